Background: an optimization exercise with open tools, aiming at small area, a short achievable clock period and few clock cycles per item. Do not read the settings as production practice. RTL that was checked went through simulation tests only; none was proved equivalent to the original. Order is by start time. A run may have started before the one above it ended, and the first run may already hold edits. Some runs may be left out. An edit can pass the tests and still lose a function that they never use. Function not checked in runs 3 to 10, 13 to 17 and 19 to 21: the RTL went through the layout flow alone. Power and IR drop assume default switching activity.

File: config.mk
export PLATFORM = sky130hd
export DESIGN_NAME = unsorted_set_table
export DESIGN_NICKNAME = unsorted_set_table
export VERILOG_FILES = /design/flow/design.v
export SDC_FILE = /design/flow/constraint.sdc
export NUM_CORES = 4
export LEC_CHECK = 0
export CAP_MARGIN = 20
export CORE_MARGIN = 2
export CORE_UTILIZATION = 40
export PLACE_DENSITY = 0.6
export SLEW_MARGIN = 20
File: constraint.sdc
create_clock -name core_clock -period 5.0 [get_ports {clk}]
set_input_delay 1.0000 -clock core_clock [delete_from_list [all_inputs] [get_ports {clk}]]
set_output_delay 1.0000 -clock core_clock [all_outputs]
set_load 0.01 [all_outputs]
File: design.v
package ust_pkg;
	localparam int DEPTH = 16;
	localparam int CNT_W = $clog2(DEPTH + 1);
	localparam int VAL_W = 32;
	localparam int OUT_CNT_W = 5;
	localparam int RES_W = 2 + OUT_CNT_W;
	localparam logic [1:0] ACT_ADD      = 2'd0;
	localparam logic [1:0] ACT_CONTAINS = 2'd1;
	localparam logic [1:0] ACT_REMOVE   = 2'd2;
	localparam logic [1:0] ACT_CLEAR    = 2'd3;
endpackage
module ust_cell (
	input  logic                      clk,
	input  logic                      we,
	input  logic [ust_pkg::VAL_W-1:0] wdata,
	input  logic [ust_pkg::VAL_W-1:0] key,
	output logic                      eq
);
	logic [ust_pkg::VAL_W-1:0] entry_q;
	always_ff @(posedge clk) begin
		if (we) begin
			entry_q <= wdata;
		end
	end
	assign eq = (entry_q == key);
endmodule
module unsorted_set_table (
	input  logic                          clk,
	input  logic                          arst_n,
	input  logic                          req_valid,
	output logic                          req_ready,
	input  logic [1:0]                    req_action,
	input  logic [ust_pkg::VAL_W-1:0]     req_value,
	output logic                          rsp_valid,
	input  logic                          rsp_ready,
	output logic                          rsp_hit,
	output logic                          rsp_full_res,
	output logic [ust_pkg::OUT_CNT_W-1:0] rsp_entry_count
);
	localparam int DEPTH = ust_pkg::DEPTH;
	localparam int RES_W = ust_pkg::RES_W;
	logic                      accept;
	logic                      r_valid_q;
	logic [1:0]                r_act_q;
	logic [ust_pkg::VAL_W-1:0] r_value_q;
	assign accept = req_valid && req_ready;
	always_ff @(posedge clk or negedge arst_n) begin
		if (!arst_n) begin
			r_valid_q <= 1'b0;
		end else begin
			r_valid_q <= accept;
		end
	end
	always_ff @(posedge clk) begin
		r_act_q   <= req_action;
		r_value_q <= req_value;
	end
	logic [DEPTH-1:0]          valid_q;
	logic [DEPTH-1:0]          valid_d;
	logic [ust_pkg::CNT_W-1:0] count_q;
	logic [ust_pkg::CNT_W-1:0] count_d;
	logic [DEPTH-1:0]          eq;
	logic [DEPTH-1:0]          match;
	logic [DEPTH-1:0]          match_first;
	logic [DEPTH-1:0]          free_first;
	logic [DEPTH-1:0]          we;
	logic                      any;
	logic                      full;
	logic                      hit_d;
	logic                      full_d;
	for (genvar i = 0; i < DEPTH; i++) begin : g_cell
		ust_cell u_cell (
			.clk   (clk),
			.we    (we[i]),
			.wdata (r_value_q),
			.key   (r_value_q),
			.eq    (eq[i])
		);
	end
	function automatic logic [DEPTH-1:0] lowest(input logic [DEPTH-1:0] v);
		logic [DEPTH-1:0] below;
		below = {v[DEPTH-2:0], 1'b0};
		for (int s = 1; s < DEPTH; s = s * 2) begin
			below = below | (below << s);
		end
		lowest = v & ~below;
	endfunction
	assign match       = eq & valid_q;
	assign any         = |match;
	assign match_first = lowest(match);
	assign free_first  = lowest(~valid_q);
	assign full        = count_q[ust_pkg::CNT_W-1];
	always_comb begin
		valid_d = valid_q;
		count_d = count_q;
		we      = '0;
		hit_d   = 1'b0;
		full_d  = 1'b0;
		unique case (r_act_q)
			ust_pkg::ACT_ADD: begin
				if (full) begin
					full_d = 1'b1;
				end else begin
					we      = free_first;
					valid_d = valid_q | free_first;
					count_d = count_q + ust_pkg::CNT_W'(1);
					hit_d   = 1'b1;
				end
			end
			ust_pkg::ACT_CONTAINS: begin
				hit_d = any;
			end
			ust_pkg::ACT_REMOVE: begin
				if (any) begin
					valid_d = valid_q & ~match_first;
					count_d = count_q - ust_pkg::CNT_W'(1);
					hit_d   = 1'b1;
				end
			end
			default: begin
				valid_d = '0;
				count_d = '0;
			end
		endcase
		if (!r_valid_q) begin
			valid_d = valid_q;
			count_d = count_q;
			we      = '0;
		end
	end
	always_ff @(posedge clk or negedge arst_n) begin
		if (!arst_n) begin
			valid_q <= '0;
			count_q <= '0;
		end else begin
			valid_q <= valid_d;
			count_q <= count_d;
		end
	end
	logic [RES_W-1:0] res;
	logic [RES_W-1:0] q0_q, q1_q, q2_q;
	logic             v0_q, v1_q, v2_q;
	logic             take;
	logic [1:0]       pend_q;
	logic [1:0]       pend_d;
	logic             block_q;
	assign res  = {hit_d, full_d, ust_pkg::OUT_CNT_W'(count_d)};
	assign take = v0_q && rsp_ready;
	always_ff @(posedge clk or negedge arst_n) begin
		if (!arst_n) begin
			v0_q <= 1'b0;
			v1_q <= 1'b0;
			v2_q <= 1'b0;
		end else begin
			if (take) begin
				v0_q <= v1_q || r_valid_q;
				v1_q <= v2_q || (v1_q && r_valid_q);
				v2_q <= v2_q && r_valid_q;
			end else begin
				v0_q <= v0_q || r_valid_q;
				v1_q <= v1_q || (v0_q && r_valid_q);
				v2_q <= v2_q || (v1_q && r_valid_q);
			end
		end
	end
	always_ff @(posedge clk) begin
		if (take) begin
			q0_q <= v1_q ? q1_q : res;
			q1_q <= v2_q ? q2_q : res;
			q2_q <= res;
		end else begin
			q0_q <= v0_q ? q0_q : res;
			q1_q <= v1_q ? q1_q : res;
			q2_q <= v2_q ? q2_q : res;
		end
	end
	always_comb begin
		pend_d = pend_q;
		if (accept && !take) pend_d = pend_q + 2'd1;
		if (!accept && take) pend_d = pend_q - 2'd1;
	end
	always_ff @(posedge clk or negedge arst_n) begin
		if (!arst_n) begin
			pend_q  <= '0;
			block_q <= 1'b0;
		end else begin
			pend_q  <= pend_d;
			block_q <= (pend_d == 2'd3);
		end
	end
	assign req_ready       = !block_q;
	assign rsp_valid       = v0_q;
	assign rsp_hit         = q0_q[RES_W-1];
	assign rsp_full_res    = q0_q[RES_W-2];
	assign rsp_entry_count = q0_q[ust_pkg::OUT_CNT_W-1:0];
endmodule
File: run.sh
#!/bin/bash
# synth_recipe.tcl (not shown) runs the flow's synth.tcl, then flattens the netlist and writes it again
# the make line also repeats each setting of config.mk as NAME=value (left out here)
make -C /OpenROAD-flow-scripts/flow DESIGN_CONFIG=/design/flow/config.mk WORK_HOME=/design/flow/orfs CLKGATE_MAP_FILE= SYNTH_SCRIPT=/design/flow/synth_recipe.tcl finish
==> run summary, run 1 <==
min cycle time layout=4040 ps; crit path launch type=flop; combinational power share=roughly 8.4%; Worst Path Max Fanout=27; slowest CP cell=dfxtp_2; ys async rst share=under 10%; DRT antenna net count=0; worst rel slew slack=between 20% and 30%; unrepaired setup endpoints after global routing=no; cell family with most CP delay=simple AND/OR/NAND/NOR gates; via count=16,009; clock power share=a little over two fifths; Die Wd=about 260 um; dpl hpwl=between 40,000 and 50,000 um; initial drt markers=around 1,900; Crit path top cell by count=buf_4; DR WL/cell=about 25 um; Yosys reg bits=595; sw frac=between 20% and 30%; row cnt=between 90 and 100; post-cts hold buffer count=0; CTS tree=built; setup bufs post-CTS=0; Root Buffer=clkbuf_16; die height=about 260 um; drt total wl=71,200 um; Cell Int Power=a little under 9 mW; Final Hold Violating Endpoints=0; Final Max Slew Viols=0; Worst R2R Setup Slack=~960 ps; Top Ports=47; # H-tree levels=3; f_max=between 200 and 250 MHz; Buf/Inv on CP=2; Finish-stage setup viols=0; maximum vdd drop=roughly 230 uV; drt first pass iters=6; vias in the first global route=15,696; Vias/cell=5.59; class of the worst hold path=reg -> reg; NumNets Final=roughly 2,000; synth warn=2; CP endpoint kind=flop; Clock Tree Buf Depth=3; Reg clk slew, reported paths=60 ps; Setup Skew=roughly 23 ps; Data required, critical path=5330 ps; P_sw=roughly 2.8 mW; Reg power frac=around 49%; period utilization=between 80 and 90%; Cell Area, Synth=0.0262 sq mm; post-synth cell types=57; worst path cell trace=buf_4 > xnor2_1 > nand4_1 > or3b_1 > or3_1 > nand4_2 > nor4_2 > buf_4 > and3_1 > a2111oi_4 > a31oi_1; post-route setup slack=964 ps; die area=between 0.06 and 0.07 sq mm; crit path DAT=around 4400 ps; Post-Synthesis Cells=approximately 1,800; Overall Global Routing Usage=about a fifth; Post-synth EDFFs=between 500 and 600; sequential share of the synthesized area=about two thirds; Area Overhead vs Synth=15.7%; Main synth FF type=edfxtp_1; Setup Crit Path Kind=reg -> reg; P per Cell Area=approximately 390 mW/mm^2; status=timing/DRC/antenna clean; ratio of cells with drive above 1 in the final layout=~12%; global-route wire length before repair=roughly 110,000 um; gp weighted congestion=approximately 0.88; Leakage Power=9.88 nW; largest net degree at the start of global routing=33; antenna cells=0; share of the synthesized area in the top cell type=59.5%; Worst Tran Pin Value=between 1000 and 1500 ps; core area=approximately 0.065 sq mm; Port Buffers=46; detailed-route DRC error count=0; overall power=around 12 mW; Post-Syn Nets=~1,900; Worst-Skew Late Latency=roughly 600 ps; crit-path max cell delay=about 1000 ps; # resized after CTS=0; Max-Cap Viols=0; CTS Buf Count=between 60 and 70; Initial Util=40.6%; top post-synthesis cells by area=edfxtp_1 (59%), xor2_1 (12%), xnor2_1 (5.0%); area leader, netlist=edfxtp_1; CTS sink count=slightly below 600; pre-CTS setup slack=1020 ps; total overflow reported by the global router=0; initial antenna violation count=2; Syn Area/Cell=14.3 sq um
## sequential cells by signal (all words and copies together) (netlist names)
signal / flops
valid_q: 16
v1_q: 1
g_cell.u_cell.entry_q: 512
r_act_q: 2
block_q: 1
r_valid_q: 1
count_q: 5
v2_q: 1
q0_q: 7
r_value_q: 32
v0_q: 1
q2_q: 7
q1_q: 7
pend_q: 2
## worst paths after layout
path	start	depth (start not counted)	end
hold / removal	q2_q[1]	2	q2_q[1]
setup / recovery	r_value_q[27]	11	q0_q[3]
min in group asynchronous	arst_n	2	block_q
hold reg to reg	q2_q[1]	2	q2_q[1]
setup reg to reg	r_value_q[27]	11	q0_q[3]
max in group asynchronous	arst_n	2	valid_q[5]
## cell usage after synthesis, types with 6 or more instances
| library cell | count |
|---|---|
| edfxtp_1 | 519 |
| xor2_1 | 368 |
| nor4_1 | 163 |
| xnor2_1 | 149 |
| nand4_1 | 75 |
| nand2_1 | 58 |
| dfxtp_1 | 48 |
| nand3_1 | 43 |
| nor3_1 | 43 |
| o21ai_0 | 33 |
| dfrtp_1 | 28 |
| buf_2 | 26 |
| a21oi_1 | 24 |
| nor2_1 | 24 |
| inv_1 | 23 |
| buf_4 | 20 |
| buf_6 | 20 |
| nand4b_1 | 14 |
| or4_1 | 14 |
| a31oi_1 | 13 |
| clkbuf_1 | 13 |
| or3_1 | 13 |
| nor4b_1 | 9 |
| o22ai_1 | 9 |
| and3_1 | 8 |
| o21a_1 | 7 |
| ha_1 | 6 |
| nor2b_1 | 6 |
## placed cells by master, fill, tap and decap left out, drive strengths merged, types with 5 or more instances in the layout
cell type and n:
o21a 7, o21ai 35, and2 5, nand4b 14, nand3 44, o22ai 9, nor4 163, clkdlybuf4s50 46
buf 81, inv 29, a31oi 13, xnor2 149, ha 6, nand4 77, edfxtp 519, nand2 58
nor4b 9, nor2b 6, xor2 368, clkinv 15, and3 8, or4 16, a21oi 25, dfxtp 48
nor3 43, dfrtp 28, bufinv 6, or3 13, nor2 24, mux2 5, clkbuf 94
## worst min-delay path, delay by kind of cell, from the launching register on
family / cells / cell delay (ps)
simple gates: 1 / 50
flops: 1 / 310
compound gates: 1 / 50
## routing by layer
metal  vias to the layer above  track usage (%)  part of all wire, %
li1                       7131                -                    -
met3                       155             3.59                  6.9
met4                         0             7.82                  3.7
met2                       675             32.5                   45
met1                      8048             30.0                   45
met5                         -                0                    0
## metrics by stage
stage	area, sq um	TNS (ps)	utilization [%]	instances	hold WS [ps]
finish	30300	0	46.9	2862	460
global route	30300	0	46.9	2862	489
CTS	30300	0	46.9	2861	463
detailed placement	28100	0	43.5	2740	448
global placement	28100	0	43.5	2740	439
floorplan	26200	-308	-	1838	425
## cells by family after synthesis
family	Yosys count	synth area share, %
mux	5	0.215
compound gates	112	2.70
simple gates	499	11.2
buf+inv	104	2.47
flops	595	65.8
xor+xnor	517	17.3
fa+ha+maj	6	0.287
## power groups by stage
| stage | registers [mW] | clock network (mW) | logic (mW) |
|---|---|---|---|
| floorplan | 5.76 | 0 | 0.663 |
| global placement | 5.87 | 0 | 0.960 |
| detailed placement | 5.88 | 0 | 0.976 |
| CTS | 5.78 | 5.07 | 0.980 |
| global route | 5.80 | 5.26 | 1.07 |
| finish | 5.78 | 4.97 | 0.986 |
## layout make-up
type / count / area [sq um]
clock buffer: 94 / 1880
clock inverter: 27 / 332
fill: 5595 / 34300
inverter: 25 / 93.8
multi-input combinational: 1139 / 8430
sequential: 595 / 17300
tap: 855 / 1070
timing repair buffer: 127 / 1230
Testbench counts, summed over its fixed seeds: cycles 9,616, ops 9,600.
==> run 2: changes to the inputs <==
--- a/config.mk
+++ b/config.mk
@@ -9,4 +9,5 @@
 export CORE_MARGIN = 2
 export CORE_UTILIZATION = 40
 export PLACE_DENSITY = 0.6
+export SETUP_SLACK_MARGIN = 2.8
 export SLEW_MARGIN = 20
==> run 2 against run 1 <==
Critical endpoint is now q0_q[1]. Clock skew rose by 12 ps. Critical path type unchanged. Non-clock buffer count up 190. Sequential share of layout area decreased by 6.2 points.
==> run summary, run 2 <==
post-cts hold buffer count=0 (unchanged); gp weighted congestion=0.870 (-1.3%); antenna cells=0 (unchanged); status=timing/DRC/antenna clean; share of the synthesized area in the top cell type=59.5% (unchanged); core area=0.0646 sq mm (unchanged); Reg power frac=48.2% (-1.0 points); Die Wd=260 um (unchanged); worst rel slew slack=29.8% (+2.5 points); Setup TNS=0 ps (unchanged); sequential share of the synthesized area=65.8% (unchanged); Area Overhead vs Synth=30.6%; unrepaired setup endpoints after global routing=yes; P per Cell Area=345 mW/mm^2 (-11%); NumNets Final=2,190 (+9.6%); Crit path top cell by count=nand4_1; vias in the first global route=17,388 (+11%); combinational power share=12.4% (+4.0 points); # H-tree levels=3 (unchanged); most frequent cells in the layout=edfxtp_1 (519), xor2_1 (347), xnor2_1 (132); CTS Buf Count=66 (unchanged); Finish-stage setup viols=0 (unchanged); Max-Cap Viols=0 (unchanged); slowest CP cell=or4b_1; Root Buffer=clkbuf_16; CTS sink count=595 (unchanged); synth warn=2 (unchanged); DR WL/cell=29.9 um (+20%); f_max=319 MHz (+29%); Cells after DPL=2,685 (-2.0%); Post-Layout Cell Count=3,053 (+6.7%); Worst Tran Pin Value=1050 ps (-36.9 ps); Post-synth EDFFs=519 (unchanged); area leader, netlist=edfxtp_1; drt total wl=91,200 um (+28%); overall power=11.8 mW (+0.50%); CP endpoint kind=flop; commonest non-fill, non-tap cell in the layout=edfxtp_1; Final Hold Violating Endpoints=0 (unchanged); ratio of cells with drive above 1 in the final layout=26.3% (+14 points); Overall Global Routing Usage=26.6% (+5.5 points); Syn Area/Cell=14.3 sq um (unchanged); worst path cell trace=buf_4 > buf_4 > xnor2_1 > nand4_1 > nor4_2 > nand4_1 > nand4_1 > nor4_4 > or4b_1 > nand3_2 > o21ai_1; initial drt markers=2,545 (+32%); drt first pass iters=6 (unchanged); wire length on met1=35,700 um (+13%); Post-Syn Nets=1,882 (unchanged); post-synth cell types=57 (unchanged); crit-path max cell delay=550 ps (-480 ps); crit path launch type=flop; period utilization=62.7% (-18 points); largest net degree at the start of global routing=33 (unchanged); DRT antenna net count=0 (unchanged); die area=0.0676 sq mm (unchanged); pre-CTS setup slack=1250 ps (+228 ps); Worst-Skew Late Latency=620 ps (+20 ps); detailed-route DRC error count=0 (unchanged); post-route setup slack=1860 ps (+899 ps); die height=260 um (unchanged); via count=18,002 (+12%); top flop regs=g_cell.u_cell.entry_q: 512 flops, r_value_q: 32 flops, valid_q: 16 flops; fill count=5,232 (-6.5%); Cell Area, Synth=0.0262 sq mm (unchanged); Clock Tree Buf Depth=3 (unchanged); ys async rst share=4.71% (unchanged); Leakage Power=11.5 nW (+17%); row cnt=93 (unchanged); Port Buffers=46 (unchanged); commonest cells in the netlist=edfxtp_1 (519), xor2_1 (368), nor4_1 (163); global-route wire length before repair=126,000 um (+20%); clock power share=39.4% (-3.0 points); max reg flops=512 (unchanged); Data required, critical path=5350 ps (+20 ps); sw frac=25.6% (+1.5 points); Vias/cell=5.90 (+5.4%); Worst Path Max Fanout=4 (-85%); final core utilization=53.0% (+6.0 points); Buf/Inv on CP=2 (unchanged); met2 wire len=41,800 um (+31%); Final Max Slew Viols=0 (unchanged); Setup Skew=35.1 ps (+11.8 ps); Top Ports=47 (unchanged); Post-Synthesis Cells=1,838 (unchanged); Largest Register=g_cell.u_cell.entry_q; top sig layer=met5; Initial Util=40.6% (unchanged); Yosys reg bits=595 (unchanged); CTS tree=built; Cell Int Power=8.77 mW (-1.5%); Main synth FF type=edfxtp_1; crit path DAT=3480 ps (-890 ps); met3 wire len=9100 um (+85%); min cycle time layout=3140 ps (-899 ps); total overflow reported by the global router=0 (unchanged); initial antenna violation count=6 (+4); class of the worst hold path=reg -> reg; Reg clk slew, reported paths=50 ps (about the same); dpl hpwl=38,200 um (-17%); cell family with most CP delay=simple AND/OR/NAND/NOR gates; cell with the most instances after synthesis=edfxtp_1; maximum vdd drop=262 uV (+16%); P_sw=3.02 mW (+6.7%); top post-synthesis cells by area=edfxtp_1 (59%), xor2_1 (12%), xnor2_1 (5.0%); Setup Crit Path Kind=reg -> reg
==> run 2: power groups by stage <==
stage                     Clock [mW]  Sequential, mW  Combinational [mW]
final                           4.65            5.68                1.47
after global routing            4.86            5.70                1.54
after CTS                       4.68            5.68                1.38
after detailed placement           0            6.00               0.808
after global placement             0            5.99               0.793
after floorplan                    0            5.76               0.715
==> run 2: layout make-up <==
type,instances,area [sq um],area share [%]
flip-flops and latches,595,17400,50.8
multi-input cells,1141,9490,27.7
repair buffers,317,4130,12.1
clock buffers,93,1850,5.39
well taps,855,1070,3.13
clock inverters,27,186,0.545
inverters,25,106,0.311
==> run 2: cells by family after synthesis <==
family,Yosys count,synth area share (%)
flops,595,65.8
xor+xnor,517,17.3
simple gates,499,11.2
compound gates,112,2.70
buf+inv,104,2.47
fa+ha+maj,6,0.287
mux,5,0.215
==> run 2: worst paths after layout <==
check                           slack [ps]          start  cells past startpoint          end
worst max-delay path                  1860  r_value_q[16]                     11      q0_q[1]
worst min-delay path                   460        q2_q[5]                      2      q2_q[5]
worst max register to register        1860  r_value_q[16]                     11      q0_q[1]
worst min register to register         460        q2_q[5]                      2      q2_q[5]
max in group asynchronous             3820         arst_n                      2         v0_q
min in group asynchronous              830         arst_n                      2  valid_q[14]
==> run 2: stage by stage <==
stage	hold slack, ps	instance area (sq um)
after floorplan	425	27100
after global placement	435	27900
after detailed placement	449	27900
after CTS	460	33300
after global routing	481	34200
final	463	34200
==> run 2: worst reg2reg max path: stages (launching register included) <==
cell	delay [ps]
dfxtp_4	350
buf_4	170
buf_4	170
xnor2_1	180
nand4_1	240
nor4_2	370
nand4_1	280
nand4_1	270
nor4_4	110
or4b_1	550
nand3_2	120
o21ai_1	60
==> run 2: per-layer routing <==
| metal | vias up | global-route usage (%) |
|---|---|---|
| met3 | 246 | 4.70 |
| met1 | 9150 | 36.3 |
| met4 | 2 | 11.2 |
| met5 | - | 0 |
| li1 | 7510 | - |
| met2 | 1094 | 42.1 |
==> run 2: repair_timing <==
action / 4_1_cts / 5_1_grt
resized for setup: 159 / 98
endpoints found under the setup margin: 560 / 444
setup buffers: 201 / 30
pin swaps: 49 / 46
cloned: 11 / 6
==> run 3: changes to the inputs <==
--- a/design.v
+++ b/design.v
@@ -40,43 +40,64 @@
 	localparam int DEPTH = ust_pkg::DEPTH;
 	localparam int RES_W = ust_pkg::RES_W;
 	logic                      accept;
-	logic                      r_valid_q;
-	logic [1:0]                r_act_q;
-	logic [ust_pkg::VAL_W-1:0] r_value_q;
+	logic                      a_valid_q;
+	logic [1:0]                a_act_q;
+	logic [ust_pkg::VAL_W-1:0] a_value_q;
 	assign accept = req_valid && req_ready;
 	always_ff @(posedge clk or negedge arst_n) begin
 		if (!arst_n) begin
-			r_valid_q <= 1'b0;
-		end else begin
-			r_valid_q <= accept;
-		end
-	end
-	always_ff @(posedge clk) begin
-		r_act_q   <= req_action;
-		r_value_q <= req_value;
+			a_valid_q <= 1'b0;
+		end else begin
+			a_valid_q <= accept;
+		end
+	end
+	always_ff @(posedge clk) begin
+		a_act_q   <= req_action;
+		a_value_q <= req_value;
+	end
+	logic [DEPTH-1:0]          we;
+	logic [DEPTH-1:0]          eq;
+	logic [ust_pkg::VAL_W-1:0] b_value_q;
+	for (genvar i = 0; i < DEPTH; i++) begin : g_cell
+		ust_cell u_cell (
+			.clk   (clk),
+			.we    (we[i]),
+			.wdata (b_value_q),
+			.key   (a_value_q),
+			.eq    (eq[i])
+		);
+	end
+	logic                      b_valid_q;
+	logic [1:0]                b_act_q;
+	logic [DEPTH-1:0]          b_eq_q;
+	logic                      b_eq_prev_q;
+	logic [DEPTH-1:0]          we_q;
+	always_ff @(posedge clk or negedge arst_n) begin
+		if (!arst_n) begin
+			b_valid_q <= 1'b0;
+			we_q      <= '0;
+		end else begin
+			b_valid_q <= a_valid_q;
+			we_q      <= we;
+		end
+	end
+	always_ff @(posedge clk) begin
+		b_act_q     <= a_act_q;
+		b_value_q   <= a_value_q;
+		b_eq_q      <= eq;
+		b_eq_prev_q <= (a_value_q == b_value_q);
 	end
 	logic [DEPTH-1:0]          valid_q;
 	logic [DEPTH-1:0]          valid_d;
 	logic [ust_pkg::CNT_W-1:0] count_q;
 	logic [ust_pkg::CNT_W-1:0] count_d;
-	logic [DEPTH-1:0]          eq;
 	logic [DEPTH-1:0]          match;
 	logic [DEPTH-1:0]          match_first;
 	logic [DEPTH-1:0]          free_first;
-	logic [DEPTH-1:0]          we;
 	logic                      any;
 	logic                      full;
 	logic                      hit_d;
 	logic                      full_d;
-	for (genvar i = 0; i < DEPTH; i++) begin : g_cell
-		ust_cell u_cell (
-			.clk   (clk),
-			.we    (we[i]),
-			.wdata (r_value_q),
-			.key   (r_value_q),
-			.eq    (eq[i])
-		);
-	end
 	function automatic logic [DEPTH-1:0] lowest(input logic [DEPTH-1:0] v);
 		logic [DEPTH-1:0] below;
 		below = {v[DEPTH-2:0], 1'b0};
@@ -85,7 +106,7 @@
 		end
 		lowest = v & ~below;
 	endfunction
-	assign match       = eq & valid_q;
+	assign match       = ((b_eq_q & ~we_q) | (we_q & {DEPTH{b_eq_prev_q}})) & valid_q;
 	assign any         = |match;
 	assign match_first = lowest(match);
 	assign free_first  = lowest(~valid_q);
@@ -96,7 +117,7 @@
 		we      = '0;
 		hit_d   = 1'b0;
 		full_d  = 1'b0;
-		unique case (r_act_q)
+		unique case (b_act_q)
 			ust_pkg::ACT_ADD: begin
 				if (full) begin
 					full_d = 1'b1;
@@ -122,7 +143,7 @@
 				count_d = '0;
 			end
 		endcase
-		if (!r_valid_q) begin
+		if (!b_valid_q) begin
 			valid_d = valid_q;
 			count_d = count_q;
 			we      = '0;
@@ -137,47 +158,48 @@
 			count_q <= count_d;
 		end
 	end
+	localparam int QN = 4;
 	logic [RES_W-1:0] res;
-	logic [RES_W-1:0] q0_q, q1_q, q2_q;
-	logic             v0_q, v1_q, v2_q;
+	logic [RES_W-1:0] q_q [QN];
+	logic [QN-1:0]    v_q;
+	logic [QN-1:0]    v_d;
 	logic             take;
-	logic [1:0]       pend_q;
-	logic [1:0]       pend_d;
+	logic [2:0]       pend_q;
+	logic [2:0]       pend_d;
 	logic             block_q;
 	assign res  = {hit_d, full_d, ust_pkg::OUT_CNT_W'(count_d)};
-	assign take = v0_q && rsp_ready;
-	always_ff @(posedge clk or negedge arst_n) begin
-		if (!arst_n) begin
-			v0_q <= 1'b0;
-			v1_q <= 1'b0;
-			v2_q <= 1'b0;
-		end else begin
+	assign take = v_q[0] && rsp_ready;
+	always_comb begin
+		for (int k = 0; k < QN; k++) begin
 			if (take) begin
-				v0_q <= v1_q || r_valid_q;
-				v1_q <= v2_q || (v1_q && r_valid_q);
-				v2_q <= v2_q && r_valid_q;
+				v_d[k] = ((k + 1 < QN) ? v_q[(k + 1) % QN] : 1'b0)
+				      || (b_valid_q && ((k == 0) || v_q[k]));
 			end else begin
-				v0_q <= v0_q || r_valid_q;
-				v1_q <= v1_q || (v0_q && r_valid_q);
-				v2_q <= v2_q || (v1_q && r_valid_q);
-			end
-		end
-	end
-	always_ff @(posedge clk) begin
-		if (take) begin
-			q0_q <= v1_q ? q1_q : res;
-			q1_q <= v2_q ? q2_q : res;
-			q2_q <= res;
-		end else begin
-			q0_q <= v0_q ? q0_q : res;
-			q1_q <= v1_q ? q1_q : res;
-			q2_q <= v2_q ? q2_q : res;
+				v_d[k] = v_q[k] || (b_valid_q && ((k == 0) || v_q[(k + QN - 1) % QN]));
+			end
+		end
+	end
+	always_ff @(posedge clk or negedge arst_n) begin
+		if (!arst_n) begin
+			v_q <= '0;
+		end else begin
+			v_q <= v_d;
+		end
+	end
+	always_ff @(posedge clk) begin
+		for (int k = 0; k < QN; k++) begin
+			if (take) begin
+				if ((k + 1 < QN) && v_q[(k + 1) % QN]) q_q[k] <= q_q[(k + 1) % QN];
+				else q_q[k] <= res;
+			end else begin
+				if (!v_q[k]) q_q[k] <= res;
+			end
 		end
 	end
 	always_comb begin
 		pend_d = pend_q;
-		if (accept && !take) pend_d = pend_q + 2'd1;
-		if (!accept && take) pend_d = pend_q - 2'd1;
+		if (accept && !take) pend_d = pend_q + 3'd1;
+		if (!accept && take) pend_d = pend_q - 3'd1;
 	end
 	always_ff @(posedge clk or negedge arst_n) begin
 		if (!arst_n) begin
@@ -185,12 +207,12 @@
 			block_q <= 1'b0;
 		end else begin
 			pend_q  <= pend_d;
-			block_q <= (pend_d == 2'd3);
+			block_q <= (pend_d == 3'(QN));
 		end
 	end
 	assign req_ready       = !block_q;
-	assign rsp_valid       = v0_q;
-	assign rsp_hit         = q0_q[RES_W-1];
-	assign rsp_full_res    = q0_q[RES_W-2];
-	assign rsp_entry_count = q0_q[ust_pkg::OUT_CNT_W-1:0];
+	assign rsp_valid       = v_q[0];
+	assign rsp_hit         = q_q[0][RES_W-1];
+	assign rsp_full_res    = q_q[0][RES_W-2];
+	assign rsp_entry_count = q_q[0][ust_pkg::OUT_CNT_W-1:0];
 endmodule
--- a/config.mk
+++ b/config.mk
@@ -9,5 +9,5 @@
 export CORE_MARGIN = 2
 export CORE_UTILIZATION = 40
 export PLACE_DENSITY = 0.6
-export SETUP_SLACK_MARGIN = 2.8
+export SETUP_SLACK_MARGIN = 3.0
 export SLEW_MARGIN = 20
==> run 3 against run 2 <==
Global-route usage shrank 2.7 points. Routed wire length shrank 5.1%. Sequential share of layout area grew 3.3 points. Worst hold slack lost 140 ps. Sequential cell count grew 77. Synthesized cell count shrank 1.5%. Worst setup slack gained 480 ps. Largest power group unchanged. Clock-buffer cell count grew 12. Critical path type unchanged. Non-clock buffer count grew 8. Still clean on timing, DRC and antenna. Largest cell class unchanged. Die area grew 3.3%. Via count shrank 6.1%.
==> run summary, run 3 <==
status=timing/DRC/antenna clean; maximum vdd drop=252 uV (-3.8%); Post-Synthesis Cells=1,810 (-1.5%); Cell Int Power=9.77 mW (+11%); top flop regs=g_cell.u_cell.entry_q: 512 flops, a_value_q: 32 flops, b_value_q: 32 flops; Post-Layout Cell Count=3,067 (+0.46%); most frequent cells in the layout=xor2_1 (544), edfxtp_1 (519), buf_4 (136); Max-Cap Viols=0 (unchanged); Finish-stage setup viols=0 (unchanged); worst path cell trace=buf_6 > mux2_2 > a222oi_1 > buf_4 > nand4_4 > buf_4 > buf_4 > o311ai_4 > buf_12 > clkbuf_2 > buf_4 > o21ai_1; unrepaired setup endpoints after global routing=yes; Area Overhead vs Synth=29.5%; drt total wl=86,600 um (-5.1%); CTS sink count=672 (+13%); global-route wire length before repair=118,000 um (-6.4%); initial drt markers=1,916 (-25%); Worst Path Max Fanout=6 (+2); sw frac=24.5% (-1.2 points); commonest cells in the netlist=xor2_1 (544), edfxtp_1 (519), nor4_1 (136); cell with the most instances after synthesis=xor2_1; die area=0.0698 sq mm (+3.3%); crit path launch type=flop; detailed-route DRC error count=0 (unchanged); Setup Crit Path Kind=reg -> reg; Root Buffer=clkbuf_16; combinational power share=9.9% (-2.5 points); share of the synthesized area in the top cell type=57.5% (-1.9 points); Initial Util=40.3% (-0.24 points); Overall Global Routing Usage=23.9% (-2.7 points); crit-path max cell delay=360 ps (-190 ps); Cell Area, Synth=0.0271 sq mm (+3.4%); Clock Tree Buf Depth=3 (unchanged); Worst-Skew Late Latency=630 ps (about the same); CP endpoint kind=flop; Worst Tran Pin Value=714 ps (-339 ps); Main synth FF type=edfxtp_1; Post-synth EDFFs=519 (unchanged); # H-tree levels=3 (unchanged); f_max=377 MHz (+18%); P per Cell Area=369 mW/mm^2 (+6.9%); Top Ports=47 (unchanged); Buf/Inv on CP=7 (+5); synth warn=3 (+1); ys async rst share=6.99% (+2.3 points); class of the worst hold path=reg -> reg; Post-Syn Nets=1,856 (-1.4%); largest net degree at the start of global routing=48 (+45%); Largest Register=g_cell.u_cell.entry_q; Cells after DPL=2,711 (+0.97%); gp weighted congestion=0.845 (-2.9%); top post-synthesis cells by area=edfxtp_1 (58%), xor2_1 (18%), dfxtp_1 (7.8%); NumNets Final=2,182 (-0.37%); CTS tree=built; total overflow reported by the global router=0 (unchanged); area leader, netlist=edfxtp_1; Final Max Slew Viols=0 (unchanged); Yosys reg bits=672 (+13%); Reg clk slew, reported paths=60 ps (about the same); dpl hpwl=43,300 um (+13%); Port Buffers=46 (unchanged); row cnt=95 (+2.2%); Data required, critical path=5510 ps (+160 ps); slowest CP cell=dfxtp_4; sequential share of the synthesized area=69.7% (+3.9 points); clock power share=40.4% (+1.0 points); Reg power frac=49.7% (+1.5 points); Final Hold Violating Endpoints=0 (unchanged); min cycle time layout=2650 ps (-484 ps); ratio of cells with drive above 1 in the final layout=25.1% (-1.3 points); drt first pass iters=6 (unchanged); Vias/cell=5.51 (-6.5%); crit path DAT=3160 ps (-320 ps); initial antenna violation count=1 (-5); Syn Area/Cell=15.0 sq um (+5.0%); CTS Buf Count=73 (+11%); post-cts hold buffer count=0 (unchanged); P_sw=3.16 mW (+4.7%); vias in the first global route=16,351 (-6.0%); Crit path top cell by count=buf_4; commonest non-fill, non-tap cell in the layout=xor2_1; worst rel slew slack=52.0% (+22 points); DR WL/cell=28.2 um (-5.5%); Setup TNS=0 ps (unchanged); Die Wd=264 um (+1.7%); Leakage Power=12.6 nW (+9.2%); Setup Skew=34.8 ps (-0.241 ps); post-synth cell types=51 (-11%); core area=0.0672 sq mm (+4.0%); max reg flops=512 (unchanged); period utilization=53.0% (-9.7 points); cell family with most CP delay=buffers and inverters; DRT antenna net count=0 (unchanged); die height=264 um (+1.7%); via count=16,907 (-6.1%); final core utilization=52.2% (-0.73 points)
-- run 3: layout make-up --
type                       instances  area [sq um]
multi-input combinational       1047          8640
sequential                       672         19000
tap                              873          1090
clock inverter                    27           254
timing repair buffer             325          3990
antenna                            1          2.50
fill                            5338         32100
inverter                          17          78.8
clock buffer                     105          2030
-- run 3: power by group through the flow --
stage / logic [mW] / clock network, mW / registers, mW
floorplan: 0.681 / 0 / 6.45
global placement: 0.984 / 0 / 6.57
detailed placement: 1.00 / 0 / 6.58
CTS: 1.17 / 5.29 / 6.42
global route: 1.37 / 5.52 / 6.45
finish: 1.28 / 5.23 / 6.42
-- run 3: worst paths after layout --
check,endpoint,slack [ps],cells after the start,from
max,valid_q[0],2350,12,b_eq_prev_q
min,b_act_q[1],320,0,a_act_q[1]
max reg2reg,valid_q[0],2350,12,b_eq_prev_q
min reg2reg,b_act_q[1],320,0,a_act_q[1]
max in group asynchronous,valid_q[5],4000,2,arst_n
min in group asynchronous,v_q[2],490,2,arst_n
-- run 3: stage by stage --
stage	hold WS [ps]	area (sq um)	setup slack, ps	power, mW
finish	324	35100	2350	12.9
global route	331	35100	2230	13.3
CTS	326	34000	2460	12.9
detailed placement	313	29100	1500	7.58
global placement	322	29100	1580	7.55
floorplan	310	27400	2080	7.13
-- run 3: per-layer routing --
metal / wire (um) / global-route usage (%) / up-vias
met5: 0 / 0 / -
met4: 3880 / 10.9 / 0
met3: 6920 / 3.37 / 171
met2: 41200 / 38.6 / 799
met1: 34600 / 32.0 / 8683
li1: - / - / 7254
-- run 3: cell families after synthesis --
kind of cell	synth area share, %
flops	69.7
xor+xnor	17.7
simple gates	6.77
compound gates	3.01
buf+inv	1.36
mux	1.08
fa+ha+maj	0.370
-- run 3: repair_timing --
item,CTS,global route
setup buffers,136,43
gates cloned,30,14
pin swaps,37,30
gates resized for setup,223,84
setup endpoints to repair,604,529
==> run 4: changes to the inputs <==
--- a/design.v
+++ b/design.v
@@ -158,8 +158,9 @@
 			count_q <= count_d;
 		end
 	end
-	localparam int QN = 4;
-	logic [RES_W-1:0] res;
+	localparam int QN = 5;
+	logic [RES_W-1:0] res_q;
+	logic             res_v_q;
 	logic [RES_W-1:0] q_q [QN];
 	logic [QN-1:0]    v_q;
 	logic [QN-1:0]    v_d;
@@ -167,15 +168,24 @@
 	logic [2:0]       pend_q;
 	logic [2:0]       pend_d;
 	logic             block_q;
-	assign res  = {hit_d, full_d, ust_pkg::OUT_CNT_W'(count_d)};
+	always_ff @(posedge clk or negedge arst_n) begin
+		if (!arst_n) begin
+			res_v_q <= 1'b0;
+		end else begin
+			res_v_q <= b_valid_q;
+		end
+	end
+	always_ff @(posedge clk) begin
+		res_q <= {hit_d, full_d, ust_pkg::OUT_CNT_W'(count_d)};
+	end
 	assign take = v_q[0] && rsp_ready;
 	always_comb begin
 		for (int k = 0; k < QN; k++) begin
 			if (take) begin
 				v_d[k] = ((k + 1 < QN) ? v_q[(k + 1) % QN] : 1'b0)
-				      || (b_valid_q && ((k == 0) || v_q[k]));
+				      || (res_v_q && ((k == 0) || v_q[k]));
 			end else begin
-				v_d[k] = v_q[k] || (b_valid_q && ((k == 0) || v_q[(k + QN - 1) % QN]));
+				v_d[k] = v_q[k] || (res_v_q && ((k == 0) || v_q[(k + QN - 1) % QN]));
 			end
 		end
 	end
@@ -190,9 +200,9 @@
 		for (int k = 0; k < QN; k++) begin
 			if (take) begin
 				if ((k + 1 < QN) && v_q[(k + 1) % QN]) q_q[k] <= q_q[(k + 1) % QN];
-				else q_q[k] <= res;
+				else q_q[k] <= res_q;
 			end else begin
-				if (!v_q[k]) q_q[k] <= res;
+				if (!v_q[k]) q_q[k] <= res_q;
 			end
 		end
 	end
==> run 4 against run 3 <==
Still clean on timing, DRC and antenna. Total power up 5.0%. Register-to-register slack better by 330 ps. Global-route usage up 1.2 points. Area after synthesis rose by 1.2%. Clock-buffer cell count is 4 higher. Via count rose by 1.0%. Worst setup slack improved by 330 ps. Critical path type unchanged. Critical endpoint is now count_q[4]. Largest cell class unchanged.
==> run summary, run 4 <==
sequential share of the synthesized area=70.1% (+0.35 points); total overflow reported by the global router=0 (unchanged); min cycle time layout=2320 ps (-331 ps); overall power=13.6 mW (+5.0%); ys async rst share=7.12% (+0.13 points); Finish-stage setup viols=0 (unchanged); Max-Cap Viols=0 (unchanged); area leader, netlist=edfxtp_1; P per Cell Area=390 mW/mm^2 (+5.7%); core area=0.0675 sq mm (+0.53%); Port Buffers=46 (unchanged); gp weighted congestion=0.847 (+0.25%); Post-synth EDFFs=519 (unchanged); share of the synthesized area in the top cell type=56.8% (-0.71 points); crit path launch type=flop; Yosys reg bits=688 (+2.4%); initial drt markers=1,860 (-2.9%); status=timing/DRC/antenna clean; Area after DPL=0.0294 sq mm (+1.2%); Initial Util=40.6% (+0.29 points); row cnt=95 (unchanged); initial antenna violation count=3 (+2); Root Buffer=clkbuf_16; cell family with most CP delay=simple AND/OR/NAND/NOR gates; top post-synthesis cells by area=edfxtp_1 (57%), xor2_1 (17%), dfxtp_1 (8.8%); Worst Path Max Fanout=8 (+2); cell with the most instances after synthesis=xor2_1; Largest Register=g_cell.u_cell.entry_q; post-cts hold buffer count=0 (unchanged); die area=0.0707 sq mm (+1.2%); Reg clk slew, reported paths=60 ps (about the same); die height=266 um (+0.61%); crit path DAT=2820 ps (-340 ps); global-route wire length before repair=123,000 um (+4.4%); Syn Area/Cell=15.0 sq um (+0.42%); Setup Skew=33.8 ps (-0.974 ps); Clock Tree Buf Depth=3 (unchanged); via count=17,082 (+1.0%); Worst Tran Pin Value=864 ps (+150 ps); DR WL/cell=29.8 um (+5.7%); Data required, critical path=5500 ps (about the same); Die Wd=266 um (+0.61%); Area Overhead vs Synth=27.0%; commonest non-fill, non-tap cell in the layout=xor2_1; Cell Area, Synth=0.0274 sq mm (+1.2%); fill count=5,456 (+2.2%); post-synth cell types=59 (+16%); Setup TNS=0 ps (unchanged); ratio of cells with drive above 1 in the final layout=23.9% (-1.2 points); NumNets Final=2,146 (-1.6%); top flop regs=g_cell.u_cell.entry_q: 512 flops, q_q: 35 flops; Worst-Skew Late Latency=620 ps (about the same); drt first pass iters=7 (+1); Overall Global Routing Usage=25.1% (+1.2 points); post-route setup slack=2680 ps (+331 ps); unrepaired setup endpoints after global routing=yes; Main synth FF type=edfxtp_1; Buf/Inv on CP=3 (-4); Crit path top cell by count=buf_4; vias in the first global route=16,694 (+2.1%); period utilization=46.4% (-6.6 points); Vias/cell=5.63 (+2.2%); commonest cells in the netlist=xor2_1 (544), edfxtp_1 (519), nor4_1 (138); Leakage Power=12.5 nW (-0.99%); slowest CP cell=or4_2; synth warn=3 (unchanged); CP endpoint kind=flop; Final Max Slew Viols=0 (unchanged); Post-Synthesis Cells=1,825 (+0.83%); dpl hpwl=48,300 um (+11%); register area=0.0193 sq mm (+1.7%); CTS Buf Count=73 (unchanged); DRT antenna net count=0 (unchanged); maximum vdd drop=247 uV (-2.2%); CTS tree=built; pre-CTS setup slack=1960 ps (+460 ps); detailed-route DRC error count=0 (unchanged); crit-path max cell delay=650 ps (+290 ps); worst rel slew slack=42.3% (-9.7 points); largest net degree at the start of global routing=50 (+4.2%); worst path cell trace=buf_6 > mux2_2 > o2bb2ai_2 > nand4b_1 > buf_4 > nor2_4 > buf_4 > or4_2 > o311ai_2; most frequent cells in the layout=xor2_1 (544), edfxtp_1 (519), nor4_1 (124); # H-tree levels=3 (unchanged); f_max=431 MHz (+14%); Setup Crit Path Kind=reg -> reg; area of the multi-input gates=0.00854 sq mm (-1.2%); Post-Syn Nets=1,871 (+0.81%); Final Hold Violating Endpoints=0 (unchanged); CTS sink count=688 (+2.4%); Final Cell Area=0.0348 sq mm (-0.70%); Top Ports=47 (unchanged); max reg flops=512 (unchanged); drt total wl=90,500 um (+4.5%); class of the worst hold path=reg -> reg
[run 4: cell count changes in the layout (fill, tap and decap cells not counted), sizes merged, moves of 6 or more]
cell,delta
buf,-55
nor2,+34
a21oi,-24
o22ai,+17
dfxtp,+14
o21ai,-11
nor3b,-10
a31oi,-8
inv,+8
nand2,-8
mux2,+6
[run 4: what timing repair did]
action	CTS	global route
setup buffers	111	20
gates resized for setup	205	89
gates cloned	23	10
setup endpoints to repair	577	576
pin swaps	37	21
[run 4: metal layers]
layer,vias up,GRT usage (%),share of wire (%)
met5,-,0,0.025
met3,189,4.27,8.5
met4,4,11.4,4.5
met2,835,41.1,48
li1,7197,-,-
met1,8857,32.7,39
[run 4: through the flow]
stage	util (%)	instances	hold WS, ps
after floorplan	-	1825	310
after global placement	43.5	2734	340
after detailed placement	43.6	2734	312
after CTS	50.5	3002	337
after global routing	51.6	3032	342
final	51.6	3033	339
[run 4: logic make-up (layout without fill, tap and decap cells)]
kind of cell | after synthesis | after routing | synth area share, %
compound gates | 98 | 98 | 2.49
xor+xnor | 546 | 546 | 17.4
fa+ha+maj | 8 | 8 | 0.365
buf+inv | 99 | 424 | 1.41
flops | 688 | 688 | 70.1
mux | 31 | 31 | 1.28
other cells | 0 | 1 | 0
simple gates | 355 | 364 | 6.95
[run 4: final timing paths]
check                             from    endpoint  slack, ps  cells past startpoint
max                        b_eq_prev_q  count_q[4]       2680                      9
min in group asynchronous       arst_n     we_q[8]        510                      2
min                         a_act_q[1]  b_act_q[1]        340                      0
min reg2reg                 a_act_q[1]  b_act_q[1]        340                      0
max in group asynchronous       arst_n   b_valid_q       3970                      2
max reg2reg                b_eq_prev_q  count_q[4]       2680                      9
[run 4: where the power goes]
part | switching [mW] | total (mW) | leakage [nW] | internal, mW
logic | 0.758 | 1.26 | 4.94 | 0.498
registers | 0.283 | 6.68 | 6.32 | 6.40
clock network | 2.24 | 5.64 | 1.22 | 3.40
[run 4: layout make-up]
class,count,area share (%)
Clock inverter,25,0.894
Timing Repair Buffer,267,9.43
Antenna cell,1,0.00718
Sequential cell,688,55.4
Clock buffer,109,6.30
Tap cell,873,3.14
Inverter,23,0.273
Multi-Input combinational cell,1047,24.5
==> run 5: changes to the inputs <==
--- a/design.v
+++ b/design.v
@@ -70,22 +70,19 @@
 	logic                      b_valid_q;
 	logic [1:0]                b_act_q;
 	logic [DEPTH-1:0]          b_eq_q;
-	logic                      b_eq_prev_q;
-	logic [DEPTH-1:0]          we_q;
+	logic                      eq_prev;
+	assign eq_prev = (a_value_q == b_value_q);
 	always_ff @(posedge clk or negedge arst_n) begin
 		if (!arst_n) begin
 			b_valid_q <= 1'b0;
-			we_q      <= '0;
 		end else begin
 			b_valid_q <= a_valid_q;
-			we_q      <= we;
-		end
-	end
-	always_ff @(posedge clk) begin
-		b_act_q     <= a_act_q;
-		b_value_q   <= a_value_q;
-		b_eq_q      <= eq;
-		b_eq_prev_q <= (a_value_q == b_value_q);
+		end
+	end
+	always_ff @(posedge clk) begin
+		b_act_q   <= a_act_q;
+		b_value_q <= a_value_q;
+		b_eq_q    <= (eq & ~we) | (we & {DEPTH{eq_prev}});
 	end
 	logic [DEPTH-1:0]          valid_q;
 	logic [DEPTH-1:0]          valid_d;
@@ -106,7 +103,7 @@
 		end
 		lowest = v & ~below;
 	endfunction
-	assign match       = ((b_eq_q & ~we_q) | (we_q & {DEPTH{b_eq_prev_q}})) & valid_q;
+	assign match       = b_eq_q & valid_q;
 	assign any         = |match;
 	assign match_first = lowest(match);
 	assign free_first  = lowest(~valid_q);
==> run 5 against run 4 <==
Cell area fell by 0.61%. Critical endpoint is now g_cell[12].u_cell.entry_q[4]. Worst setup slack improved by 52 ps. Via count rose by 0.97%. Highest routed layer unchanged. Non-clock buffer count rose by 22. Largest cell class unchanged. Clock power barely moved.
==> run summary, run 5 <==
status=timing/DRC/antenna clean; min cycle time layout=2270 ps (-51.6 ps); Reg power frac=48.1% (-1.1 points); commonest cells in the netlist=xnor2_1 (546), edfxtp_1 (519), nand4_1 (143); Finish-stage setup viols=0 (unchanged); Worst Hold Launch=a_act_q[0]; commonest non-fill, non-tap cell in the layout=xnor2_1; dpl hpwl=53,300 um (+11%); Die Wd=264 um (-0.69%); Initial Util=40.3% (-0.28 points); Worst R2R Setup Slack=2730 ps (+50 ps); sw frac=24.4% (+0.27 points); initial antenna violation count=3 (unchanged); Worst-Skew Late Latency=640 ps (+20 ps); P per Cell Area=387 mW/mm^2 (-0.76%); NumNets Final=2,147 (+0.047%); crit path DAT=2600 ps (-220 ps); Post-Synthesis Cells=1,809 (-0.88%); antenna cells=0 (-1); Cell Area, Synth=0.0270 sq mm (-1.4%); initial drt markers=2,362 (+27%); ys async rst share=4.92% (-2.2 points); DR WL/cell=31.0 um (+3.9%); Root Buffer=clkbuf_16; ratio of cells with drive above 1 in the final layout=24.8% (+0.89 points); Max-Cap Viols=0 (unchanged); Worst R2R End=g_cell[12].u_cell.entry_q[4]; Top Ports=47 (unchanged); vias in the first global route=16,735 (+0.25%); Cell Int Power=10.1 mW (-1.7%); top post-synthesis cells by area=edfxtp_1 (58%), xnor2_1 (18%), dfxtp_1 (8.8%); P_sw=3.27 mW (-0.24%); Setup Skew=32.4 ps (-1.46 ps); clock power share=42.0% (+0.5 points); Port Buffers=46 (unchanged); largest net degree at the start of global routing=34 (-32%); Final Max Slew Viols=0 (unchanged); Cells after DPL=2,737 (+0.11%); Area Overhead vs Synth=28.1%; Overall Global Routing Usage=26.0% (+0.95 points); Final Hold Violating Endpoints=0 (unchanged); Data required, critical path=5330 ps (-170 ps); R2R depth=9 (unchanged); GRT Max-Usage Layer=met2; CTS sink count=671 (-2.5%); max reg flops=512 (unchanged); row cnt=95 (unchanged); Vias/cell=5.68 (+0.91%); unrepaired setup endpoints after global routing=yes; die area=0.0697 sq mm (-1.4%); RR Startpoint=valid_q[1]; Setup TNS=0 ps (unchanged); Syn Area/Cell=14.9 sq um (-0.53%); top flop regs=g_cell.u_cell.entry_q: 512 flops, q_q: 35 flops; CP endpoint kind=flop; post-route setup slack=2730 ps (+51.6 ps); CTS Buf Count=74 (+1.4%); hold endpoint=b_act_q[0]; overall power=13.4 mW (-1.4%); Reg clk slew, reported paths=70 ps (about the same); drt first pass iters=7 (unchanged); Clock Tree Buf Depth=3 (unchanged); share of the synthesized area in the top cell type=57.6% (+0.81 points); Final Cell Area=0.0346 sq mm (-0.61%); post-cts hold buffer count=0 (unchanged); Setup crit start=valid_q[1]; period utilization=45.4% (-1.0 points); combinational power share=9.8% (+0.5 points); most frequent cells in the layout=xnor2_1 (543), edfxtp_1 (519), nand4_1 (143); Post-Syn Nets=1,855 (-0.86%); Area after DPL=0.0291 sq mm (-1.1%); M3 GR Usage=3.68% (-0.59 points); drt total wl=94,000 um (+3.9%); synth warn=3 (unchanged); Worst Tran Pin Value=846 ps (-17.4 ps); Worst Path Max Fanout=4 (-4); met1 usage=34.8% (+2.1 points); DRT antenna net count=0 (unchanged); total overflow reported by the global router=0 (unchanged); via count=17,248 (+0.97%); die height=264 um (-0.69%); hold path depth=0 (unchanged); CTS tree=built; gp weighted congestion=0.872 (+2.9%); detailed-route DRC error count=0 (unchanged); global-route wire length before repair=128,000 um (+3.3%); Largest Register=g_cell.u_cell.entry_q; Main synth FF type=edfxtp_1; pre-CTS setup slack=2020 ps (+56.6 ps); Setup Crit Path Kind=reg -> reg; crit path launch type=flop; sequential share of the synthesized area=69.5% (-0.56 points); Post-Layout Cell Count=3,035 (+0.066%); worst rel slew slack=43.6% (+1.2 points); Post-synth EDFFs=519 (unchanged); f_max=441 MHz (+2.3%); GR Util met2=42.9% (+1.8 points); area leader, netlist=edfxtp_1; post-synth cell types=51 (-14%); Leakage Power=11.2 nW (-10%); Yosys reg bits=671 (-2.5%); class of the worst hold path=reg -> reg; core area=0.0670 sq mm (-0.70%); # H-tree levels=3 (unchanged); maximum vdd drop=292 uV (+18%); cell with the most instances after synthesis=xnor2_1
run 5: cell count changes in the layout (fill, tap and decap cells not counted), sizes merged, moves of 5 or more:
cell / previous run / this run
and3: 1 / 6
nor4: 138 / 37
mux2i: 2 / 16
buf: 222 / 241
nand2: 48 / 63
nand4: 40 / 143
xor2: 544 / 1
nand3: 11 / 19
xnor2: 2 / 546
nor2: 92 / 62
dfrtp: 49 / 33
mux2: 29 / 15
clkinv: 12 / 19
run 5: power by group through the flow:
| stage | clock, mW | sequential (mW) | combinational [mW] |
|---|---|---|---|
| after global routing | 5.88 | 6.47 | 1.40 |
| after global placement | 0 | 6.58 | 1.13 |
| after detailed placement | 0 | 6.59 | 1.16 |
| final | 5.63 | 6.45 | 1.31 |
| after floorplan | 0 | 6.50 | 0.744 |
| after CTS | 5.68 | 6.45 | 1.23 |
run 5: worst max-delay path by stage:
| stage | endpoint | slack [ps] | depth (start not counted) |
|---|---|---|---|
| after global routing | g_cell[12].u_cell.entry_q[4] | 2690 | 9 |
| after detailed placement | g_cell[14].u_cell.entry_q[17] | 2020 | 4 |
| after global placement | b_eq_q[15] | 2070 | 6 |
| after floorplan | g_cell[12].u_cell.entry_q[0] | 2240 | 4 |
| final | g_cell[12].u_cell.entry_q[4] | 2730 | 9 |
| after CTS | rsp_valid | 2810 | 1 |
run 5: repair_timing:
item,in CTS,in global routing
pin swaps,32,35
setup endpoints to repair,565,548
gates resized for setup,238,102
gates cloned,20,11
setup buffers,82,48
run 5: stage by stage:
step                util (%)  hold slack (ps)
finish                  51.7              326
CTS                     49.9              329
floorplan                  -              310
detailed placement      43.4              314
global route            51.7              330
global placement        43.4              331
run 5: per-layer routing:
layer | part of all wire [%] | routed length, um | vias up
met4 | 4.6 | 4340 | 2
met2 | 48 | 44900 | 1039
met1 | 38 | 35900 | 8764
li1 | - | - | 7207
met3 | 9.3 | 8760 | 236
met5 | 0.014 | 13 | -
run 5: layout make-up:
| class | count | area [sq um] |
|---|---|---|
| fillers | 5544 | 32400 |
| clock buffers | 105 | 2110 |
| well taps | 873 | 1090 |
| flip-flops and latches | 671 | 18900 |
| multi-input cells | 1045 | 8620 |
| repair buffers | 289 | 3400 |
| clock inverters | 32 | 395 |
| inverters | 20 | 81.3 |
run 5: logic make-up (layout without fill, tap and decap cells):
group | Yosys count | after routing | synth area share, %
compound gates | 94 | 94 | 2.42
fa+ha+maj | 8 | 8 | 0.370
xor+xnor | 547 | 547 | 17.7
buf+inv | 96 | 446 | 1.54
mux | 31 | 31 | 1.22
flops | 671 | 671 | 69.5
simple gates | 362 | 365 | 7.22
run 5: critical path, stage by stage, from the launching register on:
cell and delay [ps]:
dfrtp_2 380, nand4_1 260, nor3_4 250, buf_6 150, nand3_4 90, buf_6 150
nor3b_4 230, buf_6 190, buf_6 140, buf_16 110
==> run 6: changes to the inputs <==
--- a/design.v
+++ b/design.v
@@ -40,48 +40,34 @@
 	localparam int DEPTH = ust_pkg::DEPTH;
 	localparam int RES_W = ust_pkg::RES_W;
 	logic                      accept;
-	logic                      a_valid_q;
-	logic [1:0]                a_act_q;
-	logic [ust_pkg::VAL_W-1:0] a_value_q;
-	assign accept = req_valid && req_ready;
-	always_ff @(posedge clk or negedge arst_n) begin
-		if (!arst_n) begin
-			a_valid_q <= 1'b0;
-		end else begin
-			a_valid_q <= accept;
-		end
-	end
-	always_ff @(posedge clk) begin
-		a_act_q   <= req_action;
-		a_value_q <= req_value;
-	end
 	logic [DEPTH-1:0]          we;
 	logic [DEPTH-1:0]          eq;
+	logic                      eq_prev;
 	logic [ust_pkg::VAL_W-1:0] b_value_q;
+	assign accept = req_valid && req_ready;
 	for (genvar i = 0; i < DEPTH; i++) begin : g_cell
 		ust_cell u_cell (
 			.clk   (clk),
 			.we    (we[i]),
 			.wdata (b_value_q),
-			.key   (a_value_q),
+			.key   (req_value),
 			.eq    (eq[i])
 		);
 	end
+	assign eq_prev = (req_value == b_value_q);
 	logic                      b_valid_q;
 	logic [1:0]                b_act_q;
 	logic [DEPTH-1:0]          b_eq_q;
-	logic                      eq_prev;
-	assign eq_prev = (a_value_q == b_value_q);
 	always_ff @(posedge clk or negedge arst_n) begin
 		if (!arst_n) begin
 			b_valid_q <= 1'b0;
 		end else begin
-			b_valid_q <= a_valid_q;
-		end
-	end
-	always_ff @(posedge clk) begin
-		b_act_q   <= a_act_q;
-		b_value_q <= a_value_q;
+			b_valid_q <= accept;
+		end
+	end
+	always_ff @(posedge clk) begin
+		b_act_q   <= req_action;
+		b_value_q <= req_value;
 		b_eq_q    <= (eq & ~we) | (we & {DEPTH{eq_prev}});
 	end
 	logic [DEPTH-1:0]          valid_q;
@@ -155,7 +141,7 @@
 			count_q <= count_d;
 		end
 	end
-	localparam int QN = 5;
+	localparam int QN = 4;
 	logic [RES_W-1:0] res_q;
 	logic             res_v_q;
 	logic [RES_W-1:0] q_q [QN];
==> run 6 against run 5 <==
Clock skew about the same. Fmax increased by 4.0%. Routed wire length increased by 2.8%. Via count increased by 3.1%. Sequential power decreased by 7.0%. Sequential cell count decreased by 43. Synthesized cell count decreased by 3.5%. Critical endpoint is now g_cell[10].u_cell.entry_q[6]. Highest routed layer is now met4.
==> run summary, run 6 <==
status=timing/DRC/antenna clean; commonest cells in the netlist=xnor2_1 (547), edfxtp_1 (519), nand4_1 (141); fill count=4,973 (-10%); total overflow reported by the global router=0 (unchanged); Cell Area, Synth=0.0261 sq mm (-3.3%); Post-Syn Nets=1,792 (-3.4%); gp weighted congestion=0.898 (+3.0%); top flop regs=g_cell.u_cell.entry_q: 512 flops, b_value_q: 32 flops, q_q: 28 flops; core area=0.0646 sq mm (-3.7%); Post-synth EDFFs=519 (unchanged); drt total wl=96,600 um (+2.8%); Worst R2R End=g_cell[10].u_cell.entry_q[6]; Reg clk slew, reported paths=60 ps (about the same); detailed-route DRC error count=0 (unchanged); crit path launch type=flop; most frequent cells in the layout=edfxtp_1 (519), xnor2_1 (497), buf_4 (182); hold endpoint=pend_q[2]; Post-Synthesis Cells=1,746 (-3.5%); Port Buffers=46 (unchanged); Setup Crit Path Kind=reg -> reg; register area=0.0180 sq mm (-5.1%); Die Wd=260 um (-1.7%); NumNets Final=2,177 (+1.4%); dpl hpwl=51,700 um (-3.0%); M3 GR Usage=4.78% (+1.1 points); min cycle time layout=2180 ps (-88.0 ps); row cnt=93 (-2.1%); Initial Util=40.5% (+0.13 points); CTS tree=built; overall power=12.6 mW (-6.2%); P per Cell Area=354 mW/mm^2 (-8.4%); Main synth FF type=edfxtp_1; CTS Buf Count=69 (-6.8%); maximum vdd drop=393 uV (+35%); Area after DPL=0.0283 sq mm (-2.7%); Setup Skew=32.3 ps (-0.123 ps); DR WL/cell=31.8 um (+2.6%); crit path DAT=2500 ps (-100 ps); GRT Max-Usage Layer=met2; Final Hold Violating Endpoints=0 (unchanged); Setup crit start=valid_q[7]; worst rel slew slack=58.6% (+15 points); Final Max Slew Viols=0 (unchanged); Clock Tree Buf Depth=3 (unchanged); die area=0.0674 sq mm (-3.3%); vias in the first global route=16,317 (-2.5%); GR Util met2=42.5% (-0.46 points); # H-tree levels=3 (unchanged); initial drt markers=2,626 (+11%); top post-synthesis cells by area=edfxtp_1 (60%), xnor2_1 (18%), dfxtp_1 (6.0%); cell with the most instances after synthesis=xnor2_1; Max-Cap Viols=0 (unchanged); post-cts hold buffer count=0 (unchanged); antenna cells=0 (unchanged); Root Buffer=clkbuf_16; hold path depth=1 (+1); Overall Global Routing Usage=26.7% (+0.65 points); area leader, netlist=edfxtp_1; RR Startpoint=valid_q[7]; post-synth cell types=56 (+9.8%); largest net degree at the start of global routing=34 (unchanged); Worst Path Max Fanout=8 (+4); class of the worst hold path=reg -> reg; Worst Hold Launch=pend_q[2]; drt first pass iters=7 (unchanged); Vias/cell=5.85 (+2.9%); Final Cell Area=0.0355 sq mm (+2.4%); f_max=458 MHz (+4.0%); synth warn=3 (unchanged); Leakage Power=11.8 nW (+5.4%); Top Ports=47 (unchanged); initial antenna violation count=1 (-2); die height=260 um (-1.7%); commonest non-fill, non-tap cell in the layout=edfxtp_1; CTS sink count=628 (-6.4%); ys async rst share=4.94% (+0.018 points); Syn Area/Cell=15.0 sq um (+0.14%); Yosys reg bits=628 (-6.4%); sequential share of the synthesized area=68.6% (-0.93 points); Worst R2R Setup Slack=2820 ps (+90 ps); Largest Register=g_cell.u_cell.entry_q; Area Overhead vs Synth=35.7%; period utilization=43.6% (-1.8 points); via count=17,788 (+3.1%); max reg flops=512 (unchanged); Worst Tran Pin Value=616 ps (-231 ps); global-route wire length before repair=125,000 um (-1.7%); area of the multi-input gates=0.00915 sq mm (+6.1%); Setup TNS=0 ps (unchanged); Finish-stage setup viols=0 (unchanged); met1 usage=36.4% (+1.7 points); R2R depth=6 (-3); Data required, critical path=5320 ps (about the same); unrepaired setup endpoints after global routing=yes; CP endpoint kind=flop; DRT antenna net count=0 (unchanged); share of the synthesized area in the top cell type=59.6% (+2.0 points); Post-Layout Cell Count=3,041 (+0.20%); Cells after DPL=2,676 (-2.2%); ratio of cells with drive above 1 in the final layout=31.3% (+6.5 points); Worst-Skew Late Latency=630 ps (about the same)
==> run 6: cell types whose count changed after synthesis, moves of 4 or more <==
| cell | delta |
|---|---|
| nor2_1 | -11 |
| a41oi_1 | +4 |
| o22a_1 | +5 |
| o211ai_1 | -7 |
| a211oi_2 | +4 |
| nand3_1 | -4 |
| o21ai_0 | -6 |
| o22ai_1 | -10 |
| inv_1 | -5 |
| dfxtp_1 | -41 |
| o311ai_0 | -4 |
| a31oi_1 | +6 |
==> run 6: where the power goes <==
group / total (mW) / leakage [nW] / internal, mW / switching, mW
Clock: 5.07 / 1.09 / 2.94 / 2.13
Sequential: 6.00 / 5.71 / 5.86 / 0.139
Combinational: 1.48 / 5.01 / 0.629 / 0.855
==> run 6: worst max-delay path, stage by stage (launching register included) <==
cell and delay, ps:
dfrtp_2 410, nand4_1 160, buf_4 180, or4_4 540, nor3_4 160, buf_12 200
clkbuf_16 200
==> run 6: area by class of cell <==
class	count	share of cell area, %
clock buffers	97	5.51
multi-input cells	1027	25.8
inverters	16	0.173
flip-flops and latches	628	50.6
well taps	855	3.02
clock inverters	29	0.748
repair buffers	389	14.1
==> run 6: per-layer routing <==
metal	part of all wire (%)	vias to the layer above
met2	46	1189
met4	5.1	0
met3	11	284
met1	38	9116
met5	0	-
li1	-	7199
==> run 6: logic make-up after synthesis <==
kind of cell	count (synthesis)	synth area share, %
compound gates	90	2.52
mux	30	1.22
simple gates	347	7.24
flops	628	68.6
xor+xnor	547	18.3
buf+inv	96	1.72
fa+ha+maj	8	0.383
==> run 6: per-stage QoR <==
| stage | util (%) | worst slack (ps) | hold slack [ps] |
|---|---|---|---|
| 6_report | 54.9 | 2820 | 470 |
| 5_1_grt | 54.9 | 2790 | 488 |
| 4_1_cts | 51.2 | 2840 | 475 |
| 3_5_place_dp | 43.8 | 730 | 465 |
| 3_3_place_gp | 43.8 | 781 | 452 |
| 2_1_floorplan | - | 2200 | 352 |
==> run 6: timing repair <==
item / CTS / global route
setup buffers: 121 / 65
gates resized for setup: 441 / 231
pin swaps: 66 / 82
cloned: 18 / 35
endpoints found under the setup margin: 573 / 524
==> run 6: worst max path at each step <==
stage | slack, ps | cells past startpoint | endpoint
2_1_floorplan | 2200 | 4 | g_cell[15].u_cell.entry_q[0]
6_report | 2820 | 6 | g_cell[10].u_cell.entry_q[6]
5_1_grt | 2790 | 6 | valid_q[5]
3_5_place_dp | 730 | 7 | b_eq_q[14]
3_3_place_gp | 780 | 7 | b_eq_q[14]
4_1_cts | 2840 | 2 | req_ready
==> run 7: changes to the inputs <==
--- a/design.v
+++ b/design.v
@@ -76,7 +76,9 @@
 	logic [ust_pkg::CNT_W-1:0] count_d;
 	logic [DEPTH-1:0]          match;
 	logic [DEPTH-1:0]          match_first;
-	logic [DEPTH-1:0]          free_first;
+	logic [DEPTH-1:0]          alloc_q;
+	logic [DEPTH-1:0]          alloc_d;
+	logic [DEPTH-1:0]          alloc_next;
 	logic                      any;
 	logic                      full;
 	logic                      hit_d;
@@ -92,11 +94,12 @@
 	assign match       = b_eq_q & valid_q;
 	assign any         = |match;
 	assign match_first = lowest(match);
-	assign free_first  = lowest(~valid_q);
+	assign alloc_next  = lowest(~valid_q & ~alloc_q);
 	assign full        = count_q[ust_pkg::CNT_W-1];
 	always_comb begin
 		valid_d = valid_q;
 		count_d = count_q;
+		alloc_d = alloc_q;
 		we      = '0;
 		hit_d   = 1'b0;
 		full_d  = 1'b0;
@@ -105,8 +108,9 @@
 				if (full) begin
 					full_d = 1'b1;
 				end else begin
-					we      = free_first;
-					valid_d = valid_q | free_first;
+					we      = alloc_q;
+					valid_d = valid_q | alloc_q;
+					alloc_d = alloc_next;
 					count_d = count_q + ust_pkg::CNT_W'(1);
 					hit_d   = 1'b1;
 				end
@@ -118,17 +122,20 @@
 				if (any) begin
 					valid_d = valid_q & ~match_first;
 					count_d = count_q - ust_pkg::CNT_W'(1);
+					if (full) alloc_d = match_first;
 					hit_d   = 1'b1;
 				end
 			end
 			default: begin
 				valid_d = '0;
 				count_d = '0;
+				alloc_d = DEPTH'(1);
 			end
 		endcase
 		if (!b_valid_q) begin
 			valid_d = valid_q;
 			count_d = count_q;
+			alloc_d = alloc_q;
 			we      = '0;
 		end
 	end
@@ -136,9 +143,11 @@
 		if (!arst_n) begin
 			valid_q <= '0;
 			count_q <= '0;
+			alloc_q <= DEPTH'(1);
 		end else begin
 			valid_q <= valid_d;
 			count_q <= count_d;
+			alloc_q <= alloc_d;
 		end
 	end
 	localparam int QN = 4;
==> run 7 against run 6 <==
Clock-buffer cell count is 4 lower. Still clean. Largest power group unchanged. Worst setup slack got worse by 77 ps. Worst hold slack lost 63 ps. Clock skew shrank 11 ps. Critical path type unchanged.
==> run summary, run 7 <==
post-route setup slack=2740 ps (-77.0 ps); Post-Syn Nets=1,879 (+4.9%); Worst Path Max Fanout=3 (-5); die height=263 um (+1.3%); Yosys reg bits=644 (+2.5%); fill count=5,311 (+6.8%); crit path DAT=2810 ps (+310 ps); largest net degree at the start of global routing=48 (+41%); Vias/cell=5.71 (-2.4%); sequential share of the synthesized area=68.2% (-0.33 points); maximum vdd drop=232 uV (-41%); Die Wd=263 um (+1.3%); unrepaired setup endpoints after global routing=yes; Leakage Power=11.7 nW (-0.69%); total overflow reported by the global router=0 (unchanged); drt total wl=91,700 um (-5.1%); commonest non-fill, non-tap cell in the layout=edfxtp_1; Port Buffers=46 (unchanged); Post-synth EDFFs=519 (unchanged); Setup Crit Path Kind=reg -> reg; Post-Synthesis Cells=1,833 (+5.0%); Worst R2R Setup Slack=2740 ps (-80 ps); P per Cell Area=360 mW/mm^2 (+1.6%); Post-Layout Cell Count=3,084 (+1.4%); overall power=12.7 mW (+1.3%); synth warn=3 (unchanged); Worst Tran Pin Value=656 ps (+40.8 ps); Setup Skew=21.5 ps (-10.7 ps); ratio of cells with drive above 1 in the final layout=31.6% (+0.33 points); core area=0.0661 sq mm (+2.4%); vias in the first global route=16,970 (+4.0%); antenna cells=0 (unchanged); DR WL/cell=29.7 um (-6.4%); max reg flops=512 (unchanged); Worst R2R End=alloc_q[13]; post-synth cell types=64 (+14%); Setup crit start=b_act_q[1]; initial drt markers=2,121 (-19%); row cnt=94 (+1.1%); Max-Cap Viols=0 (unchanged); clock power share=39.4% (-1.0 points); die area=0.0692 sq mm (+2.7%); top flop regs=g_cell.u_cell.entry_q: 512 flops, b_value_q: 32 flops, q_q: 28 flops; DRT antenna net count=0 (unchanged); Cell Int Power=9.54 mW (+1.2%); top sig layer=met4; ys async rst share=7.30% (+2.4 points); Cell Area, Synth=0.0268 sq mm (+2.7%); Reg power frac=48.5% (+0.7 points); CTS tree=built; Finish-stage setup viols=0 (unchanged); CP endpoint kind=flop; # H-tree levels=3 (unchanged); Critical path destination=alloc_q[13]; Clock Tree Buf Depth=3 (unchanged); area leader, netlist=edfxtp_1; cell with the most instances after synthesis=xnor2_1; pre-CTS setup slack=805 ps (+74.7 ps); Main synth FF type=edfxtp_1; Data required, critical path=5550 ps (+230 ps); Root Buffer=clkbuf_16; dpl hpwl=53,500 um (+3.3%); min cycle time layout=2260 ps (+77.0 ps); Cells after DPL=2,755 (+3.0%); detailed-route DRC error count=0 (unchanged); Syn Area/Cell=14.6 sq um (-2.1%); met3 wire len=8670 um (-18%); area of the multi-input gates=0.00974 sq mm (+6.4%); Top Ports=47 (unchanged); gp weighted congestion=0.876 (-2.4%); status=timing/DRC/antenna clean; share of the synthesized area in the top cell type=58.0% (-1.6 points); R2R depth=7 (+1); Setup TNS=0 ps (unchanged); wire length on met1=35,200 um (-5.0%); Initial Util=40.6% (+0.15 points); Area after DPL=0.0294 sq mm (+3.7%); crit path launch type=flop; class of the worst hold path=in -> async; period utilization=45.2% (+1.5 points); NumNets Final=2,210 (+1.5%); Final Max Slew Viols=0 (unchanged); drt first pass iters=6 (-1); sw frac=25.0% (+0.081 points); met2 wire len=43,700 um (-0.99%); Largest Register=g_cell.u_cell.entry_q; f_max=443 MHz (-3.4%); post-cts hold buffer count=0 (unchanged); Reg clk slew, reported paths=60 ps (about the same); commonest cells in the netlist=xnor2_1 (547), edfxtp_1 (519), nand4_1 (142); Final Hold Violating Endpoints=0 (unchanged); via count=17,602 (-1.0%); top post-synthesis cells by area=edfxtp_1 (58%), xnor2_1 (18%), dfxtp_1 (5.8%); initial antenna violation count=4 (+3); Worst-Skew Late Latency=620 ps (about the same); Area Overhead vs Synth=31.7%; most frequent cells in the layout=edfxtp_1 (519), xnor2_1 (456), nand4_1 (142); register area=0.0183 sq mm (+2.2%); P_sw=3.17 mW (+1.6%); combinational power share=12.1% (+0.3 points); Final Cell Area=0.0354 sq mm (-0.30%); CTS sink count=644 (+2.5%); RR Startpoint=b_act_q[1]; worst rel slew slack=56.2% (-2.4 points); CTS Buf Count=70 (+1.4%); Overall Global Routing Usage=26.0% (-0.68 points); global-route wire length before repair=127,000 um (+1.0%)
run 7: cell types whose count changed in the layout (fill, tap and decap cells not counted), sizes merged, moves of 12 or more:
cell	delta
nand3	+12
clkinvlp	+36
clkbuf	-25
mux2	+14
a21oi	+25
dfrtp	+15
nand2	-15
o21ai	+32
buf	-44
mux2i	-16
run 7: repair_timing:
action	in CTS	in global routing
pin swaps	45	55
cloned	24	5
resized for setup	432	189
endpoints found under the hold margin	0	0
setup endpoints to repair	581	599
setup buffers	131	41
run 7: area by class of cell:
class,instances,area share [%]
repair buffers,323,10.4
flip-flops and latches,644,51.9
well taps,864,3.06
multi-input cells,1075,27.5
repair inverters,16,0.340
clock inverters,35,0.701
clock buffers,93,5.52
inverters,34,0.552
run 7: cell families (layout without fill, tap and decap cells):
| family | count (synthesis) | in the layout | share of synthesized area (%) |
|---|---|---|---|
| AOI/OAI and AO/OA | 149 | 150 | 3.67 |
| adders and majority gates | 8 | 8 | 0.373 |
| xor gates and xnor gates | 547 | 547 | 17.8 |
| muxes | 28 | 28 | 1.29 |
| DFF | 644 | 644 | 68.2 |
| buffers and inverters | 116 | 501 | 1.66 |
| and+or+nand+nor | 341 | 342 | 6.92 |
run 7: metal layers:
layer,vias to the layer above,track usage [%]
met5,-,0
met4,0,11.3
met3,199,5.73
met2,998,42.3
met1,8989,33.5
li1,7416,-
run 7: per-stage QoR:
stage,hold WS [ps],util [%]
after floorplan,395,-
after global placement,437,44.4
after detailed placement,442,44.4
after CTS,459,51.6
after global routing,453,53.5
final,407,53.5
run 7: critical path, stage by stage (launching register included):
cell and delay (ps):
dfxtp_2 330, inv_2 70, ha_4 160, o221ai_2 120, or4_4 530, or4b_4 600
o32ai_2 210, mux2_4 170
run 7: worst min path at each step:
stage / from / to / slack, ps / cells after the start
global route: arst_n / alloc_q[14] / 450 / 1
CTS: b_value_q[4] / g_cell[4].u_cell.entry_q[4] / 460 / 0
detailed placement: b_value_q[4] / g_cell[10].u_cell.entry_q[4] / 440 / 0
floorplan: b_valid_q / res_v_q / 390 / 0
global placement: b_value_q[4] / g_cell[4].u_cell.entry_q[4] / 440 / 0
finish: arst_n / alloc_q[14] / 410 / 1
run 7: power by group through the flow:
stage	Sequential (mW)	Combinational, mW	Clock [mW]
floorplan	6.27	0.849	0
global route	6.19	1.62	5.28
detailed placement	6.28	1.25	0
finish	6.17	1.54	5.01
global placement	6.27	1.23	0
CTS	6.16	1.42	5.06
==> run 8: changes to the inputs <==
--- a/design.v
+++ b/design.v
@@ -39,50 +39,6 @@
 );
 	localparam int DEPTH = ust_pkg::DEPTH;
 	localparam int RES_W = ust_pkg::RES_W;
-	logic                      accept;
-	logic [DEPTH-1:0]          we;
-	logic [DEPTH-1:0]          eq;
-	logic                      eq_prev;
-	logic [ust_pkg::VAL_W-1:0] b_value_q;
-	assign accept = req_valid && req_ready;
-	for (genvar i = 0; i < DEPTH; i++) begin : g_cell
-		ust_cell u_cell (
-			.clk   (clk),
-			.we    (we[i]),
-			.wdata (b_value_q),
-			.key   (req_value),
-			.eq    (eq[i])
-		);
-	end
-	assign eq_prev = (req_value == b_value_q);
-	logic                      b_valid_q;
-	logic [1:0]                b_act_q;
-	logic [DEPTH-1:0]          b_eq_q;
-	always_ff @(posedge clk or negedge arst_n) begin
-		if (!arst_n) begin
-			b_valid_q <= 1'b0;
-		end else begin
-			b_valid_q <= accept;
-		end
-	end
-	always_ff @(posedge clk) begin
-		b_act_q   <= req_action;
-		b_value_q <= req_value;
-		b_eq_q    <= (eq & ~we) | (we & {DEPTH{eq_prev}});
-	end
-	logic [DEPTH-1:0]          valid_q;
-	logic [DEPTH-1:0]          valid_d;
-	logic [ust_pkg::CNT_W-1:0] count_q;
-	logic [ust_pkg::CNT_W-1:0] count_d;
-	logic [DEPTH-1:0]          match;
-	logic [DEPTH-1:0]          match_first;
-	logic [DEPTH-1:0]          alloc_q;
-	logic [DEPTH-1:0]          alloc_d;
-	logic [DEPTH-1:0]          alloc_next;
-	logic                      any;
-	logic                      full;
-	logic                      hit_d;
-	logic                      full_d;
 	function automatic logic [DEPTH-1:0] lowest(input logic [DEPTH-1:0] v);
 		logic [DEPTH-1:0] below;
 		below = {v[DEPTH-2:0], 1'b0};
@@ -91,16 +47,65 @@
 		end
 		lowest = v & ~below;
 	endfunction
+	logic                      accept;
+	logic [DEPTH-1:0]          valid_q;
+	logic [DEPTH-1:0]          valid_d;
+	logic [ust_pkg::CNT_W-1:0] count_q;
+	logic [ust_pkg::CNT_W-1:0] count_d;
+	logic                      b_valid_q;
+	logic [1:0]                b_act_q;
+	logic [DEPTH-1:0]          b_eq_q;
+	logic [DEPTH-1:0]          b_slot_q;
+	assign accept = req_valid && req_ready;
+	logic [DEPTH-1:0]          eq;
+	logic [DEPTH-1:0]          held;
+	logic [DEPTH-1:0]          free_first;
+	logic [DEPTH-1:0]          freed;
+	logic [DEPTH-1:0]          slot;
+	logic [DEPTH-1:0]          we;
+	for (genvar i = 0; i < DEPTH; i++) begin : g_cell
+		ust_cell u_cell (
+			.clk   (clk),
+			.we    (we[i]),
+			.wdata (req_value),
+			.key   (req_value),
+			.eq    (eq[i])
+		);
+	end
+	assign held       = valid_q | ((b_valid_q && (b_act_q == ust_pkg::ACT_ADD)) ? b_slot_q : '0);
+	assign free_first = lowest(~held);
+	always_comb begin
+		freed = '0;
+		if (b_valid_q && (b_act_q == ust_pkg::ACT_CLEAR)) freed = DEPTH'(1);
+		if (b_valid_q && (b_act_q == ust_pkg::ACT_REMOVE)) freed = lowest(b_eq_q);
+	end
+	assign slot       = (|free_first) ? free_first : freed;
+	assign we         = (accept && (req_action == ust_pkg::ACT_ADD)) ? slot : '0;
+	always_ff @(posedge clk or negedge arst_n) begin
+		if (!arst_n) begin
+			b_valid_q <= 1'b0;
+		end else begin
+			b_valid_q <= accept;
+		end
+	end
+	always_ff @(posedge clk) begin
+		b_act_q  <= req_action;
+		b_eq_q   <= eq;
+		b_slot_q <= slot;
+	end
+	logic [DEPTH-1:0]          match;
+	logic [DEPTH-1:0]          match_first;
+	logic                      any;
+	logic                      full;
+	logic                      hit_d;
+	logic                      full_d;
 	assign match       = b_eq_q & valid_q;
 	assign any         = |match;
 	assign match_first = lowest(match);
-	assign alloc_next  = lowest(~valid_q & ~alloc_q);
 	assign full        = count_q[ust_pkg::CNT_W-1];
 	always_comb begin
 		valid_d = valid_q;
 		count_d = count_q;
-		alloc_d = alloc_q;
-		we      = '0;
 		hit_d   = 1'b0;
 		full_d  = 1'b0;
 		unique case (b_act_q)
@@ -108,9 +113,7 @@
 				if (full) begin
 					full_d = 1'b1;
 				end else begin
-					we      = alloc_q;
-					valid_d = valid_q | alloc_q;
-					alloc_d = alloc_next;
+					valid_d = valid_q | b_slot_q;
 					count_d = count_q + ust_pkg::CNT_W'(1);
 					hit_d   = 1'b1;
 				end
@@ -122,32 +125,26 @@
 				if (any) begin
 					valid_d = valid_q & ~match_first;
 					count_d = count_q - ust_pkg::CNT_W'(1);
-					if (full) alloc_d = match_first;
 					hit_d   = 1'b1;
 				end
 			end
 			default: begin
 				valid_d = '0;
 				count_d = '0;
-				alloc_d = DEPTH'(1);
 			end
 		endcase
 		if (!b_valid_q) begin
 			valid_d = valid_q;
 			count_d = count_q;
-			alloc_d = alloc_q;
-			we      = '0;
 		end
 	end
 	always_ff @(posedge clk or negedge arst_n) begin
 		if (!arst_n) begin
 			valid_q <= '0;
 			count_q <= '0;
-			alloc_q <= DEPTH'(1);
 		end else begin
 			valid_q <= valid_d;
 			count_q <= count_d;
-			alloc_q <= alloc_d;
 		end
 	end
 	localparam int QN = 4;
==> run 8 against run 7 <==
Register-to-register slack got worse by 710 ps. Sequential cell count decreased by 32. Critical path depth increased by 8. Fmax decreased by 24%. Critical endpoint is now g_cell[12].u_cell.entry_q[1]. Routed wire length decreased by 25%. Worst setup slack got worse by 710 ps. Combinational power decreased by 25%.
==> run summary, run 8 <==
status=timing/DRC/antenna clean; drt total wl=69,200 um (-25%); Finish-stage setup viols=0 (unchanged); largest net degree at the start of global routing=33 (-31%); commonest non-fill, non-tap cell in the layout=edfxtp_1; ratio of cells with drive above 1 in the final layout=22.6% (-9.1 points); Worst R2R End=g_cell[12].u_cell.entry_q[1]; Overall Global Routing Usage=20.5% (-5.5 points); die height=258 um (-1.9%); GRT Max-Usage Layer=met2; DRT antenna net count=0 (unchanged); NumNets Final=2,074 (-6.2%); share of the synthesized area in the top cell type=60.4% (+2.3 points); crit path launch type=flop; Area Overhead vs Synth=27.5%; worst rel slew slack=57.6% (+1.4 points); Cell Area, Synth=0.0258 sq mm (-3.8%); unrepaired setup endpoints after global routing=yes; GR Util met2=33.0% (-9.4 points); gp weighted congestion=0.947 (+8.1%); Largest Register=g_cell.u_cell.entry_q; Syn Area/Cell=14.5 sq um (-0.97%); initial drt markers=1,319 (-38%); maximum vdd drop=298 uV (+28%); Max-Cap Viols=0 (unchanged); Clock Tree Buf Depth=3 (unchanged); Port Buffers=46 (unchanged); Post-Syn Nets=1,827 (-2.8%); Vias/cell=5.36 (-6.1%); Final Max Slew Viols=0 (unchanged); global-route wire length before repair=101,000 um (-20%); cell with the most instances after synthesis=edfxtp_1; min cycle time layout=2970 ps (+711 ps); via count=15,727 (-11%); Worst Hold Launch=pend_q[2]; synth warn=3 (unchanged); RR Startpoint=b_act_q[1]; Setup Crit Path Kind=reg -> reg; die area=0.0666 sq mm (-3.8%); initial antenna violation count=0 (-4); Cell Int Power=9.05 mW (-5.1%); antenna cells=0 (unchanged); Setup Skew=28.3 ps (+6.75 ps); hold endpoint=pend_q[2]; DR WL/cell=23.6 um (-21%); hold path depth=1; P_sw=2.82 mW (-11%); vias in the first global route=15,579 (-8.2%); Yosys reg bits=612 (-5.0%); Worst Tran Pin Value=636 ps (-20.5 ps); commonest cells in the netlist=edfxtp_1 (519), xor2_1 (512), nor4_1 (134); dpl hpwl=38,800 um (-27%); post-synth cell types=59 (-7.8%); Worst Path Max Fanout=8 (+5); CTS sink count=612 (-5.0%); core area=0.0641 sq mm (-3.0%); Final Hold Violating Endpoints=0 (unchanged); top post-synthesis cells by area=edfxtp_1 (60%), xor2_1 (17%), dfxtp_1 (4.8%); Post-Synthesis Cells=1,780 (-2.9%); Fin Hold WS=467 ps (+59.9 ps); # H-tree levels=3 (unchanged); total overflow reported by the global router=0 (unchanged); Setup TNS=0 ps (unchanged); fill count=5,229 (-1.5%); Die Wd=258 um (-1.9%); Data required, critical path=5330 ps (-220 ps); top flop regs=g_cell.u_cell.entry_q: 512 flops, q_q: 28 flops; Main synth FF type=edfxtp_1; Root Buffer=clkbuf_16; row cnt=93 (-1.1%); f_max=337 MHz (-24%); clock power share=41.0% (+1.6 points); Post-synth EDFFs=519 (unchanged); P per Cell Area=361 mW/mm^2 (+0.25%); Top Ports=47 (unchanged); crit path DAT=3300 ps (+490 ps); combinational power share=9.8% (-2.3 points); Reg power frac=49.2% (+0.7 points); met1 usage=28.8% (-4.7 points); Worst R2R Setup Slack=2030 ps (-710 ps); Reg clk slew, reported paths=60 ps (about the same); CTS tree=built; Initial Util=40.3% (-0.35 points); max reg flops=512 (unchanged); Leakage Power=11.6 nW (-1.0%); Worst-Skew Late Latency=620 ps (about the same); M3 GR Usage=3.15% (-2.6 points); class of the worst hold path=reg -> reg; drt first pass iters=5 (-1); sequential share of the synthesized area=68.2% (-0.074 points); R2R depth=15 (+8); most frequent cells in the layout=edfxtp_1 (519), xor2_1 (512), nor4_1 (127); sw frac=23.8% (-1.2 points); CP endpoint kind=flop; ys async rst share=5.07% (-2.2 points); CTS Buf Count=67 (-4.3%); area leader, netlist=edfxtp_1; period utilization=59.4% (+14 points); detailed-route DRC error count=0 (unchanged)
[run 8: changes by cell type after synthesis, moves of 11 or more]
cell | previous run | this run
nand4_1 | 142 | 49
clkbuf_1 | 77 | 65
dfxtp_1 | 78 | 62
dfrtp_1 | 46 | 31
o21ai_0 | 39 | 16
xor2_1 | 0 | 512
nand2_1 | 47 | 58
buf_1 | 1 | 14
inv_1 | 34 | 19
a31oi_1 | 4 | 27
nor4_1 | 34 | 134
xnor2_1 | 547 | 2
[run 8: metrics by stage]
step | setup slack, ps | util, % | instance area [sq um] | std cells | power, mW
final | 2030 | 51.4 | 32900 | 2933 | 11.9
after global routing | 1960 | 51.4 | 32900 | 2933 | 12.3
after CTS | 2090 | 49.8 | 31900 | 2883 | 11.9
after detailed placement | 1060 | 43.0 | 27600 | 2650 | 6.99
after global placement | 1090 | 43.0 | 27600 | 2650 | 6.95
after floorplan | 1640 | - | 26400 | 1780 | 6.61
[run 8: cell type report]
cell class | instances | area (sq um) | share of cell area [%]
clock buffer | 91 | 1860 | 5.65
inverter | 19 | 71.3 | 0.217
timing repair buffer | 264 | 3430 | 10.4
clock inverter | 29 | 308 | 0.935
multi-input combinational | 1063 | 8580 | 26.1
sequential | 612 | 17600 | 53.5
tap | 855 | 1070 | 3.25
[run 8: per-layer routing]
metal,routed length [um],up-vias
met1,31500,7997
met3,3490,129
li1,-,7071
met4,1690,0
met2,32500,530
met5,0,-
[run 8: critical path: stages (launching register included)]
cell and delay [ps]:
dfxtp_2 340, inv_2 50, ha_4 200, buf_6 150
buf_6 120, a31oi_4 250, nor2b_4 90, o311ai_4 290
buf_6 180, buf_12 110, buf_16 100, buf_6 90
nand4_1 170, a21oi_4 230, buf_12 160, clkbuf_16 160
[run 8: repair_timing]
item                                    4_1_cts  5_1_grt
pin swaps                                    32       36
hold buffers                                  0        0
gates resized for setup                     244       88
setup buffers                                87       38
cloned                                       26       12
endpoints found under the setup margin      581      572
[run 8: cells by family (layout without fill, tap and decap cells)]
| kind of cell | count (synthesis) | after routing | synth area share, % |
|---|---|---|---|
| compound gates | 133 | 136 | 3.33 |
| xor+xnor | 514 | 514 | 17.4 |
| fa+ha+maj | 9 | 9 | 0.436 |
| buf+inv | 109 | 403 | 1.68 |
| flops | 612 | 612 | 68.2 |
| mux | 17 | 17 | 0.732 |
| simple gates | 386 | 387 | 8.21 |
[run 8: worst max-delay path by stage]
stage / to / startpoint / slack, ps
3_5_place_dp: g_cell[5].u_cell.entry_q[0] / b_valid_q / 1060
5_1_grt: g_cell[12].u_cell.entry_q[19] / b_act_q[1] / 1960
6_report: g_cell[12].u_cell.entry_q[1] / b_act_q[1] / 2030
2_1_floorplan: g_cell[9].u_cell.entry_q[0] / b_act_q[1] / 1640
3_3_place_gp: g_cell[2].u_cell.entry_q[21] / b_valid_q / 1090
4_1_cts: g_cell[9].u_cell.entry_q[7] / b_act_q[0] / 2090
[run 8: power groups by stage]
stage          clock network, mW  logic (mW)  registers [mW]
4_1_cts                     4.97        1.12            5.84
2_1_floorplan                  0       0.686            5.92
3_3_place_gp                   0        1.00            5.95
5_1_grt                     5.17        1.26            5.86
6_report                    4.87        1.16            5.85
3_5_place_dp                   0        1.04            5.96
==> run 9: changes to the inputs <==
--- a/design.v
+++ b/design.v
@@ -52,13 +52,21 @@
 	logic [DEPTH-1:0]          valid_d;
 	logic [ust_pkg::CNT_W-1:0] count_q;
 	logic [ust_pkg::CNT_W-1:0] count_d;
+	logic                      full_q;
+	logic                      full_d;
+	logic                      last_q;
+	logic                      last_d;
 	logic                      b_valid_q;
-	logic [1:0]                b_act_q;
+	logic                      b_add_q;
+	logic                      b_con_q;
+	logic                      b_rem_q;
+	logic                      b_clr_q;
 	logic [DEPTH-1:0]          b_eq_q;
 	logic [DEPTH-1:0]          b_slot_q;
 	assign accept = req_valid && req_ready;
 	logic [DEPTH-1:0]          eq;
 	logic [DEPTH-1:0]          held;
+	logic                      none_free;
 	logic [DEPTH-1:0]          free_first;
 	logic [DEPTH-1:0]          freed;
 	logic [DEPTH-1:0]          slot;
@@ -72,79 +80,66 @@
 			.eq    (eq[i])
 		);
 	end
-	assign held       = valid_q | ((b_valid_q && (b_act_q == ust_pkg::ACT_ADD)) ? b_slot_q : '0);
+	assign held       = valid_q | (b_add_q ? b_slot_q : '0);
+	assign none_free  = full_q || (b_add_q && last_q);
 	assign free_first = lowest(~held);
-	always_comb begin
-		freed = '0;
-		if (b_valid_q && (b_act_q == ust_pkg::ACT_CLEAR)) freed = DEPTH'(1);
-		if (b_valid_q && (b_act_q == ust_pkg::ACT_REMOVE)) freed = lowest(b_eq_q);
-	end
-	assign slot       = (|free_first) ? free_first : freed;
-	assign we         = (accept && (req_action == ust_pkg::ACT_ADD)) ? slot : '0;
+	assign freed      = b_clr_q ? DEPTH'(1) : (b_rem_q ? lowest(b_eq_q) : '0);
+	assign slot       = none_free ? freed : free_first;
+	assign we         = slot;
 	always_ff @(posedge clk or negedge arst_n) begin
 		if (!arst_n) begin
 			b_valid_q <= 1'b0;
+			b_add_q   <= 1'b0;
+			b_con_q   <= 1'b0;
+			b_rem_q   <= 1'b0;
+			b_clr_q   <= 1'b0;
 		end else begin
 			b_valid_q <= accept;
-		end
-	end
-	always_ff @(posedge clk) begin
-		b_act_q  <= req_action;
+			b_add_q   <= accept && (req_action == ust_pkg::ACT_ADD);
+			b_con_q   <= accept && (req_action == ust_pkg::ACT_CONTAINS);
+			b_rem_q   <= accept && (req_action == ust_pkg::ACT_REMOVE);
+			b_clr_q   <= accept && (req_action == ust_pkg::ACT_CLEAR);
+		end
+	end
+	always_ff @(posedge clk) begin
 		b_eq_q   <= eq;
 		b_slot_q <= slot;
 	end
 	logic [DEPTH-1:0]          match;
 	logic [DEPTH-1:0]          match_first;
 	logic                      any;
-	logic                      full;
+	logic                      add_ok;
+	logic                      rem_ok;
+	logic [ust_pkg::CNT_W-1:0] count_inc;
+	logic [ust_pkg::CNT_W-1:0] count_dec;
 	logic                      hit_d;
-	logic                      full_d;
+	logic                      res_full_d;
 	assign match       = b_eq_q & valid_q;
 	assign any         = |match;
 	assign match_first = lowest(match);
-	assign full        = count_q[ust_pkg::CNT_W-1];
-	always_comb begin
-		valid_d = valid_q;
-		count_d = count_q;
-		hit_d   = 1'b0;
-		full_d  = 1'b0;
-		unique case (b_act_q)
-			ust_pkg::ACT_ADD: begin
-				if (full) begin
-					full_d = 1'b1;
-				end else begin
-					valid_d = valid_q | b_slot_q;
-					count_d = count_q + ust_pkg::CNT_W'(1);
-					hit_d   = 1'b1;
-				end
-			end
-			ust_pkg::ACT_CONTAINS: begin
-				hit_d = any;
-			end
-			ust_pkg::ACT_REMOVE: begin
-				if (any) begin
-					valid_d = valid_q & ~match_first;
-					count_d = count_q - ust_pkg::CNT_W'(1);
-					hit_d   = 1'b1;
-				end
-			end
-			default: begin
-				valid_d = '0;
-				count_d = '0;
-			end
-		endcase
-		if (!b_valid_q) begin
-			valid_d = valid_q;
-			count_d = count_q;
-		end
-	end
+	assign add_ok      = b_add_q && !full_q;
+	assign rem_ok      = b_rem_q && any;
+	assign count_inc   = count_q + ust_pkg::CNT_W'(1);
+	assign count_dec   = count_q - ust_pkg::CNT_W'(1);
+	assign valid_d = b_clr_q ? '0
+	               : ((valid_q & ~(b_rem_q ? match_first : '0)) | (add_ok ? b_slot_q : '0));
+	assign count_d = b_clr_q ? '0 : (add_ok ? count_inc : (rem_ok ? count_dec : count_q));
+	assign hit_d   = add_ok || ((b_con_q || b_rem_q) && any);
+	assign res_full_d = b_add_q && full_q;
+	assign full_d  = !b_clr_q && (add_ok ? last_q : (rem_ok ? 1'b0 : full_q));
+	assign last_d  = !b_clr_q && (add_ok ? (count_q == ust_pkg::CNT_W'(DEPTH - 2))
+	                          : (rem_ok ? full_q : last_q));
 	always_ff @(posedge clk or negedge arst_n) begin
 		if (!arst_n) begin
 			valid_q <= '0;
 			count_q <= '0;
+			full_q  <= 1'b0;
+			last_q  <= 1'b0;
 		end else begin
 			valid_q <= valid_d;
 			count_q <= count_d;
+			full_q  <= full_d;
+			last_q  <= last_d;
 		end
 	end
 	localparam int QN = 4;
@@ -165,7 +160,7 @@
 		end
 	end
 	always_ff @(posedge clk) begin
-		res_q <= {hit_d, full_d, ust_pkg::OUT_CNT_W'(count_d)};
+		res_q <= {hit_d, res_full_d, ust_pkg::OUT_CNT_W'(count_d)};
 	end
 	assign take = v_q[0] && rsp_ready;
 	always_comb begin
--- a/config.mk
+++ b/config.mk
@@ -9,5 +9,5 @@
 export CORE_MARGIN = 2
 export CORE_UTILIZATION = 40
 export PLACE_DENSITY = 0.6
-export SETUP_SLACK_MARGIN = 3.0
+export SETUP_SLACK_MARGIN = 2.88
 export SLEW_MARGIN = 20
==> run 9 against run 8 <==
Register-to-register slack improved by 340 ps. Sequential share of layout area increased by 3.7 points. Die area decreased by 1.8%. Synthesized cell count fell by 5.7%. Routed wire length fell by 9.8%. Still clean. Worst setup slack better by 340 ps. Clock power up 1%. Clock-buffer cell count fell by 9. Fmax is 13% higher. Global-route usage is 2.0 points lower. Worst hold slack got worse by 120 ps. Total power grew 5.8%. Largest power group unchanged.
==> run summary, run 9 <==
ratio of cells with drive above 1 in the final layout=19.2% (-3.4 points); Cell Area, Synth=0.0253 sq mm (-1.9%); drt total wl=62,400 um (-9.8%); Setup Skew=31.2 ps (+2.99 ps); cell with the most instances after synthesis=edfxtp_1; Worst Tran Pin Value=978 ps (+342 ps); Main synth FF type=edfxtp_1; worst path cell trace=or3_4 > or4_4 > nand4bb_4 > or3_4 > o32ai_4 > buf_6 > clkbuf_16; commonest cells in the netlist=edfxtp_1 (519), xor2_1 (512), nor4_1 (131); largest net degree at the start of global routing=38 (+15%); CTS Buf Count=67 (unchanged); die area=0.0654 sq mm (-1.8%); min cycle time layout=2630 ps (-342 ps); Final Hold Violating Endpoints=0 (unchanged); dpl hpwl=31,400 um (-19%); gp weighted congestion=0.793 (-16%); Setup TNS=0 ps (unchanged); Area Overhead vs Synth=22.4%; Syn Area/Cell=15.1 sq um (+4.1%); Reg clk slew, reported paths=60 ps (about the same); hold endpoint=res_v_q; top post-synthesis cells by area=edfxtp_1 (62%), xor2_1 (18%), dfxtp_1 (4.7%); detailed-route DRC error count=0 (unchanged); Setup crit start=b_eq_q[4]; Yosys reg bits=616 (+0.65%); Final Cell Area=0.0310 sq mm (-5.8%); Overall Global Routing Usage=18.5% (-2.0 points); R2R depth=7 (-8); CTS tree=built; die height=256 um (-0.92%); period utilization=52.6% (-6.8 points); Post-Synthesis Cells=1,678 (-5.7%); share of the synthesized area in the top cell type=61.5% (+1.1 points); Top Ports=47 (unchanged); f_max=381 MHz (+13%); via count=14,378 (-8.6%); Root Buffer=clkbuf_16; # H-tree levels=3 (unchanged); global-route wire length before repair=90,000 um (-11%); post-synth cell types=55 (-6.8%); vias in the first global route=14,115 (-9.4%); Post-Syn Nets=1,721 (-5.8%); crit-path max cell delay=430 ps (+90 ps); slowest CP cell=or4_4; initial antenna violation count=1 (+1); top flop regs=g_cell.u_cell.entry_q: 512 flops, q_q: 28 flops; Setup Crit Path Kind=reg -> reg; pre-CTS setup slack=1410 ps (+347 ps); row cnt=92 (-1.1%); Finish-stage setup viols=0 (unchanged); class of the worst hold path=reg -> reg; Worst R2R Setup Slack=2370 ps (+340 ps); commonest non-fill, non-tap cell in the layout=edfxtp_1; Fin Hold WS=347 ps (-120 ps); final core utilization=49.3% (-2.0 points); post-route setup slack=2370 ps (+342 ps); RR Startpoint=b_eq_q[4]; Largest Register=g_cell.u_cell.entry_q; crit path launch type=flop; Data required, critical path=5320 ps (about the same); DR WL/cell=22.6 um (-4.4%); NumNets Final=1,910 (-7.9%); hold path depth=0 (-1); Die Wd=256 um (-0.92%); max reg flops=512 (unchanged); unrepaired setup endpoints after global routing=yes; Crit path top cell by count=or3_4; status=timing/DRC/antenna clean; Worst Hold Launch=b_valid_q; Initial Util=40.3% (+0.046 points); Vias/cell=5.19 (-3.1%); ys async rst share=6.01% (+0.94 points); area leader, netlist=edfxtp_1; Leakage Power=10.9 nW (-5.9%); drt first pass iters=8 (+3); core area=0.0629 sq mm (-2.0%); most frequent cells in the layout=edfxtp_1 (519), xor2_1 (512), nor4_1 (128); crit path DAT=2950 ps (-350 ps); Worst-Skew Late Latency=610 ps (about the same); Clock Tree Buf Depth=3 (unchanged); Post-synth EDFFs=519 (unchanged); P per Cell Area=405 mW/mm^2 (+12%); maximum vdd drop=258 uV (-13%); worst rel slew slack=34.8% (-23 points); Worst Path Max Fanout=8 (unchanged); initial drt markers=1,135 (-14%); Worst R2R End=g_cell[14].u_cell.entry_q[9]; Area after DPL=0.0267 sq mm (-3.0%); Max-Cap Viols=0 (unchanged); CP endpoint kind=flop; Final Max Slew Viols=0 (unchanged); DRT antenna net count=0 (unchanged); total overflow reported by the global router=0 (unchanged); CTS sink count=616 (+0.65%); Port Buffers=46 (unchanged); post-cts hold buffer count=0 (unchanged); sequential share of the synthesized area=69.9% (+1.7 points); synth warn=3 (unchanged)
==> run 9: cell type report <==
type                            instances  area, sq um
Multi-Input combinational cell        984         7920
Timing Repair Buffer                  181         2050
Clock buffer                           82         1820
Antenna cell                            1         2.50
Clock inverter                         41          382
Inverter                               17         63.8
Tap cell                              846         1060
Sequential cell                       616        17700
Fill cell                            5279        31800
==> run 9: where the power goes <==
group	switching (mW)	internal, mW	leakage (nW)
Sequential	0.202	6.06	5.69
Clock	2.02	2.91	1.09
Combinational	0.866	0.506	4.14
==> run 9: per-stage QoR <==
| step | total power, mW | cells |
|---|---|---|
| after floorplan | 7.20 | 1678 |
| after global placement | 7.59 | 2517 |
| after detailed placement | 7.64 | 2517 |
| after CTS | 12.6 | 2723 |
| after global routing | 13.0 | 2767 |
| final | 12.6 | 2768 |
==> run 9: worst max-delay path, delay by kind of cell, from the launching register on <==
| kind | cells | cell delay [ps] |
|---|---|---|
| flip-flops | 1 | 360 |
| buffers and inverters | 2 | 330 |
| AO/OA/AOI/OAI | 1 | 260 |
| AND/OR/NAND/NOR | 4 | 1400 |
==> run 9: cell families after synthesis <==
| logic type | synth area share, % |
|---|---|
| AOI/OAI and AO/OA | 2.68 |
| xor gates and xnor gates | 17.8 |
| adders and majority gates | 0.247 |
| buffers and inverters | 1.43 |
| DFF | 69.9 |
| muxes | 0.795 |
| and+or+nand+nor | 7.18 |
==> run 9: worst max path at each step <==
stage,end,slack (ps),cells after the start
2_1_floorplan,g_cell[15].u_cell.entry_q[0],2000,5
3_3_place_gp,g_cell[15].u_cell.entry_q[27],1460,5
3_5_place_dp,g_cell[13].u_cell.entry_q[29],1410,5
4_1_cts,g_cell[14].u_cell.entry_q[22],2260,7
5_1_grt,g_cell[14].u_cell.entry_q[9],2310,7
6_report,g_cell[14].u_cell.entry_q[9],2370,7
==> run 9: repair_timing <==
action | in CTS | in global routing
cloned | 19 | 12
setup buffers | 64 | 32
setup endpoints to repair | 565 | 519
endpoints found under the hold margin | 0 | 0
pin swaps | 22 | 22
resized for setup | 143 | 54
==> run 9: routing by layer <==
metal  GRT usage (%)  up-vias  part of all wire [%]  wire length [um]
met5               0        -                 0.018                11
met4            7.65        2                   3.8              2390
met3            3.35      120                   4.9              3030
met2            30.9      391                    49             30400
met1            23.7     7303                    43             26600
li1                -     6562                     -                 -
==> run 10: changes to the inputs <==
--- a/config.mk
+++ b/config.mk
@@ -8,6 +8,9 @@
 export CAP_MARGIN = 20
 export CORE_MARGIN = 2
 export CORE_UTILIZATION = 40
+export CTS_BUF_LIST = sky130_fd_sc_hd__clkbuf_8 sky130_fd_sc_hd__clkbuf_16
+export CTS_CLUSTER_DIAMETER = 60
+export CTS_CLUSTER_SIZE = 20
 export PLACE_DENSITY = 0.6
 export SETUP_SLACK_MARGIN = 2.88
 export SLEW_MARGIN = 20
==> run 10 against run 9 <==
Area after synthesis stayed put. Cell area is 2.2% lower. Fmax is 3.7% lower. Worst setup slack worse by 100 ps. Sequential share of layout area is 1.3 points higher. Combinational power hardly changed. Sequential power hardly changed. Routed wire length is 0.99% lower. Still clean on timing, DRC and antenna.
==> run summary, run 10 <==
CTS Buf Count=45 (-33%); Reg clk slew, reported paths=80 ps (+20 ps); Leakage Power=10.6 nW (-2.9%); sequential share of the synthesized area=69.9% (unchanged); CP endpoint kind=flop; crit path launch type=flop; vias in the first global route=14,055 (-0.43%); Main synth FF type=edfxtp_1; area leader, netlist=edfxtp_1; largest family of logic cells by synthesized area=XOR/XNOR gates; Root Buffer=clkbuf_16; top flop regs=g_cell.u_cell.entry_q: 512 flops, q_q: 28 flops; Top Ports=47 (unchanged); P per Cell Area=380 mW/mm^2 (-6.3%); drt total wl=61,800 um (-0.99%); max reg flops=512 (unchanged); Post-Syn Nets=1,721 (unchanged); min cycle time layout=2730 ps (+101 ps); Max-Cap Viols=0 (unchanged); most frequent cells in the layout=edfxtp_1 (519), xor2_1 (512), nor4_1 (128); class of the worst hold path=reg -> reg; XOR/XNOR Fraction of Synth Area=17.8% (unchanged); Area Overhead vs Synth=19.7%; initial drt markers=1,153 (+1.6%); top post-synthesis cells by area=edfxtp_1 (62%), xor2_1 (18%), dfxtp_1 (4.7%); Worst-Skew Late Latency=620 ps (about the same); share of the synthesized area in the top cell type=61.5% (unchanged); commonest cells in the netlist=edfxtp_1 (519), xor2_1 (512), nor4_1 (131); Port Buffers=46 (unchanged); total overflow reported by the global router=0 (unchanged); f_max=366 MHz (-3.7%); global-route wire length before repair=90,200 um (+0.24%); post-synthesis simple-gate area fraction=7.18% (unchanged); mux share of post-synthesis cell area=0.795% (unchanged); area of the multi-input gates=0.00788 sq mm (-0.41%); fill count=5,353 (+1.4%); drt first pass iters=6 (-2); NumNets Final=1,884 (-1.4%); Setup TNS=0 ps (unchanged); Initial Util=40.3% (unchanged); CTS tree=built; Cell Area, Synth=0.0253 sq mm (unchanged); Syn Area/Cell=15.1 sq um (unchanged); Vias/cell=5.20 (+0.19%); final core utilization=48.2% (-1.1 points); dpl hpwl=31,400 um (unchanged); compound-cell area share of the yosys netlist=2.68% (unchanged); synth warn=3 (unchanged); period utilization=54.6% (+2.0 points); cell with the most instances after synthesis=edfxtp_1; Die Wd=256 um (unchanged); Clock Tree Buf Depth=3 (unchanged); core area=0.0629 sq mm (unchanged); die height=256 um (unchanged); # H-tree levels=2 (-1); worst rel slew slack=34.1% (-0.65 points); Worst Tran Pin Value=988 ps (+9.78 ps); Post-synth EDFFs=519 (unchanged); Data required, critical path=5310 ps (about the same); Post-Synthesis Cells=1,678 (unchanged); row cnt=92 (unchanged); Worst Path Max Fanout=5 (-3); Largest Register=g_cell.u_cell.entry_q; Final Max Slew Viols=0 (unchanged); initial antenna violation count=0 (-1); die area=0.0654 sq mm (unchanged); Yosys reg bits=616 (unchanged); Fin Hold WS=354 ps (+7.07 ps); CTS sink count=616 (unchanged); gp weighted congestion=0.793 (unchanged); unrepaired setup endpoints after global routing=yes; Setup Skew=38.3 ps (+7.08 ps); maximum vdd drop=242 uV (-6.3%); register area=0.0177 sq mm (unchanged); ys async rst share=6.01% (unchanged); detailed-route DRC error count=0 (unchanged); commonest non-fill, non-tap cell in the layout=edfxtp_1; Final Hold Violating Endpoints=0 (unchanged); crit path DAT=3030 ps (+80 ps); post-synth cell types=55 (unchanged); via count=14,176 (-1.4%); DRT antenna net count=0 (unchanged); Setup Crit Path Kind=reg -> reg; DR WL/cell=22.7 um (+0.61%); ratio of cells with drive above 1 in the final layout=17.9% (-1.3 points); adder-cell area share of the yosys netlist=0.247% (unchanged); largest net degree at the start of global routing=38 (unchanged); status=timing/DRC/antenna clean; Overall Global Routing Usage=18.4% (-0.12 points); Finish-stage setup viols=0 (unchanged)
==> run 10: cell counts after synthesis <==
No cell type changed its count.
==> run 10: worst max-delay path, cell delays in order (launching register included) <==
cell	delay (ps)
dfxtp_4	350
or3_4	380
or4_4	440
nand4bb_4	230
or3_4	400
buf_6	150
o22ai_4	120
buf_6	140
buf_6	100
buf_12	110
==> run 10: per-layer routing <==
metal / vias to the layer above / track usage [%] / share of wire (%)
li1: 6492 / - / -
met1: 7260 / 24.3 / 43
met2: 341 / 31.4 / 50
met3: 83 / 2.50 / 4.4
met4: 0 / 5.75 / 2.7
met5: - / 0 / 0
==> run 10: power breakdown <==
group	internal, mW	switching, mW
combinational	0.503	0.856
clock	1.97	1.92
sequential	6.05	0.206
==> run 10: worst paths after layout <==
| check | start | to | slack, ps | depth (start not counted) |
|---|---|---|---|---|
| max reg2reg | b_eq_q[3] | g_cell[13].u_cell.entry_q[19] | 2270 | 9 |
| min | b_valid_q | res_v_q | 350 | 0 |
| max | b_eq_q[3] | g_cell[13].u_cell.entry_q[19] | 2270 | 9 |
| min in group asynchronous | arst_n | valid_q[6] | 550 | 1 |
| min reg2reg | b_valid_q | res_v_q | 350 | 0 |
| max in group asynchronous | arst_n | b_add_q | 3730 | 1 |
==> run 10: per-stage QoR <==
step / instance area (sq um) / worst slack (ps) / total power, mW / instances
after floorplan: 25600 / 2000 / 7.20 / 1678
after global placement: 26700 / 1460 / 7.59 / 2517
after detailed placement: 26700 / 1410 / 7.64 / 2517
after CTS: 29700 / 2220 / 11.6 / 2692
after global routing: 30300 / 2240 / 12.0 / 2723
final: 30300 / 2270 / 11.5 / 2724
==> run 10: kinds of logic after synthesis <==
kind of cell             after synthesis
AO/OA/AOI/OAI                        102
XOR/XNOR                             514
adder cells (fa/ha/maj)                5
buffers and inverters                 94
flip-flops                           616
multiplexers                          18
AND/OR/NAND/NOR                      329
==> run 10: area by class of cell <==
class,count,share of cell area [%]
Tap cell,846,3.49
Clock inverter,33,1.13
Clock buffer,50,4.09
Sequential cell,616,58.5
Timing Repair Buffer,177,6.61
Multi-Input combinational cell,984,26.0
Antenna cell,1,0.00825
Inverter,17,0.210
==> run 10: repair_timing <==
action / 4_1_cts / 5_1_grt
pin swaps: 23 / 15
hold buffers: 0 / 0
gates cloned: 22 / 9
gates resized for setup: 141 / 63
setup endpoints to repair: 565 / 492
setup buffers: 70 / 22
==> run 11: changes to the inputs <==
--- a/design.v
+++ b/design.v
@@ -38,18 +38,20 @@
 	output logic [ust_pkg::OUT_CNT_W-1:0] rsp_entry_count
 );
 	localparam int DEPTH = ust_pkg::DEPTH;
+	localparam int SLOTS = DEPTH + 1;
 	localparam int RES_W = ust_pkg::RES_W;
-	function automatic logic [DEPTH-1:0] lowest(input logic [DEPTH-1:0] v);
-		logic [DEPTH-1:0] below;
-		below = {v[DEPTH-2:0], 1'b0};
-		for (int s = 1; s < DEPTH; s = s * 2) begin
-			below = below | (below << s);
+	function automatic logic [SLOTS-1:0] lowest(input logic [SLOTS-1:0] v);
+		logic [SLOTS-1:0] below;
+		below[0] = 1'b0;
+		for (int i = 1; i < SLOTS; i++) begin
+			below[i] = below[i-1] | v[i-1];
 		end
 		lowest = v & ~below;
 	endfunction
 	logic                      accept;
-	logic [DEPTH-1:0]          valid_q;
-	logic [DEPTH-1:0]          valid_d;
+	logic                      take_add;
+	logic [SLOTS-1:0]          valid_q;
+	logic [SLOTS-1:0]          valid_d;
 	logic [ust_pkg::CNT_W-1:0] count_q;
 	logic [ust_pkg::CNT_W-1:0] count_d;
 	logic                      full_q;
@@ -61,31 +63,43 @@
 	logic                      b_con_q;
 	logic                      b_rem_q;
 	logic                      b_clr_q;
-	logic [DEPTH-1:0]          b_eq_q;
-	logic [DEPTH-1:0]          b_slot_q;
-	assign accept = req_valid && req_ready;
-	logic [DEPTH-1:0]          eq;
-	logic [DEPTH-1:0]          held;
-	logic                      none_free;
-	logic [DEPTH-1:0]          free_first;
-	logic [DEPTH-1:0]          freed;
-	logic [DEPTH-1:0]          slot;
-	logic [DEPTH-1:0]          we;
-	for (genvar i = 0; i < DEPTH; i++) begin : g_cell
+	logic [SLOTS-1:0]          b_eq_q;
+	logic [SLOTS-1:0]          b_slot_q;
+	logic [SLOTS-1:0]          slot_q;
+	logic [SLOTS-1:0]          slot_d;
+	logic                      add_ok;
+	assign accept   = req_valid && req_ready;
+	assign take_add = accept && (req_action == ust_pkg::ACT_ADD);
+	logic [SLOTS-1:0]          eq;
+	logic [SLOTS-1:0]          held;
+	logic [SLOTS-1:0]          free_1;
+	logic [SLOTS-1:0]          free_2;
+	for (genvar i = 0; i < SLOTS; i++) begin : g_cell
 		ust_cell u_cell (
 			.clk   (clk),
-			.we    (we[i]),
+			.we    (slot_q[i]),
 			.wdata (req_value),
 			.key   (req_value),
 			.eq    (eq[i])
 		);
 	end
-	assign held       = valid_q | (b_add_q ? b_slot_q : '0);
-	assign none_free  = full_q || (b_add_q && last_q);
-	assign free_first = lowest(~held);
-	assign freed      = b_clr_q ? DEPTH'(1) : (b_rem_q ? lowest(b_eq_q) : '0);
-	assign slot       = none_free ? freed : free_first;
-	assign we         = slot;
+	assign held   = valid_q | (add_ok ? b_slot_q : '0);
+	assign free_1 = lowest(~held);
+	assign free_2 = lowest(~held & ~slot_q);
+	always_comb begin
+		if (b_clr_q) begin
+			slot_d = (take_add && slot_q[0]) ? SLOTS'(2) : SLOTS'(1);
+		end else begin
+			slot_d = take_add ? free_2 : free_1;
+		end
+	end
+	always_ff @(posedge clk or negedge arst_n) begin
+		if (!arst_n) begin
+			slot_q <= SLOTS'(1);
+		end else begin
+			slot_q <= slot_d;
+		end
+	end
 	always_ff @(posedge clk or negedge arst_n) begin
 		if (!arst_n) begin
 			b_valid_q <= 1'b0;
@@ -95,7 +109,7 @@
 			b_clr_q   <= 1'b0;
 		end else begin
 			b_valid_q <= accept;
-			b_add_q   <= accept && (req_action == ust_pkg::ACT_ADD);
+			b_add_q   <= take_add;
 			b_con_q   <= accept && (req_action == ust_pkg::ACT_CONTAINS);
 			b_rem_q   <= accept && (req_action == ust_pkg::ACT_REMOVE);
 			b_clr_q   <= accept && (req_action == ust_pkg::ACT_CLEAR);
@@ -103,12 +117,11 @@
 	end
 	always_ff @(posedge clk) begin
 		b_eq_q   <= eq;
-		b_slot_q <= slot;
-	end
-	logic [DEPTH-1:0]          match;
-	logic [DEPTH-1:0]          match_first;
+		b_slot_q <= slot_q;
+	end
+	logic [SLOTS-1:0]          match;
+	logic [SLOTS-1:0]          match_first;
 	logic                      any;
-	logic                      add_ok;
 	logic                      rem_ok;
 	logic [ust_pkg::CNT_W-1:0] count_inc;
 	logic [ust_pkg::CNT_W-1:0] count_dec;
--- a/config.mk
+++ b/config.mk
@@ -8,9 +8,6 @@
 export CAP_MARGIN = 20
 export CORE_MARGIN = 2
 export CORE_UTILIZATION = 40
-export CTS_BUF_LIST = sky130_fd_sc_hd__clkbuf_8 sky130_fd_sc_hd__clkbuf_16
-export CTS_CLUSTER_DIAMETER = 60
-export CTS_CLUSTER_SIZE = 20
 export PLACE_DENSITY = 0.6
 export SETUP_SLACK_MARGIN = 2.88
 export SLEW_MARGIN = 20
==> run 11 against run 10 <==
Still clean on timing, DRC and antenna. Synthesized cell count is 8.2% higher. Clock power is about 30% higher. Combinational power is 7% lower. Routed wire length is 0.94% lower. Via count is 3.7% higher. Total power is 14% higher. Utilization is 1.5 points lower. Global-route usage is 0.81 points lower. Register-to-register slack better by 600 ps. Critical endpoint is now rsp_valid. Largest cell class unchanged.
==> run summary, run 11 <==
Worst Tran Pin Value=785 ps (-203 ps); Setup Crit Path Kind=reg -> out; unrepaired setup endpoints after global routing=yes; detailed-route DRC error count=0 (unchanged); status=timing/DRC/antenna clean; adder-cell area share of the yosys netlist=0.228% (-0.019 points); compound-cell area share of the yosys netlist=2.83% (+0.15 points); Setup TNS=0 ps (unchanged); via count=14,704 (+3.7%); Max-Cap Viols=0 (unchanged); DRT antenna net count=0 (unchanged); max reg flops=544 (+6.3%); Finish-stage setup viols=0 (unchanged); total overflow reported by the global router=0 (unchanged); Setup Skew=29.0 ps (-9.33 ps); NumNets Final=1,974 (+4.8%); drt first pass iters=4 (-2); f_max=457 MHz (+25%); synth warn=3 (unchanged); global-route wire length before repair=93,000 um (+3.1%); Cells after DPL=2,709 (+7.6%); dpl hpwl=36,100 um (+15%); mux share of post-synthesis cell area=0.612% (-0.18 points); period utilization=43.8% (-11 points); # H-tree levels=3 (+1); post-synth cell types=68 (+24%); Post-Synthesis Cells=1,816 (+8.2%); CTS Buf Count=69 (+53%); XOR/XNOR Fraction of Synth Area=17.5% (-0.22 points); Main synth FF type=edfxtp_1; CP endpoint kind=output port; Reg clk slew, reported paths=60 ps (-20 ps); Initial Util=40.6% (+0.28 points); Vias/cell=5.14 (-1.1%); Post-Layout Cell Count=2,858 (+4.9%); commonest non-fill, non-tap cell in the layout=edfxtp_1; Worst-Skew Late Latency=610 ps (about the same); drt total wl=61,200 um (-0.94%); Overall Global Routing Usage=17.6% (-0.81 points); Die Wd=266 um (+3.9%); DR WL/cell=21.4 um (-5.6%); top post-synthesis cells by area=edfxtp_1 (60%), xor2_1 (17%), dfrtp_1 (4.9%); gp weighted congestion=0.824 (+3.8%); Root Buffer=clkbuf_16; crit-path max cell delay=450 ps (about the same); Leakage Power=11.1 nW (+4.4%); ys async rst share=8.23% (+2.2 points); share of the synthesized area in the top cell type=60.4% (-1.1 points); Final Hold Violating Endpoints=0 (unchanged); Buf/Inv on CP=1 (-3); P per Cell Area=414 mW/mm^2 (+9.0%); largest net degree at the start of global routing=56 (+47%); most frequent cells in the layout=edfxtp_1 (551), xor2_1 (544), nor4_1 (135); min cycle time layout=2190 ps (-541 ps); antenna cells=0 (-1); Cell Area, Synth=0.0274 sq mm (+8.2%); area of the multi-input gates=0.00805 sq mm (+2.1%); ratio of cells with drive above 1 in the final layout=13.9% (-4.0 points); Area Overhead vs Synth=15.2%; initial drt markers=1,230 (+6.7%); top flop regs=g_cell.u_cell.entry_q: 544 flops, q_q: 28 flops; largest family of logic cells by synthesized area=XOR/XNOR gates; Final Max Slew Viols=0 (unchanged); area leader, netlist=edfxtp_1; Port Buffers=46 (unchanged); register area=0.0192 sq mm (+8.2%); sequential share of the synthesized area=69.9% (about the same); vias in the first global route=14,787 (+5.2%); Worst Path Max Fanout=5 (unchanged); die area=0.0706 sq mm (+8.0%); worst rel slew slack=47.7% (+14 points); cell family with most CP delay=flip-flops; die height=266 um (+3.9%); crit path launch type=flop; core area=0.0675 sq mm (+7.4%); row cnt=95 (+3.3%); worst path cell trace=buf_6; Syn Area/Cell=15.1 sq um (about the same); cell with the most instances after synthesis=edfxtp_1; Largest Register=g_cell.u_cell.entry_q; initial antenna violation count=0 (unchanged); fill count=5,815 (+8.6%); Top Ports=47 (unchanged); post-synthesis simple-gate area fraction=7.55% (+0.37 points); commonest cells in the netlist=edfxtp_1 (551), xor2_1 (544), nor4_1 (138); Post-synth EDFFs=551 (+6.2%); CTS tree=built; Post-Syn Nets=1,859 (+8.0%); Data required, critical path=4000 ps (-1310 ps); Yosys reg bits=668 (+8.4%); slowest CP cell=dfrtp_2; crit path DAT=1190 ps (-1840 ps); CTS sink count=668 (+8.4%); maximum vdd drop=211 uV (-13%); class of the worst hold path=reg -> reg; Clock Tree Buf Depth=3 (unchanged)
[run 11: cell types whose count changed after synthesis, moves of 5 or more]
cell      change
edfxtp_1     +32
xor2_1       +32
dfrtp_1      +17
buf_1        -12
nand2_1      +11
clkbuf_1      +8
nand4_1       +7
nor3_1        +7
nor4_1        +7
a32o_1        -5
nand3b_1      +5
[run 11: cell families (layout without fill, tap and decap cells)]
family                   count (synthesis)  in the layout
XOR/XNOR                               549            549
flip-flops                             668            668
adder cells (fa/ha/maj)                  5              5
AND/OR/NAND/NOR                        372            373
multiplexers                            15             15
buffers and inverters                   91            259
AO/OA/AOI/OAI                          116            116
[run 11: repair_timing]
| action | CTS | global route |
|---|---|---|
| setup endpoints to repair | 63 | 63 |
| gates cloned | 1 | 0 |
| pin swaps | 13 | 10 |
| resized for setup | 95 | 37 |
| hold buffers | 0 | 0 |
| setup buffers | 19 | 4 |
[run 11: per-layer routing]
metal,GRT usage (%),share of wire (%),up-vias
met5,0,0,-
met4,7.09,3.2,0
met3,2.62,3.9,89
met2,29.2,49,306
met1,23.2,44,7447
li1,-,-,6862
[run 11: stage by stage]
stage	power [mW]	cell area [sq um]	hold slack, ps	setup WS (ps)	util (%)
floorplan	7.59	27600	331	2620	-
global placement	7.99	28900	341	1670	42.8
detailed placement	8.06	28900	343	1580	42.8
CTS	13.2	31400	353	2760	46.5
global route	13.6	31600	357	2770	46.8
finish	13.1	31600	348	2810	46.8
[run 11: layout make-up]
cell class	instances	area share (%)
inverters	15	0.178
multi-input cells	1058	25.5
clock buffers	90	6.18
well taps	873	3.46
flip-flops and latches	668	60.7
repair buffers	119	3.05
clock inverters	35	0.931
[run 11: power breakdown]
group / switching, mW / internal, mW / leakage, nW / total, mW
sequential: 0.268 / 6.47 / 6.24 / 6.74
combinational: 0.775 / 0.493 / 3.73 / 1.27
clock: 2.09 / 2.97 / 1.10 / 5.06
total: 3.14 / 9.93 / 11.1 / 13.1
[run 11: path summary, 6_finish.rpt]
check	slack [ps]	start	depth (start not counted)	to
worst min-delay path	350	b_valid_q	0	res_v_q
max in group asynchronous	3870	arst_n	2	valid_q[6]
min in group asynchronous	570	arst_n	2	b_rem_q
worst min register to register	350	b_valid_q	0	res_v_q
worst max register to register	2870	full_q	7	slot_q[15]
worst max-delay path	2810	v_q[0]	1	rsp_valid
Testbench counts for the RTL of run 11, summed over its fixed seeds: cycles 9,624, ops 9,600.
==> run 12: changes to the inputs <==
--- a/config.mk
+++ b/config.mk
@@ -8,6 +8,9 @@
 export CAP_MARGIN = 20
 export CORE_MARGIN = 2
 export CORE_UTILIZATION = 40
+export CTS_BUF_LIST = sky130_fd_sc_hd__clkbuf_8 sky130_fd_sc_hd__clkbuf_16
+export CTS_CLUSTER_DIAMETER = 60
+export CTS_CLUSTER_SIZE = 20
 export PLACE_DENSITY = 0.6
 export SETUP_SLACK_MARGIN = 2.88
 export SLEW_MARGIN = 20
==> run 12 against run 11 <==
Still clean on timing, DRC and antenna. Register-to-register slack about the same. Via count decreased by 0.65%. Die area unchanged. Sequential power about the same. Utilization decreased by 1.1 points. Largest power group unchanged. Highest routed layer unchanged.
==> run summary, run 12 <==
status=timing/DRC/antenna clean; max reg flops=544 (unchanged); drt first pass iters=5 (+1); CTS tree=built; Area after DPL=0.0289 sq mm (unchanged); Worst Tran Pin Value=791 ps (+6.73 ps); global-route wire length before repair=92,400 um (-0.59%); Final Hold Violating Endpoints=0 (unchanged); Area Overhead vs Synth=12.5%; maximum vdd drop=233 uV (+11%); Setup Crit Path Kind=reg -> out; Post-synth EDFFs=551 (unchanged); top post-synthesis cells by area=edfxtp_1 (60%), xor2_1 (17%), dfrtp_1 (4.9%); R2R depth=5 (-2); Largest Register=g_cell.u_cell.entry_q; unrepaired setup endpoints after global routing=yes; post-cts hold buffer count=0 (unchanged); fill count=5,872 (+0.98%); crit path launch type=flop; dpl hpwl=36,100 um (unchanged); commonest cells in the netlist=edfxtp_1 (551), xor2_1 (544), nor4_1 (138); Initial Util=40.6% (unchanged); NumNets Final=1,949 (-1.3%); largest net degree at the start of global routing=56 (unchanged); Final Cell Area=0.0308 sq mm (-2.3%); vias in the first global route=14,557 (-1.6%); Main synth FF type=edfxtp_1; cell family with most CP delay=flip-flops; Fin Hold WS=355 ps (+7.50 ps); gp weighted congestion=0.824 (unchanged); Cell Area, Synth=0.0274 sq mm (unchanged); hold path depth=0 (unchanged); ys async rst share=8.23% (unchanged); Die Wd=266 um (unchanged); row cnt=95 (unchanged); CTS Buf Count=47 (-32%); Setup Skew=36.7 ps (+7.69 ps); Overall Global Routing Usage=17.4% (-0.20 points); final core utilization=45.7% (-1.1 points); Worst Path Max Fanout=5 (unchanged); Yosys reg bits=668 (unchanged); slowest CP cell=dfrtp_2; die area=0.0706 sq mm (unchanged); most frequent cells in the layout=edfxtp_1 (551), xor2_1 (544), nor4_1 (136); via count=14,609 (-0.65%); detailed-route DRC error count=0 (unchanged); CTS sink count=668 (unchanged); Final Max Slew Viols=0 (unchanged); Data required, critical path=4000 ps (about the same); crit path DAT=1200 ps (about the same); period utilization=44.0% (+0.28 points); Setup TNS=0 ps (unchanged); worst rel slew slack=47.2% (-0.45 points); cell with the most instances after synthesis=edfxtp_1; top flop regs=g_cell.u_cell.entry_q: 544 flops, q_q: 28 flops; Max-Cap Viols=0 (unchanged); Vias/cell=5.20 (+0.98%); Port Buffers=46 (unchanged); Finish-stage setup viols=0 (unchanged); worst path cell trace=buf_6; Buf/Inv on CP=1 (unchanged); Syn Area/Cell=15.1 sq um (unchanged); initial antenna violation count=0 (unchanged); ratio of cells with drive above 1 in the final layout=12.7% (-1.2 points); P per Cell Area=388 mW/mm^2 (-6.1%); share of the synthesized area in the top cell type=60.4% (unchanged); crit-path max cell delay=450 ps (about the same); min cycle time layout=2200 ps (+14.2 ps); # H-tree levels=2 (-1); DR WL/cell=21.8 um (+1.6%); commonest non-fill, non-tap cell in the layout=edfxtp_1; total overflow reported by the global router=0 (unchanged); Worst-Skew Late Latency=610 ps (about the same); Post-Synthesis Cells=1,816 (unchanged); class of the worst hold path=reg -> reg; f_max=454 MHz (-0.64%); synth warn=3 (unchanged); Post-Syn Nets=1,859 (unchanged); drt total wl=61,200 um (about the same); sequential share of the synthesized area=69.9% (unchanged); Clock Tree Buf Depth=3 (unchanged); core area=0.0675 sq mm (unchanged); initial drt markers=1,135 (-7.7%); Top Ports=47 (unchanged); antenna cells=0 (unchanged); Root Buffer=clkbuf_16; DRT antenna net count=0 (unchanged); die height=266 um (unchanged); area leader, netlist=edfxtp_1; Leakage Power=10.7 nW (-3.2%); Reg clk slew, reported paths=80 ps (+20 ps); Stages on worst setup path=1 (unchanged); post-synth cell types=68 (unchanged); CP endpoint kind=output port
[run 12: report_power, final]
part / switching (mW) / leakage [nW] / internal (mW)
Clock: 1.99 / 0.765 / 2.01
Sequential: 0.271 / 6.24 / 6.46
Combinational: 0.769 / 3.71 / 0.476
[run 12: repair_timing]
item                       in CTS  in global routing
gates cloned                    2                  0
gates resized for setup        93                 41
setup buffers                  16                  3
pin swaps                      12                  9
setup endpoints to repair      63                 63
[run 12: cell families after synthesis]
logic type      synth area share, %
buf+inv                        1.31
compound gates                 2.83
simple gates                   7.55
mux                           0.612
xor+xnor                       17.5
flops                          69.9
fa+ha+maj                     0.228
[run 12: metal layers]
| metal | global-route usage, % | routed length, um | up-vias |
|---|---|---|---|
| met5 | 0 | 0 | - |
| met4 | 6.92 | 2260 | 0 |
| met1 | 23.2 | 26900 | 7429 |
| li1 | - | - | 6783 |
| met3 | 2.26 | 2360 | 93 |
| met2 | 28.9 | 29700 | 304 |
[run 12: layout make-up]
class                   count  area, sq um  share of cell area [%]
repair buffers            115          906                    2.94
well taps                 873         1090                    3.54
flip-flops and latches    668        19200                    62.2
multi-input cells        1059         8050                    26.1
clock buffers              48         1200                    3.89
clock inverters            34          367                    1.19
inverters                  15         56.3                   0.183
[run 12: worst paths after layout]
| path | slack (ps) | endpoint | start |
|---|---|---|---|
| setup reg to reg | 2870 | valid_q[16] | valid_q[6] |
| hold / removal | 360 | res_v_q | b_valid_q |
| hold reg to reg | 360 | res_v_q | b_valid_q |
| setup / recovery | 2800 | rsp_valid | v_q[0] |
| max in group asynchronous | 3880 | valid_q[6] | arst_n |
| min in group asynchronous | 560 | b_rem_q | arst_n |
[run 12: through the flow]
step	total power, mW	cells	setup slack, ps
6_report	12.0	2812	2800
2_1_floorplan	7.59	1816	2620
4_1_cts	12.1	2809	2740
3_3_place_gp	7.99	2709	1670
3_5_place_dp	8.06	2709	1580
5_1_grt	12.5	2812	2750
==> run 13: changes to the inputs <==
--- a/design.v
+++ b/design.v
@@ -65,8 +65,11 @@
 	logic                      b_clr_q;
 	logic [SLOTS-1:0]          b_eq_q;
 	logic [SLOTS-1:0]          b_slot_q;
-	logic [SLOTS-1:0]          slot_q;
-	logic [SLOTS-1:0]          slot_d;
+	logic [SLOTS-1:0]          slot;
+	logic [SLOTS-1:0]          slot1_q;
+	logic [SLOTS-1:0]          slot2_q;
+	logic [SLOTS-1:0]          slot1_d;
+	logic [SLOTS-1:0]          slot2_d;
 	logic                      add_ok;
 	assign accept   = req_valid && req_ready;
 	assign take_add = accept && (req_action == ust_pkg::ACT_ADD);
@@ -77,27 +80,25 @@
 	for (genvar i = 0; i < SLOTS; i++) begin : g_cell
 		ust_cell u_cell (
 			.clk   (clk),
-			.we    (slot_q[i]),
+			.we    (slot[i]),
 			.wdata (req_value),
 			.key   (req_value),
 			.eq    (eq[i])
 		);
 	end
+	assign slot   = b_add_q ? slot2_q : slot1_q;
 	assign held   = valid_q | (add_ok ? b_slot_q : '0);
 	assign free_1 = lowest(~held);
-	assign free_2 = lowest(~held & ~slot_q);
-	always_comb begin
-		if (b_clr_q) begin
-			slot_d = (take_add && slot_q[0]) ? SLOTS'(2) : SLOTS'(1);
-		end else begin
-			slot_d = take_add ? free_2 : free_1;
-		end
-	end
-	always_ff @(posedge clk or negedge arst_n) begin
-		if (!arst_n) begin
-			slot_q <= SLOTS'(1);
-		end else begin
-			slot_q <= slot_d;
+	assign free_2 = lowest(~held & ~slot);
+	assign slot1_d = b_clr_q ? SLOTS'(1) : free_1;
+	assign slot2_d = b_clr_q ? (slot[0] ? SLOTS'(2) : SLOTS'(1)) : free_2;
+	always_ff @(posedge clk or negedge arst_n) begin
+		if (!arst_n) begin
+			slot1_q <= SLOTS'(1);
+			slot2_q <= SLOTS'(1);
+		end else begin
+			slot1_q <= slot1_d;
+			slot2_q <= slot2_d;
 		end
 	end
 	always_ff @(posedge clk or negedge arst_n) begin
@@ -117,7 +118,7 @@
 	end
 	always_ff @(posedge clk) begin
 		b_eq_q   <= eq;
-		b_slot_q <= slot_q;
+		b_slot_q <= slot;
 	end
 	logic [SLOTS-1:0]          match;
 	logic [SLOTS-1:0]          match_first;
@@ -164,7 +165,9 @@
 	logic             take;
 	logic [2:0]       pend_q;
 	logic [2:0]       pend_d;
-	logic             block_q;
+	logic             ready_q;
+	logic             head_q;
+	logic [QN-1:0]    vh;
 	always_ff @(posedge clk or negedge arst_n) begin
 		if (!arst_n) begin
 			res_v_q <= 1'b0;
@@ -175,31 +178,34 @@
 	always_ff @(posedge clk) begin
 		res_q <= {hit_d, res_full_d, ust_pkg::OUT_CNT_W'(count_d)};
 	end
-	assign take = v_q[0] && rsp_ready;
+	assign vh   = {v_q[QN-1:1], head_q};
+	assign take = head_q && rsp_ready;
 	always_comb begin
 		for (int k = 0; k < QN; k++) begin
 			if (take) begin
-				v_d[k] = ((k + 1 < QN) ? v_q[(k + 1) % QN] : 1'b0)
-				      || (res_v_q && ((k == 0) || v_q[k]));
+				v_d[k] = ((k + 1 < QN) ? vh[(k + 1) % QN] : 1'b0)
+				      || (res_v_q && ((k == 0) || vh[k]));
 			end else begin
-				v_d[k] = v_q[k] || (res_v_q && ((k == 0) || v_q[(k + QN - 1) % QN]));
+				v_d[k] = vh[k] || (res_v_q && ((k == 0) || vh[(k + QN - 1) % QN]));
 			end
 		end
 	end
 	always_ff @(posedge clk or negedge arst_n) begin
 		if (!arst_n) begin
-			v_q <= '0;
-		end else begin
-			v_q <= v_d;
+			v_q    <= '0;
+			head_q <= 1'b0;
+		end else begin
+			v_q    <= v_d;
+			head_q <= |v_d;
 		end
 	end
 	always_ff @(posedge clk) begin
 		for (int k = 0; k < QN; k++) begin
 			if (take) begin
-				if ((k + 1 < QN) && v_q[(k + 1) % QN]) q_q[k] <= q_q[(k + 1) % QN];
+				if ((k + 1 < QN) && vh[(k + 1) % QN]) q_q[k] <= q_q[(k + 1) % QN];
 				else q_q[k] <= res_q;
 			end else begin
-				if (!v_q[k]) q_q[k] <= res_q;
+				if (!vh[k]) q_q[k] <= res_q;
 			end
 		end
 	end
@@ -211,13 +217,13 @@
 	always_ff @(posedge clk or negedge arst_n) begin
 		if (!arst_n) begin
 			pend_q  <= '0;
-			block_q <= 1'b0;
+			ready_q <= 1'b1;
 		end else begin
 			pend_q  <= pend_d;
-			block_q <= (pend_d == 3'(QN));
-		end
-	end
-	assign req_ready       = !block_q;
+			ready_q <= (pend_d != 3'(QN));
+		end
+	end
+	assign req_ready       = ready_q;
 	assign rsp_valid       = v_q[0];
 	assign rsp_hit         = q_q[0][RES_W-1];
 	assign rsp_full_res    = q_q[0][RES_W-2];
==> run 13 against run 12 <==
Still clean. Sequential power is 2% higher. Routed wire length is 12% higher. Via count is 7.5% higher. Sequential cell count is 18 higher. Synthesized cell count is 4.8% higher. First-iteration DRC count is 18% higher. Fmax is 1.9% lower. Largest power group unchanged.
==> run summary, run 13 <==
status=timing/DRC/antenna clean; Top Ports=47 (unchanged); gp weighted congestion=0.798 (-3.1%); area leader, netlist=edfxtp_1; CTS Buf Count=48 (+2.1%); period utilization=44.9% (+0.85 points); fill count=6,105 (+4.0%); Yosys reg bits=686 (+2.7%); CTS sink count=686 (+2.7%); post-synth cell types=69 (+1.5%); Final Max Slew Viols=0 (unchanged); CP endpoint kind=output port; pre-CTS setup slack=1930 ps (+349 ps); antenna cells=0 (unchanged); detailed-route DRC error count=0 (unchanged); via count=15,698 (+7.5%); commonest non-fill, non-tap cell in the layout=edfxtp_1; Post-synth EDFFs=551 (unchanged); ratio of cells with drive above 1 in the final layout=15.0% (+2.4 points); Data required, critical path=4000 ps (about the same); unrepaired setup endpoints after global routing=yes; Clock Tree Buf Depth=3 (unchanged); DR WL/cell=23.1 um (+6.1%); Setup Crit Path Kind=reg -> out; Worst Path Max Fanout=2 (-3); worst rel slew slack=33.7% (-13 points); Initial Util=40.5% (-0.12 points); Max-Cap Viols=0 (unchanged); vias in the first global route=15,600 (+7.2%); maximum vdd drop=298 uV (+28%); core area=0.0703 sq mm (+4.1%); Buf/Inv on CP=1 (unchanged); dpl hpwl=40,300 um (+12%); Die Wd=271 um (+1.8%); cell family with most CP delay=flip-flops; P per Cell Area=385 mW/mm^2 (-0.89%); Setup Skew=34.6 ps (-2.11 ps); worst path cell trace=buf_6; most frequent cells in the layout=edfxtp_1 (551), xor2_1 (544), nor4_1 (132); Port Buffers=46 (unchanged); post-route setup slack=2760 ps (-42.4 ps); Area Overhead vs Synth=13.9%; Overall Global Routing Usage=18.5% (+1.1 points); share of the synthesized area in the top cell type=58.2% (-2.2 points); largest net degree at the start of global routing=74 (+32%); Finish-stage setup viols=0 (unchanged); max reg flops=544 (unchanged); synth warn=3 (unchanged); crit path DAT=1240 ps (+40 ps); row cnt=97 (+2.1%); crit-path max cell delay=540 ps (+90 ps); slowest CP cell=dfstp_2; drt total wl=68,700 um (+12%); Syn Area/Cell=14.9 sq um (-0.98%); top flop regs=g_cell.u_cell.entry_q: 544 flops, q_q: 28 flops; Post-Synthesis Cells=1,903 (+4.8%); class of the worst hold path=reg -> reg; drt first pass iters=5 (unchanged); die area=0.0732 sq mm (+3.7%); Worst-Skew Late Latency=620 ps (about the same); Root Buffer=clkbuf_16; sequential share of the synthesized area=69.0% (-0.95 points); initial drt markers=1,342 (+18%); Cell Area, Synth=0.0284 sq mm (+3.8%); DRT antenna net count=0 (unchanged); ys async rst share=10.6% (+2.4 points); top post-synthesis cells by area=edfxtp_1 (58%), xor2_1 (17%), dfrtp_1 (6.2%); Setup TNS=0 ps (unchanged); Reg clk slew, reported paths=70 ps (about the same); cell with the most instances after synthesis=edfxtp_1; Post-Syn Nets=1,946 (+4.7%); Worst Tran Pin Value=994 ps (+202 ps); total overflow reported by the global router=0 (unchanged); Final Hold Violating Endpoints=0 (unchanged); Largest Register=g_cell.u_cell.entry_q; f_max=446 MHz (-1.9%); NumNets Final=2,039 (+4.6%); Main synth FF type=edfxtp_1; Leakage Power=11.4 nW (+6.1%); initial antenna violation count=2 (+2); global-route wire length before repair=102,000 um (+10%); commonest cells in the netlist=edfxtp_1 (551), xor2_1 (544), nor4_1 (140); min cycle time layout=2240 ps (+42.4 ps); die height=271 um (+1.8%); crit path launch type=flop; # H-tree levels=2 (unchanged); CTS tree=built; Vias/cell=5.28 (+1.6%)
-- run 13: cell types whose count changed after synthesis, moves of 5 or more --
cell,delta
o22ai_1,+7
nand3b_1,-5
nor2b_1,+13
inv_1,+15
nor2_1,-5
dfrtp_1,+16
mux2_2,+19
buf_2,+34
nand2b_1,+12
nand4_1,-6
clkbuf_1,-27
a31oi_1,+5
-- run 13: cells by family after synthesis --
logic type,synth area share (%)
flops,69.0
xor+xnor,16.8
simple gates,7.86
compound gates,2.97
buf+inv,1.81
mux,1.35
fa+ha+maj,0.220
-- run 13: layout make-up --
class                   count  area [sq um]  share of cell area, %
flip-flops and latches    686         19600                   60.6
multi-input cells        1102          8670                   26.8
clock buffers              53          1300                   4.03
inverters                  30           113                  0.348
clock inverters            35           337                   1.04
well taps                 940          1180                   3.63
repair buffers            128          1160                   3.57
-- run 13: per-layer routing --
| metal | global-route usage (%) | share of wire (%) | vias up | routed length, um |
|---|---|---|---|---|
| met5 | 0 | 0 | - | 0 |
| met4 | 4.16 | 1.9 | 0 | 1340 |
| met3 | 2.25 | 4.3 | 87 | 2950 |
| met2 | 30.6 | 48 | 368 | 33100 |
| met1 | 26.1 | 46 | 8162 | 31300 |
| li1 | - | - | 7081 | - |
-- run 13: power by group --
group          total [mW]  internal [mW]  switching (mW)
registers            6.88           6.65           0.225
clock network        4.17           2.09            2.08
logic                1.41          0.529           0.886
total                12.5           9.27            3.19
-- run 13: through the flow --
stage	cells	hold WS, ps	cell area (sq um)	util (%)	power [mW]
2_1_floorplan	1903	331	28500	-	7.83
3_3_place_gp	2850	338	29900	42.5	8.28
3_5_place_dp	2850	343	29900	42.5	8.33
4_1_cts	2963	362	31900	45.4	12.5
5_1_grt	2974	367	32400	46.1	13.0
6_report	2974	358	32400	46.1	12.5
-- run 13: final timing paths --
path,start,end,slack [ps],depth (start not counted)
max in group asynchronous,arst_n,b_add_q,3700,1
worst min register to register,b_valid_q,res_v_q,360,0
worst max-delay path,ready_q,req_ready,2760,1
worst max register to register,b_add_q,g_cell[12].u_cell.entry_q[12],2850,4
worst min-delay path,b_valid_q,res_v_q,360,0
min in group asynchronous,arst_n,count_q[1],550,1
-- run 13: timing repair --
item / CTS / global route
endpoints found under the setup margin: 651 / 153
resized for setup: 91 / 68
pin swaps: 9 / 11
hold buffers: 0 / 0
endpoints found under the hold margin: 0 / 0
gates cloned: 2 / 2
setup buffers: 23 / 9
==> run 14: changes to the inputs <==
--- a/config.mk
+++ b/config.mk
@@ -7,10 +7,10 @@
 export LEC_CHECK = 0
 export CAP_MARGIN = 20
 export CORE_MARGIN = 2
-export CORE_UTILIZATION = 40
+export CORE_UTILIZATION = 55
 export CTS_BUF_LIST = sky130_fd_sc_hd__clkbuf_8 sky130_fd_sc_hd__clkbuf_16
-export CTS_CLUSTER_DIAMETER = 60
-export CTS_CLUSTER_SIZE = 20
-export PLACE_DENSITY = 0.6
+export CTS_CLUSTER_DIAMETER = 70
+export CTS_CLUSTER_SIZE = 25
+export PLACE_DENSITY = 0.7
 export SETUP_SLACK_MARGIN = 2.88
 export SLEW_MARGIN = 20
==> run 14 against run 13 <==
Utilization increased by 15 points. Total power shrank 4.7%. Worst setup slack gained 12 ps. Critical path type unchanged. Worst hold slack about the same. Non-clock buffer count is 20 lower. First-iteration DRC count up 15%. Highest routed layer unchanged. Combinational power down 4%. Largest cell class unchanged. Clock skew is 12 ps lower.
==> run summary, run 14 <==
status=timing/DRC/antenna clean; DRT antenna net count=0 (unchanged); Syn Area/Cell=14.9 sq um (unchanged); die height=231 um (-15%); NumNets Final=2,009 (-1.5%); min cycle time layout=2230 ps (-11.8 ps); antenna cells=0 (unchanged); slowest CP cell=dfstp_2; period utilization=44.7% (-0.24 points); post-synth cell types=69 (unchanged); Worst Path Max Fanout=2 (unchanged); DR WL/cell=24.5 um (+6.3%); maximum vdd drop=385 uV (+29%); Worst R2R End=slot1_q[4]; die area=0.0535 sq mm (-27%); total overflow reported by the global router=0 (unchanged); commonest non-fill, non-tap cell in the layout=edfxtp_1; cell with the most instances after synthesis=edfxtp_1; top post-synthesis cells by area=edfxtp_1 (58%), xor2_1 (17%), dfrtp_1 (6.2%); Leakage Power=11.0 nW (-2.9%); Setup Crit Path Kind=reg -> out; Final Max Slew Viols=0 (unchanged); sequential share of the synthesized area=69.0% (unchanged); dpl hpwl=39,100 um (-2.9%); row cnt=83 (-14%); drt first pass iters=5 (unchanged); CTS Buf Count=38 (-21%); post-synthesis simple-gate area fraction=7.86% (unchanged); Port Buffers=46 (unchanged); hold path depth=0 (unchanged); Area Overhead vs Synth=10.1%; CTS tree=built; Setup TNS=0 ps (unchanged); Post-Layout Cell Count=2,674 (-10%); class of the worst hold path=reg -> reg; initial antenna violation count=0 (-2); Vias/cell=5.86 (+11%); vias in the first global route=15,143 (-2.9%); adder-cell area share of the yosys netlist=0.220% (unchanged); gp weighted congestion=0.868 (+8.8%); most frequent cells in the layout=edfxtp_1 (551), xor2_1 (544), nor4_1 (138); Largest Register=g_cell.u_cell.entry_q; Main synth FF type=edfxtp_1; # H-tree levels=2 (unchanged); Top Ports=47 (unchanged); area leader, netlist=edfxtp_1; Post-Syn Nets=1,946 (unchanged); f_max=448 MHz (+0.53%); R2R depth=8 (+4); worst path cell trace=buf_6; CP endpoint kind=output port; commonest cells in the netlist=edfxtp_1 (551), xor2_1 (544), nor4_1 (140); Worst R2R Setup Slack=2860 ps (about the same); Clock Tree Buf Depth=3 (unchanged); drt total wl=65,600 um (-4.5%); XOR/XNOR Fraction of Synth Area=16.8% (unchanged); Cell Area, Synth=0.0284 sq mm (unchanged); Reg clk slew, reported paths=90 ps (+20 ps); Root Buffer=clkbuf_16; Worst-Skew Late Latency=590 ps (-30 ps); ys async rst share=10.6% (unchanged); compound-cell area share of the yosys netlist=2.97% (unchanged); Cells after DPL=2,584 (-9.3%); worst rel slew slack=34.6% (+0.88 points); detailed-route DRC error count=0 (unchanged); core area=0.0512 sq mm (-27%); unrepaired setup endpoints after global routing=yes; hold endpoint=res_v_q; Overall Global Routing Usage=24.6% (+6.1 points); overall power=11.9 mW (-4.7%); crit path launch type=flop; Data required, critical path=4000 ps (about the same); initial drt markers=1,549 (+15%); mux share of post-synthesis cell area=1.35% (unchanged); via count=15,681 (-0.11%); synth warn=3 (unchanged); crit path DAT=1230 ps (about the same); Worst Tran Pin Value=981 ps (-13.2 ps); Worst Hold Launch=b_valid_q; Yosys reg bits=686 (unchanged); RR Startpoint=b_add_q; share of the synthesized area in the top cell type=58.2% (unchanged); P per Cell Area=379 mW/mm^2 (-1.4%); largest net degree at the start of global routing=74 (unchanged); global-route wire length before repair=96,600 um (-5.0%); ratio of cells with drive above 1 in the final layout=12.8% (-2.2 points); Die Wd=231 um (-15%); Finish-stage setup viols=0 (unchanged); Final Hold Violating Endpoints=0 (unchanged); post-cts hold buffer count=0 (unchanged); crit-path max cell delay=550 ps (about the same); top flop regs=g_cell.u_cell.entry_q: 544 flops, q_q: 28 flops; Post-Synthesis Cells=1,903 (unchanged); Buf/Inv on CP=1 (unchanged); Max-Cap Viols=0 (unchanged); Post-synth EDFFs=551 (unchanged); max reg flops=544 (unchanged); Initial Util=55.5% (+15 points); CTS sink count=686 (unchanged); cell family with most CP delay=flip-flops; largest family of logic cells by synthesized area=XOR/XNOR gates; Setup Skew=22.4 ps (-12.1 ps)
-- run 14: cell counts after synthesis --
No cell type changed its count.
-- run 14: where the power goes --
group,internal (mW),switching (mW),leakage [nW]
sequential,6.65,0.228,6.48
combinational,0.486,0.875,3.88
clock,1.72,1.91,0.671
-- run 14: worst max-delay path by stage --
stage / startpoint / endpoint / slack [ps] / cells past startpoint
after floorplan: req_value[20] / b_eq_q[0] / 2900 / 6
final: ready_q / req_ready / 2770 / 1
after global routing: ready_q / req_ready / 2720 / 1
after global placement: req_value[2] / b_eq_q[15] / 1940 / 6
after detailed placement: req_value[2] / b_eq_q[15] / 1830 / 6
after CTS: ready_q / req_ready / 2740 / 1
-- run 14: logic make-up (layout without fill, tap and decap cells) --
logic type | after synthesis | count (layout)
adders and majority gates | 5 | 5
buffers and inverters | 115 | 206
xor gates and xnor gates | 546 | 546
DFF | 686 | 686
muxes | 34 | 34
and+or+nand+nor | 391 | 391
AOI/OAI and AO/OA | 126 | 126
-- run 14: cell type report --
class	count	area [sq um]
clock buffers	42	1040
clock inverters	26	273
fillers	3842	19900
inverters	30	113
multi-input cells	1102	8500
flip-flops and latches	686	19600
well taps	680	851
repair buffers	108	897
-- run 14: metrics by stage --
step                      cell area (sq um)  setup WS (ps)  hold slack (ps)  utilization, %
final                                 31300           2770              358            61.1
after global routing                  31300           2720              377            61.1
after detailed placement              29500           1830              339            57.7
after CTS                             31000           2740              360            60.5
after floorplan                       28500           2900              331               -
after global placement                29500           1940              333            57.7
-- run 14: repair_timing --
action	4_1_cts	5_1_grt
endpoints found under the hold margin	0	0
endpoints found under the setup margin	532	52
pin swaps	2	10
cloned	0	1
setup buffers	5	16
resized for setup	92	32
-- run 14: routing by layer --
metal / vias up / global-route usage (%) / routed length (um)
li1: 7008 / - / -
met2: 522 / 38.6 / 30900
met4: 0 / 6.21 / 1330
met3: 74 / 3.58 / 4150
met5: - / 0 / 0
met1: 8077 / 36.4 / 29300
==> run 15: changes to the inputs <==
--- a/design.v
+++ b/design.v
@@ -58,58 +58,58 @@
 	logic                      full_d;
 	logic                      last_q;
 	logic                      last_d;
-	logic                      b_valid_q;
 	logic                      b_add_q;
 	logic                      b_con_q;
 	logic                      b_rem_q;
 	logic                      b_clr_q;
 	logic [SLOTS-1:0]          b_eq_q;
 	logic [SLOTS-1:0]          b_slot_q;
-	logic [SLOTS-1:0]          slot;
-	logic [SLOTS-1:0]          slot1_q;
-	logic [SLOTS-1:0]          slot2_q;
-	logic [SLOTS-1:0]          slot1_d;
-	logic [SLOTS-1:0]          slot2_d;
+	logic [SLOTS-1:0]          slot_q;
+	logic [SLOTS-1:0]          slot_d;
 	logic                      add_ok;
 	assign accept   = req_valid && req_ready;
 	assign take_add = accept && (req_action == ust_pkg::ACT_ADD);
 	logic [SLOTS-1:0]          eq;
 	logic [SLOTS-1:0]          held;
+	logic [SLOTS-1:0]          claim;
 	logic [SLOTS-1:0]          free_1;
 	logic [SLOTS-1:0]          free_2;
+	logic [SLOTS-1:0]          we;
 	for (genvar i = 0; i < SLOTS; i++) begin : g_cell
 		ust_cell u_cell (
 			.clk   (clk),
-			.we    (slot[i]),
+			.we    (we[i]),
 			.wdata (req_value),
 			.key   (req_value),
 			.eq    (eq[i])
 		);
 	end
-	assign slot   = b_add_q ? slot2_q : slot1_q;
-	assign held   = valid_q | (add_ok ? b_slot_q : '0);
+	assign claim  = add_ok ? b_slot_q : '0;
+	assign held   = valid_q | claim;
 	assign free_1 = lowest(~held);
-	assign free_2 = lowest(~held & ~slot);
-	assign slot1_d = b_clr_q ? SLOTS'(1) : free_1;
-	assign slot2_d = b_clr_q ? (slot[0] ? SLOTS'(2) : SLOTS'(1)) : free_2;
-	always_ff @(posedge clk or negedge arst_n) begin
-		if (!arst_n) begin
-			slot1_q <= SLOTS'(1);
-			slot2_q <= SLOTS'(1);
-		end else begin
-			slot1_q <= slot1_d;
-			slot2_q <= slot2_d;
-		end
-	end
-	always_ff @(posedge clk or negedge arst_n) begin
-		if (!arst_n) begin
-			b_valid_q <= 1'b0;
+	assign free_2 = lowest(~held & ~slot_q);
+	assign we     = slot_q & ~claim;
+	always_comb begin
+		if (b_clr_q) begin
+			slot_d = slot_q[0] ? SLOTS'(2) : SLOTS'(1);
+		end else begin
+			slot_d = (|free_2) ? free_2 : free_1;
+		end
+	end
+	always_ff @(posedge clk or negedge arst_n) begin
+		if (!arst_n) begin
+			slot_q <= SLOTS'(1);
+		end else begin
+			slot_q <= slot_d;
+		end
+	end
+	always_ff @(posedge clk or negedge arst_n) begin
+		if (!arst_n) begin
 			b_add_q   <= 1'b0;
 			b_con_q   <= 1'b0;
 			b_rem_q   <= 1'b0;
 			b_clr_q   <= 1'b0;
 		end else begin
-			b_valid_q <= accept;
 			b_add_q   <= take_add;
 			b_con_q   <= accept && (req_action == ust_pkg::ACT_CONTAINS);
 			b_rem_q   <= accept && (req_action == ust_pkg::ACT_REMOVE);
@@ -118,7 +118,7 @@
 	end
 	always_ff @(posedge clk) begin
 		b_eq_q   <= eq;
-		b_slot_q <= slot;
+		b_slot_q <= slot_q;
 	end
 	logic [SLOTS-1:0]          match;
 	logic [SLOTS-1:0]          match_first;
@@ -165,14 +165,14 @@
 	logic             take;
 	logic [2:0]       pend_q;
 	logic [2:0]       pend_d;
-	logic             ready_q;
+	logic             block_q;
 	logic             head_q;
 	logic [QN-1:0]    vh;
 	always_ff @(posedge clk or negedge arst_n) begin
 		if (!arst_n) begin
 			res_v_q <= 1'b0;
 		end else begin
-			res_v_q <= b_valid_q;
+			res_v_q <= b_add_q || b_con_q || b_rem_q || b_clr_q;
 		end
 	end
 	always_ff @(posedge clk) begin
@@ -217,13 +217,13 @@
 	always_ff @(posedge clk or negedge arst_n) begin
 		if (!arst_n) begin
 			pend_q  <= '0;
-			ready_q <= 1'b1;
+			block_q <= 1'b0;
 		end else begin
 			pend_q  <= pend_d;
-			ready_q <= (pend_d != 3'(QN));
-		end
-	end
-	assign req_ready       = ready_q;
+			block_q <= (pend_d == 3'(QN));
+		end
+	end
+	assign req_ready       = !block_q;
 	assign rsp_valid       = v_q[0];
 	assign rsp_hit         = q_q[0][RES_W-1];
 	assign rsp_full_res    = q_q[0][RES_W-2];
--- a/config.mk
+++ b/config.mk
@@ -7,10 +7,10 @@
 export LEC_CHECK = 0
 export CAP_MARGIN = 20
 export CORE_MARGIN = 2
-export CORE_UTILIZATION = 55
+export CORE_UTILIZATION = 40
 export CTS_BUF_LIST = sky130_fd_sc_hd__clkbuf_8 sky130_fd_sc_hd__clkbuf_16
-export CTS_CLUSTER_DIAMETER = 70
-export CTS_CLUSTER_SIZE = 25
-export PLACE_DENSITY = 0.7
+export CTS_CLUSTER_DIAMETER = 60
+export CTS_CLUSTER_SIZE = 20
+export PLACE_DENSITY = 0.6
 export SETUP_SLACK_MARGIN = 2.88
 export SLEW_MARGIN = 20
==> run 15 against run 14 <==
Worst setup slack worse by 410 ps. Still clean. Sequential cell count is 18 lower. Clock skew is 2.3 ps lower. Global-route usage is 6.1 points lower. Utilization is 15 points lower. Register-to-register slack worse by 500 ps. Cell count is 7.6% higher. Combinational power is 8% higher. Fmax is 16% lower. Largest power group unchanged.
==> run summary, run 15 <==
crit path DAT=3130 ps (+1900 ps); Max-Cap Viols=0 (unchanged); NumNets Final=2,001 (-0.40%); DRT antenna net count=0 (unchanged); Root Buffer=clkbuf_16; Setup Skew=20.2 ps (-2.28 ps); Largest Register=g_cell.u_cell.entry_q; die area=0.0710 sq mm (+33%); Cells after DPL=2,759 (+6.8%); Worst Hold Launch=slot_q[2]; Data required, critical path=5490 ps (+1490 ps); Initial Util=40.3% (-15 points); dpl hpwl=39,400 um (+0.60%); Reg clk slew, reported paths=80 ps (about the same); Setup Crit Path Kind=reg -> reg; f_max=378 MHz (-16%); initial drt markers=1,235 (-20%); Worst Path Max Fanout=5 (+3); Setup TNS=0 ps (unchanged); detailed-route DRC error count=0 (unchanged); min cycle time layout=2640 ps (+410 ps); Final Max Slew Viols=0 (unchanged); CTS Buf Count=47 (+24%); Clock Tree Buf Depth=3 (unchanged); R2R depth=7 (-1); register area=0.0192 sq mm (-2.3%); pre-CTS setup slack=2040 ps (+207 ps); vias in the first global route=15,250 (+0.71%); total overflow reported by the global router=0 (unchanged); CTS tree=built; Syn Area/Cell=14.9 sq um (-0.55%); commonest non-fill, non-tap cell in the layout=edfxtp_1; crit path launch type=flop; top post-synthesis cells by area=edfxtp_1 (60%), xor2_1 (17%), dfrtp_1 (4.9%); period utilization=52.9% (+8.2 points); share of the synthesized area in the top cell type=60.1% (+1.9 points); ratio of cells with drive above 1 in the final layout=13.4% (+0.59 points); sequential share of the synthesized area=69.6% (+0.61 points); Post-Syn Nets=1,896 (-2.6%); Area Overhead vs Synth=13.3%; Fin Hold WS=392 ps (+34.1 ps); unrepaired setup endpoints after global routing=yes; Yosys reg bits=668 (-2.6%); via count=15,165 (-3.3%); slowest CP cell=dfrtp_2; DR WL/cell=23.0 um (-6.1%); CTS sink count=668 (-2.6%); Overall Global Routing Usage=18.5% (-6.1 points); Post-Layout Cell Count=2,878 (+7.6%); max reg flops=544 (unchanged); Worst R2R End=slot_q[16]; top flop regs=g_cell.u_cell.entry_q: 544 flops, q_q: 28 flops; worst rel slew slack=40.8% (+6.2 points); P per Cell Area=394 mW/mm^2 (+3.8%); class of the worst hold path=reg -> reg; Top Ports=47 (unchanged); crit-path max cell delay=480 ps (-70 ps); Die Wd=266 um (+15%); area leader, netlist=edfxtp_1; cell with the most instances after synthesis=edfxtp_1; row cnt=96 (+16%); most frequent cells in the layout=edfxtp_1 (551), xor2_1 (544), nor4_1 (136); Post-synth EDFFs=551 (unchanged); Worst-Skew Late Latency=600 ps (about the same); antenna cells=0 (unchanged); Final Hold Violating Endpoints=0 (unchanged); maximum vdd drop=353 uV (-8.2%); worst path cell trace=nand3b_1 > a222oi_1 > buf_4 > or3b_1 > or4_4 > o31a_1 > nor4_2; Leakage Power=11.0 nW (-0.40%); CP endpoint kind=flop; drt first pass iters=7 (+2); hold path depth=0 (unchanged); initial antenna violation count=0 (unchanged); area of the multi-input gates=0.00822 sq mm (-3.3%); status=timing/DRC/antenna clean; hold endpoint=b_slot_q[2]; gp weighted congestion=0.837 (-3.6%); post-synth cell types=60 (-13%); RR Startpoint=full_q; Cell Area, Synth=0.0275 sq mm (-3.2%); Finish-stage setup viols=0 (unchanged); synth warn=3 (unchanged); Port Buffers=46 (unchanged); Worst R2R Setup Slack=2360 ps (-500 ps); drt total wl=66,300 um (+1.1%); die height=266 um (+15%); Main synth FF type=edfxtp_1; largest net degree at the start of global routing=56 (-24%); core area=0.0683 sq mm (+33%); ys async rst share=8.23% (-2.4 points); post-route setup slack=2360 ps (-410 ps); # H-tree levels=2 (unchanged); Worst Tran Pin Value=888 ps (-92.7 ps); global-route wire length before repair=97,900 um (+1.4%); Area after DPL=0.0291 sq mm (-1.3%); commonest cells in the netlist=edfxtp_1 (551), xor2_1 (544), nor4_1 (137); Post-Synthesis Cells=1,853 (-2.6%); Final Cell Area=0.0312 sq mm (-0.28%); fill count=5,906 (+54%); Vias/cell=5.27 (-10%)
-- run 15: critical path: cells and delay by family (launching register included) --
family,cells,cell delay (ps)
compound gates,2,630
buf+inv,1,190
simple gates,4,1240
flops,1,480
-- run 15: worst max path at each step --
stage,start,endpoint,slack (ps)
floorplan,full_q,slot_q[16],2660
global route,full_q,slot_q[16],2250
finish,full_q,slot_q[16],2360
CTS,full_q,slot_q[16],2420
global placement,req_value[4],b_eq_q[14],2080
detailed placement,b_add_q,slot_q[4],2040
-- run 15: cells by family (layout without fill, tap and decap cells) --
family                     count (synthesis)  in the layout  synth area share (%)
AOI/OAI and AO/OA                        120            120                  2.87
xor gates and xnor gates                 549            549                  17.5
adders and majority gates                  5              5                 0.227
buffers and inverters                     94            237                  1.29
DFF                                      668            668                  69.6
muxes                                     15             15                 0.609
and+or+nand+nor                          402            402                  7.96
-- run 15: power by group --
| part | internal (mW) | leakage [nW] | switching (mW) |
|---|---|---|---|
| Sequential | 6.56 | 6.24 | 0.267 |
| Clock | 1.99 | 0.827 | 2.00 |
| Combinational | 0.547 | 3.92 | 0.926 |
| Total | 9.09 | 11.0 | 3.20 |
-- run 15: what timing repair did --
item / in CTS / in global routing
hold buffers: 0 / 0
gates cloned: 0 / 1
endpoints found under the setup margin: 254 / 57
resized for setup: 79 / 44
pin swaps: 9 / 10
setup buffers: 19 / 12
-- run 15: final cells by class --
cell class / count / area share (%)
flip-flops and latches: 668 / 61.4
multi-input cells: 1091 / 26.3
clock buffers: 54 / 4.29
well taps: 882 / 3.54
repair buffers: 135 / 3.48
clock inverters: 33 / 0.762
inverters: 15 / 0.180
-- run 15: through the flow --
step | util, % | power [mW]
floorplan | - | 7.82
global placement | 42.6 | 8.29
detailed placement | 42.6 | 8.37
CTS | 45.3 | 12.4
global route | 45.7 | 12.8
finish | 45.7 | 12.3
-- run 15: routing by layer --
metal | share of wire (%) | vias up | track usage, % | wire [um]
li1 | - | 6950 | - | -
met1 | 46 | 7797 | 25.9 | 30500
met4 | 2.2 | 0 | 4.72 | 1430
met2 | 48 | 339 | 30.6 | 31800
met3 | 4.0 | 79 | 2.62 | 2640
met5 | 0 | - | 0 | 0
==> run 16: changes to the inputs <==
--- a/config.mk
+++ b/config.mk
@@ -7,10 +7,10 @@
 export LEC_CHECK = 0
 export CAP_MARGIN = 20
 export CORE_MARGIN = 2
-export CORE_UTILIZATION = 40
+export CORE_UTILIZATION = 65
 export CTS_BUF_LIST = sky130_fd_sc_hd__clkbuf_8 sky130_fd_sc_hd__clkbuf_16
-export CTS_CLUSTER_DIAMETER = 60
-export CTS_CLUSTER_SIZE = 20
-export PLACE_DENSITY = 0.6
+export CTS_CLUSTER_DIAMETER = 70
+export CTS_CLUSTER_SIZE = 25
+export PLACE_DENSITY = 0.75
 export SETUP_SLACK_MARGIN = 2.88
 export SLEW_MARGIN = 20
==> run 16 against run 15 <==
Fmax increased by 6.5%. Critical path depth increased by 2. Clock skew decreased by 0.97 ps. Clock power decreased by 15%. Critical endpoint unchanged. Largest power group unchanged.
==> run summary, run 16 <==
status=timing/DRC/antenna clean; CP endpoint kind=flop; Cell Area, Synth=0.0275 sq mm (unchanged); Main synth FF type=edfxtp_1; Overall Global Routing Usage=29.1% (+11 points); detailed-route DRC error count=0 (unchanged); Area after DPL=0.0286 sq mm (-1.8%); commonest non-fill, non-tap cell in the layout=edfxtp_1; Final Cell Area=0.0303 sq mm (-2.8%); post-route setup slack=2520 ps (+161 ps); Worst-Skew Late Latency=570 ps (-30 ps); vias in the first global route=15,391 (+0.92%); P per Cell Area=385 mW/mm^2 (-2.1%); Post-Synthesis Cells=1,853 (unchanged); Area Overhead vs Synth=10.2%; top flop regs=g_cell.u_cell.entry_q: 544 flops, q_q: 28 flops; Worst Tran Pin Value=698 ps (-190 ps); ratio of cells with drive above 1 in the final layout=12.8% (-0.64 points); sequential share of the synthesized area=69.6% (unchanged); Worst Path Max Fanout=6 (+1); ys async rst share=8.23% (unchanged); final core utilization=72.5% (+27 points); Initial Util=65.8% (+26 points); Setup crit start=full_q; Reg clk slew, reported paths=90 ps (about the same); largest net degree at the start of global routing=44 (-21%); initial antenna violation count=0 (unchanged); most frequent cells in the layout=edfxtp_1 (551), xor2_1 (544), nor4_1 (135); NumNets Final=1,993 (-0.40%); Root Buffer=clkbuf_16; CTS tree=built; Post-Syn Nets=1,896 (unchanged); overall power=11.7 mW (-4.9%); maximum vdd drop=344 uV (-2.5%); Port Buffers=46 (unchanged); Syn Area/Cell=14.9 sq um (unchanged); CTS sink count=668 (unchanged); total overflow reported by the global router=0 (unchanged); top post-synthesis cells by area=edfxtp_1 (60%), xor2_1 (17%), dfrtp_1 (4.9%); unrepaired setup endpoints after global routing=yes; Final Hold Violating Endpoints=0 (unchanged); period utilization=49.6% (-3.2 points); die height=210 um (-21%); Setup Crit Path Kind=reg -> reg; area leader, netlist=edfxtp_1; crit path launch type=flop; max reg flops=544 (unchanged); Vias/cell=6.19 (+17%); Yosys reg bits=668 (unchanged); row cnt=75 (-22%); global-route wire length before repair=94,600 um (-3.4%); worst rel slew slack=53.5% (+13 points); Leakage Power=10.8 nW (-2.1%); # H-tree levels=2 (unchanged); CTS Buf Count=37 (-21%); Largest Register=g_cell.u_cell.entry_q; drt total wl=62,600 um (-5.6%); cell with the most instances after synthesis=edfxtp_1; crit path DAT=2950 ps (-180 ps); commonest cells in the netlist=edfxtp_1 (551), xor2_1 (544), nor4_1 (137); post-cts hold buffer count=0 (unchanged); pre-CTS setup slack=1940 ps (-96.3 ps); Clock Tree Buf Depth=3 (unchanged); antenna cells=0 (unchanged); Setup Skew=19.2 ps (-0.970 ps); Max-Cap Viols=0 (unchanged); class of the worst hold path=in -> async; via count=15,529 (+2.4%); RR Startpoint=full_q; Die Wd=210 um (-21%); initial drt markers=1,642 (+33%); dpl hpwl=37,000 um (-6.1%); f_max=403 MHz (+6.5%); core area=0.0419 sq mm (-39%); DRT antenna net count=0 (unchanged); Final Max Slew Viols=0 (unchanged); DR WL/cell=25.0 um (+8.3%); Post-synth EDFFs=551 (unchanged); Data required, critical path=5470 ps (-20 ps); min cycle time layout=2480 ps (-161 ps); die area=0.0440 sq mm (-38%); post-synth cell types=60 (unchanged); synth warn=3 (unchanged); share of the synthesized area in the top cell type=60.1% (unchanged); Setup TNS=0 ps (unchanged); gp weighted congestion=0.883 (+5.5%); Finish-stage setup viols=0 (unchanged); R2R depth=9 (+2); Top Ports=47 (unchanged); drt first pass iters=5 (-2)
## run 16: cell counts after synthesis
Identical to the previous run, type by type.
## run 16: repair_timing
item,4_1_cts,5_1_grt
setup buffers,32,8
resized for setup,83,38
endpoints found under the setup margin,255,207
gates cloned,1,0
pin swaps,12,11
hold endpoints to repair,0,0
## run 16: area by class of cell
cell class                      instances  area [sq um]
Fill cell                            2730         11500
Timing Repair Buffer                  136          1020
Tap cell                              539           674
Sequential cell                       668         19200
Multi-Input combinational cell       1092          8220
Inverter                               15          56.3
Clock inverter                         22           240
Clock buffer                           38           951
## run 16: cells by family after synthesis
kind of cell | Yosys count | synth area share (%)
xor gates and xnor gates | 549 | 17.5
DFF | 668 | 69.6
muxes | 15 | 0.609
AOI/OAI and AO/OA | 120 | 2.87
adders and majority gates | 5 | 0.227
and+or+nand+nor | 402 | 7.96
buffers and inverters | 94 | 1.29
## run 16: power breakdown
part	switching (mW)	internal [mW]	total, mW
Combinational	0.923	0.539	1.46
Sequential	0.279	6.56	6.84
Clock	1.80	1.59	3.39
Total	3.00	8.69	11.7
## run 16: stage by stage
stage / instances / hold slack [ps]
final: 2510 / 325
after global routing: 2510 / 317
after CTS: 2502 / 307
after detailed placement: 2409 / 384
after global placement: 2409 / 373
after floorplan: 1853 / 360
## run 16: path summary, 6_finish.rpt
check | slack [ps] | end
max in group asynchronous | 3730 | valid_q[8]
max reg2reg | 2520 | slot_q[16]
max | 2520 | slot_q[16]
min reg2reg | 400 | b_slot_q[6]
min | 330 | count_q[3]
min in group core_clock | 400 | b_slot_q[6]
## run 16: critical path: stages, from the launching register on
cell and delay (ps):
dfrtp_2 480, buf_4 160, buf_4 140, buf_4 140
nand3b_1 190, nand2b_1 120, nand4_1 140, or4_4 560
o31a_1 310, nor4_2 140
## run 16: metal layers
layer / share of wire, % / vias to the layer above / routed length [um] / GRT usage, %
li1: - / 6928 / - / -
met1: 43 / 7920 / 27100 / 42.8
met2: 47 / 593 / 29600 / 46.1
met3: 7.4 / 88 / 4630 / 4.89
met4: 2.0 / 0 / 1270 / 7.17
met5: 0 / - / 0 / 0
==> run 17: changes to the inputs <==
--- a/design.v
+++ b/design.v
@@ -71,7 +71,8 @@
 	assign take_add = accept && (req_action == ust_pkg::ACT_ADD);
 	logic [SLOTS-1:0]          eq;
 	logic [SLOTS-1:0]          held;
-	logic [SLOTS-1:0]          claim;
+	logic                      same_q;
+	logic                      none_2;
 	logic [SLOTS-1:0]          free_1;
 	logic [SLOTS-1:0]          free_2;
 	logic [SLOTS-1:0]          we;
@@ -84,23 +85,25 @@
 			.eq    (eq[i])
 		);
 	end
-	assign claim  = add_ok ? b_slot_q : '0;
-	assign held   = valid_q | claim;
+	assign held   = valid_q | (add_ok ? b_slot_q : '0);
 	assign free_1 = lowest(~held);
 	assign free_2 = lowest(~held & ~slot_q);
-	assign we     = slot_q & ~claim;
+	assign none_2 = full_q || (last_q && add_ok && !same_q);
+	assign we     = (add_ok && same_q) ? '0 : slot_q;
 	always_comb begin
 		if (b_clr_q) begin
 			slot_d = slot_q[0] ? SLOTS'(2) : SLOTS'(1);
 		end else begin
-			slot_d = (|free_2) ? free_2 : free_1;
+			slot_d = none_2 ? free_1 : free_2;
 		end
 	end
 	always_ff @(posedge clk or negedge arst_n) begin
 		if (!arst_n) begin
 			slot_q <= SLOTS'(1);
+			same_q <= 1'b0;
 		end else begin
 			slot_q <= slot_d;
+			same_q <= none_2 && !b_clr_q;
 		end
 	end
 	always_ff @(posedge clk or negedge arst_n) begin
==> run 17 against run 16 <==
Global-route usage rose by 1.4 points. Via count increased by 2.0%. Synthesized cell count is 0.38% higher. Fmax grew 12%. Critical path type unchanged. First-iteration DRC count increased by 17%. Highest routed layer is now met5. Die area up 0.52%.
==> run summary, run 17 <==
slowest CP cell=dfrtp_4; Leakage Power=11.1 nW (+2.8%); area leader, netlist=edfxtp_1; period utilization=44.2% (-5.5 points); Die Wd=210 um (+0.26%); post-synthesis simple-gate area fraction=7.65% (-0.31 points); CTS tree=built; maximum vdd drop=339 uV (-1.5%); status=timing/DRC/antenna clean; Setup TNS=0 ps (unchanged); most frequent cells in the layout=edfxtp_1 (551), xor2_1 (544), nor4_1 (136); drt total wl=66,900 um (+6.7%); commonest cells in the netlist=edfxtp_1 (551), xor2_1 (544), nor4_1 (139); share of the synthesized area in the top cell type=59.8% (-0.32 points); Data required, critical path=5500 ps (+30 ps); register area=0.0192 sq mm (+0.16%); max reg flops=544 (unchanged); gp weighted congestion=0.856 (-3.0%); Post-Synthesis Cells=1,860 (+0.38%); largest family of logic cells by synthesized area=XOR/XNOR gates; crit path DAT=2710 ps (-240 ps); adder-cell area share of the yosys netlist=0.226% (-0.0012 points); worst path cell trace=buf_6 > nand3b_1 > a222oi_1 > and3_1 > nor4b_4 > a21oi_1 > a21oi_2; drt first pass iters=5 (unchanged); sequential share of the synthesized area=69.3% (-0.27 points); fill count=2,642 (-3.2%); crit path launch type=flop; Overall Global Routing Usage=30.5% (+1.4 points); NumNets Final=2,014 (+1.1%); RR Startpoint=full_q; P per Cell Area=462 mW/mm^2 (+20%); global-route wire length before repair=97,700 um (+3.3%); Fin Hold WS=315 ps (-10.1 ps); Post-synth EDFFs=551 (unchanged); post-cts hold buffer count=0 (unchanged); XOR/XNOR Fraction of Synth Area=17.4% (-0.092 points); Root Buffer=clkbuf_16; Reg clk slew, reported paths=90 ps (about the same); CTS Buf Count=36 (-2.7%); largest net degree at the start of global routing=45 (+2.3%); f_max=453 MHz (+12%); Yosys reg bits=669 (+0.15%); Top Ports=47 (unchanged); unrepaired setup endpoints after global routing=yes; Port Buffers=46 (unchanged); Finish-stage setup viols=0 (unchanged); DRT antenna net count=0 (unchanged); Main synth FF type=edfxtp_1; # H-tree levels=2 (unchanged); ratio of cells with drive above 1 in the final layout=14.8% (+2.0 points); synth warn=3 (unchanged); Post-Syn Nets=1,903 (+0.37%); area of the multi-input gates=0.00850 sq mm (+3.4%); Final Hold Violating Endpoints=0 (unchanged); detailed-route DRC error count=0 (unchanged); total overflow reported by the global router=0 (unchanged); worst rel slew slack=40.2% (-13 points); R2R depth=7 (-2); Area Overhead vs Synth=11.2%; Final Max Slew Viols=0 (unchanged); core area=0.0419 sq mm (+0.22%); Setup Crit Path Kind=reg -> reg; cell with the most instances after synthesis=edfxtp_1; Max-Cap Viols=0 (unchanged); antenna cells=0 (unchanged); Worst R2R Setup Slack=2790 ps (+270 ps); Worst-Skew Late Latency=590 ps (+20 ps); class of the worst hold path=in -> async; via count=15,841 (+2.0%); compound-cell area share of the yosys netlist=3.19% (+0.32 points); Vias/cell=6.25 (+1.0%); initial drt markers=1,920 (+17%); Syn Area/Cell=14.9 sq um (+0.15%); die height=210 um (+0.26%); top post-synthesis cells by area=edfxtp_1 (60%), xor2_1 (17%), dfrtp_1 (5.0%); Worst Path Max Fanout=7 (+1); Worst Tran Pin Value=896 ps (+199 ps); Largest Register=g_cell.u_cell.entry_q; Initial Util=66.0% (+0.20 points); post-synth cell types=61 (+1.7%); Cell Area, Synth=0.0277 sq mm (+0.53%); Clock Tree Buf Depth=3 (unchanged); mux share of post-synthesis cell area=0.569% (-0.039 points); crit-path max cell delay=560 ps (about the same); Worst R2R End=slot_q[12]; row cnt=75 (unchanged); die area=0.0443 sq mm (+0.52%); vias in the first global route=15,313 (-0.51%); initial antenna violation count=0 (unchanged); min cycle time layout=2210 ps (-274 ps); CTS sink count=669 (+0.15%); dpl hpwl=38,400 um (+3.9%); CP endpoint kind=flop; DR WL/cell=26.4 um (+5.7%); Setup Skew=26.7 ps (+7.47 ps); commonest non-fill, non-tap cell in the layout=edfxtp_1; top flop regs=g_cell.u_cell.entry_q: 544 flops, q_q: 28 flops; ys async rst share=8.37% (+0.14 points)
[run 17: cell types whose count changed after synthesis, moves of 6 or more]
cell and delta:
a21oi_1 +10, a31oi_1 +6, buf_2 +34, clkbuf_1 -37, inv_1 +14, nand2_1 -9
[run 17: layout make-up]
cell class | count | share of cell area (%)
Timing Repair Buffer | 138 | 3.78
Tap cell | 539 | 2.19
Sequential cell | 669 | 62.4
Clock buffer | 38 | 3.09
Clock inverter | 25 | 0.614
Multi-Input combinational cell | 1097 | 27.6
Inverter | 29 | 0.362
[run 17: power by group]
group          switching [mW]  internal, mW
combinational            1.85          1.02
sequential              0.628          7.47
clock                    1.80          1.48
[run 17: through the flow]
step | power [mW] | utilization [%] | worst slack, ps | instance area [sq um] | instances
after global placement | 10.6 | 68.5 | 1960 | 28700 | 2414
after CTS | 14.1 | 72.6 | 2790 | 30500 | 2518
after floorplan | 9.81 | - | 2840 | 27800 | 1860
after detailed placement | 10.7 | 68.7 | 1900 | 28800 | 2417
after global routing | 14.8 | 73.4 | 2730 | 30800 | 2535
final | 14.2 | 73.4 | 2790 | 30800 | 2535
[run 17: how the worst max path moves through the flow]
stage | start | end | slack (ps) | depth (start not counted)
2_1_floorplan | b_add_q | g_cell[10].u_cell.entry_q[0] | 2840 | 6
3_3_place_gp | full_q | g_cell[16].u_cell.entry_q[4] | 1960 | 4
4_1_cts | b_add_q | g_cell[16].u_cell.entry_q[4] | 2790 | 4
3_5_place_dp | full_q | g_cell[16].u_cell.entry_q[4] | 1900 | 4
6_report | full_q | slot_q[12] | 2790 | 7
5_1_grt | valid_q[4] | count_q[4] | 2730 | 8
[run 17: cell families (layout without fill, tap and decap cells)]
| group | count (synthesis) | in the layout |
|---|---|---|
| buf+inv | 109 | 230 |
| simple gates | 380 | 393 |
| xor+xnor | 549 | 549 |
| compound gates | 134 | 136 |
| flops | 669 | 669 |
| mux | 14 | 14 |
| fa+ha+maj | 5 | 5 |
[run 17: what timing repair did]
| action | CTS | global route |
|---|---|---|
| gates cloned | 14 | 2 |
| setup endpoints to repair | 581 | 131 |
| setup buffers | 24 | 15 |
| endpoints found under the hold margin | 0 | 0 |
| resized for setup | 110 | 56 |
| pin swaps | 24 | 23 |
[run 17: metal layers]
metal	GRT usage (%)	share of wire [%]	routed length, um
met4	11.5	3.5	2350
met2	48.3	47	31300
met3	4.41	8.1	5420
met5	1.67	0.15	103
met1	43.5	41	27700
[run 17: critical path: cells and delay by family, from the launching register on]
| family | cells | cell delay [ps] |
|---|---|---|
| flip-flops | 1 | 560 |
| AO/OA/AOI/OAI | 3 | 670 |
| buffers and inverters | 1 | 170 |
| AND/OR/NAND/NOR | 3 | 740 |
==> run 18: changes to the inputs <==
==> design.v: back to that of run 11 <==
==> run 18 against run 17 <==
Via count is 6.4% lower. Sequential share of layout area is 1.6 points higher. Routed wire length is 14% lower. Cell area is 2.6% lower. Sequential cell count is 1 lower. Clock power is 2% lower.
==> run summary, run 18 <==
area leader, netlist=edfxtp_1; # H-tree levels=2 (unchanged); Leakage Power=10.5 nW (-4.9%); Main synth FF type=edfxtp_1; post-synthesis simple-gate area fraction=7.55% (-0.096 points); hold endpoint=res_v_q; Vias/cell=6.04 (-3.3%); ratio of cells with drive above 1 in the final layout=11.8% (-3.0 points); Clock Tree Buf Depth=3 (unchanged); Reg clk slew, reported paths=100 ps (about the same); via count=14,820 (-6.4%); largest family of logic cells by synthesized area=XOR/XNOR gates; Port Buffers=46 (unchanged); worst rel slew slack=46.0% (+5.8 points); gp weighted congestion=0.824 (-3.7%); die height=209 um (-0.49%); Setup Skew=26.1 ps (-0.551 ps); Initial Util=65.6% (-0.37 points); period utilization=44.1% (-0.054 points); Post-Synthesis Cells=1,816 (-2.4%); overall power=11.2 mW (-21%); Overall Global Routing Usage=27.1% (-3.5 points); drt total wl=57,700 um (-14%); synth warn=3 (unchanged); detailed-route DRC error count=0 (unchanged); CP endpoint kind=flop; top flop regs=g_cell.u_cell.entry_q: 544 flops, q_q: 28 flops; Data required, critical path=5520 ps (+20 ps); DR WL/cell=23.5 um (-11%); Post-synth EDFFs=551 (unchanged); maximum vdd drop=391 uV (+15%); Setup Crit Path Kind=reg -> reg; ys async rst share=8.23% (-0.14 points); commonest non-fill, non-tap cell in the layout=edfxtp_1; die area=0.0438 sq mm (-0.98%); CTS Buf Count=36 (unchanged); largest net degree at the start of global routing=56 (+24%); area of the multi-input gates=0.00806 sq mm (-5.2%); Final Hold Violating Endpoints=0 (unchanged); hold path depth=0; CTS tree=built; crit-path max cell delay=480 ps (-80 ps); Worst Hold Launch=b_valid_q; RR Startpoint=full_q; NumNets Final=1,937 (-3.8%); min cycle time layout=2210 ps (-2.71 ps); core area=0.0418 sq mm (-0.45%); dpl hpwl=33,300 um (-13%); Area Overhead vs Synth=9.39%; DRT antenna net count=0 (unchanged); crit path launch type=flop; cell with the most instances after synthesis=edfxtp_1; Syn Area/Cell=15.1 sq um (+1.4%); Max-Cap Viols=0 (unchanged); Die Wd=209 um (-0.49%); Worst-Skew Late Latency=580 ps (about the same); adder-cell area share of the yosys netlist=0.228% (+0.0023 points); Worst Path Max Fanout=7 (unchanged); Worst R2R Setup Slack=2790 ps (about the same); post-synth cell types=68 (+11%); Post-Syn Nets=1,859 (-2.3%); Setup TNS=0 ps (unchanged); Yosys reg bits=668 (-0.15%); Worst Tran Pin Value=809 ps (-87.0 ps); vias in the first global route=15,070 (-1.6%); drt first pass iters=6 (+1); Root Buffer=clkbuf_16; P per Cell Area=373 mW/mm^2 (-19%); crit path DAT=2720 ps (about the same); Top Ports=47 (unchanged); share of the synthesized area in the top cell type=60.4% (+0.60 points); register area=0.0192 sq mm (-0.16%); final core utilization=71.8% (-1.6 points); top post-synthesis cells by area=edfxtp_1 (60%), xor2_1 (17%), dfrtp_1 (4.9%); Final Max Slew Viols=0 (unchanged); Cell Area, Synth=0.0274 sq mm (-1.0%); class of the worst hold path=reg -> reg; initial drt markers=1,366 (-29%); commonest cells in the netlist=edfxtp_1 (551), xor2_1 (544), nor4_1 (138); row cnt=75 (unchanged); slowest CP cell=dfrtp_2; CTS sink count=668 (-0.15%); fill count=2,673 (+1.2%); XOR/XNOR Fraction of Synth Area=17.5% (+0.18 points); Worst R2R End=slot_q[16]; max reg flops=544 (unchanged); worst path cell trace=and2b_4 > a21oi_4 > or3b_4 > nor4b_4 > nor3b_4 > a31o_2; global-route wire length before repair=88,800 um (-9.1%); most frequent cells in the layout=edfxtp_1 (551), xor2_1 (544), nor4_1 (136); sequential share of the synthesized area=69.9% (+0.61 points); unrepaired setup endpoints after global routing=yes; f_max=453 MHz (+0.12%); R2R depth=6 (-1); mux share of post-synthesis cell area=0.612% (+0.042 points); Finish-stage setup viols=0 (unchanged); antenna cells=0 (unchanged); compound-cell area share of the yosys netlist=2.83% (-0.36 points); Fin Hold WS=358 ps (+43.2 ps); status=timing/DRC/antenna clean; initial antenna violation count=0 (unchanged); total overflow reported by the global router=0 (unchanged); Largest Register=g_cell.u_cell.entry_q
==> run 18: cell count changes in the layout (fill, tap and decap cells not counted), moves of 6 or more <==
cell	delta
buf_4	-9
a21oi_1	-12
and2_4	-27
a21oi_2	-6
nor2_1	+9
inv_1	-17
==> run 18: cells by family (layout without fill, tap and decap cells) <==
kind of cell               count (synthesis)  count (layout)
xor gates and xnor gates                 549             549
DFF                                      668             668
adders and majority gates                  5               5
AOI/OAI and AO/OA                        116             116
buffers and inverters                     91             188
muxes                                     15              15
and+or+nand+nor                          372             373
==> run 18: metrics by stage <==
step           setup WS [ps]  cells  cell area (sq um)
3_5_place_dp            1690   2366              28400
2_1_floorplan           2620   1816              27600
4_1_cts                 2810   2448              29800
5_1_grt                 2700   2453              30000
6_report                2790   2453              30000
3_3_place_gp            1760   2366              28400
==> run 18: metal layers <==
metal / vias to the layer above / part of all wire, % / track usage (%)
met5: - / 0 / 0
met4: 0 / 3.8 / 11.1
met3: 101 / 5.3 / 3.34
met2: 473 / 48 / 44.2
met1: 7501 / 43 / 37.5
li1: 6745 / - / -
==> run 18: final cells by class <==
class	instances	share of cell area [%]
tap	539	2.25
sequential	668	64.0
clock buffer	39	3.22
multi-input combinational	1058	26.9
timing repair buffer	115	2.98
inverter	15	0.188
clock inverter	19	0.526
==> run 18: power breakdown <==
part,leakage [nW],switching [mW],internal [mW]
Clock,0.561,1.77,1.44
Sequential,6.24,0.265,6.46
Combinational,3.71,0.778,0.486
==> run 18: worst max-delay path, delay by kind of cell, from the launching register on <==
| kind | cells | cell delay [ps] |
|---|---|---|
| AOI/OAI and AO/OA | 2 | 270 |
| DFF | 1 | 480 |
| and+or+nand+nor | 4 | 1390 |
==> run 18: how the worst max path moves through the flow <==
stage / start / slack, ps / endpoint
detailed placement: req_action[1] / 1690 / slot_q[15]
floorplan: req_action[1] / 2620 / slot_q[16]
global placement: req_action[1] / 1760 / slot_q[16]
finish: full_q / 2790 / slot_q[16]
CTS: block_q / 2810 / req_ready
global route: full_q / 2700 / slot_q[16]
==> run 18: repair_timing <==
action	in CTS	in global routing
pin swaps	13	10
cloned	1	0
setup buffers	23	5
hold buffers	0	0
gates resized for setup	97	32
setup endpoints to repair	58	76
Testbench counts for the RTL of run 18, summed over its fixed seeds: cycles 9,624, ops 9,600.
==> run 19: changes to the inputs <==
--- a/design.v
+++ b/design.v
@@ -58,7 +58,6 @@
 	logic                      full_d;
 	logic                      last_q;
 	logic                      last_d;
-	logic                      b_valid_q;
 	logic                      b_add_q;
 	logic                      b_con_q;
 	logic                      b_rem_q;
@@ -68,6 +67,8 @@
 	logic [SLOTS-1:0]          slot_q;
 	logic [SLOTS-1:0]          slot_d;
 	logic                      add_ok;
+	logic                      add_ok_q;
+	logic                      add_ok_d;
 	assign accept   = req_valid && req_ready;
 	assign take_add = accept && (req_action == ust_pkg::ACT_ADD);
 	logic [SLOTS-1:0]          eq;
@@ -102,13 +103,11 @@
 	end
 	always_ff @(posedge clk or negedge arst_n) begin
 		if (!arst_n) begin
-			b_valid_q <= 1'b0;
 			b_add_q   <= 1'b0;
 			b_con_q   <= 1'b0;
 			b_rem_q   <= 1'b0;
 			b_clr_q   <= 1'b0;
 		end else begin
-			b_valid_q <= accept;
 			b_add_q   <= take_add;
 			b_con_q   <= accept && (req_action == ust_pkg::ACT_CONTAINS);
 			b_rem_q   <= accept && (req_action == ust_pkg::ACT_REMOVE);
@@ -130,7 +129,8 @@
 	assign match       = b_eq_q & valid_q;
 	assign any         = |match;
 	assign match_first = lowest(match);
-	assign add_ok      = b_add_q && !full_q;
+	assign add_ok_d    = take_add && !full_d;
+	assign add_ok      = add_ok_q;
 	assign rem_ok      = b_rem_q && any;
 	assign count_inc   = count_q + ust_pkg::CNT_W'(1);
 	assign count_dec   = count_q - ust_pkg::CNT_W'(1);
@@ -148,11 +148,13 @@
 			count_q <= '0;
 			full_q  <= 1'b0;
 			last_q  <= 1'b0;
+			add_ok_q <= 1'b0;
 		end else begin
 			valid_q <= valid_d;
 			count_q <= count_d;
 			full_q  <= full_d;
 			last_q  <= last_d;
+			add_ok_q <= add_ok_d;
 		end
 	end
 	localparam int QN = 4;
@@ -165,41 +167,46 @@
 	logic [2:0]       pend_q;
 	logic [2:0]       pend_d;
 	logic             block_q;
+	logic             head_q;
+	logic [QN-1:0]    vh;
 	always_ff @(posedge clk or negedge arst_n) begin
 		if (!arst_n) begin
 			res_v_q <= 1'b0;
 		end else begin
-			res_v_q <= b_valid_q;
+			res_v_q <= b_add_q || b_con_q || b_rem_q || b_clr_q;
 		end
 	end
 	always_ff @(posedge clk) begin
 		res_q <= {hit_d, res_full_d, ust_pkg::OUT_CNT_W'(count_d)};
 	end
-	assign take = v_q[0] && rsp_ready;
+	assign vh   = {v_q[QN-1:1], head_q};
+	assign take = head_q && rsp_ready;
 	always_comb begin
 		for (int k = 0; k < QN; k++) begin
 			if (take) begin
-				v_d[k] = ((k + 1 < QN) ? v_q[(k + 1) % QN] : 1'b0)
-				      || (res_v_q && ((k == 0) || v_q[k]));
+				v_d[k] = ((k + 1 < QN) ? vh[(k + 1) % QN] : 1'b0)
+				      || (res_v_q && ((k == 0) || vh[k]));
 			end else begin
-				v_d[k] = v_q[k] || (res_v_q && ((k == 0) || v_q[(k + QN - 1) % QN]));
+				v_d[k] = vh[k] || (res_v_q && ((k == 0) || vh[(k + QN - 1) % QN]));
 			end
 		end
 	end
 	always_ff @(posedge clk or negedge arst_n) begin
 		if (!arst_n) begin
-			v_q <= '0;
-		end else begin
-			v_q <= v_d;
+			v_q    <= '0;
+			head_q <= 1'b0;
+		end else begin
+			v_q    <= v_d;
+			head_q <= |v_d;
 		end
 	end
 	always_ff @(posedge clk) begin
 		for (int k = 0; k < QN; k++) begin
 			if (take) begin
-				if ((k + 1 < QN) && v_q[(k + 1) % QN]) q_q[k] <= q_q[(k + 1) % QN];
+				if ((k + 1 < QN) && vh[(k + 1) % QN]) q_q[k] <= q_q[(k + 1) % QN];
 				else q_q[k] <= res_q;
 			end else begin
-				if (!v_q[k]) q_q[k] <= res_q;
+				if (!vh[k]) q_q[k] <= res_q;
 			end
 		end
 	end
--- a/config.mk
+++ b/config.mk
@@ -14,3 +14,4 @@
 export PLACE_DENSITY = 0.75
 export SETUP_SLACK_MARGIN = 2.88
 export SLEW_MARGIN = 20
+export TNS_END_PERCENT = 5
==> run 19 against run 18 <==
Sequential power down 0.9%. Die area up 0.22%. Clock-buffer cell count fell by 2. Register-to-register slack lost 120 ps. Area after synthesis rose by 0.22%. Combinational power down 3%. Cell count grew 0.29%. Cell area shrank 0.54%. Global-route usage rose by 0.67 points. Worst hold slack better by 88 ps. Critical path type unchanged. Largest power group unchanged.
==> run summary, run 19 <==
status=timing/DRC/antenna clean; share of the synthesized area in the top cell type=60.2% (-0.13 points); total overflow reported by the global router=0 (unchanged); Overall Global Routing Usage=27.7% (+0.67 points); ys async rst share=8.37% (+0.14 points); core area=0.0419 sq mm (+0.22%); Data required, critical path=5480 ps (-40 ps); Leakage Power=10.5 nW (+0.30%); clock power share=28.7% (about the same); worst rel slew slack=35.8% (-10 points); worst path cell trace=buf_6 > nor4b_4 > or4b_4 > nor4b_4 > buf_6 > nand3b_1 > a211oi_2; Vias/cell=6.11 (+1.1%); drt total wl=59,500 um (+3.1%); Post-Syn Nets=1,870 (+0.59%); die height=210 um (+0.11%); top flop regs=g_cell.u_cell.entry_q: 544 flops, q_q: 28 flops; Root Buffer=clkbuf_16; ratio of cells with drive above 1 in the final layout=9.53% (-2.2 points); Die Wd=210 um (+0.11%); Worst Hold Launch=b_slot_q[14]; Reg power frac=60.3% (+0.3 points); synth warn=3 (unchanged); detailed-route DRC error count=0 (unchanged); min cycle time layout=2330 ps (+124 ps); Fin Hold WS=447 ps (+88.4 ps); vias in the first global route=14,910 (-1.1%); Cell Int Power=8.29 mW (-1.2%); Initial Util=65.6% (about the same); f_max=429 MHz (-5.3%); Setup Skew=21.0 ps (-5.11 ps); area leader, netlist=edfxtp_1; Final Hold Violating Endpoints=0 (unchanged); CTS Buf Count=36 (unchanged); pre-CTS setup slack=1410 ps (-278 ps); die area=0.0439 sq mm (+0.22%); Reg clk slew, reported paths=90 ps (about the same); crit path DAT=2810 ps (+90 ps); drt first pass iters=7 (+1); Max-Cap Viols=0 (unchanged); Post-synth EDFFs=551 (unchanged); CP endpoint kind=flop; Worst R2R Setup Slack=2670 ps (-120 ps); Largest Register=g_cell.u_cell.entry_q; Post-Synthesis Cells=1,827 (+0.61%); Setup TNS=0 ps (unchanged); top post-synthesis cells by area=edfxtp_1 (60%), xor2_1 (17%), dfrtp_1 (5.0%); initial drt markers=1,437 (+5.2%); Top Ports=47 (unchanged); # H-tree levels=2 (unchanged); Final Max Slew Viols=0 (unchanged); CTS sink count=669 (+0.15%); max reg flops=544 (unchanged); Cell Area, Synth=0.0275 sq mm (+0.22%); R2R depth=7 (+1); Clock Tree Buf Depth=3 (unchanged); maximum vdd drop=415 uV (+6.3%); DR WL/cell=24.2 um (+2.9%); RR Startpoint=block_q; DRT antenna net count=0 (unchanged); slowest CP cell=or4b_4; antenna cells=0 (unchanged); via count=15,029 (+1.4%); sw frac=25.0% (-0.15 points); sequential share of the synthesized area=69.9% (about the same); dpl hpwl=35,200 um (+5.7%); class of the worst hold path=reg -> reg; hold endpoint=valid_q[14]; commonest cells in the netlist=edfxtp_1 (551), xor2_1 (544), nor4_1 (141); cell with the most instances after synthesis=edfxtp_1; P_sw=2.76 mW (-2.0%); Port Buffers=46 (unchanged); hold path depth=2 (+2); Worst R2R End=slot_q[11]; crit path launch type=flop; Syn Area/Cell=15.0 sq um (-0.38%); period utilization=46.6% (+2.5 points); NumNets Final=1,938 (+0.052%); Cells after DPL=2,386 (+0.85%); combinational power share=11.0% (-0.3 points); Main synth FF type=edfxtp_1; Worst Tran Pin Value=964 ps (+154 ps); unrepaired setup endpoints after global routing=yes; post-route setup slack=2670 ps (-124 ps); row cnt=75 (unchanged); Setup Crit Path Kind=reg -> reg; Post-Layout Cell Count=2,460 (+0.29%); largest net degree at the start of global routing=57 (+1.8%); global-route wire length before repair=90,100 um (+1.5%); post-synth cell types=57 (-16%); Worst Path Max Fanout=5 (-2); Worst-Skew Late Latency=570 ps (about the same); overall power=11.0 mW (-1.4%); Area Overhead vs Synth=8.56%; commonest non-fill, non-tap cell in the layout=edfxtp_1; crit-path max cell delay=530 ps (+50 ps); gp weighted congestion=0.892 (+8.3%); P per Cell Area=370 mW/mm^2 (-0.83%); Yosys reg bits=669 (+0.15%); most frequent cells in the layout=edfxtp_1 (551), xor2_1 (544), nor4_1 (141); initial antenna violation count=1 (+1); CTS tree=built; Finish-stage setup viols=0 (unchanged)
-- run 19: cell count changes after synthesis, moves of 4 or more --
cell and change:
clkbuf_1 +8, a21o_1 +5, nand2_1 -9, nand3b_1 -4, nor2b_1 +4, o21ai_0 -7
-- run 19: worst max-delay path by stage --
stage	cells after the start	startpoint	to	slack (ps)
6_report	7	block_q	slot_q[11]	2670
5_1_grt	6	add_ok_q	slot_q[8]	2620
4_1_cts	7	req_action[0]	slot_q[12]	2670
3_3_place_gp	6	req_action[0]	slot_q[12]	1460
2_1_floorplan	5	req_action[0]	slot_q[12]	2250
3_5_place_dp	6	req_action[0]	slot_q[12]	1410
-- run 19: cells by family (layout without fill, tap and decap cells) --
| logic type | count (synthesis) | after routing | synth area share (%) |
|---|---|---|---|
| AOI/OAI and AO/OA | 123 | 123 | 2.98 |
| xor gates and xnor gates | 546 | 546 | 17.4 |
| adders and majority gates | 5 | 5 | 0.228 |
| buffers and inverters | 96 | 190 | 1.32 |
| DFF | 669 | 669 | 69.9 |
| muxes | 18 | 18 | 0.733 |
| and+or+nand+nor | 370 | 370 | 7.46 |
-- run 19: power groups by stage --
stage                     Combinational (mW)  Clock (mW)  Sequential, mW
after floorplan                        0.692           0            6.82
after detailed placement                1.13           0            6.83
after CTS                               1.22        3.21            6.65
after global routing                    1.35        3.41            6.70
after global placement                  1.09           0            6.81
final                                   1.22        3.17            6.66
-- run 19: critical path, delay by kind of cell (launching register included) --
family	cells	cell delay (ps)
AO/OA/AOI/OAI	1	230
flip-flops	1	400
AND/OR/NAND/NOR	4	1290
buffers and inverters	2	310
-- run 19: cell type report --
class / instances / area (sq um)
Tap cell: 539 / 674
Multi-Input combinational cell: 1062 / 7950
Inverter: 17 / 63.8
Fill cell: 2735 / 12000
Sequential cell: 669 / 19200
Clock inverter: 27 / 169
Timing Repair Buffer: 109 / 837
Clock buffer: 37 / 926
-- run 19: routing by layer --
metal	vias up	global-route usage, %	wire length, um	part of all wire [%]
met5	-	0	11	0.018
met4	2	8.61	1480	2.5
met3	96	4.22	4000	6.7
met2	532	44.4	28400	48
met1	7619	40.0	25700	43
li1	6780	-	-	-
-- run 19: stage by stage --
stage          util, %  area (sq um)
2_1_floorplan        -         27500
6_report          71.2         29800
3_3_place_gp      68.2         28500
4_1_cts           71.1         29700
3_5_place_dp      68.2         28500
5_1_grt           71.2         29800
-- run 19: what timing repair did --
item,CTS,global route
gates resized for setup,36,27
hold buffers,0,0
cloned,1,0
endpoints found under the hold margin,0,0
endpoints found under the setup margin,52,60
pin swaps,5,4
setup buffers,9,0
==> run 20: changes to the inputs <==
--- a/config.mk
+++ b/config.mk
@@ -7,11 +7,10 @@
 export LEC_CHECK = 0
 export CAP_MARGIN = 20
 export CORE_MARGIN = 2
-export CORE_UTILIZATION = 65
+export CORE_UTILIZATION = 40
 export CTS_BUF_LIST = sky130_fd_sc_hd__clkbuf_8 sky130_fd_sc_hd__clkbuf_16
-export CTS_CLUSTER_DIAMETER = 70
-export CTS_CLUSTER_SIZE = 25
-export PLACE_DENSITY = 0.75
+export CTS_CLUSTER_DIAMETER = 60
+export CTS_CLUSTER_SIZE = 20
+export PLACE_DENSITY = 0.6
 export SETUP_SLACK_MARGIN = 2.88
 export SLEW_MARGIN = 20
-export TNS_END_PERCENT = 5
==> run 20 against run 19 <==
Worst hold slack improved by 6.5 ps. Non-clock buffer count grew 6. Largest cell class unchanged. Worst setup slack worse by 92 ps. Synthesized cell count unchanged. Largest power group unchanged. Still clean on timing, DRC and antenna. Utilization down 26 points. Total power increased by 10%. Combinational power rose by 3%. Clock-buffer cell count is 19 higher. Die area is 61% higher. Cell area grew 4.0%.
==> run summary, run 20 <==
CTS tree=built; Clock Tree Buf Depth=3 (unchanged); detailed-route DRC error count=0 (unchanged); Main synth FF type=edfxtp_1; CP endpoint kind=flop; DRT antenna net count=0 (unchanged); cell with the most instances after synthesis=edfxtp_1; crit path launch type=input port; vias in the first global route=14,816 (-0.63%); largest net degree at the start of global routing=57 (unchanged); Post-Synthesis Cells=1,827 (unchanged); Worst Tran Pin Value=779 ps (-185 ps); ys async rst share=8.37% (unchanged); core area=0.0683 sq mm (+63%); Cell Int Power=9.09 mW (+9.7%); Post-Syn Nets=1,870 (unchanged); drt total wl=63,900 um (+7.4%); Initial Util=40.2% (-25 points); NumNets Final=1,957 (+0.98%); top post-synthesis cells by area=edfxtp_1 (60%), xor2_1 (17%), dfrtp_1 (5.0%); min cycle time layout=2420 ps (+92.1 ps); area of the multi-input gates=0.00799 sq mm (+0.52%); initial antenna violation count=0 (-1); class of the worst hold path=reg -> reg; overall power=12.2 mW (+10%); crit path DAT=2950 ps (+140 ps); Reg power frac=54.7% (-5.6 points); ratio of cells with drive above 1 in the final layout=12.1% (+2.6 points); Area Overhead vs Synth=12.9%; Top Ports=47 (unchanged); Worst R2R Setup Slack=2610 ps (-60 ps); dpl hpwl=37,600 um (+6.9%); final core utilization=45.4% (-26 points); max reg flops=544 (unchanged); antenna cells=0 (unchanged); die area=0.0708 sq mm (+61%); Syn Area/Cell=15.0 sq um (unchanged); worst rel slew slack=48.1% (+12 points); fill count=5,915 (+120%); Worst Hold Launch=b_add_q; Overall Global Routing Usage=18.2% (-9.5 points); row cnt=96 (+28%); P per Cell Area=393 mW/mm^2 (+6.0%); die height=266 um (+27%); Data required, critical path=5530 ps (+50 ps); Yosys reg bits=669 (unchanged); area leader, netlist=edfxtp_1; Cell Area, Synth=0.0275 sq mm (unchanged); Root Buffer=clkbuf_16; status=timing/DRC/antenna clean; gp weighted congestion=0.806 (-9.7%); hold path depth=2 (unchanged); initial drt markers=1,300 (-9.5%); Max-Cap Viols=0 (unchanged); RR Startpoint=block_q; Worst Path Max Fanout=5 (unchanged); drt first pass iters=5 (-2); maximum vdd drop=309 uV (-26%); Setup Skew=24.2 ps (+3.24 ps); Largest Register=g_cell.u_cell.entry_q; f_max=413 MHz (-3.8%); Finish-stage setup viols=0 (unchanged); Final Hold Violating Endpoints=0 (unchanged); Vias/cell=5.28 (-14%); synth warn=3 (unchanged); clock power share=35.0% (+6.3 points); period utilization=48.4% (+1.8 points); Area after DPL=0.0290 sq mm (+1.6%); commonest non-fill, non-tap cell in the layout=edfxtp_1; sw frac=25.4% (+0.39 points); CTS sink count=669 (unchanged); combinational power share=10.3% (-0.7 points); hold endpoint=res_v_q; Die Wd=266 um (+27%); post-synth cell types=57 (unchanged); via count=14,960 (-0.46%); Final Cell Area=0.0310 sq mm (+4.0%); share of the synthesized area in the top cell type=60.2% (unchanged); unrepaired setup endpoints after global routing=yes; P_sw=3.09 mW (+12%); Fin Hold WS=453 ps (+6.47 ps); sequential share of the synthesized area=69.9% (unchanged); Reg clk slew, reported paths=80 ps (about the same); Worst R2R End=slot_q[11]; Setup Crit Path Kind=in -> reg; Worst-Skew Late Latency=610 ps (+40 ps); Setup TNS=0 ps (unchanged); top flop regs=g_cell.u_cell.entry_q: 544 flops, q_q: 28 flops; commonest cells in the netlist=edfxtp_1 (551), xor2_1 (544), nor4_1 (141); most frequent cells in the layout=edfxtp_1 (551), xor2_1 (544), nor4_1 (141); R2R depth=7 (unchanged); total overflow reported by the global router=0 (unchanged); Post-synth EDFFs=551 (unchanged); # H-tree levels=2 (unchanged); Leakage Power=10.9 nW (+3.3%); DR WL/cell=22.5 um (-6.9%); register area=0.0192 sq mm (about the same); global-route wire length before repair=96,600 um (+7.2%); Port Buffers=46 (unchanged); Final Max Slew Viols=0 (unchanged); CTS Buf Count=49 (+36%); post-cts hold buffer count=0 (unchanged)
-- run 20: timing repair --
item                       in CTS  in global routing
setup endpoints to repair      51                 46
cloned                          1                  0
resized for setup              88                 20
setup buffers                  12                  1
pin swaps                       8                  6
-- run 20: final cells by class --
type	count	area share, %
repair buffers	115	2.94
well taps	882	3.56
flip-flops and latches	669	61.9
clock buffers	56	4.38
inverters	17	0.206
multi-input cells	1062	25.8
clock inverters	35	1.19
-- run 20: critical path: stages --
cell and delay [ps]:
buf_6 100, nor4b_4 440, or4b_4 550, nor4b_4 320
buf_6 180, nand3b_1 90, a211oi_2 250
-- run 20: power groups by stage --
stage               clock (mW)  combinational, mW  sequential [mW]
global placement             0               1.11             6.83
global route              4.56               1.39             6.70
CTS                       4.36               1.27             6.66
finish                    4.26               1.26             6.66
detailed placement           0               1.15             6.85
floorplan                    0              0.709             6.82
-- run 20: per-stage QoR --
stage	setup WS [ps]	instances
floorplan	2260	1827
global placement	1310	2731
detailed placement	1310	2731
CTS	2580	2835
global route	2580	2836
finish	2580	2836
-- run 20: cell families after synthesis --
kind of cell | after synthesis | synth area share, %
fa+ha+maj | 5 | 0.228
flops | 669 | 69.9
buf+inv | 96 | 1.32
mux | 18 | 0.733
compound gates | 123 | 2.98
xor+xnor | 546 | 17.4
simple gates | 370 | 7.46
-- run 20: metal layers --
metal	wire [um]	global-route usage, %	vias up
met3	2250	1.84	91
met1	30400	26.7	7679
met2	29700	29.0	337
li1	-	-	6853
met5	0	0	-
met4	1570	5.19	0
-- run 20: worst max-delay path by stage --
stage	from	endpoint	slack, ps	cells after the start
6_report	req_action[0]	slot_q[11]	2580	7
5_1_grt	block_q	slot_q[11]	2580	7
4_1_cts	block_q	slot_q[12]	2580	7
3_5_place_dp	req_action[0]	slot_q[12]	1310	6
3_3_place_gp	req_action[0]	slot_q[12]	1310	6
2_1_floorplan	req_action[0]	slot_q[12]	2260	5
==> run 21: changes to the inputs <==
--- a/design.v
+++ b/design.v
@@ -73,12 +73,15 @@
 	assign take_add = accept && (req_action == ust_pkg::ACT_ADD);
 	logic [SLOTS-1:0]          eq;
 	logic [SLOTS-1:0]          held;
+	logic                      same_q;
+	logic                      none_2;
 	logic [SLOTS-1:0]          free_1;
 	logic [SLOTS-1:0]          free_2;
+	logic [SLOTS-1:0]          we;
 	for (genvar i = 0; i < SLOTS; i++) begin : g_cell
 		ust_cell u_cell (
 			.clk   (clk),
-			.we    (slot_q[i]),
+			.we    (we[i]),
 			.wdata (req_value),
 			.key   (req_value),
 			.eq    (eq[i])
@@ -87,18 +90,22 @@
 	assign held   = valid_q | (add_ok ? b_slot_q : '0);
 	assign free_1 = lowest(~held);
 	assign free_2 = lowest(~held & ~slot_q);
+	assign none_2 = full_q || (last_q && add_ok && !same_q);
+	assign we     = (add_ok && same_q) ? '0 : slot_q;
 	always_comb begin
 		if (b_clr_q) begin
-			slot_d = (take_add && slot_q[0]) ? SLOTS'(2) : SLOTS'(1);
-		end else begin
-			slot_d = take_add ? free_2 : free_1;
+			slot_d = slot_q[0] ? SLOTS'(2) : SLOTS'(1);
+		end else begin
+			slot_d = none_2 ? free_1 : free_2;
 		end
 	end
 	always_ff @(posedge clk or negedge arst_n) begin
 		if (!arst_n) begin
 			slot_q <= SLOTS'(1);
+			same_q <= 1'b0;
 		end else begin
 			slot_q <= slot_d;
+			same_q <= none_2 && !b_clr_q;
 		end
 	end
 	always_ff @(posedge clk or negedge arst_n) begin
--- a/config.mk
+++ b/config.mk
@@ -7,10 +7,10 @@
 export LEC_CHECK = 0
 export CAP_MARGIN = 20
 export CORE_MARGIN = 2
-export CORE_UTILIZATION = 40
+export CORE_UTILIZATION = 50
 export CTS_BUF_LIST = sky130_fd_sc_hd__clkbuf_8 sky130_fd_sc_hd__clkbuf_16
 export CTS_CLUSTER_DIAMETER = 60
 export CTS_CLUSTER_SIZE = 20
-export PLACE_DENSITY = 0.6
-export SETUP_SLACK_MARGIN = 2.88
+export PLACE_DENSITY = 0.65
+export SETUP_SLACK_MARGIN = 3.0
 export SLEW_MARGIN = 20
==> run 21 against run 20 <==
Total power up 5.2%. Non-clock buffer count grew 25. Die area is 19% lower. Sequential cell count rose by 1. Clock-buffer cell count is 3 lower. Fmax increased by 8.9%. Clock power shrank 1%. Worst setup slack better by 200 ps. Routed wire length up 9.3%. Clock skew rose by 5.0 ps. Critical path depth fell by 1. Sequential power increased by 4.4%.
==> run summary, run 21 <==
status=timing/DRC/antenna clean; Final Hold Violating Endpoints=0 (unchanged); global-route wire length before repair=102,000 um (+5.1%); combinational power share=12.9% (+2.6 points); Vias/cell=5.84 (+11%); die area=0.0572 sq mm (-19%); P_sw=3.43 mW (+11%); Worst-Skew Late Latency=620 ps (about the same); drt first pass iters=6 (+1); worst path cell trace=buf_8 > a211oi_4 > or3_4 > or4_4 > or4_4 > a21oi_2; clock power share=32.8% (-2.2 points); Cells after DPL=2,580 (-5.5%); CTS tree=built; M3 GR Usage=2.78% (+0.94 points); Reg power frac=54.3% (-0.4 points); Crit path top cell by count=or4_4; crit-path max cell delay=480 ps (-70 ps); DR WL/cell=25.6 um (+14%); via count=15,950 (+6.6%); drt total wl=69,900 um (+9.3%); total overflow reported by the global router=0 (unchanged); Largest Register=g_cell.u_cell.entry_q; period utilization=44.5% (-3.9 points); initial drt markers=1,578 (+21%); f_max=450 MHz (+8.9%); Max-Cap Viols=0 (unchanged); Overall Global Routing Usage=24.2% (+6.0 points); top post-synthesis cells by area=edfxtp_1 (60%), xor2_1 (17%), dfrtp_1 (5.1%); NumNets Final=2,028 (+3.6%); Die Wd=239 um (-10%); P per Cell Area=401 mW/mm^2 (+2.1%); Buf/Inv on CP=1 (-1); Final Max Slew Viols=0 (unchanged); initial antenna violation count=3 (+3); worst rel slew slack=46.8% (-1.3 points); Port Buffers=46 (unchanged); Cell Int Power=9.38 mW (+3.2%); Yosys reg bits=670 (+0.15%); post-cts hold buffer count=0 (unchanged); Cell Area, Synth=0.0276 sq mm (+0.66%); Finish-stage setup viols=0 (unchanged); CTS Buf Count=49 (unchanged); gp weighted congestion=0.883 (+9.5%); Post-Synthesis Cells=1,860 (+1.8%); vias in the first global route=15,475 (+4.4%); ratio of cells with drive above 1 in the final layout=16.8% (+4.7 points); post-synth cell types=64 (+12%); most frequent cells in the layout=edfxtp_1 (551), xor2_1 (544), nor4_1 (127); sequential share of the synthesized area=69.5% (-0.36 points); cell family with most CP delay=simple AND/OR/NAND/NOR gates; Worst Tran Pin Value=799 ps (+19.8 ps); synth warn=3 (unchanged); Leakage Power=11.3 nW (+4.2%); Initial Util=50.4% (+10 points); Setup Crit Path Kind=reg -> reg; max reg flops=544 (unchanged); Reg clk slew, reported paths=70 ps (about the same); detailed-route DRC error count=0 (unchanged); row cnt=86 (-10%); ys async rst share=8.51% (+0.14 points); largest net degree at the start of global routing=58 (+1.8%); fill count=4,290 (-27%); Root Buffer=clkbuf_16; area leader, netlist=edfxtp_1; met1 usage=36.2% (+9.5 points); Top Ports=47 (unchanged); slowest CP cell=dfrtp_4; crit path DAT=2770 ps (-180 ps); Setup TNS=0 ps (unchanged); GRT Max-Usage Layer=met2; Data required, critical path=5540 ps (about the same); die height=239 um (-10%); unrepaired setup endpoints after global routing=yes; Post-Layout Cell Count=2,729 (-3.8%); min cycle time layout=2220 ps (-197 ps); # H-tree levels=2 (unchanged); Clock Tree Buf Depth=3 (unchanged); GR Util met2=38.0% (+9.0 points); Setup Skew=29.2 ps (+4.96 ps); crit path launch type=flop; Syn Area/Cell=14.9 sq um (-1.1%); Post-Syn Nets=1,903 (+1.8%); top flop regs=g_cell.u_cell.entry_q: 544 flops, q_q: 28 flops; CP endpoint kind=flop; Post-synth EDFFs=551 (unchanged); Main synth FF type=edfxtp_1; CTS sink count=670 (+0.15%); sw frac=26.8% (+1.4 points); DRT antenna net count=0 (unchanged); commonest non-fill, non-tap cell in the layout=edfxtp_1; antenna cells=0 (unchanged); Worst Path Max Fanout=6 (+1); dpl hpwl=40,400 um (+7.5%); Area Overhead vs Synth=15.5%; core area=0.0549 sq mm (-20%); cell with the most instances after synthesis=edfxtp_1; share of the synthesized area in the top cell type=59.8% (-0.39 points); maximum vdd drop=301 uV (-2.3%); class of the worst hold path=reg -> reg; commonest cells in the netlist=edfxtp_1 (551), xor2_1 (544), nor4_1 (143)
run 21: changes by cell type after synthesis, sizes merged, moves of 5 or more:
cell and delta:
nor2 -5, nand2 +12, o21ai +5, and2 +11
nor3 +6, buf +5
run 21: what timing repair did:
action / in CTS / in global routing
endpoints found under the setup margin: 525 / 408
setup buffers: 11 / 27
resized for setup: 140 / 91
gates cloned: 11 / 8
pin swaps: 22 / 22
run 21: power groups by stage:
stage | Combinational (mW) | Clock, mW | Sequential, mW
2_1_floorplan | 1.03 | 0 | 6.99
3_3_place_gp | 1.42 | 0 | 7.05
3_5_place_dp | 1.47 | 0 | 7.06
4_1_cts | 1.53 | 4.26 | 6.95
5_1_grt | 1.81 | 4.45 | 7.01
6_report | 1.65 | 4.20 | 6.95
run 21: cell families (layout without fill, tap and decap cells):
group	count (synthesis)	in the layout	share of synthesized area, %
xor gates and xnor gates	546	546	17.3
and+or+nand+nor	393	407	7.72
DFF	670	670	69.5
buffers and inverters	97	248	1.36
muxes	19	19	0.765
adders and majority gates	5	5	0.226
AOI/OAI and AO/OA	130	130	3.14
run 21: routing by layer:
layer,routed length (um),vias up
li1,-,7047
met1,31600,8269
met2,32500,544
met3,4300,90
met4,1510,0
met5,0,-
run 21: worst paths after layout:
path,to,start,slack (ps),cells after the start
max reg2reg,slot_q[15],add_ok_q,2780,6
max in group asynchronous,add_ok_q,arst_n,3830,2
min,b_slot_q[16],slot_q[16],390,0
min in group asynchronous,count_q[2],arst_n,540,2
min reg2reg,b_slot_q[16],slot_q[16],390,0
max,slot_q[15],add_ok_q,2780,6
run 21: stage by stage:
stage	util (%)	hold slack, ps	total power [mW]	cell area [sq um]	worst slack (ps)
final	58.2	394	12.8	31900	2780
after global routing	58.2	400	13.3	31900	2720
after CTS	56.8	383	12.7	31200	2720
after detailed placement	52.9	365	8.53	29000	1900
after global placement	52.8	368	8.47	28900	1900
after floorplan	-	347	8.02	28400	2820
run 21: area by class of cell:
cell class | instances | area (sq um) | area share (%)
clock buffers | 53 | 1300 | 4.08
well taps | 704 | 881 | 2.76
repair buffers | 140 | 1420 | 4.44
clock inverters | 38 | 383 | 1.20
flip-flops and latches | 670 | 19200 | 60.2
inverters | 17 | 63.8 | 0.200
multi-input cells | 1107 | 8660 | 27.1
==> run 22: changes to the inputs <==
==> design.v: back to that of run 11 <==
==> run 22 against run 21 <==
Worst setup slack gained 76 ps. Via count shrank 6.9%. Cell count shrank 2.9%. Cell area shrank 3.1%. Worst hold slack lost 30 ps. Area after synthesis shrank 0.87%. Total power shrank 6.5%. Critical path depth shrank 4. Clock power shrank 6.9%. Routed wire length shrank 14%. Sequential cell count shrank 2. Critical endpoint is now req_ready.
==> run summary, run 22 <==
Fin Hold WS=364 ps (-30.4 ps); status=timing/DRC/antenna clean; vias in the first global route=14,797 (-4.4%); initial antenna violation count=0 (-3); ys async rst share=8.23% (-0.27 points); overall power=12.0 mW (-6.5%); top post-synthesis cells by area=edfxtp_1 (60%), xor2_1 (17%), dfrtp_1 (4.9%); Overall Global Routing Usage=21.4% (-2.8 points); drt first pass iters=7 (+1); min cycle time layout=2150 ps (-75.6 ps); drt total wl=60,200 um (-14%); Die Wd=238 um (-0.43%); mux share of post-synthesis cell area=0.612% (-0.15 points); Top Ports=47 (unchanged); initial drt markers=1,382 (-12%); Yosys reg bits=668 (-0.30%); area leader, netlist=edfxtp_1; most frequent cells in the layout=edfxtp_1 (551), xor2_1 (544), nor4_1 (133); row cnt=85 (-1.2%); Final Max Slew Viols=0 (unchanged); DRT antenna net count=0 (unchanged); ratio of cells with drive above 1 in the final layout=14.8% (-2.0 points); die height=238 um (-0.43%); global-route wire length before repair=91,500 um (-9.9%); CTS sink count=668 (-0.30%); Final Cell Area=0.0309 sq mm (-3.1%); Port Buffers=46 (unchanged); worst rel slew slack=47.1% (+0.32 points); fill count=4,186 (-2.4%); max reg flops=544 (unchanged); die area=0.0567 sq mm (-0.86%); class of the worst hold path=reg -> reg; post-synth cell types=68 (+6.3%); Leakage Power=10.8 nW (-4.4%); Clock Tree Buf Depth=3 (unchanged); share of the synthesized area in the top cell type=60.4% (+0.52 points); Setup TNS=0 ps (unchanged); maximum vdd drop=289 uV (-4.1%); commonest non-fill, non-tap cell in the layout=edfxtp_1; via count=14,844 (-6.9%); Post-Synthesis Cells=1,816 (-2.4%); Max-Cap Viols=0 (unchanged); Setup Skew=21.5 ps (-7.70 ps); Largest Register=g_cell.u_cell.entry_q; CP endpoint kind=output port; gp weighted congestion=0.819 (-7.3%); Vias/cell=5.60 (-4.2%); CTS tree=built; Data required, critical path=4000 ps (-1540 ps); Cell Area, Synth=0.0274 sq mm (-0.87%); Main synth FF type=edfxtp_1; adder-cell area share of the yosys netlist=0.228% (+0.0020 points); top flop regs=g_cell.u_cell.entry_q: 544 flops, q_q: 28 flops; f_max=465 MHz (+3.5%); R2R depth=6 (unchanged); Setup Crit Path Kind=reg -> out; DR WL/cell=22.7 um (-11%); Reg clk slew, reported paths=80 ps (about the same); Final Hold Violating Endpoints=0 (unchanged); crit path DAT=1150 ps (-1620 ps); crit path launch type=flop; largest family of logic cells by synthesized area=XOR/XNOR gates; detailed-route DRC error count=0 (unchanged); unrepaired setup endpoints after global routing=yes; core area=0.0540 sq mm (-1.6%); NumNets Final=1,963 (-3.2%); Initial Util=50.7% (+0.35 points); hold path depth=0 (unchanged); period utilization=43.0% (-1.5 points); Post-synth EDFFs=551 (unchanged); cell with the most instances after synthesis=edfxtp_1; CTS Buf Count=47 (-4.1%); Area Overhead vs Synth=12.9%; compound-cell area share of the yosys netlist=2.83% (-0.31 points); largest net degree at the start of global routing=56 (-3.4%); Worst Tran Pin Value=794 ps (-4.85 ps); XOR/XNOR Fraction of Synth Area=17.5% (+0.25 points); dpl hpwl=34,900 um (-14%); commonest cells in the netlist=edfxtp_1 (551), xor2_1 (544), nor4_1 (138); total overflow reported by the global router=0 (unchanged); Worst-Skew Late Latency=600 ps (-20 ps); Area after DPL=0.0287 sq mm (-1.2%); Syn Area/Cell=15.1 sq um (+1.5%); Post-Syn Nets=1,859 (-2.3%); post-synthesis simple-gate area fraction=7.55% (-0.17 points); antenna cells=0 (unchanged); synth warn=3 (unchanged); Worst Path Max Fanout=2 (-4); Post-Layout Cell Count=2,651 (-2.9%); Root Buffer=clkbuf_16; # H-tree levels=2 (unchanged); sequential share of the synthesized area=69.9% (+0.43 points); Cells after DPL=2,532 (-1.9%); P per Cell Area=387 mW/mm^2 (-3.5%); Finish-stage setup viols=0 (unchanged)
==> run 22: cell count changes after synthesis, moves of 4 or more <==
cell / previous run / this run
a22oi_1: 14 / 10
nor2b_1: 8 / 1
clkbuf_1: 73 / 69
and2_1: 18 / 5
nor3_1: 18 / 10
nand3b_1: 0 / 7
o22ai_1: 21 / 17
nor4_1: 143 / 138
nand4_1: 38 / 43
nor2_1: 74 / 78
==> run 22: worst max-delay path: stages (launching register included) <==
cell and delay (ps):
dfrtp_1 390, inv_2 70, buf_6 90
==> run 22: cells by family (layout without fill, tap and decap cells) <==
family,Yosys count,after routing
AO/OA/AOI/OAI,116,116
XOR/XNOR,549,549
adder cells (fa/ha/maj),5,5
buffers and inverters,91,229
flip-flops,668,668
multiplexers,15,15
AND/OR/NAND/NOR,372,373
==> run 22: worst paths after layout <==
check | startpoint | end | slack (ps)
min in group asynchronous | arst_n | count_q[2] | 560
max in group asynchronous | arst_n | valid_q[6] | 3860
max | block_q | req_ready | 2850
min reg2reg | b_valid_q | res_v_q | 360
max reg2reg | full_q | slot_q[16] | 2890
min | b_valid_q | res_v_q | 360
==> run 22: per-layer routing <==
layer  track usage [%]  share of wire, %  wire length, um  vias up
met4              5.57               2.5             1480        0
met1              29.3                44            26200     7588
met5                 0                 0                0        -
met2              36.4                50            30000      351
li1                  -                 -                -     6822
met3              2.78               4.0             2410       83
==> run 22: power breakdown <==
part	total (mW)	internal (mW)	leakage (nW)	switching [mW]
Combinational	1.36	0.532	3.84	0.825
Clock	3.91	1.94	0.761	1.97
Sequential	6.71	6.46	6.24	0.250
Total	12.0	8.93	10.8	3.05
==> run 22: area by class of cell <==
type	instances	area [sq um]	share of cell area, %
inverters	15	56.3	0.182
clock buffers	50	1230	3.97
flip-flops and latches	668	19200	62.0
multi-input cells	1058	8170	26.4
repair buffers	130	1130	3.66
clock inverters	34	304	0.983
well taps	696	871	2.81
==> run 22: metrics by stage <==
stage / setup slack, ps / utilization [%]
2_1_floorplan: 2620 / -
3_3_place_gp: 1730 / 53.1
3_5_place_dp: 1760 / 53.1
4_1_cts: 2800 / 56.6
5_1_grt: 2800 / 57.3
6_report: 2850 / 57.3
==> run 22: what timing repair did <==
| action | in CTS | in global routing |
|---|---|---|
| resized for setup | 116 | 72 |
| hold endpoints to repair | 0 | 0 |
| hold buffers | 0 | 0 |
| pin swaps | 14 | 28 |
| gates cloned | 1 | 0 |
| setup buffers | 24 | 10 |
| setup endpoints to repair | 72 | 81 |
Testbench counts for the RTL of run 22, summed over its fixed seeds: cycles 9,624, ops 9,600.
==> run 23: changes to the inputs <==
--- a/config.mk
+++ b/config.mk
@@ -8,9 +8,9 @@
 export CAP_MARGIN = 20
 export CORE_MARGIN = 2
 export CORE_UTILIZATION = 50
-export CTS_BUF_LIST = sky130_fd_sc_hd__clkbuf_8 sky130_fd_sc_hd__clkbuf_16
-export CTS_CLUSTER_DIAMETER = 60
-export CTS_CLUSTER_SIZE = 20
+export CTS_BUF_LIST = sky130_fd_sc_hd__clkbuf_4 sky130_fd_sc_hd__clkbuf_8
+export CTS_CLUSTER_DIAMETER = 50
+export CTS_CLUSTER_SIZE = 16
 export PLACE_DENSITY = 0.65
 export SETUP_SLACK_MARGIN = 3.0
 export SLEW_MARGIN = 20
==> run 23 against run 22 <==
Still clean on timing, DRC and antenna. Global-route usage rose by 0.17 points. Combinational power barely moved. Utilization fell by 0.16 points. Fmax fell by 3.2%. Sequential power barely moved. First-iteration DRC count fell by 15%. Non-clock buffer count rose by 7. Clock-buffer cell count rose by 28. Highest routed layer unchanged.
==> run summary, run 23 <==
Post-Synthesis Cells=1,816 (unchanged); most frequent cells in the layout=edfxtp_1 (551), xor2_1 (544), nor4_1 (133); gp weighted congestion=0.819 (unchanged); detailed-route DRC error count=0 (unchanged); Cells after DPL=2,532 (unchanged); Reg clk slew, reported paths=90 ps (about the same); Worst R2R Setup Slack=2890 ps (about the same); NumNets Final=1,989 (+1.3%); Setup Crit Path Kind=reg -> out; mux share of post-synthesis cell area=0.612% (unchanged); ratio of cells with drive above 1 in the final layout=16.4% (+1.6 points); CTS sink count=668 (unchanged); drt first pass iters=5 (-2); share of the synthesized area in the top cell type=60.4% (unchanged); sequential share of the synthesized area=69.9% (unchanged); post-synthesis simple-gate area fraction=7.55% (unchanged); Clock Tree Buf Depth=3 (unchanged); row cnt=85 (unchanged); worst rel slew slack=47.7% (+0.64 points); Leakage Power=10.8 nW (-0.14%); top post-synthesis cells by area=edfxtp_1 (60%), xor2_1 (17%), dfrtp_1 (4.9%); Max-Cap Viols=0 (unchanged); initial antenna violation count=0 (unchanged); global-route wire length before repair=91,800 um (+0.23%); largest family of logic cells by synthesized area=XOR/XNOR gates; dpl hpwl=34,900 um (unchanged); synth warn=3 (unchanged); initial drt markers=1,174 (-15%); area leader, netlist=edfxtp_1; total overflow reported by the global router=0 (unchanged); f_max=451 MHz (-3.2%); largest net degree at the start of global routing=56 (unchanged); Worst Tran Pin Value=784 ps (-9.56 ps); adder-cell area share of the yosys netlist=0.228% (unchanged); Setup Skew=24.0 ps (+2.49 ps); max reg flops=544 (unchanged); XOR/XNOR Fraction of Synth Area=17.5% (unchanged); cell with the most instances after synthesis=edfxtp_1; top flop regs=g_cell.u_cell.entry_q: 544 flops, q_q: 28 flops; hold path depth=0 (unchanged); Post-Syn Nets=1,859 (unchanged); commonest non-fill, non-tap cell in the layout=edfxtp_1; vias in the first global route=14,881 (+0.57%); Cell Area, Synth=0.0274 sq mm (unchanged); Top Ports=47 (unchanged); crit path DAT=1220 ps (+70 ps); RR Startpoint=full_q; area of the multi-input gates=0.00817 sq mm (about the same); post-synth cell types=68 (unchanged); Vias/cell=5.57 (-0.57%); CP endpoint kind=output port; Setup crit start=block_q; core area=0.0540 sq mm (unchanged); Syn Area/Cell=15.1 sq um (unchanged); Overall Global Routing Usage=21.6% (+0.17 points); status=timing/DRC/antenna clean; Worst Path Max Fanout=2 (unchanged); Final Hold Violating Endpoints=0 (unchanged); Root Buffer=clkbuf_8; unrepaired setup endpoints after global routing=yes; Port Buffers=46 (unchanged); die area=0.0567 sq mm (unchanged); P per Cell Area=379 mW/mm^2 (-2.2%); class of the worst hold path=reg -> reg; min cycle time layout=2220 ps (+70.9 ps); register area=0.0192 sq mm (unchanged); die height=238 um (unchanged); via count=14,988 (+0.97%); Worst R2R End=slot_q[16]; commonest cells in the netlist=edfxtp_1 (551), xor2_1 (544), nor4_1 (138); crit path launch type=flop; drt total wl=60,900 um (+1.2%); Data required, critical path=4000 ps (about the same); Worst Hold Launch=b_valid_q; Final Max Slew Viols=0 (unchanged); Yosys reg bits=668 (unchanged); Post-synth EDFFs=551 (unchanged); hold endpoint=res_v_q; Setup TNS=0 ps (unchanged); R2R depth=6 (unchanged); compound-cell area share of the yosys netlist=2.83% (unchanged); Die Wd=238 um (unchanged); DR WL/cell=22.6 um (-0.39%); ys async rst share=8.23% (unchanged); # H-tree levels=3 (+1); Final Cell Area=0.0309 sq mm (-0.28%); CTS Buf Count=66 (+40%); maximum vdd drop=231 uV (-20%); DRT antenna net count=0 (unchanged); CTS tree=built; post-route setup slack=2780 ps (-70.9 ps); Finish-stage setup viols=0 (unchanged); Initial Util=50.7% (unchanged); pre-CTS setup slack=1760 ps (unchanged); period utilization=44.4% (+1.4 points); Area Overhead vs Synth=12.6%; Area after DPL=0.0287 sq mm (unchanged); antenna cells=0 (unchanged); Main synth FF type=edfxtp_1; Post-Layout Cell Count=2,692 (+1.5%); Worst-Skew Late Latency=660 ps (+60 ps); fill count=4,248 (+1.5%); Largest Register=g_cell.u_cell.entry_q
[run 23: cell counts after synthesis]
No cell type changed its count.
[run 23: stage by stage]
stage	hold slack, ps	utilization [%]	power, mW
5_1_grt	375	57.1	12.2
6_report	367	57.1	11.7
3_3_place_gp	333	53.1	8.00
4_1_cts	371	56.3	11.7
2_1_floorplan	331	-	7.63
3_5_place_dp	348	53.1	8.06
[run 23: kinds of logic after synthesis]
kind of cell    after synthesis
xor+xnor                    549
flops                       668
fa+ha+maj                     5
buf+inv                      91
compound gates              116
simple gates                372
mux                          15
[run 23: cell type report]
type | count | share of cell area [%]
flip-flops and latches | 668 | 62.1
multi-input cells | 1058 | 26.5
repair buffers | 137 | 3.81
clock buffers | 78 | 3.36
well taps | 696 | 2.82
clock inverters | 40 | 1.22
inverters | 15 | 0.182
[run 23: worst max path at each step]
stage / endpoint / slack, ps / depth (start not counted)
final: req_ready / 2780 / 2
after global routing: req_ready / 2730 / 2
after CTS: req_ready / 2710 / 2
after detailed placement: slot_q[15] / 1760 / 7
after global placement: slot_q[16] / 1730 / 7
after floorplan: slot_q[16] / 2620 / 6
[run 23: timing repair]
action,in CTS,in global routing
setup buffers,20,21
resized for setup,101,76
setup endpoints to repair,63,77
pin swaps,11,25
hold buffers,0,0
gates cloned,1,0
[run 23: routing by layer]
metal | track usage, % | part of all wire [%]
met1 | 29.2 | 44
met2 | 36.7 | 50
met3 | 2.65 | 3.8
met4 | 6.59 | 2.6
met5 | 0 | 0
[run 23: where the power goes]
group / internal, mW / switching [mW] / leakage [nW]
Clock: 1.61 / 2.01 / 0.726
Sequential: 6.46 / 0.248 / 6.24
Combinational: 0.523 / 0.828 / 3.86
Total: 8.59 / 3.09 / 10.8
[run 23: critical path, cell delays in order, from the launching register on]
cell and delay (ps):
dfrtp_1 400, inv_2 70, buf_6 90
==> run 24: changes to the inputs <==
--- a/config.mk
+++ b/config.mk
@@ -8,7 +8,7 @@
 export CAP_MARGIN = 20
 export CORE_MARGIN = 2
 export CORE_UTILIZATION = 50
-export CTS_BUF_LIST = sky130_fd_sc_hd__clkbuf_4 sky130_fd_sc_hd__clkbuf_8
+export CTS_BUF_LIST = sky130_fd_sc_hd__clkbuf_8
 export CTS_CLUSTER_DIAMETER = 50
 export CTS_CLUSTER_SIZE = 16
 export PLACE_DENSITY = 0.65
==> run 24 against run 23 <==
First-iteration DRC count down 2.9%. Still clean. Utilization about the same. Sequential power is essentially flat. Critical endpoint unchanged.
==> run summary, run 24 <==
f_max=450 MHz (about the same); drt first pass iters=6 (+1); Data required, critical path=4000 ps (about the same); synth warn=3 (unchanged); CTS Buf Count=66 (unchanged); post-cts hold buffer count=0 (unchanged); Initial Util=50.7% (unchanged); drt total wl=60,800 um (about the same); Syn Area/Cell=15.1 sq um (unchanged); ys async rst share=8.23% (unchanged); DR WL/cell=22.6 um (about the same); worst path cell trace=inv_2 > buf_6; share of the synthesized area in the top cell type=60.4% (unchanged); Die Wd=238 um (unchanged); gp weighted congestion=0.819 (unchanged); CTS tree=built; NumNets Final=1,989 (unchanged); Worst Path Max Fanout=2 (unchanged); Final Cell Area=0.0308 sq mm (about the same); RR Startpoint=full_q; post-synth cell types=68 (unchanged); P_sw=3.09 mW (-0.13%); Post-Syn Nets=1,859 (unchanged); Cell Int Power=8.55 mW (-0.52%); most frequent cells in the layout=edfxtp_1 (551), xor2_1 (544), nor4_1 (133); met1 usage=29.2% (+0.034 points); Setup Skew=21.9 ps (-2.12 ps); Root Buffer=clkbuf_8; sequential share of the synthesized area=69.9% (unchanged); crit path launch type=flop; commonest cells in the netlist=edfxtp_1 (551), xor2_1 (544), nor4_1 (138); Largest Register=g_cell.u_cell.entry_q; Post-Layout Cell Count=2,692 (unchanged); cell with the most instances after synthesis=edfxtp_1; status=timing/DRC/antenna clean; Area Overhead vs Synth=12.5% (about the same); cell family with most CP delay=flip-flops; row cnt=85 (unchanged); commonest non-fill, non-tap cell in the layout=edfxtp_1; Overall Global Routing Usage=21.6% (about the same); hold path depth=0 (unchanged); Max-Cap Viols=0 (unchanged); Final Max Slew Viols=0 (unchanged); initial antenna violation count=0 (unchanged); Clock Tree Buf Depth=3 (unchanged); sw frac=26.5% (+0.077 points); Yosys reg bits=668 (unchanged); Setup Crit Path Kind=reg -> out; CP endpoint kind=output port; Leakage Power=10.8 nW (about the same); # H-tree levels=3 (unchanged); GRT Max-Usage Layer=met2; top post-synthesis cells by area=edfxtp_1 (60%), xor2_1 (17%), dfrtp_1 (4.9%); Vias/cell=5.58 (+0.18%); GR Util met2=36.6% (-0.062 points); antenna cells=0 (unchanged); largest net degree at the start of global routing=56 (unchanged); Reg power frac=57.6% (+0.2 points); die area=0.0567 sq mm (unchanged); via count=15,015 (+0.18%); global-route wire length before repair=91,700 um (about the same); CTS sink count=668 (unchanged); detailed-route DRC error count=0 (unchanged); P per Cell Area=377 mW/mm^2 (-0.34%); initial drt markers=1,140 (-2.9%); Cells after DPL=2,532 (unchanged); ratio of cells with drive above 1 in the final layout=16.1% (-0.30 points); min cycle time layout=2220 ps (+1.19 ps); Worst-Skew Late Latency=660 ps (about the same); vias in the first global route=14,872 (-0.060%); core area=0.0540 sq mm (unchanged); Fin Hold WS=367 ps (-0.197 ps); Post-Synthesis Cells=1,816 (unchanged); hold endpoint=res_v_q; overall power=11.6 mW (-0.42%); total overflow reported by the global router=0 (unchanged); period utilization=44.4% (about the same); Area after DPL=0.0287 sq mm (unchanged); Cell Area, Synth=0.0274 sq mm (unchanged); clock power share=30.7% (-0.3 points); Worst Tran Pin Value=790 ps (+5.80 ps); Setup TNS=0 ps (unchanged); Final Hold Violating Endpoints=0 (unchanged); crit-path max cell delay=400 ps (about the same); dpl hpwl=34,900 um (unchanged); worst rel slew slack=47.3% (-0.39 points); die height=238 um (unchanged); maximum vdd drop=233 uV (+0.93%); Buf/Inv on CP=2 (unchanged); Port Buffers=46 (unchanged); top flop regs=g_cell.u_cell.entry_q: 544 flops, q_q: 28 flops; Worst R2R Setup Slack=2880 ps (about the same); DRT antenna net count=0 (unchanged); unrepaired setup endpoints after global routing=yes; Main synth FF type=edfxtp_1; Reg clk slew, reported paths=100 ps (about the same); Finish-stage setup viols=0 (unchanged); area leader, netlist=edfxtp_1; combinational power share=11.6% (about the same); Worst Hold Launch=b_valid_q; crit path DAT=1220 ps (about the same); M3 GR Usage=2.65% (unchanged); max reg flops=544 (unchanged); R2R depth=6 (unchanged); Worst R2R End=slot_q[16]; slowest CP cell=dfrtp_1; Setup crit start=block_q; Post-synth EDFFs=551 (unchanged); class of the worst hold path=reg -> reg; Top Ports=47 (unchanged)
==> run 24: area by class of cell <==
class / instances / area [sq um]
inverter: 15 / 56.3
timing repair buffer: 137 / 1170
fill: 4250 / 23200
tap: 696 / 871
sequential: 668 / 19200
clock inverter: 46 / 399
multi-input combinational: 1058 / 8170
clock buffer: 72 / 991
==> run 24: how the worst max path moves through the flow <==
stage / to / slack (ps) / cells after the start
floorplan: slot_q[16] / 2620 / 6
global placement: slot_q[16] / 1730 / 7
detailed placement: slot_q[15] / 1760 / 7
CTS: req_ready / 2710 / 2
global route: req_ready / 2730 / 2
finish: req_ready / 2780 / 2
==> run 24: stage by stage <==
stage,util [%],setup slack [ps]
after floorplan,-,2620
after global placement,53.1,1730
after detailed placement,53.1,1760
after CTS,56.2,2710
after global routing,57.1,2730
final,57.1,2780
==> run 24: logic make-up (layout without fill, tap and decap cells) <==
kind of cell    count (synthesis)  after routing  share of synthesized area, %
flops                         668            668                          69.9
xor+xnor                      549            549                          17.5
simple gates                  372            373                          7.55
compound gates                116            116                          2.83
buf+inv                        91            270                          1.31
mux                            15             15                         0.612
fa+ha+maj                       5              5                         0.228
==> run 24: power by group through the flow <==
stage / combinational (mW) / sequential [mW] / clock [mW]
2_1_floorplan: 0.800 / 6.83 / 0
3_3_place_gp: 1.17 / 6.83 / 0
3_5_place_dp: 1.20 / 6.85 / 0
4_1_cts: 1.30 / 6.70 / 3.67
5_1_grt: 1.49 / 6.74 / 3.87
6_report: 1.35 / 6.70 / 3.58
==> run 24: repair_timing <==
item	4_1_cts	5_1_grt
pin swaps	11	25
cloned	1	0
setup buffers	20	21
gates resized for setup	101	76
endpoints found under the hold margin	0	0
setup endpoints to repair	63	77
==> run 24: metal layers <==
metal	wire length, um	up-vias
met5	0	-
met4	1580	0
met3	2240	100
met2	30300	384
met1	26700	7645
li1	-	6886
==> run 25: changes to the inputs <==
==> config.mk (replaced) <==
export PLATFORM = sky130hd
export DESIGN_NAME = unsorted_set_table
export DESIGN_NICKNAME = unsorted_set_table
export VERILOG_FILES = /design/flow/design.v
export SDC_FILE = /design/flow/constraint.sdc
export NUM_CORES = 4
export LEC_CHECK = 0
export CAP_MARGIN = 20
export CORE_MARGIN = 2
export CORE_UTILIZATION = 65
export CTS_BUF_LIST = sky130_fd_sc_hd__clkbuf_8 sky130_fd_sc_hd__clkbuf_16
export CTS_CLUSTER_DIAMETER = 60
export CTS_CLUSTER_SIZE = 20
export PLACE_DENSITY = 0.75
export SETUP_SLACK_MARGIN = 3.0
export SLEW_MARGIN = 20
==> run 25 against run 24 <==
Non-clock buffer count is 14 lower. Sequential cell count stayed put. Cell area is 1.7% lower. Worst setup slack better by 68 ps. Cell count is 8.2% lower. Clock skew is 3.9 ps lower. Worst hold slack worse by 7.3 ps. Fmax is 3.2% higher. Critical endpoint unchanged. Largest power group unchanged.
==> run summary, run 25 <==
CTS sink count=668 (unchanged); Post-Syn Nets=1,859 (unchanged); sw frac=24.8% (-1.7 points); commonest non-fill, non-tap cell in the layout=edfxtp_1; Final Max Slew Viols=0 (unchanged); GRT Max-Usage Layer=met2; Post-synth EDFFs=551 (unchanged); period utilization=43.0% (-1.4 points); post-cts hold buffer count=0 (unchanged); Yosys reg bits=668 (unchanged); drt first pass iters=5 (-1); sequential share of the synthesized area=69.9% (unchanged); Root Buffer=clkbuf_16; synth warn=3 (unchanged); worst path cell trace=inv_2 > buf_6; top flop regs=g_cell.u_cell.entry_q: 544 flops, q_q: 28 flops; area of the multi-input gates=0.00817 sq mm (about the same); f_max=465 MHz (+3.2%); min cycle time layout=2150 ps (-68.3 ps); Worst-Skew Late Latency=580 ps (-80 ps); largest net degree at the start of global routing=56 (unchanged); detailed-route DRC error count=0 (unchanged); clock power share=29.2% (-1.5 points); compound-cell area share of the yosys netlist=2.83% (unchanged); M3 GR Usage=3.38% (+0.73 points); worst rel slew slack=49.6% (+2.2 points); mux share of post-synthesis cell area=0.612% (unchanged); adder-cell area share of the yosys netlist=0.228% (unchanged); P per Cell Area=374 mW/mm^2 (-0.81%); CTS tree=built; most frequent cells in the layout=edfxtp_1 (551), xor2_1 (544), nor4_1 (136); Largest Register=g_cell.u_cell.entry_q; Vias/cell=6.02 (+7.9%); Overall Global Routing Usage=27.0% (+5.4 points); maximum vdd drop=391 uV (+68%); initial drt markers=1,400 (+23%); ys async rst share=8.23% (unchanged); overall power=11.3 mW (-2.5%); Clock Tree Buf Depth=3 (unchanged); DRT antenna net count=0 (unchanged); status=timing/DRC/antenna clean; NumNets Final=1,951 (-1.9%); ratio of cells with drive above 1 in the final layout=12.9% (-3.1 points); antenna cells=0 (unchanged); Final Hold Violating Endpoints=0 (unchanged); Fin Hold WS=359 ps (-7.29 ps); XOR/XNOR Fraction of Synth Area=17.5% (unchanged); Cell Area, Synth=0.0274 sq mm (unchanged); Die Wd=209 um (-12%); CP endpoint kind=output port; largest family of logic cells by synthesized area=XOR/XNOR gates; drt total wl=58,100 um (-4.5%); Setup TNS=0 ps (unchanged); Initial Util=65.6% (+15 points); Top Ports=47 (unchanged); cell with the most instances after synthesis=edfxtp_1; Reg clk slew, reported paths=80 ps (-20 ps); post-synthesis simple-gate area fraction=7.55% (unchanged); Worst Path Max Fanout=2 (unchanged); Syn Area/Cell=15.1 sq um (unchanged); Area Overhead vs Synth=10.6%; crit-path max cell delay=390 ps (about the same); total overflow reported by the global router=0 (unchanged); Setup Crit Path Kind=reg -> out; DR WL/cell=23.5 um (+4.1%); core area=0.0418 sq mm (-23%); Port Buffers=46 (unchanged); die area=0.0438 sq mm (-23%); crit path launch type=flop; row cnt=75 (-12%); CTS Buf Count=41 (-38%); Main synth FF type=edfxtp_1; combinational power share=11.6% (about the same); initial antenna violation count=0 (unchanged); # H-tree levels=2 (-1); max reg flops=544 (unchanged); Leakage Power=10.7 nW (-1.3%); area leader, netlist=edfxtp_1; unrepaired setup endpoints after global routing=yes; Setup Skew=18.0 ps (-3.86 ps); Post-Synthesis Cells=1,816 (unchanged); Reg power frac=59.2% (+1.6 points); top post-synthesis cells by area=edfxtp_1 (60%), xor2_1 (17%), dfrtp_1 (4.9%); P_sw=2.82 mW (-8.6%); Cell Int Power=8.53 mW (-0.25%); gp weighted congestion=0.853 (+4.2%); Finish-stage setup viols=0 (unchanged); commonest cells in the netlist=edfxtp_1 (551), xor2_1 (544), nor4_1 (138); Max-Cap Viols=0 (unchanged); met1 usage=38.0% (+8.8 points); dpl hpwl=33,300 um (-4.6%); GR Util met2=42.8% (+6.2 points); class of the worst hold path=reg -> reg; Data required, critical path=4000 ps (about the same); Worst Tran Pin Value=756 ps (-33.6 ps); via count=14,872 (-0.95%); crit path DAT=1150 ps (-70 ps); global-route wire length before repair=87,700 um (-4.4%); slowest CP cell=dfrtp_1; post-synth cell types=68 (unchanged); share of the synthesized area in the top cell type=60.4% (unchanged); die height=209 um (-12%); register area=0.0192 sq mm (about the same); fill count=2,626 (-38%); vias in the first global route=14,647 (-1.5%)
## run 25: final cells by class
cell class,count,area share (%)
well taps,539,2.22
clock inverters,22,0.351
flip-flops and latches,668,63.2
clock buffers,44,3.56
multi-input cells,1059,27.0
inverters,15,0.186
repair buffers,123,3.48
## run 25: stage by stage
stage | utilization (%) | cell area, sq um | worst slack (ps) | instances
final | 72.6 | 30300 | 2850 | 2470
after detailed placement | 68.0 | 28400 | 1710 | 2365
after global placement | 68.0 | 28400 | 1760 | 2365
after global routing | 72.6 | 30300 | 2820 | 2470
after floorplan | - | 28100 | 2620 | 1816
after CTS | 71.6 | 29900 | 2830 | 2454
## run 25: routing by layer
layer  wire length, um  share of wire (%)
met5                 0                  0
met4              2340                4.0
met1             24600                 42
met2             27800                 48
met3              3400                5.9
## run 25: power by group through the flow
stage | Clock (mW) | Sequential (mW) | Combinational (mW)
2_1_floorplan | 0 | 6.83 | 0.800
3_3_place_gp | 0 | 6.82 | 1.14
3_5_place_dp | 0 | 6.84 | 1.20
4_1_cts | 3.36 | 6.72 | 1.26
5_1_grt | 3.54 | 6.77 | 1.44
6_report | 3.31 | 6.72 | 1.31
## run 25: cells by family after synthesis
kind of cell / count (synthesis)
simple gates: 372
fa+ha+maj: 5
compound gates: 116
flops: 668
xor+xnor: 549
buf+inv: 91
mux: 15
## run 25: repair_timing
action,CTS,global route
endpoints found under the setup margin,82,77
pin swaps,11,21
gates resized for setup,119,70
cloned,2,0
setup buffers,21,16
## run 25: worst max-delay path: cells and delay by family (launching register included)
kind | cells | cell delay (ps)
flip-flops | 1 | 390
buffers and inverters | 2 | 180
## run 25: path summary, 6_finish.rpt
path	start	cells past startpoint	endpoint	slack (ps)
setup / recovery	block_q	2	req_ready	2850
hold reg to reg	b_valid_q	0	res_v_q	360
max in group asynchronous	arst_n	2	full_q	3890
min in group asynchronous	arst_n	2	valid_q[11]	580
setup reg to reg	full_q	6	slot_q[16]	2900
hold / removal	b_valid_q	0	res_v_q	360
==> run 26: changes to the inputs <==
--- a/config.mk
+++ b/config.mk
@@ -5,6 +5,7 @@
 export SDC_FILE = /design/flow/constraint.sdc
 export NUM_CORES = 4
 export LEC_CHECK = 0
+export ABC_AREA = 1
 export CAP_MARGIN = 20
 export CORE_MARGIN = 2
 export CORE_UTILIZATION = 65
==> run 26 against run 25 <==
Clock power increased by 11%. Critical path type is now reg -> reg. Via count increased by 15%. Utilization increased by 3.2 points. Sequential share of layout area decreased by 3.1 points. Total power increased by 7.9%. Non-clock buffer count increased by 46. Routed wire length increased by 18%. Cell count increased by 12%. Sequential cell count unchanged. Largest cell class unchanged.
==> run summary, run 26 <==
wire length on met1=27,300 um (+11%); Setup Crit Path Kind=reg -> reg; Finish-stage setup viols=0 (unchanged); met2 wire len=33,100 um (+19%); Main synth FF type=edfxtp_1; Reg clk slew, reported paths=80 ps (about the same); Clock Tree Buf Depth=3 (unchanged); R2R depth=13 (+7); largest net degree at the start of global routing=56 (unchanged); top sig layer=met4; row cnt=75 (unchanged); Die Wd=211 um (+0.89%); largest family of logic cells by synthesized area=XOR/XNOR gates; die height=211 um (+0.89%); post-synth cell types=51 (-25%); Data required, critical path=5530 ps (+1530 ps); unrepaired setup endpoints after global routing=yes; Worst Tran Pin Value=806 ps (+49.2 ps); maximum vdd drop=407 uV (+3.9%); pre-CTS setup slack=1400 ps (-302 ps); Final Max Slew Viols=0 (unchanged); status=timing/DRC/antenna clean; f_max=463 MHz (-0.45%); XOR/XNOR Fraction of Synth Area=13.1% (-4.4 points); register area=0.0192 sq mm (+0.13%); mux share of post-synthesis cell area=0.291% (-0.32 points); Vias/cell=6.20 (+3.0%); Area Overhead vs Synth=14.4%; Top Ports=47 (unchanged); Largest Register=g_cell.u_cell.entry_q; gp weighted congestion=0.922 (+8.1%); DR WL/cell=24.9 um (+5.7%); crit path launch type=flop; antenna cells=0 (unchanged); area of the multi-input gates=0.00838 sq mm (+2.5%); die area=0.0446 sq mm (+1.8%); class of the worst hold path=reg -> reg; cell with the most instances after synthesis=edfxtp_1; initial antenna violation count=0 (unchanged); via count=17,148 (+15%); post-cts hold buffer count=0 (unchanged); most frequent cells in the layout=edfxtp_1 (551), xor2_1 (322), nand2_1 (161); dpl hpwl=40,200 um (+21%); Root Buffer=clkbuf_16; Setup TNS=0 ps (unchanged); hold endpoint=res_v_q; drt total wl=68,700 um (+18%); fill count=2,513 (-4.3%); CTS Buf Count=43 (+4.9%); initial drt markers=1,862 (+33%); detailed-route DRC error count=0 (unchanged); Worst-Skew Late Latency=600 ps (+20 ps); Worst Hold Launch=b_valid_q; max reg flops=544 (unchanged); share of the synthesized area in the top cell type=59.3% (-1.1 points); NumNets Final=2,236 (+15%); Port Buffers=46 (unchanged); commonest cells in the netlist=edfxtp_1 (551), xor2_1 (322), nand2_1 (175); area leader, netlist=edfxtp_1; Leakage Power=11.6 nW (+8.3%); Max-Cap Viols=0 (unchanged); overall power=12.2 mW (+7.9%); Worst R2R Setup Slack=2840 ps (-60 ps); Worst Path Max Fanout=4 (+2); post-synthesis simple-gate area fraction=10.0% (+2.5 points); drt first pass iters=5 (unchanged); crit path DAT=2690 ps (+1540 ps); Setup Skew=22.0 ps (+4.01 ps); commonest non-fill, non-tap cell in the layout=edfxtp_1; core area=0.0421 sq mm (+0.90%); compound-cell area share of the yosys netlist=4.55% (+1.7 points); met3 wire len=5590 um (+64%); Final Hold Violating Endpoints=0 (unchanged); # H-tree levels=2 (unchanged); hold path depth=0 (unchanged); RR Startpoint=b_add_q; CTS sink count=668 (unchanged); post-route setup slack=2840 ps (-9.74 ps); DRT antenna net count=0 (unchanged); ys async rst share=8.23% (unchanged); Post-synth EDFFs=551 (unchanged); Post-Synthesis Cells=2,061 (+13%); total overflow reported by the global router=0 (unchanged); Cell Area, Synth=0.0279 sq mm (+1.8%); top post-synthesis cells by area=edfxtp_1 (59%), xor2_1 (10%), dfrtp_1 (4.8%); Worst R2R End=slot_q[16]; min cycle time layout=2160 ps (+9.74 ps); Overall Global Routing Usage=30.8% (+3.8 points); Post-Syn Nets=2,104 (+13%); worst rel slew slack=46.2% (-3.3 points); Yosys reg bits=668 (unchanged); top flop regs=g_cell.u_cell.entry_q: 544 flops, q_q: 28 flops; synth warn=3 (unchanged); Initial Util=66.2% (+0.60 points); P per Cell Area=383 mW/mm^2 (+2.4%); CP endpoint kind=flop; adder-cell area share of the yosys netlist=0.224% (-0.0041 points); sequential share of the synthesized area=68.7% (-1.2 points); Syn Area/Cell=13.5 sq um (-10%); CTS tree=built; vias in the first global route=16,630 (+14%); global-route wire length before repair=101,000 um (+15%); period utilization=43.2% (+0.19 points); ratio of cells with drive above 1 in the final layout=17.4% (+4.5 points)
-- run 26: stage by stage --
stage          util (%)  hold WS (ps)  cell area, sq um  std cells
6_report           75.8           346             31900       2764
5_1_grt            75.8           370             31900       2764
4_1_cts            74.1           351             31200       2718
3_5_place_dp       68.6           342             28900       2602
3_3_place_gp       68.7           334             28900       2602
2_1_floorplan         -           331             28500       2061
-- run 26: logic make-up after synthesis --
family / count (synthesis)
AO/OA/AOI/OAI: 199
multiplexers: 8
XOR/XNOR: 418
buffers and inverters: 217
flip-flops: 668
adder cells (fa/ha/maj): 5
AND/OR/NAND/NOR: 546
-- run 26: critical path, cell delays in order (launching register included) --
cell	delay (ps)
dfrtp_2	410
buf_6	140
nand3_2	110
nand3b_1	180
nand3_4	120
nor2_4	160
nand4_4	140
nor2_4	160
nand4_4	110
nor2_4	200
nand4_4	100
nor2_2	110
nor2_1	40
nor2_1	110
-- run 26: metal layers --
layer  track usage (%)  vias up
met2              50.0      791
met1              42.3     8566
met3              4.92      152
met4              12.3        0
li1                  -     7639
met5                 0        -
-- run 26: power breakdown --
group | leakage, nW | internal (mW) | switching (mW)
Sequential | 6.26 | 6.57 | 0.258
Clock | 0.738 | 1.83 | 1.85
Combinational | 4.58 | 0.638 | 1.09
Total | 11.6 | 9.03 | 3.20
-- run 26: worst max path at each step --
stage | startpoint | end | slack, ps | cells past startpoint
6_report | b_add_q | slot_q[16] | 2840 | 13
5_1_grt | b_add_q | slot_q[16] | 2710 | 13
4_1_cts | block_q | req_ready | 2830 | 2
3_5_place_dp | req_value[7] | b_eq_q[16] | 1400 | 6
3_3_place_gp | req_value[13] | b_eq_q[13] | 1030 | 6
2_1_floorplan | req_value[9] | b_eq_q[5] | 2850 | 6
-- run 26: repair_timing --
action | in CTS | in global routing
gates cloned | 9 | 3
setup buffers | 30 | 43
gates resized for setup | 204 | 91
endpoints found under the setup margin | 82 | 64
pin swaps | 17 | 42
-- run 26: area by class of cell --
type	instances	share of cell area, %
well taps	539	2.11
clock inverters	29	0.666
inverters	128	1.70
repair inverters	6	0.125
clock buffers	48	3.69
multi-input cells	1177	26.2
repair buffers	169	5.35
flip-flops and latches	668	60.1
==> run 27: changes to the inputs <==
--- a/config.mk
+++ b/config.mk
@@ -5,13 +5,12 @@
 export SDC_FILE = /design/flow/constraint.sdc
 export NUM_CORES = 4
 export LEC_CHECK = 0
-export ABC_AREA = 1
 export CAP_MARGIN = 20
 export CORE_MARGIN = 2
-export CORE_UTILIZATION = 65
+export CORE_UTILIZATION = 75
 export CTS_BUF_LIST = sky130_fd_sc_hd__clkbuf_8 sky130_fd_sc_hd__clkbuf_16
 export CTS_CLUSTER_DIAMETER = 60
 export CTS_CLUSTER_SIZE = 20
-export PLACE_DENSITY = 0.75
+export PLACE_DENSITY = 0.85
 export SETUP_SLACK_MARGIN = 3.0
 export SLEW_MARGIN = 20
==> run 27 against run 26 <==
Cell area decreased by 4.7%. Largest cell class unchanged. Via count decreased by 9.8%. Global-route usage increased by 0.16 points. Clock power decreased by 2%. Fmax decreased by 3.9%. Die area decreased by 15%. First-iteration DRC count decreased by 18%. Sequential power decreased by 1%. Cell count decreased by 13%. Critical path type is now in -> reg. Utilization increased by 8.1 points. Highest routed layer unchanged.
==> run summary, run 27 <==
status=timing/DRC/antenna clean; Yosys reg bits=668 (unchanged); die area=0.0381 sq mm (-15%); Critical path destination=slot_q[13]; total overflow reported by the global router=0 (unchanged); commonest cells in the netlist=edfxtp_1 (551), xor2_1 (544), nor4_1 (138); dpl hpwl=33,500 um (-17%); Main synth FF type=edfxtp_1; crit path launch type=input port; NumNets Final=1,950 (-13%); Setup crit start=req_action[1]; sequential share of the synthesized area=69.9% (+1.2 points); Final Max Slew Viols=0 (unchanged); Top Ports=47 (unchanged); Post-Synthesis Cells=1,816 (-12%); worst path cell trace=buf_2 > nor4b_4 > o31ai_4 > nor2_4 > nand4_1 > buf_4 > nor3_2 > o21a_1; Die Wd=195 um (-7.6%); Reg clk slew, reported paths=80 ps (about the same); RR Startpoint=block_q; Worst R2R End=slot_q[13]; largest net degree at the start of global routing=56 (unchanged); Vias/cell=6.43 (+3.7%); Finish-stage setup viols=0 (unchanged); Area after DPL=0.0283 sq mm (-2.2%); antenna cells=0 (unchanged); ratio of cells with drive above 1 in the final layout=13.2% (-4.3 points); top post-synthesis cells by area=edfxtp_1 (60%), xor2_1 (17%), dfrtp_1 (4.9%); Syn Area/Cell=15.1 sq um (+11%); cell family with most CP delay=simple AND/OR/NAND/NOR gates; Stages on worst setup path=8 (-5); post-synth cell types=68 (+33%); Data required, critical path=5490 ps (-40 ps); row cnt=70 (-6.7%); global-route wire length before repair=88,900 um (-12%); f_max=444 MHz (-3.9%); top flop regs=g_cell.u_cell.entry_q: 544 flops, q_q: 28 flops; Cells after DPL=2,294 (-12%); initial antenna violation count=0 (unchanged); CTS tree=built; die height=195 um (-7.6%); CTS Buf Count=42 (-2.3%); most frequent cells in the layout=edfxtp_1 (551), xor2_1 (544), nor4_1 (136); unrepaired setup endpoints after global routing=yes; Worst Tran Pin Value=789 ps (-16.6 ps); Area Overhead vs Synth=11.0%; R2R depth=8 (-5); Worst R2R Setup Slack=2800 ps (-40 ps); cell with the most instances after synthesis=edfxtp_1; worst rel slew slack=47.4% (+1.2 points); Worst-Skew Late Latency=570 ps (-30 ps); drt first pass iters=6 (+1); Setup TNS=0 ps (unchanged); gp weighted congestion=0.882 (-4.3%); Fin Hold WS=361 ps (+14.6 ps); Setup Skew=25.3 ps (+3.31 ps); area of the multi-input gates=0.00816 sq mm (-2.7%); crit path DAT=2740 ps (+50 ps); Post-Syn Nets=1,859 (-12%); P per Cell Area=385 mW/mm^2 (+0.50%); synth warn=3 (unchanged); share of the synthesized area in the top cell type=60.4% (+1.1 points); Clock Tree Buf Depth=3 (unchanged); slowest CP cell=nor4b_4; DR WL/cell=24.8 um (-0.27%); Initial Util=75.6% (+9.4 points); Buf/Inv on CP=2 (+1); CP endpoint kind=flop; Final Cell Area=0.0304 sq mm (-4.7%); fill count=1,739 (-31%); DRT antenna net count=0 (unchanged); crit-path max cell delay=450 ps (+40 ps); core area=0.0363 sq mm (-14%); drt total wl=59,600 um (-13%); Port Buffers=46 (unchanged); Post-Layout Cell Count=2,406 (-13%); Post-synth EDFFs=551 (unchanged); maximum vdd drop=379 uV (-6.8%); # H-tree levels=2 (unchanged); CTS sink count=668 (unchanged); area leader, netlist=edfxtp_1; min cycle time layout=2250 ps (+88.2 ps); Leakage Power=10.8 nW (-6.9%); max reg flops=544 (unchanged); Setup Crit Path Kind=in -> reg; class of the worst hold path=reg -> reg; Max-Cap Viols=0 (unchanged); ys async rst share=8.23% (unchanged); period utilization=45.0% (+1.8 points); Root Buffer=clkbuf_16; register area=0.0192 sq mm (-0.12%); commonest non-fill, non-tap cell in the layout=edfxtp_1; Cell Area, Synth=0.0274 sq mm (-1.8%); via count=15,476 (-9.8%); initial drt markers=1,531 (-18%); vias in the first global route=15,394 (-7.4%); detailed-route DRC error count=0 (unchanged); Worst Path Max Fanout=4 (unchanged); Largest Register=g_cell.u_cell.entry_q; Final Hold Violating Endpoints=0 (unchanged); Overall Global Routing Usage=31.0% (+0.16 points); post-cts hold buffer count=0 (unchanged)
==> run 27: changes by cell type after synthesis, sizes merged, moves of 36 or more <==
cell	before	now
inv	125	15
nand2	179	51
nand3	47	11
nand4	82	44
nor4	79	138
o21ai	66	17
xnor2	96	5
xor2	322	544
==> run 27: cell type report <==
cell class              instances  area share, %
flip-flops and latches        668           63.0
repair buffers                122           3.51
clock inverters                28          0.712
multi-input cells            1058           26.8
well taps                     468           1.92
inverters                      15          0.185
clock buffers                  47           3.83
==> run 27: how the worst min path moves through the flow <==
stage / start / endpoint / slack, ps / cells after the start
6_report: b_valid_q / res_v_q / 360 / 0
5_1_grt: b_valid_q / res_v_q / 370 / 0
4_1_cts: b_valid_q / res_v_q / 360 / 0
3_5_place_dp: b_valid_q / res_v_q / 340 / 0
3_3_place_gp: b_valid_q / res_v_q / 330 / 0
2_1_floorplan: b_valid_q / res_v_q / 330 / 0
==> run 27: what timing repair did <==
item / in CTS / in global routing
resized for setup: 123 / 60
endpoints found under the setup margin: 87 / 77
setup buffers: 25 / 11
pin swaps: 13 / 19
gates cloned: 1 / 0
==> run 27: power breakdown <==
group | internal, mW | switching [mW] | leakage (nW)
registers | 6.46 | 0.279 | 6.24
clock network | 1.85 | 1.77 | 0.736
logic | 0.523 | 0.842 | 3.80
total | 8.83 | 2.89 | 10.8
==> run 27: kinds of logic (layout without fill, tap and decap cells) <==
family	after synthesis	in the layout	share of synthesized area (%)
fa+ha+maj	5	5	0.228
buf+inv	91	212	1.31
simple gates	372	373	7.55
xor+xnor	549	549	17.5
mux	15	15	0.612
compound gates	116	116	2.83
flops	668	668	69.9
==> run 27: layer usage <==
| metal | share of wire (%) | GRT usage, % | vias to the layer above |
|---|---|---|---|
| met4 | 4.2 | 12.2 | 0 |
| met2 | 50 | 50.9 | 726 |
| met3 | 7.0 | 3.77 | 145 |
| met5 | 0 | 0 | - |
| li1 | - | - | 6776 |
| met1 | 39 | 43.3 | 7829 |
==> run 27: per-stage QoR <==
stage	power, mW	setup WS [ps]	utilization (%)
global route	12.1	2720	83.9
CTS	11.6	2860	83.0
detailed placement	8.03	1730	78.0
global placement	7.94	1790	78.0
finish	11.7	2750	83.9
floorplan	7.63	2620	-
==> run 28: changes to the inputs <==
--- a/config.mk
+++ b/config.mk
@@ -7,10 +7,10 @@
 export LEC_CHECK = 0
 export CAP_MARGIN = 20
 export CORE_MARGIN = 2
-export CORE_UTILIZATION = 75
+export CORE_UTILIZATION = 65
 export CTS_BUF_LIST = sky130_fd_sc_hd__clkbuf_8 sky130_fd_sc_hd__clkbuf_16
 export CTS_CLUSTER_DIAMETER = 60
 export CTS_CLUSTER_SIZE = 20
-export PLACE_DENSITY = 0.85
-export SETUP_SLACK_MARGIN = 3.0
+export PLACE_DENSITY = 0.75
+export SETUP_SLACK_MARGIN = 3.1
 export SLEW_MARGIN = 20
==> run 28 against run 27 <==
Area after synthesis unchanged. Clock-buffer cell count unchanged. Clock skew down 2.5 ps. Largest power group unchanged. Utilization down 10 points. Global-route usage down 4.0 points. Non-clock buffer count up 4. Fmax up 5.9%.
==> run summary, run 28 <==
detailed-route DRC error count=0 (unchanged); commonest non-fill, non-tap cell in the layout=edfxtp_1; dpl hpwl=31,800 um (-5.1%); most frequent cells in the layout=edfxtp_1 (551), xor2_1 (544), nor4_1 (129); post-synth cell types=68 (unchanged); Die Wd=209 um (+7.3%); Top Ports=47 (unchanged); Data required, critical path=4000 ps (-1490 ps); max reg flops=544 (unchanged); worst rel slew slack=48.0% (+0.64 points); Setup Crit Path Kind=reg -> out; period utilization=42.5% (-2.5 points); Setup Skew=22.9 ps (-2.45 ps); Reg clk slew, reported paths=80 ps (about the same); initial drt markers=1,450 (-5.3%); NumNets Final=1,955 (+0.26%); Post-Syn Nets=1,859 (unchanged); Vias/cell=6.02 (-6.4%); drt total wl=58,100 um (-2.6%); P per Cell Area=381 mW/mm^2 (-1.1%); Worst Path Max Fanout=2 (-2); Syn Area/Cell=15.1 sq um (unchanged); status=timing/DRC/antenna clean; gp weighted congestion=0.834 (-5.5%); # H-tree levels=2 (unchanged); Overall Global Routing Usage=27.0% (-4.0 points); synth warn=3 (unchanged); CP endpoint kind=output port; via count=14,939 (-3.5%); f_max=470 MHz (+5.9%); Yosys reg bits=668 (unchanged); ratio of cells with drive above 1 in the final layout=13.9% (+0.74 points); maximum vdd drop=356 uV (-6.1%); Final Max Slew Viols=0 (unchanged); class of the worst hold path=reg -> reg; global-route wire length before repair=88,600 um (-0.33%); Post-synth EDFFs=551 (unchanged); Worst-Skew Late Latency=590 ps (+20 ps); Clock Tree Buf Depth=3 (unchanged); Max-Cap Viols=0 (unchanged); die area=0.0438 sq mm (+15%); share of the synthesized area in the top cell type=60.4% (unchanged); core area=0.0418 sq mm (+15%); Root Buffer=clkbuf_16; DRT antenna net count=0 (unchanged); row cnt=75 (+7.1%); die height=209 um (+7.3%); initial antenna violation count=0 (unchanged); Final Hold Violating Endpoints=0 (unchanged); Area Overhead vs Synth=12.0%; antenna cells=0 (unchanged); DR WL/cell=23.4 um (-5.6%); Post-Synthesis Cells=1,816 (unchanged); post-cts hold buffer count=0 (unchanged); Largest Register=g_cell.u_cell.entry_q; Setup TNS=0 ps (unchanged); top post-synthesis cells by area=edfxtp_1 (60%), xor2_1 (17%), dfrtp_1 (4.9%); Cell Area, Synth=0.0274 sq mm (unchanged); Worst Tran Pin Value=779 ps (-9.61 ps); CTS tree=built; CTS sink count=668 (unchanged); final core utilization=73.5% (-10 points); ys async rst share=8.23% (unchanged); area leader, netlist=edfxtp_1; vias in the first global route=15,044 (-2.3%); largest net degree at the start of global routing=56 (unchanged); min cycle time layout=2130 ps (-125 ps); top flop regs=g_cell.u_cell.entry_q: 544 flops, q_q: 28 flops; Finish-stage setup viols=0 (unchanged); crit path launch type=flop; Initial Util=65.6% (-10 points); CTS Buf Count=43 (+2.4%); Main synth FF type=edfxtp_1; commonest cells in the netlist=edfxtp_1 (551), xor2_1 (544), nor4_1 (138); unrepaired setup endpoints after global routing=yes; total overflow reported by the global router=0 (unchanged); Port Buffers=46 (unchanged); drt first pass iters=5 (-1); Fin Hold WS=352 ps (-8.40 ps); cell with the most instances after synthesis=edfxtp_1; sequential share of the synthesized area=69.9% (unchanged); Leakage Power=10.8 nW (+0.52%); crit path DAT=1130 ps (-1610 ps)
run 28: cell count changes in the layout (fill, tap and decap cells not counted), sizes merged:
cell and change:
clkbuf +4, clkinvlp +1, clkinv +6, inv -5
bufbuf +1, bufinv -1, buf -1
run 28: cell type report:
| type | count | area [sq um] |
|---|---|---|
| clock buffers | 47 | 1160 |
| repair buffers | 126 | 1180 |
| clock inverters | 29 | 220 |
| multi-input cells | 1058 | 8220 |
| fillers | 2557 | 11100 |
| inverters | 15 | 56.3 |
| well taps | 539 | 674 |
| flip-flops and latches | 668 | 19200 |
run 28: cells by family after synthesis:
kind of cell,count (synthesis),share of synthesized area (%)
multiplexers,15,0.612
XOR/XNOR,549,17.5
adder cells (fa/ha/maj),5,0.228
AO/OA/AOI/OAI,116,2.83
AND/OR/NAND/NOR,372,7.55
buffers and inverters,91,1.31
flip-flops,668,69.9
run 28: worst paths after layout:
path	from	cells after the start	slack, ps	to
max	block_q	2	2870	req_ready
min	b_valid_q	0	350	res_v_q
max reg2reg	block_q	7	2920	slot_q[15]
min reg2reg	b_valid_q	0	350	res_v_q
max in group asynchronous	arst_n	2	3870	full_q
min in group asynchronous	arst_n	2	570	valid_q[1]
run 28: worst max-delay path, cell delays in order, from the launching register on:
cell	delay, ps
dfrtp_1	390
inv_2	70
buf_6	90
run 28: metrics by stage:
step                      setup WS [ps]  cells  total power, mW  cell area (sq um)
final                              2870   2482             11.7              30700
after detailed placement           1750   2359             8.03              28300
after CTS                          2820   2471             11.7              30400
after global routing               2820   2482             12.1              30700
after floorplan                    2620   1816             7.67              28600
after global placement             1800   2359             7.96              28300
run 28: power by group:
part	switching, mW	internal (mW)
registers	0.250	6.46
logic	0.828	0.529
clock network	1.82	1.81
run 28: layer usage:
layer	part of all wire [%]	track usage, %	up-vias
met2	48	43.9	453
li1	-	-	6798
met4	3.0	9.58	0
met5	0	0	-
met3	4.9	3.38	106
met1	44	38.2	7582
run 28: repair_timing:
item	in CTS	in global routing
endpoints found under the setup margin	95	87
gates resized for setup	160	56
setup buffers	34	11
cloned	2	0
pin swaps	25	15

re-timing with driven ports:
How much do the figures lean on ideal ports? The routed layouts below were timed once more, with nothing changed but the port constraints. Step 1 assumes that a clkbuf_16 drives the clock port and a buf_2 every other input. Step 2 moves the port delays by t, midway between the first and last clock arrival at a register: inputs arrive t later, outputs are due t later. That takes back most of the time a late clock gives input paths. Three values: ideal, step 1, step 2; two values: the first two.
run	t, ns	slack for setup (ns)	hold slack, ns	clock arrival spread, ns
run 1	0.651	0.964 / 0.964 / 0.964	0.460 / 0.460 / 0.460	0.023 / 0.023
run 2	0.667	1.863 / 1.863 / 1.863	0.463 / 0.463 / 0.463	0.036 / 0.035
run 3	0.668	2.348 / 2.348 / 2.348	0.324 / 0.324 / 0.324	0.035 / 0.036
run 4	0.665	2.679 / 2.679 / 2.367	0.339 / 0.339 / 0.339	0.035 / 0.034
run 5	0.682	2.730 / 2.730 / 2.550	0.326 / 0.326 / 0.326	0.035 / 0.034
run 6	0.681	2.818 / 2.806 / 2.207	0.470 / 0.470 / 0.470	0.034 / 0.034
run 7	0.667	2.741 / 2.741 / 2.340	0.407 / 0.381 / 0.469	0.022 / 0.022
run 8	0.663	2.031 / 2.031 / 1.626	0.467 / 0.467 / 0.467	0.030 / 0.030
run 9	0.654	2.372 / 2.372 / 2.216	0.347 / 0.347 / 0.347	0.031 / 0.032
run 10	0.657	2.271 / 2.271 / 2.271	0.354 / 0.354 / 0.354	0.038 / 0.039
run 11	0.653	2.812 / 2.752 / 2.252	0.348 / 0.348 / 0.348	0.029 / 0.030
run 12	0.655	2.798 / 2.739 / 2.234	0.355 / 0.355 / 0.355	0.042 / 0.042
run 13	0.659	2.756 / 2.696 / 2.340	0.358 / 0.358 / 0.358	0.036 / 0.037
run 14	0.637	2.767 / 2.710 / 2.322	0.358 / 0.358 / 0.358	0.032 / 0.033
run 15	0.651	2.357 / 2.357 / 2.309	0.392 / 0.392 / 0.392	0.021 / 0.021
run 16	0.619	2.518 / 2.518 / 2.351	0.325 / 0.291 / 0.396	0.023 / 0.022
run 17	0.628	2.792 / 2.792 / 2.362	0.315 / 0.284 / 0.363	0.026 / 0.026
run 18	0.623	2.795 / 2.795 / 2.210	0.358 / 0.358 / 0.358	0.038 / 0.038
run 19	0.617	2.671 / 2.664 / 2.084	0.447 / 0.447 / 0.447	0.029 / 0.028
run 20	0.659	2.578 / 2.602 / 1.942	0.453 / 0.453 / 0.453	0.029 / 0.029
run 21	0.663	2.776 / 2.776 / 2.405	0.394 / 0.394 / 0.394	0.033 / 0.033
run 22	0.641	2.851 / 2.799 / 2.329	0.364 / 0.364 / 0.364	0.032 / 0.031
run 23	0.697	2.781 / 2.731 / 2.205	0.367 / 0.367 / 0.367	0.029 / 0.029
run 24	0.697	2.779 / 2.730 / 2.200	0.367 / 0.367 / 0.367	0.029 / 0.029
run 25	0.629	2.848 / 2.793 / 2.344	0.359 / 0.359 / 0.359	0.021 / 0.021
run 26	0.639	2.838 / 2.789 / 2.305	0.346 / 0.346 / 0.346	0.027 / 0.027
run 27	0.611	2.750 / 2.775 / 2.163	0.361 / 0.361 / 0.361	0.026 / 0.025
run 28	0.631	2.874 / 2.817 / 2.291	0.352 / 0.352 / 0.352	0.027 / 0.027
After both steps setup and hold are still met in every run listed. The setup slack of run 20, which loses most, moves by +0.024 ns with the drivers and by -0.636 ns with both steps.
